This design comes from an exercise in tuning for small area, a short achievable clock period and few clock cycles per item on the open sky130 flow, not from production work. RTL that was checked went through simulation tests only; none was proved equivalent to the original. The runs stand in the order in which they began. Some may have run side by side, so a run need not build on the results above it, and the first need not be the original design. Not every run is shown, and edits may drop behaviour that the tests do not exercise. Function not checked in runs 6, 7 and 23: the RTL went through the layout flow alone. No activity file was given, so power comes from the tool's default toggle rates.

==> flow/design.v <==
module redmule_mx_encoder #(
  parameter int DATA_W = 256,
  parameter int BITW = 16,
  parameter int NUM_LANES = 8
) (
  input logic clk_i,
  input logic rst_i,
  input logic fp16_valid_i,
  output logic fp16_ready_o,
  input logic [NUM_LANES*BITW-1:0] fp16_data_i,
  output logic mx_val_valid_o,
  input logic mx_val_ready_i,
  output logic [DATA_W-1:0] mx_val_data_o,
  output logic mx_exp_valid_o,
  input logic mx_exp_ready_i,
  output logic [7:0] mx_exp_data_o
);
  localparam int NUM_ELEMS = DATA_W / 8;
  localparam int NUM_BEATS = NUM_ELEMS / NUM_LANES;
  localparam int CW = NUM_BEATS > 1 ? $clog2(NUM_BEATS) : 1;
  typedef enum logic [1:0] {S_COLLECT, S_MAX, S_CONV, S_OUT} state_t;
  state_t r_state, w_next;
  logic [CW-1:0] r_cnt;
  logic [15:0] r_buf [NUM_ELEMS];
  logic [5:0] r_kmax, w_kmax;
  logic r_special, w_special, w_nz;
  logic r_val_v, r_exp_v;
  logic [DATA_W-1:0] r_val;
  logic [7:0] r_exp;
  logic w_acc, w_last, w_val_done, w_exp_done;
  function automatic logic [5:0] k_of(input logic [15:0] x);
    k_of = 6'(x[14:10]) + 6'd9;
    if (x[14:10] == 5'd0)
      for (int i = 0; i < 10; i++) if (x[i]) k_of = 6'(i);
  endfunction
  function automatic logic [7:0] enc(input logic [15:0] x, input logic [5:0] kmax);
    logic [29:0] v;
    logic [4:0] q;
    logic [6:0] cm;
    logic g, st;
    int sh, pos, s, c;
    sh = int'(x[14:10] == 5'd0 ? 5'd1 : x[14:10]) - int'(kmax) + 28;
    v = sh < 0 ? '0 : 30'({x[14:10] != 5'd0, x[9:0]}) << sh;
    pos = 15;
    for (int i = 16; i < 30; i++) if (v[i]) pos = i;
    s = pos - 3;
    q = 5'(v >> s);
    g = v[s-1];
    st = |(v & ((30'd1 << (s - 1)) - 30'd1));
    c = (pos - 15) * 8 + int'(q + 5'(g & (st | q[0])));
    cm = c > 126 ? 7'd126 : c[6:0];
    enc = {x[15], cm};
  endfunction
  assign w_acc = fp16_valid_i && r_state == S_COLLECT;
  assign w_last = r_cnt == CW'(NUM_BEATS - 1);
  assign w_val_done = !r_val_v || mx_val_ready_i;
  assign w_exp_done = !r_exp_v || mx_exp_ready_i;
  assign fp16_ready_o = r_state == S_COLLECT;
  assign mx_val_valid_o = r_val_v;
  assign mx_exp_valid_o = r_exp_v;
  assign mx_val_data_o = r_val;
  assign mx_exp_data_o = r_exp;
  always_comb begin
    w_kmax = '0;
    w_nz = 1'b0;
    w_special = 1'b0;
    for (int i = 0; i < NUM_ELEMS; i++) begin
      if (r_buf[i][14:0] != 15'd0 && k_of(r_buf[i]) > w_kmax) w_kmax = k_of(r_buf[i]);
      w_nz = w_nz | (r_buf[i][14:0] != 15'd0);
      w_special = w_special | (&r_buf[i][14:10]);
    end
  end
  always_ff @(posedge clk_i) begin
    if (rst_i) r_state <= S_COLLECT;
    else r_state <= w_next;
  end
  always_comb begin
    w_next = r_state;
    case (r_state)
      S_COLLECT: w_next = w_acc && w_last ? S_MAX : S_COLLECT;
      S_MAX: w_next = S_CONV;
      S_CONV: w_next = S_OUT;
      default: w_next = w_val_done && w_exp_done ? S_COLLECT : S_OUT;
    endcase
  end
  always_ff @(posedge clk_i) begin
    if (w_acc)
      for (int l = 0; l < NUM_LANES; l++)
        r_buf[NUM_LANES*int'(r_cnt) + l] <= fp16_data_i[BITW*l +: 16];
  end
  always_ff @(posedge clk_i) begin
    if (rst_i) begin
      r_cnt <= '0;
      r_val_v <= 1'b0;
      r_exp_v <= 1'b0;
      r_val <= '0;
      r_exp <= '0;
      r_kmax <= '0;
      r_special <= 1'b0;
    end else begin
      if (w_acc) r_cnt <= w_last ? '0 : r_cnt + 1'b1;
      if (r_state == S_MAX) begin
        r_kmax <= w_kmax;
        r_special <= w_special;
        r_exp <= w_special ? 8'hFF : w_nz ? 8'(w_kmax) + 8'd95 : 8'h00;
      end
      if (r_state == S_CONV) begin
        for (int i = 0; i < NUM_ELEMS; i++)
          r_val[8*i +: 8] <= r_special ? 8'h7F : enc(r_buf[i], r_kmax);
        r_val_v <= 1'b1;
        r_exp_v <= 1'b1;
      end
      if (r_val_v && mx_val_ready_i) r_val_v <= 1'b0;
      if (r_exp_v && mx_exp_ready_i) r_exp_v <= 1'b0;
    end
  end
endmodule
==> flow/run.sh <==
#!/bin/bash
# synth_recipe.tcl (not shown) runs the flow's synth.tcl, then flattens the netlist and writes it again
# the make line also repeats each setting of config.mk as NAME=value (left out here)
make -C /OpenROAD-flow-scripts/flow DESIGN_CONFIG=/design/flow/config.mk WORK_HOME=/design/flow/orfs CLKGATE_MAP_FILE= SYNTH_SCRIPT=/design/flow/synth_recipe.tcl finish
==> flow/config.mk <==
export PLATFORM = sky130hd
export DESIGN_NAME = redmule_mx_encoder
export DESIGN_NICKNAME = redmule_mx_encoder
export VERILOG_FILES = /design/flow/design.v
export SDC_FILE = /design/flow/constraint.sdc
export NUM_CORES = 8
export LEC_CHECK = 0
export CAP_MARGIN = 20
export CORE_MARGIN = 2
export CORE_UTILIZATION = 20
export PLACE_DENSITY = 0.35
export SLEW_MARGIN = 20
==> flow/constraint.sdc <==
create_clock -name core_clock -period 55.0 [get_ports {clk_i}]
set_input_delay 11.0000 -clock core_clock [delete_from_list [all_inputs] [get_ports {clk_i}]]
set_output_delay 11.0000 -clock core_clock [all_outputs]
set_load 0.01 [all_outputs]
==> results.sh, run 1 <==
export IMPL_path_clk_slew_ns=0.07
export IMPL_ys_seq_elements=789
export IMPL_cts_hold_buffers=0
export IMPL_critPathMostFrequentCell="ha_1"
export IMPL_first_global_vias=193100
export IMPL_cp_max_fo=15
export IMPL_status="timing/DRC/antenna clean"
export IMPL_synth_main_ff_cell="edfxtp_1"
export IMPL_worst_r2r_path_depth=256
export IMPL_wl_per_cell_um=26.78
export IMPL_tns_ns=0
export IMPL_max_freq_ghz=0.01917
export IMPL_nFillCells=96690
export IMPL_track_usage=0.2070
export IMPL_startpoint="r_buf[0][11]"
export IMPL_grt_pass1_wl_mm=1389
export IMPL_drt_initial_drc_count=22080
export IMPL_min_from="r_buf[4][15]"
export IMPL_clock_sinks=789
export IMPL_synth_comb_area_leader="compound AO/OA/AOI/OAI gates"
export IMPL_regToRegSetupSlack_ns=2.82
export IMPL_min_path_cells=2
export IMPL_min_period_over_period=0.9486
export IMPL_hold_violations=0
export IMPL_synth_cell_type_count=164
export IMPL_antenna_found_initial=171
export IMPL_hp_class="reg -> reg"
export IMPL_synth_edf_count=512
export IMPL_crit_path_start_kind="flip-flop"
export IMPL_dr_pass1_iters=7
export IMPL_die_x_um=934.4
export IMPL_antenna_left=0
export IMPL_maxSlewHeadroom=0.1481
export IMPL_worst_r2r_startpoint="r_buf[0][11]"
export IMPL_drv_slew=0
export IMPL_end_kind="flip-flop"
export IMPL_postSynth_asyncResetShare=0
export IMPL_final_cell_mix="nor2_1 (2756), nand2_1 (2520), a21oi_1 (1743)"
export IMPL_final_cell_area_um2=194600
export IMPL_muxShareOfSynthArea=0.09533
export IMPL_layout_commonest_cell="nor2_1"
export IMPL_utilization=0.2257
export IMPL_vias=206700
export IMPL_root_buffer="clkbuf_16"
export IMPL_drc=0
export IMPL_totalWireLength_mm=964.3
export IMPL_synth_area_um2=173100
export IMPL_crit_path_top_delay_cell="a211oi_1"
export IMPL_avgSynthCellArea_um2=6.980
export IMPL_gp_congestion=0.9504
export IMPL_numCtsBuffers=122
export IMPL_place_area_um2=189800
export IMPL_design_core_area_um2=862300
export IMPL_syn2layout_area_growth_pct=12.40
export IMPL_num_io_pins=400
export IMPL_synth_xor_area_frac=0.03815
export IMPL_start_util=0.2008
export IMPL_r2r_end="r_exp[7]"
export IMPL_tightestPinTransition_ns=1.278
export IMPL_grt_start_max_net_pins=61
export IMPL_finalCriticalPeriod_ns=52.18
export IMPL_synth_adder_area_share=0.05248
export IMPL_yosysWarnings=1
export IMPL_worstSkewPairLatency_ns=1.02
export IMPL_dieArea_um2=873100
export IMPL_yosys_area_share_simple=0.2820
export IMPL_clock_skew_ns=0.1169
export IMPL_setup_violations=0
export IMPL_fin_ws_ns=2.825
export IMPL_crit_type="reg -> reg"
export IMPL_grt_overflow=0
export IMPL_routed_via_density=5.740
export IMPL_dp_hpwl_mm=767.2
export IMPL_cts_tree="done"
export IMPL_die_height_um=934.4
export IMPL_htree_levels=3
export IMPL_nets=25200
export IMPL_synthCells=24800
export IMPL_max_stage_delay_ns=0.66
export IMPL_min_to="r_val[39]"
export IMPL_yosysSeqAreaShare=0.1208
export IMPL_maxCapViolations=0
export IMPL_cts_max_path_buffers=4
export IMPL_port_buffers=399
export IMPL_num_rows=341
export IMPL_post_place_ws_ns=-1.220
export IMPL_layout_drive_gt1_share=0.08705
export IMPL_synth_compound_area_share=0.3591
export IMPL_critPathRequiredTime_ns=55.86
export IMPL_arrival_ns=53.03
## worst max-delay path: cells and delay by family, from the launching register on
family,cells,cell delay [ns]
AOI/OAI and AO/OA,112,23.15
and+or+nand+nor,73,11.91
adders and majority gates,32,9.16
buffers and inverters,34,5.58
muxes,5,1.74
DFF,1,0.42
## per-stage QoR
step                instances  hold WS (ns)
floorplan               24800        0.4479
global placement        35690        0.4562
detailed placement      35690        0.4642
CTS                     35920        0.4799
global route            35970        0.4980
finish                  36010        0.4728
## layer usage
metal | share of wire | track usage | routed length [um]
met4 | 0.035 | 0.06437 | 33320
met5 | 0.00046 | 0 | 448
met1 | 0.45 | 0.2861 | 435500
met3 | 0.067 | 0.03072 | 64670
met2 | 0.45 | 0.3307 | 430400
## flip-flops by register name, summed over array words and instances (netlist names)
register and cells:
r_state 2, r_cnt 2, r_exp 8, r_kmax 6, r_special 1, r_exp_v 1
r_val_v 1, r_val 256, r_buf 512
## Yosys cell counts (115+ instances only)
library cell | number | area, um^2
nor2_1 | 2764 | 10370
nand2_1 | 2523 | 9470
a21oi_1 | 1747 | 8743
o21ai_0 | 1519 | 7602
clkbuf_1 | 1218 | 4572
nor3_1 | 1105 | 5530
nand3_1 | 987 | 4940
mux2i_1 | 805 | 8058
inv_1 | 683 | 2564
ha_1 | 675 | 8446
a211oi_1 | 629 | 4722
edfxtp_1 | 512 | 15370
o211ai_1 | 475 | 3566
a31oi_1 | 382 | 2390
xnor2_1 | 366 | 3206
mux2_2 | 365 | 4110
a21o_1 | 362 | 2718
and2_1 | 328 | 2052
nor4_1 | 305 | 1908
o22ai_1 | 302 | 1889
and3_1 | 301 | 1883
or3_1 | 300 | 1877
nand4_1 | 290 | 1814
dfxtp_1 | 277 | 5545
o21a_1 | 275 | 2064
o31ai_1 | 265 | 1989
xor2_1 | 230 | 2014
nand2b_1 | 223 | 1395
nor2b_1 | 209 | 1308
mux4_2 | 188 | 4234
or2_2 | 185 | 1157
a211o_1 | 184 | 1612
buf_2 | 169 | 845.8
a311oi_1 | 146 | 1279
o21ai_1 | 140 | 700.7
a21boi_0 | 138 | 1036
o221ai_1 | 128 | 1121
a2111oi_0 | 126 | 1104
a22oi_1 | 126 | 945.9
or4_1 | 124 | 930.9
a221oi_1 | 121 | 1060
o31a_1 | 117 | 1025
o2111ai_1 | 115 | 1007
## worst max-delay path by stage
| stage | to | slack, ns |
|---|---|---|
| 2_1_floorplan | r_exp[7] | 2.32 |
| 3_5_place_dp | r_exp[4] | -1.22 |
| 6_report | r_exp[7] | 2.82 |
| 3_3_place_gp | r_exp[4] | -1.80 |
| 4_1_cts | r_exp[7] | 0.04 |
| 5_1_grt | r_exp[7] | -0.06 |
## cell families after synthesis
kind of cell / count (synthesis)
compound gates: 8884
flops: 789
fa+ha+maj: 707
mux: 1364
simple gates: 10100
xor+xnor: 662
buf+inv: 2293
## cell type report
class | count | area (um^2) | area share
multi-input combinational | 21720 | 143900 | 0.7397
tap | 11490 | 14380 | 0.07388
clock buffer | 135 | 3144 | 0.01616
timing repair buffer | 955 | 8205 | 0.04217
inverter | 772 | 2927 | 0.01504
clock inverter | 87 | 919.6 | 0.004726
sequential | 789 | 20930 | 0.1076
antenna | 63 | 157.7 | 0.0008101
## timing repair
action,4_1_cts,5_1_grt
gates resized for setup,14,67
endpoints found under the setup margin,14,14
hold endpoints to repair,0,0
setup buffers,5,23
pin swaps,2,6
Testbench counts, summed over its fixed seeds: cycles 3,584, blocks 512.
Power of run 1 is left out: the tool's default activity adds up to more than one toggle a clock period on the data nets, which glitch-free logic cannot reach.
==> inputs of run 2 (changes only) <==
==> flow/design.v (replaced) <==
module redmule_mx_encoder #(
  parameter int DATA_W = 256,
  parameter int BITW = 16,
  parameter int NUM_LANES = 8
) (
  input logic clk_i,
  input logic rst_i,
  input logic fp16_valid_i,
  output logic fp16_ready_o,
  input logic [NUM_LANES*BITW-1:0] fp16_data_i,
  output logic mx_val_valid_o,
  input logic mx_val_ready_i,
  output logic [DATA_W-1:0] mx_val_data_o,
  output logic mx_exp_valid_o,
  input logic mx_exp_ready_i,
  output logic [7:0] mx_exp_data_o
);
  localparam int EW = 12;
  logic [NUM_LANES*EW-1:0] w_norm;
  logic [NUM_LANES*EW-1:0] r_c, r_d;
  logic [127:0] r_a, r_b;
  logic [11:0] w_el [32];
  logic [255:0] w_enc;
  logic [5:0] w_kmax, w_kb;
  logic [31:0] w_alive [7];
  logic [31:0] w_col [6];
  logic w_special;
  logic [1:0] r_cnt, w_cnt;
  logic r_full, w_full, r_rdy, w_rdy, r_val_v, w_val_v, r_exp_v, w_exp_v;
  logic [7:0] r_exp;
  logic w_acc, w_go;
  function automatic logic [EW-1:0] norm(input logic [15:0] x);
    logic [5:0] k1;
    logic [4:0] f;
    logic [9:0] t;
    k1 = 6'(x[14:10]) + 6'd30;
    f = {x[9:6], |x[5:0]};
    if (x[14:10] == 5'd0) begin
      k1 = '0;
      f = '0;
      for (int p = 0; p < 10; p++)
        if (x[p]) begin
          k1 = 6'(p + 21);
          t = 10'(x[9:0] << (10 - p));
          f = {t[9:6], |t[5:0]};
        end
    end
    norm = {x[15], k1, f};
  endfunction
  function automatic logic [7:0] enc(input logic [EW-1:0] el, input logic [5:0] kb);
    logic [5:0] j;
    logic [4:0] g;
    logic co, rnd, nrm, sat;
    logic [2:0] lo;
    logic [3:0] sub;
    logic [6:0] c;
    co = &el[4:1];
    g = co ? 5'd0 : el[4:0];
    j = el[10:5] + kb + 6'(co);
    rnd = g[1] & (g[0] | g[2]);
    lo = g[4:2] + 3'(rnd);
    nrm = !j[5] && (j[4] ? j[3:0] == 4'd0 : j[3:0] != 4'd0);
    sat = j[4] || (j[3:0] == 4'hF && lo == 3'd7);
    case (j)
      6'd0: sub = 4'd4 + 4'(g[4:3]) + 4'(g[2] & (g[1] | g[0] | g[3]));
      6'd63: sub = 4'd2 + 4'(g[4]) + 4'(g[3] & ((|g[2:0]) | g[4]));
      6'd62: sub = 4'd1 + 4'(g[4]);
      6'd61: sub = 4'(|g);
      default: sub = 4'd0;
    endcase
    c = nrm ? (sat ? 7'd126 : {j[3:0], lo}) : {3'b000, sub};
    enc = {el[11], c};
  endfunction
  always_comb
    for (int l = 0; l < NUM_LANES; l++) w_norm[EW*l +: EW] = norm(fp16_data_i[BITW*l +: BITW]);
  always_comb
    for (int l = 0; l < NUM_LANES; l++) begin
      w_el[l] = r_c[EW*l +: EW];
      w_el[8 + l] = r_d[EW*l +: EW];
      w_el[16 + l] = r_a[EW*l +: EW];
      w_el[24 + l] = r_b[EW*l +: EW];
    end
  always_comb
    for (int b = 0; b < 6; b++)
      for (int i = 0; i < 32; i++) w_col[b][i] = w_el[i][5 + b];
  assign w_alive[6] = '1;
  always_comb
    for (int b = 5; b >= 0; b--) begin
      w_kmax[b] = |(w_alive[b + 1] & w_col[b]);
      w_alive[b] = w_alive[b + 1] & (w_col[b] | {32{!w_kmax[b]}});
    end
  assign w_special = w_kmax == 6'd61;
  assign w_kb = w_kmax == 6'd0 ? 6'd32 : 6'd15 - w_kmax;
  always_comb
    for (int i = 0; i < 32; i++) w_enc[8*i +: 8] = w_special ? 8'h7F : enc(w_el[i], w_kb);
  assign w_acc = fp16_valid_i && r_rdy;
  assign w_go = r_full && !r_exp_v;
  always_comb begin
    w_cnt = r_cnt + 2'(w_acc);
    w_full = (r_full && !w_go) || (w_acc && r_cnt == 2'd3);
    w_val_v = w_go || (r_val_v && !mx_val_ready_i);
    w_exp_v = w_go || (r_exp_v && !mx_exp_ready_i);
    case (w_cnt)
      2'd0: w_rdy = !w_full || !w_exp_v;
      2'd1: w_rdy = 1'b1;
      default: w_rdy = !w_val_v;
    endcase
  end
  always_ff @(posedge clk_i) begin
    if (rst_i) begin
      r_cnt <= '0;
      r_full <= 1'b0;
      r_rdy <= 1'b1;
      r_val_v <= 1'b0;
      r_exp_v <= 1'b0;
    end else begin
      r_cnt <= w_cnt;
      r_full <= w_full;
      r_rdy <= w_rdy;
      r_val_v <= w_val_v;
      r_exp_v <= w_exp_v;
    end
  end
  always_ff @(posedge clk_i) begin
    if (r_rdy && r_cnt == 2'd0) r_c <= w_norm;
    if (r_rdy && r_cnt == 2'd1) r_d <= w_norm;
    if (w_go) begin
      r_a <= w_enc[127:0];
      r_b <= w_enc[255:128];
    end else begin
      if (r_rdy && r_cnt == 2'd2) r_a[NUM_LANES*EW-1:0] <= w_norm;
      if (r_rdy && r_cnt == 2'd3) r_b[NUM_LANES*EW-1:0] <= w_norm;
    end
    if (w_go) r_exp <= w_special ? 8'hFF : w_kmax == 6'd0 ? 8'h00 : 8'(w_kmax) + 8'd74;
  end
  assign fp16_ready_o = r_rdy;
  assign mx_val_valid_o = r_val_v;
  assign mx_exp_valid_o = r_exp_v;
  assign mx_val_data_o = {r_b, r_a};
  assign mx_exp_data_o = r_exp;
endmodule
==> results.sh, run 2 <==
export IMPL_postSynth_asyncResetShare=0
export IMPL_min_period_over_period=0.2544
export IMPL_p_seq_frac=0.280
export IMPL_gp_congestion=0.9941
export IMPL_tns_ns=0
export IMPL_cts_hold_buffers=0
export IMPL_crit_path_top_delay_cell="xnor2_1"
export IMPL_route_met3_wl_mm=11.80
export IMPL_fin_ws_ns=41.01
export IMPL_synth_edf_count=456
export IMPL_grt_pass1_wl_mm=297.3
export IMPL_cts_tree="done"
export IMPL_ir_drop_mv=0.01807
export IMPL_swShare=0.4325
export IMPL_wl_met2_mm=99.28
export IMPL_syn2layout_area_growth_pct=23.52
export IMPL_vias=39480
export IMPL_ys_seq_elements=462
export IMPL_synth_main_ff_cell="edfxtp_1"
export IMPL_status="timing/DRC/antenna clean"
export IMPL_netSwitchingPower_uw=751.8
export IMPL_wl_per_cell_um=27.53
export IMPL_first_global_vias=37840
export IMPL_synth_xor_area_frac=0.05043
export IMPL_wl_met1_mm=94.09
export IMPL_clock_skew_ns=0.04071
export IMPL_die_height_um=452.2
export IMPL_drc=0
export IMPL_die_x_um=452.2
export IMPL_post_cts_buffers=0
export IMPL_dr_pass1_iters=5
export IMPL_ctsResizeCount=0
export IMPL_clock_sinks=462
export IMPL_yosysSeqAreaShare=0.3439
export IMPL_layout_drive_gt1_share=0.04958
export IMPL_yosys_area_share_simple=0.2109
export IMPL_synth_area_um2=40170
export IMPL_root_buffer="clkbuf_16"
export IMPL_dp_hpwl_mm=168.8
export IMPL_routed_via_density=5.047
export IMPL_hold_violations=0
export IMPL_yosys_area_top_type="edfxtp_1"
export IMPL_num_io_pins=400
export IMPL_pwr_share_comb=0.443
export IMPL_synth_adder_area_share=0.09669
export IMPL_grt_overflow=0
export IMPL_p_clk_frac=0.277
export IMPL_dr_max_layer_used="met5"
export IMPL_worstSkewPairLatency_ns=0.70
export IMPL_max_freq_ghz=0.07148
export IMPL_finalCriticalPeriod_ns=13.99
export IMPL_yosysMostFrequentCell="nor2_1"
export IMPL_synth_comb_area_leader="compound AO/OA/AOI/OAI gates"
export IMPL_power_density_nw_per_um2=35.03
export IMPL_final_cell_area_um2=49620
export IMPL_track_usage=0.2036
export IMPL_layout_commonest_cell="nor2_1"
export IMPL_stdcell_count=7822
export IMPL_synthTopCellsByArea="edfxtp_1 (34%), a21oi_1 (6.5%), ha_1 (6.4%)"
export IMPL_crit_path_start_kind="flip-flop"
export IMPL_place_area_um2=47240
export IMPL_maxCapViolations=0
export IMPL_post_place_ws_ns=40.81
export IMPL_maxSlewHeadroom=0.1395
export IMPL_drt_initial_drc_count=3594
export IMPL_start_util=0.2012
export IMPL_final_cell_mix="nor2_1 (581), a21oi_1 (517), edfxtp_1 (456)"
export IMPL_num_rows=164
export IMPL_arrival_ns=14.34
export IMPL_path_clk_slew_ns=0.06
export IMPL_avgSynthCellArea_um2=8.388
export IMPL_critPathRequiredTime_ns=55.35
export IMPL_place_inst=7693
export IMPL_yosysWarnings=4
export IMPL_critPathMostFrequentCell="buf_4"
export IMPL_numCtsBuffers=71
export IMPL_tightestPinTransition_ns=1.277
export IMPL_yosys_top_cells_count="nor2_1 (585), a21oi_1 (519), edfxtp_1 (456)"
export IMPL_synth_top_area_frac=0.3409
export IMPL_grt_start_max_net_pins=61
export IMPL_p_leak_nw=18.57
export IMPL_port_buffers=399
export IMPL_rsz0062_at_grt="false"
export IMPL_dieArea_um2=204400
export IMPL_synth_cell_type_count=89
export IMPL_cp_max_fo=56
export IMPL_muxShareOfSynthArea=0.01420
export IMPL_totalWireLength_mm=215.4
export IMPL_max_stage_delay_ns=0.83
export IMPL_nFillCells=21580
export IMPL_htree_levels=3
export IMPL_design_core_area_um2=199700
export IMPL_synth_compound_area_share=0.2303
export IMPL_setup_violations=0
export IMPL_reg_top3="r_a: 128 flops, r_b: 128 flops"
export IMPL_p_int_uw=986.5
export IMPL_drv_slew=0
export IMPL_cts_max_path_buffers=3
export IMPL_hp_class="reg -> reg"
export IMPL_antenna_left=0
export IMPL_crit_type="reg -> reg"
export IMPL_synthCells=4789
export IMPL_end_kind="flip-flop"
export IMPL_nets=5511
export IMPL_antenna_found_initial=21
run 2: worst paths after layout:
path                            slack (ns)  startpoint  cells after the start        to
worst max-delay path                 41.01     r_c[58]                     37  r_b[113]
worst min-delay path                  0.51     r_d[95]                      1  r_a[127]
worst max register to register       41.01     r_c[58]                     37  r_b[113]
worst min register to register        0.51     r_d[95]                      1  r_a[127]
run 2: final cells by class:
class	instances	area, um^2	share of cell area
clock inverter	43	465.4	0.009381
inverter	333	1255	0.02529
tap	2656	3323	0.06698
clock buffer	83	1886	0.03800
antenna	3	7.507	0.0001513
multi-input combinational	3777	24380	0.4913
sequential	462	13810	0.2784
timing repair buffer	465	4489	0.09048
run 2: logic make-up (layout without fill, tap and decap cells):
group	Yosys count	in the layout
adder cells (fa/ha/maj)	273	273
XOR/XNOR	212	212
buffers and inverters	550	924
AND/OR/NAND/NOR	1712	1712
multiplexers	56	56
flip-flops	462	462
AO/OA/AOI/OAI	1524	1524
other	0	3
run 2: worst max-delay path, delay by kind of cell (launching register included):
| kind | cells | cell delay, ns |
|---|---|---|
| simple gates | 13 | 5.30 |
| compound gates | 12 | 3.19 |
| buf+inv | 9 | 3.03 |
| xor+xnor | 2 | 1.06 |
| flops | 1 | 0.55 |
| fa+ha+maj | 1 | 0.38 |
run 2: through the flow:
stage / hold slack [ns] / power [mW] / util
floorplan: 0.4672 / 0.9746 / -
finish: 0.5114 / 1.738 / 0.2485
global placement: 0.5048 / 1.264 / 0.2365
global route: 0.5390 / 1.841 / 0.2485
CTS: 0.5083 / 1.747 / 0.2484
detailed placement: 0.5067 / 1.253 / 0.2366
run 2: per-layer routing:
layer / up-vias / GRT usage
li1: 18330 / -
met1: 19470 / 0.2675
met2: 1381 / 0.3313
met3: 296 / 0.02873
met4: 6 / 0.08920
met5: - / 0
run 2: power groups by stage:
stage | clock [mW] | combinational, mW | sequential (mW)
floorplan | 0 | 0.507 | 0.468
global placement | 0 | 0.772 | 0.492
detailed placement | 0 | 0.761 | 0.491
CTS | 0.496 | 0.767 | 0.485
global route | 0.506 | 0.847 | 0.488
finish | 0.482 | 0.770 | 0.486
Testbench counts for the RTL of run 2, summed over its fixed seeds: cycles 2,064, blocks 512.
==> inputs of run 3 (changes only) <==
==> flow/config.mk (replaced) <==
export PLATFORM = sky130hd
export DESIGN_NAME = redmule_mx_encoder
export DESIGN_NICKNAME = redmule_mx_encoder
export VERILOG_FILES = /design/flow/design.v
export SDC_FILE = /design/flow/constraint.sdc
export NUM_CORES = 8
export LEC_CHECK = 0
export CAP_MARGIN = 0
export CORE_MARGIN = 2
export CORE_UTILIZATION = 45
export PLACE_DENSITY = 0.6
export SLEW_MARGIN = 0
==> results.sh, run 3 <==
export IMPL_layout_drive_gt1_share=0.04060
export IMPL_startpoint="r_a[46]"
export IMPL_power_density_nw_per_um2=34.33
export IMPL_min_period_over_period=0.2448
export IMPL_diodes=0
export IMPL_first_global_vias=36380
export IMPL_cts_tree="done"
export IMPL_num_rows=109
export IMPL_syn2layout_area_growth_pct=17.32
export IMPL_grt_pass1_wl_mm=243.6
export IMPL_die_height_um=302.8
export IMPL_finalCriticalPeriod_ns=13.46
export IMPL_synthCells=4789
export IMPL_nets=5476
export IMPL_arrival_ns=13.85
export IMPL_dieArea_um2=91670
export IMPL_yosys_top_cells_count="nor2_1 (585), a21oi_1 (519), edfxtp_1 (456)"
export IMPL_design_core_area_um2=88370
export IMPL_antenna_found_initial=8
export IMPL_crit_buf_inv=5
export IMPL_regToRegSetupSlack_ns=41.54
export IMPL_synth_top_area_frac=0.3409
export IMPL_post_cts_buffers=0
export IMPL_die_x_um=302.8
export IMPL_max_freq_ghz=0.07428
export IMPL_vias=39840
export IMPL_seq_area_um2=13810
export IMPL_crit_path_start_kind="flip-flop"
export IMPL_critPathRequiredTime_ns=55.39
export IMPL_setup_violations=0
export IMPL_worst_r2r_path_depth=39
export IMPL_worst_r2r_startpoint="r_a[46]"
export IMPL_tightestPinTransition_ns=1.045
export IMPL_yosys_area_top_type="edfxtp_1"
export IMPL_hold_violations=0
export IMPL_yosysMostFrequentCell="nor2_1"
export IMPL_totalWireLength_mm=167.8
export IMPL_hp_class="reg -> reg"
export IMPL_cts_hold_buffers=0
export IMPL_synth_area_um2=40170
export IMPL_critPathTopFamily="simple AND/OR/NAND/NOR gates"
export IMPL_tns_ns=0
export IMPL_place_inst=6180
export IMPL_gp_congestion=1.060
export IMPL_yosysSeqAreaShare=0.3439
export IMPL_dp_hpwl_mm=128.5
export IMPL_ys_seq_elements=462
export IMPL_p_leak_nw=18.24
export IMPL_synth_cell_type_count=89
export IMPL_port_buffers=399
export IMPL_grt_overflow=0
export IMPL_status="timing/DRC/antenna clean"
export IMPL_reg_top3="r_a: 128 flops, r_b: 128 flops"
export IMPL_numCtsBuffers=58
export IMPL_root_buffer="clkbuf_16"
export IMPL_worstSkewPairLatency_ns=0.66
export IMPL_track_usage=0.3579
export IMPL_drv_slew=0
export IMPL_clock_sinks=462
export IMPL_layout_commonest_cell="nor2_1"
export IMPL_path_depth=39
export IMPL_max_stage_delay_ns=0.78
export IMPL_postSynth_asyncResetShare=0
export IMPL_rsz0062_at_grt="false"
export IMPL_end_kind="flip-flop"
export IMPL_crit_type="reg -> reg"
export IMPL_yosysWarnings=4
export IMPL_path_clk_slew_ns=0.06
export IMPL_r2r_end="r_a[72]"
export IMPL_num_io_pins=400
export IMPL_critPathCapture="r_a[72]"
export IMPL_maxCapViolations=0
export IMPL_avgSynthCellArea_um2=8.388
export IMPL_antenna_left=0
export IMPL_grt_start_max_net_pins=74
export IMPL_dr_pass1_iters=6
export IMPL_drc=0
export IMPL_ir_drop_mv=0.02775
export IMPL_routed_via_density=6.336
export IMPL_nFillCells=8276
export IMPL_wl_per_cell_um=26.68
export IMPL_stdcell_count=6288
export IMPL_multi_input_area_um2=24330
export IMPL_ctsResizeCount=0
export IMPL_clock_skew_ns=0.02643
export IMPL_final_cell_mix="nor2_1 (581), a21oi_1 (519), edfxtp_1 (456)"
export IMPL_drt_initial_drc_count=5174
export IMPL_cp_max_fo=73
export IMPL_synthTopCellsByArea="edfxtp_1 (34%), a21oi_1 (6.5%), ha_1 (6.4%)"
export IMPL_synth_edf_count=456
export IMPL_synth_main_ff_cell="edfxtp_1"
export IMPL_crit_path_top_delay_cell="nor4_1"
export IMPL_cts_max_path_buffers=3
export IMPL_maxSlewHeadroom=0.2956
export IMPL_start_util=0.4545
export IMPL_htree_levels=2
[run 3: report_power, final]
group	leakage [nW]	switching [mW]	internal [mW]	total (mW)
logic	13.1	0.471	0.263	0.734
clock network	0.934	0.165	0.238	0.402
registers	4.22	0.0480	0.434	0.482
total	18.2	0.683	0.934	1.62
[run 3: worst min-delay path by stage]
stage	from	end	slack, ns	cells after the start
2_1_floorplan	r_full	r_full	0.47	2
3_3_place_gp	r_val_v	r_val_v	0.49	2
3_5_place_dp	r_val_v	r_val_v	0.51	2
4_1_cts	r_d[95]	r_a[127]	0.51	1
5_1_grt	r_d[95]	r_a[127]	0.53	1
6_report	r_d[95]	r_a[127]	0.51	1
[run 3: logic make-up after synthesis]
group	share of synthesized area
AOI/OAI and AO/OA	0.2303
xor gates and xnor gates	0.05043
adders and majority gates	0.09669
buffers and inverters	0.05351
DFF	0.3439
muxes	0.01420
and+or+nand+nor	0.2109
[run 3: stage by stage]
| stage | setup WS [ns] | utilization | area (um^2) | total power [mW] | hold slack [ns] |
|---|---|---|---|---|---|
| 2_1_floorplan | 41.95 | - | 40170 | 0.9746 | 0.4672 |
| 3_3_place_gp | 41.11 | 0.5113 | 45180 | 1.204 | 0.4907 |
| 3_5_place_dp | 41.09 | 0.5113 | 45180 | 1.200 | 0.5078 |
| 4_1_cts | 41.72 | 0.5332 | 47120 | 1.604 | 0.5064 |
| 5_1_grt | 41.18 | 0.5332 | 47120 | 1.709 | 0.5257 |
| 6_report | 41.54 | 0.5332 | 47120 | 1.618 | 0.5097 |
[run 3: routing by layer]
layer	GRT usage	routed length [um]
met1	0.4980	70320
met2	0.5476	73350
met5	0	26
met3	0.07096	16780
met4	0.1403	7260
[run 3: cell type report]
| class | instances | area share |
|---|---|---|
| Multi-Input combinational cell | 3777 | 0.5164 |
| Sequential cell | 462 | 0.2931 |
| Timing Repair Buffer | 443 | 0.09176 |
| Clock buffer | 70 | 0.03221 |
| Tap cell | 1165 | 0.03093 |
| Inverter | 333 | 0.02663 |
| Clock inverter | 38 | 0.008948 |
==> inputs of run 4 (changes only) <==
==> flow/design.v (replaced) <==
module redmule_mx_norm (
  input logic [15:0] x_i,
  output logic [11:0] el_o
);
  logic [9:0] m, pre, h;
  logic [5:0] ks;
  logic [4:0] fs;
  logic enz;
  assign m = x_i[9:0];
  assign enz = |x_i[14:10];
  always_comb begin
    pre[9] = 1'b0;
    for (int i = 8; i >= 0; i--) pre[i] = pre[i + 1] | m[i + 1];
  end
  assign h = m & ~pre;
  always_comb begin
    ks = '0;
    for (int i = 0; i < 10; i++) ks = ks | ({6{h[i]}} & 6'(i + 23));
  end
  assign fs[4] = |(h[9:1] & m[8:0]);
  assign fs[3] = |(h[9:2] & m[7:0]);
  assign fs[2] = |(h[9:3] & m[6:0]);
  assign fs[1] = |(h[9:4] & m[5:0]);
  assign fs[0] = |(m[4:0] & pre[8:4]);
  assign el_o[11] = x_i[15];
  assign el_o[10:5] = enz ? {1'b1, x_i[14:10]} : ks;
  assign el_o[4:0] = enz ? {m[9:6], |m[5:0]} : fs;
endmodule
module redmule_mx_enc (
  input logic [11:0] el_i,
  input logic [5:0] kn_i,
  output logic [7:0] q_o
);
  logic [4:0] f, g;
  logic [5:0] k, j;
  logic [6:0] cy;
  logic co, rnd, nrm, sat, s0, s1, s2, s3, nz;
  logic [2:0] r;
  logic [3:0] sub;
  logic [6:0] c;
  assign f = el_i[4:0];
  assign k = el_i[10:5];
  assign co = &f[4:1];
  assign cy[0] = co;
  always_comb
    for (int i = 0; i < 6; i++) begin
      j[i] = k[i] ^ kn_i[i] ^ cy[i];
      cy[i + 1] = (k[i] & kn_i[i]) | (cy[i] & (k[i] ^ kn_i[i]));
    end
  assign rnd = f[1] & (f[0] | f[2]);
  assign r[0] = f[2] ^ rnd;
  assign r[1] = f[3] ^ (f[2] & f[1]);
  assign r[2] = f[4] ^ (f[3] & f[2] & f[1]);
  assign g = co ? 5'd0 : f;
  assign nz = |j[3:0];
  assign nrm = (j[5] && j[4] && nz) || (j == 6'd0);
  assign sat = (j == 6'd0) || (&j[3:0] && &r);
  assign s0 = j == 6'd48;
  assign s1 = j == 6'd47;
  assign s2 = j == 6'd46;
  assign s3 = j == 6'd45;
  always_comb begin
    sub = 4'd0;
    if (s0) sub = 4'd4 + 4'(g[4:3]) + 4'(g[2] & (g[1] | g[0] | g[3]));
    if (s1) sub = 4'd2 + 4'(g[4]) + 4'(g[3] & ((|g[2:0]) | g[4]));
    if (s2) sub = 4'd1 + 4'(g[4]);
    if (s3) sub = 4'(|g);
  end
  assign c[6:3] = nrm ? (j[3:0] | {4{sat}}) : {3'b000, sub[3]};
  assign c[2:0] = nrm ? (sat ? 3'b110 : r) : sub[2:0];
  assign q_o = {el_i[11], c};
endmodule
module redmule_mx_encoder #(
  parameter int DATA_W = 256,
  parameter int BITW = 16,
  parameter int NUM_LANES = 8
) (
  input logic clk_i,
  input logic rst_i,
  input logic fp16_valid_i,
  output logic fp16_ready_o,
  input logic [NUM_LANES*BITW-1:0] fp16_data_i,
  output logic mx_val_valid_o,
  input logic mx_val_ready_i,
  output logic [DATA_W-1:0] mx_val_data_o,
  output logic mx_exp_valid_o,
  input logic mx_exp_ready_i,
  output logic [7:0] mx_exp_data_o
);
  localparam int EW = 12;
  logic [NUM_LANES*EW-1:0] w_norm;
  logic [NUM_LANES*EW-1:0] r_c, r_d;
  logic [127:0] r_a, r_b;
  logic [EW-1:0] w_el [32];
  logic [255:0] w_enc;
  logic [5:0] r_kmax3, w_kmax3, w_kmax, w_kn;
  logic [23:0] w_col3 [6];
  logic [23:0] w_alive3 [7];
  logic [8:0] w_col [6];
  logic [8:0] w_alive [7];
  logic w_special;
  logic [1:0] r_cnt, w_cnt;
  logic r_full, w_full, r_rdy, w_rdy, r_val_v, w_val_v, r_exp_v, w_exp_v;
  logic [7:0] r_exp;
  logic w_acc, w_go;
  for (genvar l = 0; l < NUM_LANES; l++) begin : g_norm
    redmule_mx_norm u_norm (.x_i(fp16_data_i[BITW*l +: BITW]), .el_o(w_norm[EW*l +: EW]));
  end
  always_comb
    for (int l = 0; l < NUM_LANES; l++) begin
      w_el[l] = r_c[EW*l +: EW];
      w_el[8 + l] = r_d[EW*l +: EW];
      w_el[16 + l] = r_a[EW*l +: EW];
      w_el[24 + l] = r_b[EW*l +: EW];
    end
  always_comb
    for (int b = 0; b < 6; b++) begin
      for (int i = 0; i < 24; i++) w_col3[b][i] = w_el[i][5 + b];
      for (int i = 0; i < 8; i++) w_col[b][i] = w_el[24 + i][5 + b];
      w_col[b][8] = r_kmax3[b];
    end
  assign w_alive3[6] = '1;
  assign w_alive[6] = '1;
  always_comb
    for (int b = 5; b >= 0; b--) begin
      w_kmax3[b] = |(w_alive3[b + 1] & w_col3[b]);
      w_alive3[b] = w_alive3[b + 1] & (w_col3[b] | {24{!w_kmax3[b]}});
      w_kmax[b] = |(w_alive[b + 1] & w_col[b]);
      w_alive[b] = w_alive[b + 1] & (w_col[b] | {9{!w_kmax[b]}});
    end
  assign w_special = &w_kmax;
  assign w_kn = w_kmax == 6'd0 ? 6'd16 : ~w_kmax;
  for (genvar i = 0; i < 32; i++) begin : g_enc
    logic [7:0] q;
    redmule_mx_enc u_enc (.el_i(w_el[i]), .kn_i(w_kn), .q_o(q));
    assign w_enc[8*i +: 8] = w_special ? 8'h7F : q;
  end
  assign w_acc = fp16_valid_i && r_rdy;
  assign w_go = r_full && !r_exp_v;
  always_comb begin
    w_cnt = r_cnt + 2'(w_acc);
    w_full = (r_full && !w_go) || (w_acc && r_cnt == 2'd3);
    w_val_v = w_go || (r_val_v && !mx_val_ready_i);
    w_exp_v = w_go || (r_exp_v && !mx_exp_ready_i);
    case (w_cnt)
      2'd0: w_rdy = !w_full || !w_exp_v;
      2'd1: w_rdy = 1'b1;
      default: w_rdy = !w_val_v;
    endcase
  end
  always_ff @(posedge clk_i) begin
    if (rst_i) begin
      r_cnt <= '0;
      r_full <= 1'b0;
      r_rdy <= 1'b1;
      r_val_v <= 1'b0;
      r_exp_v <= 1'b0;
    end else begin
      r_cnt <= w_cnt;
      r_full <= w_full;
      r_rdy <= w_rdy;
      r_val_v <= w_val_v;
      r_exp_v <= w_exp_v;
    end
  end
  always_ff @(posedge clk_i) begin
    r_kmax3 <= w_kmax3;
    if (r_rdy && r_cnt == 2'd0) r_c <= w_norm;
    if (r_rdy && r_cnt == 2'd1) r_d <= w_norm;
    if (w_go) begin
      r_a <= w_enc[127:0];
      r_b <= w_enc[255:128];
    end else begin
      if (r_rdy && r_cnt == 2'd2) r_a[NUM_LANES*EW-1:0] <= w_norm;
      if (r_rdy && r_cnt == 2'd3) r_b[NUM_LANES*EW-1:0] <= w_norm;
    end
    if (w_go) r_exp <= w_special ? 8'hFF : w_kmax == 6'd0 ? 8'h00 : 8'(w_kmax) + 8'd72;
  end
  assign fp16_ready_o = r_rdy;
  assign mx_val_valid_o = r_val_v;
  assign mx_exp_valid_o = r_exp_v;
  assign mx_val_data_o = {r_b, r_a};
  assign mx_exp_data_o = r_exp;
endmodule
==> flow/flow/run.sh (new file) <==
#!/bin/bash
# Own layout flow: the standard ORFS flow, with three changes:
#  - synthesis is the standard flow's own script (synth_recipe.tcl) with only the ABC mapping script
#    replaced by flow/abc.script; registers and their names are untouched;
#  - the port buffers are sky130_fd_sc_hd__buf_2 instead of the default choice;
#  - repair_timing aims for extra setup margin (FLOW_SETUP_MARGIN, ns).
# Each tool's output goes to the ORFS logs under orfs/logs and to make.log here.
set -euo pipefail
W=$PWD
FL=$W/flow
RES=$W/orfs/results/$FLOW_PLATFORM/redmule_mx_encoder/base
MARGIN=$(cat $FL/margin.txt 2>/dev/null || echo 0)
cat > $W/own_synth.tcl <<EOT
proc abc {args} {
  set i [lsearch -exact \$args -script]
  if {\$i >= 0} { lset args [expr {\$i + 1}] $FL/abc.script }
  yosys abc {*}\$args
}
source $W/synth_recipe.tcl
EOT
export BUFFER_PORTS_ARGS="-buffer_cell sky130_fd_sc_hd__buf_2"
export SETUP_SLACK_MARGIN=$MARGIN
make -C $FLOW_HOME DESIGN_CONFIG=$W/config.mk WORK_HOME=$W/orfs CLKGATE_MAP_FILE= \
  SYNTH_SCRIPT=$W/own_synth.tcl "BUFFER_PORTS_ARGS=$BUFFER_PORTS_ARGS" \
  SETUP_SLACK_MARGIN=$MARGIN finish > $W/make.log 2>&1
: # left out here: write the final layout as DEF
==> flow/flow/abc.script (new file) <==
&get -n
&st
&deepsyn -T 60
&st
&dch -f
&nf -R 1000
&put
==> flow/flow/margin.txt (new file) <==
42
==> flow/standard.sh (new file) <==
#!/bin/bash
# synth_recipe.tcl (not shown) runs the flow's synth.tcl, then flattens the netlist and writes it again
# the make line also repeats each setting of config.mk as NAME=value (left out here)
make -C /OpenROAD-flow-scripts/flow DESIGN_CONFIG=/design/flow/config.mk WORK_HOME=/design/flow/orfs CLKGATE_MAP_FILE= SYNTH_SCRIPT=/design/flow/synth_recipe.tcl "${@:-finish}"
==> flow/config.mk (replaced) <==
export PLATFORM = sky130hd
export DESIGN_NAME = redmule_mx_encoder
export DESIGN_NICKNAME = redmule_mx_encoder
export VERILOG_FILES = /design/flow/design.v
export SDC_FILE = /design/flow/constraint.sdc
export NUM_CORES = 8
export LEC_CHECK = 0
export CAP_MARGIN = 20
export CORE_MARGIN = 2
export CORE_UTILIZATION = 40
export PLACE_DENSITY = 0.5
export SLEW_MARGIN = 20
export SYNTH_HIERARCHICAL = 1
removed: flow/run.sh
==> results.sh, run 4 <==
export IMPL_use_met2=0.4942
export IMPL_p_seq_frac=0.339
export IMPL_antenna_left=0
export IMPL_num_io_pins=400
export IMPL_avgSynthCellArea_um2=9.543
export IMPL_yosysWarnings=19
export IMPL_crit_path_top_delay_cell="o21ai_0"
export IMPL_maxCapViolations=0
export IMPL_routed_via_density=6.159
export IMPL_design_core_area_um2=85010
export IMPL_synth_area_um2=34220
export IMPL_hold_violations=0
export IMPL_reg_top3="r_a: 128 flops, r_b: 128 flops"
export IMPL_dp_hpwl_mm=106.5
export IMPL_post_cts_buffers=0
export IMPL_p_leak_nw=12.94
export IMPL_netSwitchingPower_uw=548.2
export IMPL_synth_edf_count=456
export IMPL_yosys_area_top_type="edfxtp_1"
export IMPL_port_buffers=399
export IMPL_final_cell_area_um2=39740
export IMPL_rsz0062_at_grt="false"
export IMPL_drv_slew=0
export IMPL_dieArea_um2=87910
export IMPL_max_stage_delay_ns=0.86
export IMPL_grt_overflow=0
export IMPL_clock_sinks=468
export IMPL_gp_congestion=0.9717
export IMPL_path_depth=5
export IMPL_p_clk_frac=0.288
export IMPL_place_area_um2=37710
export IMPL_post_place_ws_ns=41.73
export IMPL_num_rows=107
export IMPL_synth_top_area_frac=0.4001
export IMPL_track_usage=0.3149
export IMPL_worst_r2r_startpoint="r_b[10]"
export IMPL_grt_use_met3=0.05267
export IMPL_synthTopCellsByArea="edfxtp_1 (40%), fa_1 (9.4%), clkinv_1 (4.7%)"
export IMPL_ys_seq_elements=468
export IMPL_htree_levels=2
export IMPL_grt_pass1_wl_mm=202.6
export IMPL_layout_commonest_cell="edfxtp_1"
export IMPL_end_kind="flip-flop"
export IMPL_start_util=0.4026
export IMPL_die_height_um=296.5
export IMPL_place_inst=5119
export IMPL_grtUsageMet1=0.4457
export IMPL_syn2layout_area_growth_pct=16.12
export IMPL_clock_skew_ns=0.01902
export IMPL_min_from="r_val_v"
export IMPL_cts_tree="done"
export IMPL_finalCriticalPeriod_ns=12.77
export IMPL_regToRegSetupSlack_ns=43.14
export IMPL_yosysSeqAreaShare=0.4071
export IMPL_crit_path_start_kind="input pin"
export IMPL_numCtsBuffers=58
export IMPL_postSynth_asyncResetShare=0
export IMPL_path_cells="buf_2, nor4_1, a22oi_1, o21ai_0, o22a_1"
export IMPL_hp_class="reg -> reg"
export IMPL_ctsResizeCount=0
export IMPL_antenna_found_initial=6
export IMPL_first_global_vias=29630
export IMPL_stdcell_count=5229
export IMPL_wl_per_cell_um=27.08
export IMPL_die_x_um=296.5
export IMPL_yosysMostFrequentCell="edfxtp_1"
export IMPL_dr_pass1_iters=6
export IMPL_totalWireLength_mm=141.6
export IMPL_cp_max_fo=10
export IMPL_critPathRequiredTime_ns=55.50
export IMPL_worstSkewPairLatency_ns=0.64
export IMPL_busiest_layer="met2"
export IMPL_synth_main_ff_cell="edfxtp_1"
export IMPL_grt_start_max_net_pins=85
export IMPL_crit_buf_inv=1
export IMPL_power_density_nw_per_um2=35.67
export IMPL_drt_initial_drc_count=3107
export IMPL_setup_violations=0
export IMPL_r2r_end="r_a[81]"
export IMPL_swShare=0.3867
export IMPL_crit_type="in -> reg"
export IMPL_fin_ws_ns=42.23
export IMPL_path_clk_slew_ns=0.06
export IMPL_p_int_uw=869.3
export IMPL_max_freq_ghz=0.07829
export IMPL_pwr_share_comb=0.373
export IMPL_yosys_top_cells_count="edfxtp_1 (456), clkinv_1 (430), o21ai_0 (315)"
export IMPL_synthCells=3586
export IMPL_cts_hold_buffers=0
export IMPL_vias=32210
export IMPL_ir_drop_mv=0.02259
export IMPL_synth_cell_type_count=51
export IMPL_cts_max_path_buffers=3
export IMPL_status="timing/DRC/antenna clean"
export IMPL_tightestPinTransition_ns=1.104
export IMPL_layout_drive_gt1_share=0.1327
export IMPL_whs_ns=0.4945
export IMPL_root_buffer="clkbuf_16"
export IMPL_total_power_mw=1.417
export IMPL_min_period_over_period=0.2322
export IMPL_startpoint="fp16_data_i[40]"
export IMPL_utilization=0.4675
export IMPL_tns_ns=0
export IMPL_arrival_ns=13.27
export IMPL_worst_r2r_path_depth=47
export IMPL_nets=4364
export IMPL_drc=0
export IMPL_final_cell_mix="edfxtp_1 (456), clkinv_1 (438), buf_2 (399)"
export IMPL_maxSlewHeadroom=0.2637
export IMPL_critPathCapture="r_b[27]"
export IMPL_critPathTopFamily="compound AO/OA/AOI/OAI gates"
[run 4: cells by family (layout without fill, tap and decap cells)]
| kind of cell | Yosys count | after routing | synth area share |
|---|---|---|---|
| buffers and inverters | 470 | 968 | 0.05594 |
| flip-flops | 468 | 468 | 0.4071 |
| AND/OR/NAND/NOR | 1081 | 1081 | 0.1552 |
| adder cells (fa/ha/maj) | 195 | 195 | 0.1064 |
| other | 0 | 1 | 0 |
| XOR/XNOR | 65 | 65 | 0.01664 |
| AO/OA/AOI/OAI | 1307 | 1307 | 0.2587 |
[run 4: power groups by stage]
stage	Sequential, mW	Combinational, mW	Clock (mW)
2_1_floorplan	0.473	0.360	0
3_3_place_gp	0.488	0.526	0
6_report	0.481	0.528	0.408
3_5_place_dp	0.487	0.520	0
4_1_cts	0.480	0.523	0.414
5_1_grt	0.483	0.586	0.427
[run 4: layout make-up]
| cell class | count | area, um^2 |
|---|---|---|
| multi-input combinational | 2648 | 18500 |
| fill | 8267 | 45270 |
| sequential | 468 | 13930 |
| clock buffer | 66 | 1545 |
| clock inverter | 42 | 467.9 |
| antenna | 1 | 2.502 |
| tap | 1144 | 1431 |
| inverter | 430 | 1622 |
| timing repair buffer | 430 | 2237 |
[run 4: worst reg2reg max path, delay by kind of cell (launching register included)]
family,cells,cell delay [ns]
flip-flops,1,0.77
XOR/XNOR,2,0.56
AND/OR/NAND/NOR,15,2.79
buffers and inverters,8,2.41
AO/OA/AOI/OAI,17,3.20
adder cells (fa/ha/maj),5,1.90
[run 4: layer usage]
layer	routed length, um	vias up
met5	13	-
met4	4684	2
met3	11600	224
met2	63730	1492
met1	61580	16020
li1	-	14470
[run 4: modules after synthesis (local to each module, per instance)]
module              flip-flops and latches  copies in the design  cells inside  area [um^2]
redmule_mx_enc                           0                    32            59        402.9
redmule_mx_encoder                     468                     1          1106        18210
redmule_mx_norm                          0                     8            74        390.4
[run 4: worst min-delay path by stage]
stage                    to  slack (ns)  cells after the start
floorplan            r_full        0.47                      2
global placement    r_val_v        0.49                      2
detailed placement  r_val_v        0.49                      2
CTS                 r_val_v        0.50                      2
global route        r_val_v        0.53                      2
finish              r_val_v        0.49                      2
Testbench counts for the RTL of run 4, summed over its fixed seeds: cycles 2,064, blocks 512.
==> inputs of run 5 (changes only) <==
removed: flow/flow/margin.txt
==> results.sh, run 5 <==
export IMPL_yosys_area_top_type="edfxtp_1"
export IMPL_yosysMostFrequentCell="edfxtp_1"
export IMPL_stdcell_count=5229
export IMPL_numCtsBuffers=58
export IMPL_use_met2=0.4942
export IMPL_busiest_layer="met2"
export IMPL_maxCapViolations=0
export IMPL_avgSynthCellArea_um2=9.543
export IMPL_hold_violations=0
export IMPL_synth_comb_area_leader="compound AO/OA/AOI/OAI gates"
export IMPL_design_core_area_um2=85010
export IMPL_max_freq_ghz=0.07829
export IMPL_synthCells=3586
export IMPL_synth_edf_count=456
export IMPL_path_clk_slew_ns=0.06
export IMPL_htree_levels=2
export IMPL_synth_cell_type_count=51
export IMPL_p_leak_nw=12.94
export IMPL_min_period_over_period=0.2322
export IMPL_die_x_um=296.5
export IMPL_worstSkewPairLatency_ns=0.64
export IMPL_grt_start_max_net_pins=85
export IMPL_syn2layout_area_growth_pct=16.12
export IMPL_whs_ns=0.4945
export IMPL_routed_via_density=6.159
export IMPL_arrival_ns=13.27
export IMPL_totalWireLength_mm=141.6
export IMPL_synth_xor_area_frac=0.01663
export IMPL_regToRegSetupSlack_ns=43.14
export IMPL_cts_tree="done"
export IMPL_grt_use_met3=0.05267
export IMPL_layout_drive_gt1_share=0.1327
export IMPL_ys_seq_elements=468
export IMPL_yosysSeqAreaShare=0.4071
export IMPL_tns_ns=0
export IMPL_grt_overflow=0
export IMPL_num_io_pins=400
export IMPL_grt_pass1_wl_mm=202.6
export IMPL_total_power_mw=1.417
export IMPL_first_global_vias=29630
export IMPL_vias=32210
export IMPL_yosys_top_cells_count="edfxtp_1 (456), clkinv_1 (430), o21ai_0 (315)"
export IMPL_synth_top_area_frac=0.4001
export IMPL_ir_drop_mv=0.02259
export IMPL_synth_adder_area_share=0.1064
export IMPL_wl_per_cell_um=27.08
export IMPL_root_buffer="clkbuf_16"
export IMPL_synthTopCellsByArea="edfxtp_1 (40%), fa_1 (9.4%), clkinv_1 (4.7%)"
export IMPL_antenna_found_initial=6
export IMPL_postSynth_asyncResetShare=0
export IMPL_hp_class="reg -> reg"
export IMPL_setup_violations=0
export IMPL_nets=4364
export IMPL_drt_initial_drc_count=3107
export IMPL_fin_ws_ns=42.23
export IMPL_synth_compound_area_share=0.2587
export IMPL_cp_max_fo=10
export IMPL_cts_max_path_buffers=3
export IMPL_tightestPinTransition_ns=1.104
export IMPL_place_inst=5119
export IMPL_start_util=0.4026
export IMPL_port_buffers=399
export IMPL_grtUsageMet1=0.4457
export IMPL_synth_main_ff_cell="edfxtp_1"
export IMPL_antenna_left=0
export IMPL_layout_commonest_cell="edfxtp_1"
export IMPL_dp_hpwl_mm=106.5
export IMPL_drv_slew=0
export IMPL_dr_pass1_iters=6
export IMPL_muxShareOfSynthArea=0
export IMPL_clock_sinks=468
export IMPL_maxSlewHeadroom=0.2637
export IMPL_finalCriticalPeriod_ns=12.77
export IMPL_drc=0
export IMPL_critPathRequiredTime_ns=55.50
export IMPL_reg_top3="r_a: 128 flops, r_b: 128 flops"
export IMPL_end_kind="flip-flop"
export IMPL_post_cts_buffers=0
export IMPL_crit_path_start_kind="input pin"
export IMPL_clock_skew_ns=0.01902
export IMPL_post_place_ws_ns=41.73
export IMPL_die_height_um=296.5
export IMPL_synth_area_um2=34220
export IMPL_yosys_area_share_simple=0.1552
export IMPL_final_cell_mix="edfxtp_1 (456), clkinv_1 (438), buf_2 (399)"
export IMPL_gp_congestion=0.9717
export IMPL_cts_hold_buffers=0
export IMPL_yosysWarnings=19
export IMPL_status="timing/DRC/antenna clean"
export IMPL_crit_type="in -> reg"
export IMPL_power_density_nw_per_um2=35.67
export IMPL_ctsResizeCount=0
export IMPL_dieArea_um2=87910
export IMPL_num_rows=107
export IMPL_rsz0062_at_grt="false"
export IMPL_track_usage=0.3149
[run 5: cell counts in the layout (fill, tap and decap cells not counted)]
Identical to the previous run, type by type.
[run 5: layer usage]
metal  vias up  share of wire
met5         -       0.000092
met1     16020           0.43
met2      1492           0.45
met3       224          0.082
li1      14470              -
met4         2          0.033
[run 5: cell type report]
class | instances | area, um^2
multi-input combinational | 2648 | 18500
antenna | 1 | 2.502
inverter | 430 | 1622
tap | 1144 | 1431
fill | 8267 | 45270
timing repair buffer | 430 | 2237
sequential | 468 | 13930
clock buffer | 66 | 1545
clock inverter | 42 | 467.9
[run 5: kinds of logic (layout without fill, tap and decap cells)]
logic type	after synthesis	in the layout
AOI/OAI and AO/OA	1307	1307
xor gates and xnor gates	65	65
adders and majority gates	195	195
buffers and inverters	470	968
DFF	468	468
other	0	1
and+or+nand+nor	1081	1081
[run 5: metrics by stage]
| stage | utilization | instance area, um^2 |
|---|---|---|
| finish | 0.4675 | 39740 |
| global route | 0.4674 | 39740 |
| CTS | 0.4673 | 39720 |
| detailed placement | 0.4436 | 37710 |
| global placement | 0.4435 | 37700 |
| floorplan | - | 34220 |
[run 5: worst paths after layout]
path | depth (start not counted) | start | end
worst min-delay path | 2 | r_val_v | r_val_v
worst max-delay path | 5 | fp16_data_i[40] | r_b[27]
worst max register to register | 47 | r_b[10] | r_a[81]
worst min register to register | 2 | r_val_v | r_val_v
[run 5: where the power goes]
| group | leakage [nW] | switching, mW | internal [mW] |
|---|---|---|---|
| clock network | 0.957 | 0.165 | 0.243 |
| logic | 7.83 | 0.341 | 0.188 |
| registers | 4.16 | 0.0430 | 0.438 |
| total | 12.9 | 0.548 | 0.869 |
[run 5: worst max-delay path, stage by stage]
cell and delay [ns]:
buf_2 0.16, nor4_1 0.78, a22oi_1 0.19, o21ai_0 0.86, o22a_1 0.28
[run 5: modules after synthesis (local to each module, per instance)]
module              area, um^2  cells inside  copies in the design
redmule_mx_encoder       18210          1106                     1
redmule_mx_enc           402.9            59                    32
redmule_mx_norm          390.4            74                     8
==> inputs of run 6 (changes only) <==
--- a/flow/design.v
+++ b/flow/design.v
@@ -93,18 +93,19 @@
   logic [127:0] r_a, r_b;
   logic [EW-1:0] w_el [32];
   logic [255:0] w_enc;
-  logic [5:0] r_kmax3, w_kmax3, w_kmax, w_kn;
-  logic [23:0] w_col3 [6];
-  logic [23:0] w_alive3 [7];
+  logic [5:0] r_km, w_kmax, w_kn;
+  logic [47:0] w_kl, r_kl;
+  logic r_klv;
   logic [8:0] w_col [6];
   logic [8:0] w_alive [7];
   logic w_special;
   logic [1:0] r_cnt, w_cnt;
   logic r_full, w_full, r_rdy, w_rdy, r_val_v, w_val_v, r_exp_v, w_exp_v;
   logic [7:0] r_exp;
-  logic w_acc, w_go;
+  logic w_acc, w_go, w_lda, w_ldb, w_hda, w_hdb;
   for (genvar l = 0; l < NUM_LANES; l++) begin : g_norm
     redmule_mx_norm u_norm (.x_i(fp16_data_i[BITW*l +: BITW]), .el_o(w_norm[EW*l +: EW]));
+    assign w_kl[6*l +: 6] = w_norm[EW*l + 5 +: 6];
   end
   always_comb
     for (int l = 0; l < NUM_LANES; l++) begin
@@ -115,16 +116,12 @@
     end
   always_comb
     for (int b = 0; b < 6; b++) begin
-      for (int i = 0; i < 24; i++) w_col3[b][i] = w_el[i][5 + b];
-      for (int i = 0; i < 8; i++) w_col[b][i] = w_el[24 + i][5 + b];
-      w_col[b][8] = r_kmax3[b];
+      for (int i = 0; i < 8; i++) w_col[b][i] = r_kl[6*i + b] & r_klv;
+      w_col[b][8] = r_km[b];
     end
-  assign w_alive3[6] = '1;
   assign w_alive[6] = '1;
   always_comb
     for (int b = 5; b >= 0; b--) begin
-      w_kmax3[b] = |(w_alive3[b + 1] & w_col3[b]);
-      w_alive3[b] = w_alive3[b + 1] & (w_col3[b] | {24{!w_kmax3[b]}});
       w_kmax[b] = |(w_alive[b + 1] & w_col[b]);
       w_alive[b] = w_alive[b + 1] & (w_col[b] | {9{!w_kmax[b]}});
     end
@@ -136,6 +133,10 @@
     assign w_enc[8*i +: 8] = w_special ? 8'h7F : q;
   end
   assign w_acc = fp16_valid_i && r_rdy;
+  assign w_lda = r_rdy && r_cnt == 2'd2;
+  assign w_ldb = r_rdy && r_cnt == 2'd3;
+  assign w_hda = !(w_go || w_lda);
+  assign w_hdb = !(w_go || w_ldb);
   assign w_go = r_full && !r_exp_v;
   always_comb begin
     w_cnt = r_cnt + 2'(w_acc);
@@ -155,7 +156,11 @@
       r_rdy <= 1'b1;
       r_val_v <= 1'b0;
       r_exp_v <= 1'b0;
+      r_klv <= 1'b0;
+      r_km <= '0;
     end else begin
+      r_klv <= w_acc;
+      r_km <= w_go ? 6'd0 : w_kmax;
       r_cnt <= w_cnt;
       r_full <= w_full;
       r_rdy <= w_rdy;
@@ -164,15 +169,14 @@
     end
   end
   always_ff @(posedge clk_i) begin
-    r_kmax3 <= w_kmax3;
+    r_kl <= w_kl;
     if (r_rdy && r_cnt == 2'd0) r_c <= w_norm;
     if (r_rdy && r_cnt == 2'd1) r_d <= w_norm;
+    r_a[95:0] <= ({96{w_go}} & w_enc[95:0]) | ({96{w_lda}} & w_norm) | ({96{w_hda}} & r_a[95:0]);
+    r_b[95:0] <= ({96{w_go}} & w_enc[223:128]) | ({96{w_ldb}} & w_norm) | ({96{w_hdb}} & r_b[95:0]);
     if (w_go) begin
-      r_a <= w_enc[127:0];
-      r_b <= w_enc[255:128];
-    end else begin
-      if (r_rdy && r_cnt == 2'd2) r_a[NUM_LANES*EW-1:0] <= w_norm;
-      if (r_rdy && r_cnt == 2'd3) r_b[NUM_LANES*EW-1:0] <= w_norm;
+      r_a[127:96] <= w_enc[127:96];
+      r_b[127:96] <= w_enc[255:224];
     end
     if (w_go) r_exp <= w_special ? 8'hFF : w_kmax == 6'd0 ? 8'h00 : 8'(w_kmax) + 8'd72;
   end
==> flow/flow/margin.txt (new file) <==
42.5
==> results.sh, run 6 <==
export IMPL_place_inst=5401
export IMPL_path_clk_slew_ns=0.06
export IMPL_start_util=0.4037
export IMPL_tightestPinTransition_ns=1.112
export IMPL_postSynth_asyncResetShare=0
export IMPL_route_met3_wl_mm=8.615
export IMPL_drc=0
export IMPL_gp_congestion=0.9192
export IMPL_yosysWarnings=15
export IMPL_dr_pass1_iters=6
export IMPL_avgSynthCellArea_um2=8.704
export IMPL_hp_class="reg -> reg"
export IMPL_yosysSeqAreaShare=0.3846
export IMPL_end_kind="primary output"
export IMPL_yosys_area_share_simple=0.2370
export IMPL_synth_xor_area_frac=0.01685
export IMPL_place_area_um2=37410
export IMPL_wl_per_cell_um=23.53
export IMPL_stdcell_count=5530
export IMPL_die_height_um=294.6
export IMPL_routed_via_density=5.872
export IMPL_die_x_um=294.6
export IMPL_crit_path_start_kind="flip-flop"
export IMPL_drt_initial_drc_count=2895
export IMPL_critPathTopFamily="flip-flops"
export IMPL_syn2layout_area_growth_pct=17.70
export IMPL_yosys_top_cells_count="clkinv_1 (397), nor2_1 (365), nand2_1 (353)"
export IMPL_cp_max_fo=9
export IMPL_layout_drive_gt1_share=0.1369
export IMPL_regToRegSetupSlack_ns=43.53
export IMPL_max_freq_ghz=0.08036
export IMPL_ys_seq_elements=517
export IMPL_p_leak_nw=15.23
export IMPL_wl_met1_mm=59.03
export IMPL_crit_type="reg -> out"
export IMPL_muxShareOfSynthArea=0
export IMPL_clock_skew_ns=0.02707
export IMPL_critPathCapture="mx_val_data_o[155]"
export IMPL_setup_violations=0
export IMPL_utilization=0.4751
export IMPL_final_cell_area_um2=39760
export IMPL_status="timing/DRC/antenna clean"
export IMPL_fin_ws_ns=42.56
export IMPL_critPathRequiredTime_ns=44.00
export IMPL_crit_path_top_delay_cell="dfxtp_1"
export IMPL_rsz0062_at_grt="true"
export IMPL_grt_start_max_net_pins=95
export IMPL_power_density_nw_per_um2=57.18
export IMPL_path_cells="buf_2"
export IMPL_synth_main_ff_cell="edfxtp_1"
export IMPL_cts_tree="done"
export IMPL_grt_overflow=0
export IMPL_clock_sinks=517
export IMPL_synth_comb_area_leader="simple AND/OR/NAND/NOR gates"
export IMPL_synthCells=3881
export IMPL_grt_pass1_wl_mm=194.6
export IMPL_cts_max_path_buffers=3
export IMPL_wl_met2_mm=59.30
export IMPL_synth_edf_count=264
export IMPL_maxCapViolations=0
export IMPL_layout_commonest_cell="buf_2"
export IMPL_synth_compound_area_share=0.2007
export IMPL_final_cell_mix="buf_2 (399), clkinv_1 (392), nand2_1 (353)"
export IMPL_path_depth=1
export IMPL_diodes=0
export IMPL_track_usage=0.2949
export IMPL_arrival_ns=1.44
export IMPL_yosysMostFrequentCell="clkinv_1"
export IMPL_root_buffer="clkbuf_16"
export IMPL_startpoint="r_b[27]"
export IMPL_dieArea_um2=86790
export IMPL_reg_top3="r_a: 128 flops, r_b: 128 flops"
export IMPL_antenna_found_initial=1
export IMPL_design_core_area_um2=83690
export IMPL_dr_max_layer_used="met4"
export IMPL_maxSlewHeadroom=0.2588
export IMPL_first_global_vias=30630
export IMPL_drv_slew=0
export IMPL_hold_violations=0
export IMPL_num_io_pins=400
export IMPL_totalWireLength_mm=130.1
export IMPL_min_period_over_period=0.2263
export IMPL_yosys_area_top_type="edfxtp_1"
export IMPL_vias=32470
export IMPL_worstSkewPairLatency_ns=0.62
export IMPL_synth_adder_area_share=0.1078
export IMPL_numCtsBuffers=67
export IMPL_synth_top_area_frac=0.2347
export IMPL_ir_drop_mv=0.02965
export IMPL_worst_r2r_path_depth=46
export IMPL_post_place_ws_ns=41.80
export IMPL_max_stage_delay_ns=0.58
export IMPL_antenna_left=0
export IMPL_dp_hpwl_mm=94.02
export IMPL_worst_r2r_startpoint="r_kl[29]"
export IMPL_nets=4669
export IMPL_htree_levels=3
export IMPL_num_rows=106
export IMPL_finalCriticalPeriod_ns=12.44
export IMPL_synth_cell_type_count=45
export IMPL_tns_ns=0
export IMPL_synthTopCellsByArea="edfxtp_1 (23%), dfxtp_1 (15%), fa_1 (9.5%)"
export IMPL_synth_area_um2=33780
export IMPL_port_buffers=399
export IMPL_crit_buf_inv=1
export IMPL_r2r_end="r_b[25]"
-- run 6: cell count changes after synthesis, sizes merged, moves of 92 or more --
cell and change:
nand3 +233, a22oi +186, nand2 +111, o22a -168
o211ai -92, edfxtp -192, dfxtp +241
-- run 6: layout make-up --
class,count,area (um^2)
Clock buffer,95,1938
Timing Repair Buffer,431,2250
Fill cell,8281,43930
Sequential cell,517,12990
Multi-Input combinational cell,2927,19330
Inverter,397,1506
Tap cell,1134,1419
Clock inverter,29,321.6
-- run 6: worst register-to-register path, delay by kind of cell (launching register included) --
kind                     cells  cell delay [ns]
buffers and inverters        8             2.14
XOR/XNOR                     2             0.53
flip-flops                   1             0.39
AO/OA/AOI/OAI               17             3.83
adder cells (fa/ha/maj)      5             1.87
AND/OR/NAND/NOR             14             2.57
-- run 6: timing repair --
action | in CTS | in global routing
hold endpoints to repair | 0 | 0
setup endpoints to repair | 7 | 184
pin swaps | 0 | 2
gates resized for setup | 3 | 20
hold buffers | 0 | 0
setup buffers | 0 | 4
-- run 6: stage by stage --
stage	hold slack [ns]	power, mW
floorplan	0.4749	1.415
global placement	0.4510	1.816
global route	0.4974	2.443
CTS	0.4612	2.272
finish	0.4553	2.274
detailed placement	0.4494	1.809
-- run 6: per-module statistics from Yosys (local to each module, per instance) --
module / copies in the design / cells / cell area (um^2) / flip-flops and latches
redmule_mx_enc: 32 / 63 / 417.9 / 0
redmule_mx_encoder: 1 / 1273 / 17290 / 517
redmule_mx_norm: 8 / 74 / 390.4 / 0
-- run 6: where the power goes --
| group | internal, mW | switching, mW |
|---|---|---|
| sequential | 0.512 | 0.139 |
| clock | 0.271 | 0.182 |
| combinational | 0.460 | 0.709 |
-- run 6: how the worst min path moves through the flow --
stage                  from      end  slack [ns]  cells after the start
floorplan           r_a[95]  r_a[95]        0.47                      2
global placement    r_b[47]  r_b[47]        0.45                      2
detailed placement  r_b[47]  r_b[47]        0.45                      2
CTS                 r_b[47]  r_b[47]        0.46                      2
global route        r_d[23]  r_a[79]        0.50                      2
finish              r_b[23]  r_b[23]        0.46                      2
-- run 6: kinds of logic after synthesis --
group	after synthesis
XOR/XNOR	65
AO/OA/AOI/OAI	1068
AND/OR/NAND/NOR	1599
adder cells (fa/ha/maj)	195
flip-flops	517
buffers and inverters	437
-- run 6: routing by layer --
layer / GRT usage / vias to the layer above
met4: 0.07578 / 0
met2: 0.4719 / 1218
li1: - / 15190
met3: 0.04344 / 183
met5: 0 / -
met1: 0.4169 / 15880
==> inputs of run 7 (changes only) <==
==> flow/flow/margin.txt (replaced) <==
43.0
==> results.sh, run 7 <==
export IMPL_die_height_um=294.6
export IMPL_die_x_um=294.6
export IMPL_ys_seq_elements=517
export IMPL_synthTopCellsByArea="edfxtp_1 (23%), dfxtp_1 (15%), fa_1 (9.5%)"
export IMPL_gp_congestion=0.9591
export IMPL_crit_path_start_kind="flip-flop"
export IMPL_dp_hpwl_mm=95.36
export IMPL_post_place_ws_ns=42.08
export IMPL_crit_buf_inv=1
export IMPL_htree_levels=2
export IMPL_arrival_ns=1.25
export IMPL_nets=4942
export IMPL_synthCells=3881
export IMPL_final_cell_mix="clkinv_1 (374), nand2_1 (340), nand3_1 (327)"
export IMPL_num_io_pins=400
export IMPL_antenna_left=0
export IMPL_wl_per_cell_um=24.17
export IMPL_dr_pass1_iters=9
export IMPL_status="timing/DRC/antenna clean"
export IMPL_drc=0
export IMPL_whs_ns=0.4773
export IMPL_synth_area_um2=33780
export IMPL_critPathTopFamily="flip-flops"
export IMPL_crit_path_top_delay_cell="edfxtp_1"
export IMPL_clock_skew_ns=0.04090
export IMPL_cts_max_path_buffers=3
export IMPL_clock_sinks=517
export IMPL_grt_start_max_net_pins=130
export IMPL_synth_main_ff_cell="edfxtp_1"
export IMPL_port_buffers=399
export IMPL_vias=34040
export IMPL_yosys_area_top_type="edfxtp_1"
export IMPL_cts_tree="done"
export IMPL_crit_type="reg -> out"
export IMPL_finalCriticalPeriod_ns=12.25
export IMPL_min_from="r_c[47]"
export IMPL_tightestPinTransition_ns=1.244
export IMPL_hp_class="reg -> reg"
export IMPL_critPathRequiredTime_ns=44.00
export IMPL_worst_r2r_startpoint="r_kl[29]"
export IMPL_diodes=0
export IMPL_yosysSeqAreaShare=0.3846
export IMPL_cp_max_fo=1
export IMPL_tns_ns=0
export IMPL_avgSynthCellArea_um2=8.704
export IMPL_synth_edf_count=264
export IMPL_design_core_area_um2=83690
export IMPL_max_stage_delay_ns=0.45
export IMPL_num_rows=106
export IMPL_track_usage=0.3150
export IMPL_synth_cell_type_count=45
export IMPL_layout_commonest_cell="clkinv_1"
export IMPL_min_period_over_period=0.2227
export IMPL_rsz0062_at_grt="true"
export IMPL_hold_violations=0
export IMPL_drt_initial_drc_count=3164
export IMPL_path_cells="buf_2"
export IMPL_grt_pass1_wl_mm=207.2
export IMPL_yosysWarnings=15
export IMPL_yosysMostFrequentCell="clkinv_1"
export IMPL_numCtsBuffers=61
export IMPL_postSynth_asyncResetShare=0
export IMPL_drv_slew=0
export IMPL_ir_drop_mv=0.03313
export IMPL_first_global_vias=32150
export IMPL_setup_violations=0
export IMPL_max_freq_ghz=0.08163
export IMPL_total_power_mw=2.525
export IMPL_layout_drive_gt1_share=0.2742
export IMPL_path_clk_slew_ns=0.06
export IMPL_maxCapViolations=0
export IMPL_yosys_top_cells_count="clkinv_1 (397), nor2_1 (365), nand2_1 (353)"
export IMPL_worstSkewPairLatency_ns=0.65
export IMPL_syn2layout_area_growth_pct=33.97
export IMPL_end_kind="primary output"
export IMPL_totalWireLength_mm=140.1
export IMPL_start_util=0.4037
export IMPL_fin_ws_ns=42.75
export IMPL_power_density_nw_per_um2=55.80
export IMPL_nFillCells=7774
export IMPL_antenna_found_initial=2
export IMPL_grt_overflow=0
export IMPL_reg_top3="r_a: 128 flops, r_b: 128 flops"
export IMPL_startpoint="r_exp[0]"
export IMPL_p_leak_nw=17.40
export IMPL_routed_via_density=5.871
export IMPL_dieArea_um2=86790
export IMPL_synth_top_area_frac=0.2347
export IMPL_maxSlewHeadroom=0.1707
export IMPL_root_buffer="clkbuf_16"
==> run 7: changes by cell type in the layout (fill, tap and decap cells not counted), moves of 40 or more <==
cell	change
dfxtp_4	+143
dfxtp_1	-195
a22oi_2	+40
o21ai_0	-79
o21ai_1	+61
buf_2	-237
a22oi_1	-40
buf_4	+262
dfxtp_2	+52
buf_6	+224
==> run 7: per-module statistics from Yosys, one instance, submodules excluded <==
module,cell area [um^2],flops+latches,times used
redmule_mx_enc,417.9,0,32
redmule_mx_norm,390.4,0,8
redmule_mx_encoder,17290,517,1
==> run 7: routing by layer <==
metal,GRT usage,share of wire,vias up
li1,-,-,15710
met1,0.4434,0.44,16780
met2,0.5063,0.46,1353
met3,0.04728,0.072,200
met4,0.08064,0.028,0
met5,0,0,-
==> run 7: cell families after synthesis <==
| kind of cell | Yosys count | share of synthesized area |
|---|---|---|
| DFF | 517 | 0.3846 |
| buffers and inverters | 437 | 0.05300 |
| and+or+nand+nor | 1599 | 0.2370 |
| AOI/OAI and AO/OA | 1068 | 0.2007 |
| adders and majority gates | 195 | 0.1078 |
| xor gates and xnor gates | 65 | 0.01685 |
==> run 7: path summary, 6_finish.rpt <==
check | endpoint | slack, ns | cells after the start
max | mx_exp_data_o[0] | 42.75 | 1
min | r_a[31] | 0.48 | 2
max reg2reg | r_b[10] | 43.91 | 44
min reg2reg | r_a[31] | 0.48 | 2
==> run 7: report_power, final <==
group	switching (mW)	internal, mW
sequential	0.0976	0.549
clock	0.174	0.237
combinational	0.820	0.647
total	1.09	1.43
==> run 7: layout make-up <==
type	count	area [um^2]	share of cell area
multi-input cells	2927	20540	0.4538
flip-flops and latches	517	13590	0.3004
repair buffers	710	5981	0.1322
clock buffers	86	1773	0.03917
inverters	397	1739	0.03843
well taps	1134	1419	0.03135
clock inverters	27	214.0	0.004728
==> run 7: through the flow <==
step | cells | area [um^2] | utilization
finish | 5798 | 45260 | 0.5408
CTS | 5743 | 44140 | 0.5274
detailed placement | 5403 | 38150 | 0.4558
global route | 5798 | 45260 | 0.5408
floorplan | 3881 | 34670 | -
global placement | 5403 | 38150 | 0.4558
==> run 7: repair_timing <==
action	in CTS	in global routing
gates resized for setup	742	170
endpoints found under the setup margin	411	509
setup buffers	227	55
hold buffers	0	0
pin swaps	61	102
==> inputs of run 8 (changes only) <==
--- a/flow/design.v
+++ b/flow/design.v
@@ -34,7 +34,7 @@
   logic [4:0] f, g;
   logic [5:0] k, j;
   logic [6:0] cy;
-  logic co, rnd, nrm, sat, s0, s1, s2, s3, nz;
+  logic co, rnd, nrm, sat, s0, s1, s2, s3, nz, r0, r1, t0, t1;
   logic [2:0] r;
   logic [3:0] sub;
   logic [6:0] c;
@@ -59,13 +59,14 @@
   assign s1 = j == 6'd47;
   assign s2 = j == 6'd46;
   assign s3 = j == 6'd45;
-  always_comb begin
-    sub = 4'd0;
-    if (s0) sub = 4'd4 + 4'(g[4:3]) + 4'(g[2] & (g[1] | g[0] | g[3]));
-    if (s1) sub = 4'd2 + 4'(g[4]) + 4'(g[3] & ((|g[2:0]) | g[4]));
-    if (s2) sub = 4'd1 + 4'(g[4]);
-    if (s3) sub = 4'(|g);
-  end
+  assign r0 = g[2] & (g[1] | g[0] | g[3]);
+  assign r1 = g[3] & (g[2] | g[1] | g[0] | g[4]);
+  assign t0 = g[4] & g[3] & r0;
+  assign t1 = g[4] & r1;
+  assign sub[3] = s0 & t0;
+  assign sub[2] = (s0 & !t0) | (s1 & t1);
+  assign sub[1] = (s0 & (g[4] ^ (g[3] & r0))) | (s1 & !t1) | (s2 & g[4]);
+  assign sub[0] = (s0 & (g[3] ^ r0)) | (s1 & (g[4] ^ r1)) | (s2 & !g[4]) | (s3 & |g);
   assign c[6:3] = nrm ? (j[3:0] | {4{sat}}) : {3'b000, sub[3]};
   assign c[2:0] = nrm ? (sat ? 3'b110 : r) : sub[2:0];
   assign q_o = {el_i[11], c};
==> flow/flow/run.sh (replaced) <==
#!/bin/bash
# Own layout flow: the standard ORFS flow, with these changes:
#  - synthesis is the standard flow's own script (synth_recipe.tcl) with yosys's generic "abc -fast" pass
#    skipped (SYNTH_ARGS=-noabc) and the final ABC mapping script replaced: flow/abc_leaf.script
#    for the small combinational modules, flow/abc_top.script for the top module. Registers and
#    their names are untouched by either change;
#  - the port buffers are sky130_fd_sc_hd__buf_2 instead of the default choice;
#  - repair_timing aims for a setup margin of flow/margin.txt ns.
# ORFS writes each step's log under orfs/logs; make's own output goes to make.log here.
set -euo pipefail
W=$PWD
FL=$W/flow
RES=$W/orfs/results/$FLOW_PLATFORM/redmule_mx_encoder/base
MARGIN=$(cat $FL/margin.txt)
cat > $W/own_synth.tcl <<EOT
proc abc {args} {
  set i [lsearch -exact \$args -script]
  set leaf \$args
  lset leaf [expr {\$i + 1}] $FL/abc_leaf.script
  set top \$args
  lset top [expr {\$i + 1}] $FL/abc_top.script
  yosys abc {*}\$leaf redmule_mx_enc redmule_mx_norm
  yosys abc {*}\$top $FLOW_TOP
}
source $W/synth_recipe.tcl
EOT
export BUFFER_PORTS_ARGS="-buffer_cell sky130_fd_sc_hd__buf_2"
export SETUP_SLACK_MARGIN=$MARGIN
export SYNTH_ARGS=-noabc
make -C $FLOW_HOME DESIGN_CONFIG=$W/config.mk WORK_HOME=$W/orfs CLKGATE_MAP_FILE= \
  SYNTH_SCRIPT=$W/own_synth.tcl "BUFFER_PORTS_ARGS=$BUFFER_PORTS_ARGS" \
  SETUP_SLACK_MARGIN=$MARGIN SYNTH_ARGS=-noabc finish > $W/make.log 2>&1
: # left out here: write the final layout as DEF
==> flow/flow/abc_leaf.script (new file) <==
&get -n
&st
&deepsyn -T 60
&st
&dch -f
&nf -R 1000
&put
==> flow/flow/abc_top.script (new file) <==
&get -n
&st
&dch -f
&nf -R 1000
&st
&syn2
&dch -f
&nf -R 1000
&st
&syn2
&dch -f
&nf -R 1000
&put
==> flow/flow/margin.txt (replaced) <==
42.5
removed: flow/flow/abc.script
==> results.sh, run 8 <==
export IMPL_status="timing/DRC/antenna clean"
export IMPL_drt_initial_drc_count=2686
export IMPL_drv_slew=0
export IMPL_htree_levels=3
export IMPL_max_stage_delay_ns=0.58
export IMPL_synth_area_um2=33670
export IMPL_yosysMostFrequentCell="nand2_1"
export IMPL_dr_max_layer_used="met4"
export IMPL_yosys_area_top_type="edfxtp_1"
export IMPL_synthTopCellsByArea="edfxtp_1 (24%), dfxtp_1 (15%), fa_1 (9.5%)"
export IMPL_totalWireLength_mm=130.7
export IMPL_p_leak_nw=15.62
export IMPL_tightestPinTransition_ns=1.145
export IMPL_synth_cell_type_count=50
export IMPL_nFillCells=8153
export IMPL_layout_commonest_cell="nand2_1"
export IMPL_reg_top3="r_a: 128 flops, r_b: 128 flops"
export IMPL_dieArea_um2=86500
export IMPL_post_place_ws_ns=41.68
export IMPL_num_rows=106
export IMPL_syn2layout_area_growth_pct=18.66
export IMPL_synth_edf_count=264
export IMPL_gp_congestion=0.9381
export IMPL_first_global_vias=30150
export IMPL_wl_met1_mm=57.68
export IMPL_start_util=0.4029
export IMPL_design_core_area_um2=83560
export IMPL_crit_buf_inv=1
export IMPL_cts_max_path_buffers=3
export IMPL_path_cells="buf_2"
export IMPL_finalCriticalPeriod_ns=12.44
export IMPL_tns_ns=0
export IMPL_die_height_um=294.1
export IMPL_yosysWarnings=15
export IMPL_crit_path_start_kind="flip-flop"
export IMPL_stdcell_count=5340
export IMPL_avgSynthCellArea_um2=9.026
export IMPL_numCtsBuffers=66
export IMPL_grt_start_max_net_pins=100
export IMPL_max_freq_ghz=0.08038
export IMPL_rsz0062_at_grt="true"
export IMPL_track_usage=0.2957
export IMPL_vias=32150
export IMPL_synth_main_ff_cell="edfxtp_1"
export IMPL_hold_violations=0
export IMPL_postSynth_asyncResetShare=0
export IMPL_fin_ws_ns=42.56
export IMPL_layout_drive_gt1_share=0.1541
export IMPL_ys_seq_elements=517
export IMPL_worstSkewPairLatency_ns=0.62
export IMPL_port_buffers=399
export IMPL_maxCapViolations=0
export IMPL_grt_overflow=0
export IMPL_seq_area_um2=13000
export IMPL_final_cell_mix="nand2_1 (616), o21ai_0 (419), buf_2 (399)"
export IMPL_drc=0
export IMPL_yosys_top_cells_count="nand2_1 (626), o21ai_0 (438), edfxtp_1 (264)"
export IMPL_clock_skew_ns=0.03076
export IMPL_num_io_pins=400
export IMPL_cp_max_fo=9
export IMPL_crit_path_top_delay_cell="dfxtp_1"
export IMPL_dp_hpwl_mm=95.72
export IMPL_clock_sinks=517
export IMPL_path_clk_slew_ns=0.06
export IMPL_grt_pass1_wl_mm=195.0
export IMPL_hp_class="reg -> reg"
export IMPL_critPathTopFamily="flip-flops"
export IMPL_dr_pass1_iters=5
export IMPL_wl_met2_mm=62.02
export IMPL_crit_type="reg -> out"
export IMPL_synth_top_area_frac=0.2355
export IMPL_wl_per_cell_um=24.48
export IMPL_arrival_ns=1.44
export IMPL_ir_drop_mv=0.02971
export IMPL_maxSlewHeadroom=0.2352
export IMPL_power_density_nw_per_um2=61.73
export IMPL_multi_input_area_um2=20480
export IMPL_antenna_left=0
export IMPL_yosysSeqAreaShare=0.3859
export IMPL_cts_tree="done"
export IMPL_die_x_um=294.1
export IMPL_routed_via_density=6.020
export IMPL_root_buffer="clkbuf_16"
export IMPL_place_inst=5196
export IMPL_critPathRequiredTime_ns=44.00
export IMPL_min_period_over_period=0.2262
export IMPL_regToRegSetupSlack_ns=43.32
export IMPL_setup_violations=0
export IMPL_nets=4564
export IMPL_antenna_found_initial=1
export IMPL_end_kind="primary output"
export IMPL_synthCells=3730
export IMPL_route_met3_wl_mm=7.739
run 8: cell types whose count changed in the layout (fill, tap and decap cells not counted), moves of 69 or more:
cell | previous run | this run
nand3_1 | 327 | 87
nand2_1 | 340 | 616
o211ai_1 | 12 | 82
nand2b_1 | 92 | 11
o21ai_0 | 238 | 419
buf_6 | 224 | 0
clkinv_1 | 374 | 108
buf_2 | 162 | 399
dfxtp_4 | 143 | 1
nor3_1 | 42 | 111
dfxtp_1 | 58 | 252
nor2_1 | 324 | 171
buf_4 | 293 | 47
run 8: final cells by class:
| type | instances | area share |
|---|---|---|
| sequential | 517 | 0.3253 |
| tap | 1080 | 0.03383 |
| antenna | 2 | 0.0001253 |
| inverter | 115 | 0.01153 |
| multi-input combinational | 3058 | 0.5127 |
| clock inverter | 29 | 0.008050 |
| timing repair buffer | 446 | 0.05882 |
| clock buffer | 93 | 0.04961 |
run 8: per-stage QoR:
stage	hold WS, ns	area (um^2)	utilization	power [mW]
after floorplan	0.4533	34050	-	1.546
after global placement	0.4277	37370	0.4473	2.006
after detailed placement	0.4310	37370	0.4473	1.995
after CTS	0.4450	39720	0.4754	2.464
after global routing	0.4612	39940	0.4780	2.658
final	0.4447	39950	0.4781	2.466
run 8: logic make-up (layout without fill, tap and decap cells):
| group | count (synthesis) | count (layout) | synth area share |
|---|---|---|---|
| AOI/OAI and AO/OA | 1165 | 1165 | 0.2202 |
| xor gates and xnor gates | 97 | 97 | 0.02523 |
| adders and majority gates | 227 | 227 | 0.1200 |
| buffers and inverters | 155 | 683 | 0.02174 |
| DFF | 517 | 517 | 0.3859 |
| other | 0 | 2 | 0 |
| and+or+nand+nor | 1569 | 1569 | 0.2268 |
run 8: worst paths after layout:
kind | start | cells past startpoint | endpoint
max | r_a[37] | 1 | mx_val_data_o[37]
max reg2reg | r_klv | 35 | r_b[80]
min | r_d[47] | 2 | r_a[95]
min reg2reg | r_d[47] | 2 | r_a[95]
run 8: Yosys stat by module (local to each module, per instance):
module / cells inside / flip-flops and latches
redmule_mx_enc: 57 / 0
redmule_mx_encoder: 1298 / 517
redmule_mx_norm: 76 / 0
run 8: what timing repair did:
item / in CTS / in global routing
pin swaps: 2 / 12
gates resized for setup: 15 / 31
hold buffers: 0 / 0
setup buffers: 3 / 17
hold endpoints to repair: 0 / 0
setup endpoints to repair: 47 / 109
run 8: power by group:
part           total (mW)  internal, mW  switching, mW
clock network       0.461         0.278          0.183
logic                1.31         0.509          0.804
registers           0.691         0.523          0.168
total                2.47          1.31           1.16
run 8: layer usage:
layer | GRT usage | vias to the layer above
li1 | - | 15100
met2 | 0.4910 | 1082
met1 | 0.4041 | 15790
met4 | 0.07180 | 0
met3 | 0.04502 | 173
met5 | 0 | -
run 8: tightest hold or removal path, cell delays in order, from the launching register on:
cell	delay [ns]
edfxtp_1	0.32
a222oi_1	0.06
clkinv_1	0.04
Testbench counts for the RTL of run 8, summed over its fixed seeds: cycles 2,064, blocks 512.
==> inputs of run 9 (changes only) <==
--- a/flow/config.mk
+++ b/flow/config.mk
@@ -8,6 +8,8 @@
 export CAP_MARGIN = 20
 export CORE_MARGIN = 2
 export CORE_UTILIZATION = 40
+export CTS_BUF_LIST = sky130_fd_sc_hd__clkbuf_4 sky130_fd_sc_hd__clkbuf_8
+export CTS_CLUSTER_SIZE = 24
 export PLACE_DENSITY = 0.5
 export SLEW_MARGIN = 20
 export SYNTH_HIERARCHICAL = 1
==> results.sh, run 9 <==
export IMPL_antenna_left=0
export IMPL_stdcell_count=5384
export IMPL_numCtsBuffers=95
export IMPL_reg_top3="r_a: 128 flops, r_b: 128 flops"
export IMPL_ys_seq_elements=517
export IMPL_design_core_area_um2=83560
export IMPL_synthTopCellsByArea="edfxtp_1 (24%), dfxtp_1 (15%), fa_1 (9.5%)"
export IMPL_vias=32160
export IMPL_gp_congestion=0.9381
export IMPL_dr_pass1_iters=6
export IMPL_clock_sinks=517
export IMPL_busiest_layer="met2"
export IMPL_hold_violations=0
export IMPL_p_leak_nw=15.54
export IMPL_end_kind="primary output"
export IMPL_synth_top_area_frac=0.2355
export IMPL_yosysMostFrequentCell="nand2_1"
export IMPL_arrival_ns=1.45
export IMPL_crit_type="reg -> out"
export IMPL_power_density_nw_per_um2=61.03
export IMPL_worstSkewPairLatency_ns=0.73
export IMPL_tns_ns=0
export IMPL_synth_area_um2=33670
export IMPL_maxSlewHeadroom=0.2326
export IMPL_dieArea_um2=86500
export IMPL_whs_ns=0.4448
export IMPL_dp_hpwl_mm=95.72
export IMPL_cts_hold_buffers=0
export IMPL_maxCapViolations=0
export IMPL_yosys_top_cells_count="nand2_1 (626), o21ai_0 (438), edfxtp_1 (264)"
export IMPL_cts_max_path_buffers=3
export IMPL_rsz0062_at_grt="true"
export IMPL_wl_per_cell_um=24.28
export IMPL_critPathTopFamily="flip-flops"
export IMPL_crit_buf_inv=1
export IMPL_min_period_over_period=0.2263
export IMPL_cts_tree="done"
export IMPL_routed_via_density=5.973
export IMPL_avgSynthCellArea_um2=9.026
export IMPL_die_height_um=294.1
export IMPL_totalWireLength_mm=130.7
export IMPL_crit_path_top_delay_cell="dfxtp_1"
export IMPL_yosysSeqAreaShare=0.3859
export IMPL_synth_edf_count=264
export IMPL_yosysWarnings=15
export IMPL_final_cell_area_um2=39690
export IMPL_use_met2=0.4903
export IMPL_yosys_area_top_type="edfxtp_1"
export IMPL_finalCriticalPeriod_ns=12.45
export IMPL_nets=4580
export IMPL_layout_commonest_cell="nand2_1"
export IMPL_layout_drive_gt1_share=0.1722
export IMPL_num_io_pins=400
export IMPL_grt_start_max_net_pins=100
export IMPL_start_util=0.4029
export IMPL_drv_slew=0
export IMPL_root_buffer="clkbuf_8"
export IMPL_track_usage=0.2961
export IMPL_num_rows=106
export IMPL_critPathRequiredTime_ns=44.00
export IMPL_grt_overflow=0
export IMPL_tightestPinTransition_ns=1.151
export IMPL_cp_max_fo=5
export IMPL_status="timing/DRC/antenna clean"
export IMPL_hp_class="reg -> reg"
export IMPL_place_area_um2=37370
export IMPL_total_power_mw=2.422
export IMPL_drt_initial_drc_count=2980
export IMPL_die_x_um=294.1
export IMPL_postSynth_asyncResetShare=0
export IMPL_place_inst=5196
export IMPL_crit_path_start_kind="flip-flop"
export IMPL_grt_pass1_wl_mm=195.3
export IMPL_syn2layout_area_growth_pct=17.90
export IMPL_htree_levels=3
export IMPL_path_cells="buf_2"
export IMPL_first_global_vias=30410
export IMPL_ir_drop_mv=0.03109
export IMPL_drc=0
export IMPL_synth_main_ff_cell="edfxtp_1"
export IMPL_synthCells=3730
export IMPL_grt_use_met3=0.04781
export IMPL_clock_skew_ns=0.03118
export IMPL_synth_cell_type_count=50
export IMPL_setup_violations=0
export IMPL_max_stage_delay_ns=0.47
export IMPL_port_buffers=399
export IMPL_max_freq_ghz=0.08035
export IMPL_antenna_found_initial=2
export IMPL_grtUsageMet1=0.4030
export IMPL_final_cell_mix="nand2_1 (618), o21ai_0 (420), buf_2 (399)"
export IMPL_path_clk_slew_ns=0.06
## run 9: cell types whose count changed in the layout (fill, tap and decap cells not counted), moves of 3 or more
cell,delta
dfxtp_2,+50
inv_6,-3
or2_0,+3
buf_4,-13
clkbuf_8,+101
clkbuf_16,-73
or3_4,-4
clkbuf_4,+32
clkbuf_1,-12
dfxtp_1,-50
or3_1,+4
or2_1,-3
clkinv_1,+13
## run 9: path summary, 6_finish.rpt
path / startpoint / endpoint / slack (ns) / cells past startpoint
max: r_a[36] / mx_val_data_o[36] / 42.55 / 1
max reg2reg: r_klv / r_b[74] / 43.40 / 37
min: r_d[47] / r_a[95] / 0.44 / 2
min reg2reg: r_d[47] / r_a[95] / 0.44 / 2
## run 9: stage by stage
stage                     utilization  setup WS, ns
after floorplan                     -         42.43
after global placement         0.4473         41.63
after detailed placement       0.4473         41.68
after CTS                      0.4734         42.50
after global routing           0.4750         42.43
final                          0.4750         42.55
## run 9: cell families (layout without fill, tap and decap cells)
kind of cell             count (synthesis)  in the layout  synth area share
other                                    0              2                 0
AND/OR/NAND/NOR                       1569           1569            0.2268
flip-flops                             517            517            0.3859
buffers and inverters                  155            727           0.02174
XOR/XNOR                                97             97           0.02523
adder cells (fa/ha/maj)                227            227            0.1200
AO/OA/AOI/OAI                         1165           1165            0.2202
## run 9: power by group
group,total (mW),switching (mW),internal [mW]
combinational,1.31,0.801,0.509
sequential,0.696,0.168,0.528
clock,0.416,0.179,0.237
## run 9: metal layers
| layer | part of all wire | vias to the layer above | routed length, um |
|---|---|---|---|
| li1 | - | 15160 | - |
| met1 | 0.44 | 15760 | 57500 |
| met2 | 0.48 | 1072 | 62410 |
| met3 | 0.059 | 171 | 7649 |
| met4 | 0.024 | 0 | 3165 |
| met5 | 0 | - | 0 |
## run 9: layout make-up
type,count,area (um^2)
Inverter,115,450.4
Timing Repair Buffer,433,2252
Clock buffer,141,1740
Clock inverter,38,397.9
Sequential cell,517,13060
Fill cell,8207,43860
Antenna cell,2,5.005
Tap cell,1080,1351
Multi-Input combinational cell,3058,20440
## run 9: repair_timing
item | in CTS | in global routing
endpoints found under the hold margin | 0 | 0
resized for setup | 34 | 44
pin swaps | 0 | 6
setup buffers | 0 | 7
endpoints found under the setup margin | 36 | 93
## run 9: Yosys stat by module, one instance, submodules excluded
module / flops+latches / cell area, um^2 / cells / times used
redmule_mx_norm: 0 / 386.6 / 76 / 8
redmule_mx_enc: 0 / 410.4 / 57 / 32
redmule_mx_encoder: 517 / 17440 / 1298 / 1
==> inputs of run 10 (changes only) <==
--- a/flow/config.mk
+++ b/flow/config.mk
@@ -8,8 +8,8 @@
 export CAP_MARGIN = 20
 export CORE_MARGIN = 2
 export CORE_UTILIZATION = 40
-export CTS_BUF_LIST = sky130_fd_sc_hd__clkbuf_4 sky130_fd_sc_hd__clkbuf_8
-export CTS_CLUSTER_SIZE = 24
+export CTS_CLUSTER_DIAMETER = 150
+export CTS_CLUSTER_SIZE = 25
 export PLACE_DENSITY = 0.5
 export SLEW_MARGIN = 20
 export SYNTH_HIERARCHICAL = 1
==> results.sh, run 10 <==
export IMPL_crit_path_top_delay_cell="dfxtp_1"
export IMPL_post_place_ws_ns=41.68
export IMPL_grt_overflow=0
export IMPL_clock_sinks=517
export IMPL_totalWireLength_mm=129.3
export IMPL_synth_cell_type_count=50
export IMPL_path_cells="buf_2"
export IMPL_fin_ws_ns=42.54
export IMPL_maxSlewHeadroom=0.2424
export IMPL_drv_slew=0
export IMPL_worstSkewPairLatency_ns=0.61
export IMPL_synth_compound_area_share=0.2202
export IMPL_ir_drop_mv=0.03272
export IMPL_design_core_area_um2=83560
export IMPL_antenna_found_initial=2
export IMPL_first_global_vias=29630
export IMPL_layout_commonest_cell="nand2_1"
export IMPL_syn2layout_area_growth_pct=13.89
export IMPL_yosys_top_cells_count="nand2_1 (626), o21ai_0 (438), edfxtp_1 (264)"
export IMPL_end_kind="primary output"
export IMPL_crit_buf_inv=1
export IMPL_wl_per_cell_um=24.59
export IMPL_ys_seq_elements=517
export IMPL_yosys_area_top_type="edfxtp_1"
export IMPL_maxCapViolations=0
export IMPL_hold_violations=0
export IMPL_dp_hpwl_mm=95.72
export IMPL_critPathRequiredTime_ns=44.00
export IMPL_path_clk_slew_ns=0.10
export IMPL_track_usage=0.2908
export IMPL_drc=0
export IMPL_synth_comb_area_leader="simple AND/OR/NAND/NOR gates"
export IMPL_max_stage_delay_ns=0.60
export IMPL_postSynth_asyncResetShare=0
export IMPL_num_rows=106
export IMPL_port_buffers=399
export IMPL_p_leak_nw=14.81
export IMPL_final_cell_mix="nand2_1 (617), o21ai_0 (418), buf_2 (399)"
export IMPL_finalCriticalPeriod_ns=12.46
export IMPL_muxShareOfSynthArea=0
export IMPL_htree_levels=1
export IMPL_synth_main_ff_cell="edfxtp_1"
export IMPL_diodes=0
export IMPL_synth_adder_area_share=0.1200
export IMPL_tightestPinTransition_ns=1.136
export IMPL_yosys_area_share_simple=0.2268
export IMPL_max_freq_ghz=0.08024
export IMPL_gp_congestion=0.9381
export IMPL_num_io_pins=400
export IMPL_start_util=0.4029
export IMPL_dr_pass1_iters=7
export IMPL_status="timing/DRC/antenna clean"
export IMPL_setup_violations=0
export IMPL_die_height_um=294.1
export IMPL_yosysSeqAreaShare=0.3859
export IMPL_drt_initial_drc_count=2929
export IMPL_cts_tree="done"
export IMPL_nets=4522
export IMPL_tns_ns=0
export IMPL_yosysMostFrequentCell="nand2_1"
export IMPL_min_period_over_period=0.2266
export IMPL_synth_top_area_frac=0.2355
export IMPL_synthTopCellsByArea="edfxtp_1 (24%), dfxtp_1 (15%), fa_1 (9.5%)"
export IMPL_synth_area_um2=33670
export IMPL_hp_class="reg -> reg"
export IMPL_synth_edf_count=264
export IMPL_crit_type="reg -> out"
export IMPL_rsz0062_at_grt="true"
export IMPL_arrival_ns=1.46
export IMPL_grt_start_max_net_pins=100
export IMPL_regToRegSetupSlack_ns=43.44
export IMPL_reg_top3="r_a: 128 flops, r_b: 128 flops"
export IMPL_cts_max_path_buffers=3
export IMPL_root_buffer="clkbuf_16"
export IMPL_avgSynthCellArea_um2=9.026
export IMPL_clock_skew_ns=0.02184
export IMPL_numCtsBuffers=24
export IMPL_cp_max_fo=9
export IMPL_whs_ns=0.4563
export IMPL_grt_pass1_wl_mm=192.9
export IMPL_die_x_um=294.1
export IMPL_synthCells=3730
export IMPL_vias=31710
export IMPL_utilization=0.4589
export IMPL_synth_xor_area_frac=0.02524
export IMPL_crit_path_start_kind="flip-flop"
export IMPL_antenna_left=0
export IMPL_layout_drive_gt1_share=0.1371
export IMPL_yosysWarnings=15
export IMPL_routed_via_density=6.028
export IMPL_critPathTopFamily="flip-flops"
export IMPL_dieArea_um2=86500
export IMPL_power_density_nw_per_um2=57.90
## run 10: cell counts after synthesis
No cell type changed its count.
## run 10: power breakdown
group | switching, mW | leakage (nW) | internal [mW]
logic | 0.802 | 9.92 | 0.509
clock network | 0.133 | 0.334 | 0.0870
registers | 0.168 | 4.56 | 0.522
## run 10: through the flow
step | cell area (um^2) | total power [mW] | instances
finish | 38340 | 2.220 | 5260
global route | 38340 | 2.410 | 5260
CTS | 38120 | 2.219 | 5243
detailed placement | 37370 | 1.995 | 5196
global placement | 37370 | 2.006 | 5196
floorplan | 34050 | 1.546 | 3730
## run 10: metal layers
| layer | share of wire | up-vias | routed length, um | global-route usage |
|---|---|---|---|---|
| li1 | - | 14960 | - | - |
| met1 | 0.45 | 15640 | 57670 | 0.4055 |
| met2 | 0.48 | 993 | 62220 | 0.4898 |
| met3 | 0.053 | 120 | 6859 | 0.03263 |
| met4 | 0.020 | 0 | 2583 | 0.05388 |
| met5 | 0 | - | 0 | 0 |
## run 10: final cells by class
cell class                 count  area (um^2)
sequential                   517        13000
fill                        8283        45210
clock buffer                  43        693.2
timing repair buffer         446         2350
multi-input combinational   3058        20480
tap                         1080         1351
clock inverter                 1        8.758
inverter                     115        464.2
## run 10: worst paths after layout
check / start / end / cells after the start
hold reg to reg: r_c[11] / r_a[7] / 2
hold / removal: r_c[11] / r_a[7] / 2
setup reg to reg: r_klv / r_b[72] / 38
setup / recovery: r_a[37] / mx_val_data_o[37] / 1
## run 10: kinds of logic after synthesis
family          Yosys count
simple gates           1569
compound gates         1165
flops                   517
fa+ha+maj               227
buf+inv                 155
xor+xnor                 97
## run 10: what timing repair did
item | 4_1_cts | 5_1_grt
pin swaps | 2 | 15
setup buffers | 3 | 17
resized for setup | 15 | 32
endpoints found under the hold margin | 0 | 0
endpoints found under the setup margin | 42 | 104
hold buffers | 0 | 0
## run 10: Yosys stat by module, one instance, submodules excluded
| module | cells inside | flip-flops and latches |
|---|---|---|
| redmule_mx_enc | 57 | 0 |
| redmule_mx_norm | 76 | 0 |
| redmule_mx_encoder | 1298 | 517 |
==> inputs of run 11 (changes only) <==
--- a/flow/flow/run.sh
+++ b/flow/flow/run.sh
@@ -4,7 +4,8 @@
 #    skipped (SYNTH_ARGS=-noabc) and the final ABC mapping script replaced: flow/abc_leaf.script
 #    for the small combinational modules, flow/abc_top.script for the top module. Registers and
 #    their names are untouched by either change;
-#  - the port buffers are sky130_fd_sc_hd__buf_2 instead of the default choice;
+#  - the port buffers are sky130_fd_sc_hd__buf_2 instead of the default choice, and the output
+#    ports' buffers become sky130_fd_sc_hd__buf_1 after global placement (flow/post_gpl.tcl);
 #  - repair_timing aims for a setup margin of flow/margin.txt ns.
 # ORFS writes each step's log under orfs/logs; make's own output goes to make.log here.
 set -euo pipefail
@@ -27,6 +28,7 @@
 export BUFFER_PORTS_ARGS="-buffer_cell sky130_fd_sc_hd__buf_2"
 export SETUP_SLACK_MARGIN=$MARGIN
 export SYNTH_ARGS=-noabc
+if [[ -f $FL/post_gpl.tcl ]]; then export POST_GLOBAL_PLACE_TCL=$FL/post_gpl.tcl; fi
 make -C $FLOW_HOME DESIGN_CONFIG=$W/config.mk WORK_HOME=$W/orfs CLKGATE_MAP_FILE= \
   SYNTH_SCRIPT=$W/own_synth.tcl "BUFFER_PORTS_ARGS=$BUFFER_PORTS_ARGS" \
   SETUP_SLACK_MARGIN=$MARGIN SYNTH_ARGS=-noabc finish > $W/make.log 2>&1
==> flow/flow/post_gpl.tcl (new file) <==
# The output ports drive only their 0.01 pF load: give their buffers the smallest drive.
set n 0
foreach bt [[ord::get_db_block] getBTerms] {
  if {[$bt getIoType] ne "OUTPUT"} continue
  foreach it [[$bt getNet] getITerms] {
    if {![$it isOutputSignal]} continue
    set inst [$it getInst]
    if {[[$inst getMaster] getName] eq "sky130_fd_sc_hd__buf_2"} {
      replace_cell [get_cells [$inst getName]] sky130_fd_sc_hd__buf_1
      incr n
    }
  }
}
puts "post_gpl: $n output port buffers set to sky130_fd_sc_hd__buf_1"
==> results.sh, run 11 <==
export IMPL_die_height_um=294.1
export IMPL_drc=0
export IMPL_busiest_layer="met2"
export IMPL_cts_tree="done"
export IMPL_place_area_um2=37040
export IMPL_synth_top_area_frac=0.2355
export IMPL_grtUsageMet1=0.3986
export IMPL_grt_overflow=0
export IMPL_worst_r2r_startpoint="r_klv"
export IMPL_end_kind="primary output"
export IMPL_root_buffer="clkbuf_16"
export IMPL_yosysWarnings=15
export IMPL_wl_per_cell_um=24.64
export IMPL_stdcell_count=5261
export IMPL_crit_path_top_delay_cell="dfxtp_1"
export IMPL_min_to="r_a[7]"
export IMPL_clock_skew_ns=0.01829
export IMPL_critPathRequiredTime_ns=44.00
export IMPL_num_rows=106
export IMPL_drv_slew=0
export IMPL_postSynth_asyncResetShare=0
export IMPL_vias=31920
export IMPL_first_global_vias=29850
export IMPL_dieArea_um2=86500
export IMPL_numCtsBuffers=24
export IMPL_reg_top3="r_a: 128 flops, r_b: 128 flops"
export IMPL_status="timing/DRC/antenna clean"
export IMPL_synth_edf_count=264
export IMPL_htree_levels=1
export IMPL_maxCapViolations=0
export IMPL_diodes=0
export IMPL_path_clk_slew_ns=0.10
export IMPL_num_io_pins=400
export IMPL_antenna_found_initial=1
export IMPL_r2r_end="r_a[82]"
export IMPL_arrival_ns=1.44
export IMPL_yosysMostFrequentCell="nand2_1"
export IMPL_avgSynthCellArea_um2=9.026
export IMPL_min_period_over_period=0.2262
export IMPL_critPathTopFamily="flip-flops"
export IMPL_synth_area_um2=33670
export IMPL_track_usage=0.2909
export IMPL_crit_path_start_kind="flip-flop"
export IMPL_syn2layout_area_growth_pct=13.02
export IMPL_crit_type="reg -> out"
export IMPL_ys_seq_elements=517
export IMPL_max_freq_ghz=0.08037
export IMPL_hold_violations=0
export IMPL_tns_ns=0
export IMPL_synthTopCellsByArea="edfxtp_1 (24%), dfxtp_1 (15%), fa_1 (9.5%)"
export IMPL_ir_drop_mv=0.03295
export IMPL_synthCells=3730
export IMPL_regToRegSetupSlack_ns=43.64
export IMPL_tightestPinTransition_ns=1.090
export IMPL_final_cell_mix="nand2_1 (618), o21ai_0 (418), buf_1 (267)"
export IMPL_dr_pass1_iters=7
export IMPL_dp_hpwl_mm=95.55
export IMPL_p_leak_nw=14.02
export IMPL_startpoint="r_a[39]"
export IMPL_cp_max_fo=10
export IMPL_whs_ns=0.4561
export IMPL_crit_buf_inv=1
export IMPL_grt_pass1_wl_mm=192.8
export IMPL_min_path_cells=2
export IMPL_max_stage_delay_ns=0.63
export IMPL_yosys_top_cells_count="nand2_1 (626), o21ai_0 (438), edfxtp_1 (264)"
export IMPL_port_buffers=399
export IMPL_finalCriticalPeriod_ns=12.44
export IMPL_routed_via_density=6.067
export IMPL_path_cells="buf_1"
export IMPL_yosysSeqAreaShare=0.3859
export IMPL_synth_main_ff_cell="edfxtp_1"
export IMPL_synth_cell_type_count=50
export IMPL_min_from="r_c[11]"
export IMPL_hp_class="reg -> reg"
export IMPL_nets=4523
export IMPL_layout_drive_gt1_share=0.07438
export IMPL_place_inst=5196
export IMPL_post_place_ws_ns=41.68
export IMPL_final_cell_area_um2=38050
export IMPL_worstSkewPairLatency_ns=0.61
export IMPL_design_core_area_um2=83560
export IMPL_antenna_left=0
export IMPL_die_x_um=294.1
export IMPL_start_util=0.4029
export IMPL_cts_max_path_buffers=3
export IMPL_clock_sinks=517
export IMPL_yosys_area_top_type="edfxtp_1"
export IMPL_drt_initial_drc_count=2838
export IMPL_rsz0062_at_grt="true"
export IMPL_setup_violations=0
export IMPL_use_met2=0.4902
export IMPL_layout_commonest_cell="nand2_1"
export IMPL_totalWireLength_mm=129.6
export IMPL_grt_start_max_net_pins=100
export IMPL_utilization=0.4554
export IMPL_total_power_mw=2.207
export IMPL_worst_r2r_path_depth=37
export IMPL_power_density_nw_per_um2=58.00
export IMPL_grt_use_met3=0.04079
export IMPL_maxSlewHeadroom=0.2659
export IMPL_fin_ws_ns=42.56
## run 11: cell types whose count changed in the layout (fill, tap and decap cells not counted), sizes merged
cell and change:
buf +1, clkinvlp +1, clkinv -1
## run 11: what timing repair did
action                                  in CTS  in global routing
hold buffers                                 0                  0
gates resized for setup                     13                 38
gates cloned                                 0                  0
endpoints found under the setup margin      40                125
pin swaps                                    2                  9
setup buffers                                3                 17
## run 11: area by class of cell
type	instances	area (um^2)
tap	1080	1351
inverter	115	466.7
clock inverter	1	8.758
clock buffer	43	693.2
timing repair buffer	447	2043
fill	8371	45510
multi-input combinational	3058	20480
sequential	517	13000
## run 11: how the worst max path moves through the flow
stage	to	slack [ns]	depth (start not counted)
finish	mx_val_data_o[39]	42.56	1
global route	r_a[37]	42.47	13
CTS	r_b[36]	42.50	9
detailed placement	r_b[6]	41.68	9
global placement	r_b[6]	41.63	9
floorplan	r_a[13]	42.43	10
## run 11: layer usage
metal	wire length, um	vias to the layer above
met5	0	-
met4	2790	0
met3	7611	132
met2	62220	1055
met1	57020	15780
li1	-	14950
## run 11: cells by family after synthesis
family / Yosys count / share of synthesized area
AND/OR/NAND/NOR: 1569 / 0.2268
AO/OA/AOI/OAI: 1165 / 0.2202
flip-flops: 517 / 0.3859
buffers and inverters: 155 / 0.02174
adder cells (fa/ha/maj): 227 / 0.1200
XOR/XNOR: 97 / 0.02523
## run 11: power by group
group          switching [mW]  internal [mW]  leakage (nW)  total, mW
sequential              0.170          0.522          4.56      0.692
combinational           0.804          0.491          9.13       1.30
clock                   0.132         0.0869         0.334      0.219
## run 11: Yosys stat by module, one instance, submodules excluded
module	flops+latches	times used
redmule_mx_encoder	517	1
redmule_mx_enc	0	32
redmule_mx_norm	0	8
==> inputs of run 12 (changes only) <==
--- a/flow/config.mk
+++ b/flow/config.mk
@@ -7,9 +7,9 @@
 export LEC_CHECK = 0
 export CAP_MARGIN = 20
 export CORE_MARGIN = 2
-export CORE_UTILIZATION = 40
+export CORE_UTILIZATION = 55
 export CTS_CLUSTER_DIAMETER = 150
 export CTS_CLUSTER_SIZE = 25
-export PLACE_DENSITY = 0.5
+export PLACE_DENSITY = 0.65
 export SLEW_MARGIN = 20
 export SYNTH_HIERARCHICAL = 1
==> results.sh, run 12 <==
export IMPL_status="timing/DRC/antenna clean"
export IMPL_yosys_top_cells_count="nand2_1 (626), o21ai_0 (438), edfxtp_1 (264)"
export IMPL_total_power_mw=2.178
export IMPL_syn2layout_area_growth_pct=11.65
export IMPL_yosys_area_top_type="edfxtp_1"
export IMPL_routed_via_density=6.520
export IMPL_p_clk_frac=0.098
export IMPL_min_period_over_period=0.2263
export IMPL_crit_buf_inv=1
export IMPL_hp_class="reg -> reg"
export IMPL_whs_ns=0.4425
export IMPL_p_int_mw=1.102
export IMPL_synth_top_area_frac=0.2355
export IMPL_grt_pass1_wl_mm=174.6
export IMPL_pwr_share_comb=0.588
export IMPL_totalWireLength_mm=114.7
export IMPL_max_stage_delay_ns=0.57
export IMPL_maxSlewHeadroom=0.2691
export IMPL_synth_cell_type_count=50
export IMPL_drc=0
export IMPL_layout_drive_gt1_share=0.07112
export IMPL_path_cells="buf_1"
export IMPL_crit_path_start_kind="flip-flop"
export IMPL_max_freq_ghz=0.08034
export IMPL_cts_tree="done"
export IMPL_critPathTopFamily="flip-flops"
export IMPL_crit_path_top_delay_cell="dfxtp_1"
export IMPL_tightestPinTransition_ns=1.094
export IMPL_synthCells=3730
export IMPL_clock_sinks=517
export IMPL_p_seq_frac=0.314
export IMPL_final_cell_mix="nand2_1 (616), o21ai_0 (417), buf_1 (267)"
export IMPL_grt_overflow=0
export IMPL_tns_ns=0
export IMPL_setup_violations=0
export IMPL_netSwitchingPower_mw=1.077
export IMPL_dr_pass1_iters=6
export IMPL_antenna_found_initial=5
export IMPL_num_io_pins=400
export IMPL_maxCapViolations=0
export IMPL_path_clk_slew_ns=0.11
export IMPL_layout_commonest_cell="nand2_1"
export IMPL_rsz0062_at_grt="true"
export IMPL_synth_edf_count=264
export IMPL_wl_per_cell_um=23.12
export IMPL_grt_start_max_net_pins=111
export IMPL_yosysWarnings=15
export IMPL_vias=32340
export IMPL_reg_top3="r_a: 128 flops, r_b: 128 flops"
export IMPL_swShare=0.4942
export IMPL_power_density_nw_per_um2=57.95
export IMPL_htree_levels=1
export IMPL_track_usage=0.3529
export IMPL_critPathRequiredTime_ns=44.00
export IMPL_yosysMostFrequentCell="nand2_1"
export IMPL_worstSkewPairLatency_ns=0.60
export IMPL_ir_drop_mv=0.03865
export IMPL_drt_initial_drc_count=4118
export IMPL_dieArea_um2=63210
export IMPL_cts_max_path_buffers=3
export IMPL_num_rows=90
export IMPL_design_core_area_um2=60470
export IMPL_clock_skew_ns=0.03010
export IMPL_die_x_um=251.4
export IMPL_synth_area_um2=33670
export IMPL_numCtsBuffers=24
export IMPL_crit_type="reg -> out"
export IMPL_ys_seq_elements=517
export IMPL_port_buffers=399
export IMPL_start_util=0.5567
export IMPL_end_kind="primary output"
export IMPL_cp_max_fo=9
export IMPL_finalCriticalPeriod_ns=12.45
export IMPL_arrival_ns=1.45
export IMPL_nFillCells=5348
export IMPL_nets=4518
export IMPL_die_height_um=251.4
export IMPL_dp_hpwl_mm=84.52
export IMPL_regToRegSetupSlack_ns=43.15
export IMPL_first_global_vias=29330
export IMPL_antenna_left=0
export IMPL_drv_slew=0
export IMPL_postSynth_asyncResetShare=0
export IMPL_avgSynthCellArea_um2=9.026
export IMPL_synth_main_ff_cell="edfxtp_1"
export IMPL_hold_violations=0
export IMPL_synthTopCellsByArea="edfxtp_1 (24%), dfxtp_1 (15%), fa_1 (9.5%)"
export IMPL_p_leak_nw=13.98
export IMPL_yosysSeqAreaShare=0.3859
export IMPL_root_buffer="clkbuf_16"
-- run 12: cell types whose count changed in the layout (fill, tap and decap cells not counted), sizes merged --
cell    change
inv         -1
clkinv      +1
buf         -5
diode       +2
-- run 12: metal layers --
metal  vias to the layer above  routed length, um  track usage
met4                         6               3744       0.1041
met2                      1644              52370       0.5642
met3                       225              11130      0.05963
met1                     15520              47410       0.4951
li1                      14950                  -            -
met5                         -                 38            0
-- run 12: cell type report --
cell class                      count  area [um^2]  share of cell area
Antenna cell                        2        5.005           0.0001331
Clock buffer                       43        693.2             0.01844
Clock inverter                      1        8.758           0.0002330
Inverter                          115        462.9             0.01232
Multi-Input combinational cell   3058        20450              0.5442
Sequential cell                   517        13000              0.3457
Tap cell                          782        978.4             0.02603
Timing Repair Buffer              442         1989             0.05293
-- run 12: stage by stage --
step	cell area (um^2)	instances	utilization	setup WS (ns)
after floorplan	34050	3730	-	42.43
after global placement	36990	4897	0.6117	41.69
after detailed placement	36660	4897	0.6062	41.66
after CTS	37390	4943	0.6184	42.50
after global routing	37590	4959	0.6216	42.48
final	37590	4960	0.6216	42.55
-- run 12: path summary, 6_finish.rpt --
path / cells after the start / to / from
max: 1 / mx_val_data_o[74] / r_a[74]
min: 2 / r_a[71] / r_d[11]
min reg2reg: 2 / r_a[71] / r_d[11]
max reg2reg: 41 / r_b[82] / r_klv
-- run 12: cell families (layout without fill, tap and decap cells) --
family | after synthesis | count (layout) | synth area share
buffers and inverters | 155 | 601 | 0.02174
other | 0 | 2 | 0
XOR/XNOR | 97 | 97 | 0.02523
AND/OR/NAND/NOR | 1569 | 1569 | 0.2268
flip-flops | 517 | 517 | 0.3859
AO/OA/AOI/OAI | 1165 | 1165 | 0.2202
adder cells (fa/ha/maj) | 227 | 227 | 0.1200
-- run 12: power groups by stage --
stage	sequential, mW	combinational (mW)	clock (mW)
floorplan	0.667	0.879	0
global placement	0.686	1.26	0
detailed placement	0.687	1.25	0
CTS	0.679	1.26	0.215
global route	0.697	1.43	0.227
finish	0.683	1.28	0.213
-- run 12: worst register-to-register path, delay by kind of cell, from the launching register on --
kind            cells  cell delay (ns)
xor+xnor            2             0.39
fa+ha+maj           4             1.71
flops               1             0.60
simple gates       19             4.43
buf+inv             6             2.24
compound gates     10             2.36
-- run 12: Yosys stat by module, one instance, submodules excluded --
module | area (um^2) | flops+latches | cells
redmule_mx_enc | 410.4 | 0 | 57
redmule_mx_encoder | 17440 | 517 | 1298
redmule_mx_norm | 386.6 | 0 | 76
-- run 12: timing repair --
item | CTS | global route
pin swaps | 1 | 13
endpoints found under the setup margin | 10 | 121
hold buffers | 0 | 0
gates resized for setup | 5 | 36
setup buffers | 2 | 15
==> inputs of run 13 (changes only) <==
==> flow/flow/margin.txt (replaced) <==
42.7
--- a/flow/config.mk
+++ b/flow/config.mk
@@ -7,9 +7,9 @@
 export LEC_CHECK = 0
 export CAP_MARGIN = 20
 export CORE_MARGIN = 2
-export CORE_UTILIZATION = 55
+export CORE_UTILIZATION = 40
 export CTS_CLUSTER_DIAMETER = 150
 export CTS_CLUSTER_SIZE = 25
-export PLACE_DENSITY = 0.65
+export PLACE_DENSITY = 0.5
 export SLEW_MARGIN = 20
 export SYNTH_HIERARCHICAL = 1
==> results.sh, run 13 <==
export IMPL_status="timing/DRC/antenna clean"
export IMPL_root_buffer="clkbuf_16"
export IMPL_p_seq_frac=0.319
export IMPL_routed_via_density=6.052
export IMPL_crit_type="in -> reg"
export IMPL_synth_main_ff_cell="edfxtp_1"
export IMPL_clock_skew_ns=0.03250
export IMPL_ys_seq_elements=517
export IMPL_dr_pass1_iters=6
export IMPL_htree_levels=1
export IMPL_yosys_area_top_type="edfxtp_1"
export IMPL_hp_class="reg -> reg"
export IMPL_syn2layout_area_growth_pct=15.21
export IMPL_crit_path_top_delay_cell="or3_4"
export IMPL_tns_ns=0
export IMPL_die_x_um=294.1
export IMPL_crit_path_start_kind="input pin"
export IMPL_layout_commonest_cell="nand2_1"
export IMPL_port_buffers=399
export IMPL_min_period_over_period=0.2238
export IMPL_yosys_top_cells_count="nand2_1 (626), o21ai_0 (438), edfxtp_1 (264)"
export IMPL_place_inst=5193
export IMPL_yosysSeqAreaShare=0.3859
export IMPL_p_int_mw=1.121
export IMPL_drt_initial_drc_count=3016
export IMPL_num_io_pins=400
export IMPL_antenna_found_initial=2
export IMPL_critPathRequiredTime_ns=55.48
export IMPL_maxSlewHeadroom=0.2875
export IMPL_cts_tree="done"
export IMPL_antenna_left=0
export IMPL_grt_pass1_wl_mm=190.5
export IMPL_swShare=0.4943
export IMPL_totalWireLength_mm=128.7
export IMPL_netSwitchingPower_mw=1.096
export IMPL_cts_max_path_buffers=3
export IMPL_first_global_vias=29510
export IMPL_dp_hpwl_mm=94.33
export IMPL_dieArea_um2=86500
export IMPL_max_freq_ghz=0.08125
export IMPL_synth_area_um2=33670
export IMPL_wl_per_cell_um=24.30
export IMPL_p_leak_nw=14.43
export IMPL_cp_max_fo=8
export IMPL_grt_overflow=0
export IMPL_final_cell_mix="nand2_1 (607), o21ai_0 (415), edfxtp_1 (264)"
export IMPL_synth_top_area_frac=0.2355
export IMPL_finalCriticalPeriod_ns=12.31
export IMPL_avgSynthCellArea_um2=9.026
export IMPL_die_height_um=294.1
export IMPL_maxCapViolations=0
export IMPL_vias=32060
export IMPL_path_cells="buf_2, or3_4, nor3_4, nand2_2, a31oi_4, nand2_1, o21ai_1, a21oi_1, o21ai_2, buf_4"
export IMPL_arrival_ns=12.79
export IMPL_hold_violations=0
export IMPL_track_usage=0.2881
export IMPL_power_density_nw_per_um2=57.15
export IMPL_critPathTopFamily="simple AND/OR/NAND/NOR gates"
export IMPL_p_clk_frac=0.100
export IMPL_ir_drop_mv=0.03251
export IMPL_layout_drive_gt1_share=0.1283
export IMPL_worstSkewPairLatency_ns=0.62
export IMPL_nets=4560
export IMPL_rsz0062_at_grt="true"
export IMPL_drv_slew=0
export IMPL_synthCells=3730
export IMPL_start_util=0.4029
export IMPL_max_stage_delay_ns=0.44
export IMPL_synth_cell_type_count=50
export IMPL_yosysWarnings=15
export IMPL_drc=0
export IMPL_stdcell_count=5298
export IMPL_yosysMostFrequentCell="nand2_1"
export IMPL_grt_start_max_net_pins=176
export IMPL_cts_hold_buffers=0
export IMPL_synth_edf_count=264
export IMPL_end_kind="flip-flop"
export IMPL_crit_buf_inv=2
export IMPL_synthTopCellsByArea="edfxtp_1 (24%), dfxtp_1 (15%), fa_1 (9.5%)"
export IMPL_tightestPinTransition_ns=1.052
export IMPL_postSynth_asyncResetShare=0
export IMPL_clock_sinks=517
export IMPL_diodes=0
export IMPL_setup_violations=0
export IMPL_pwr_share_comb=0.581
export IMPL_reg_top3="r_a: 128 flops, r_b: 128 flops"
export IMPL_path_clk_slew_ns=0.11
export IMPL_design_core_area_um2=83560
export IMPL_numCtsBuffers=24
export IMPL_num_rows=106
export IMPL_regToRegSetupSlack_ns=43.71
run 13: stage by stage:
step / instance area [um^2] / util / total power [mW] / hold WS [ns] / setup slack, ns
floorplan: 34090 / - / 1.547 / 0.4533 / 42.43
finish: 38790 / 0.4642 / 2.217 / 0.4637 / 42.69
CTS: 38090 / 0.4559 / 2.211 / 0.4604 / 42.68
global placement: 37390 / 0.4474 / 1.990 / 0.4306 / 41.74
detailed placement: 37050 / 0.4434 / 1.965 / 0.4313 / 41.77
global route: 38790 / 0.4642 / 2.404 / 0.4872 / 42.66
run 13: kinds of logic (layout without fill, tap and decap cells):
kind of cell | Yosys count | count (layout) | share of synthesized area
AND/OR/NAND/NOR | 1569 | 1569 | 0.2268
AO/OA/AOI/OAI | 1165 | 1165 | 0.2202
flip-flops | 517 | 517 | 0.3859
adder cells (fa/ha/maj) | 227 | 227 | 0.1200
buffers and inverters | 155 | 643 | 0.02174
XOR/XNOR | 97 | 97 | 0.02523
run 13: final timing paths:
kind,from,endpoint,cells after the start
max,fp16_data_i[87],r_c[61],10
min,r_c[59],r_a[39],2
max reg2reg,r_klv,r_b[82],39
min reg2reg,r_c[59],r_a[39],2
run 13: final cells by class:
class	count	area [um^2]
flip-flops and latches	517	13220
clock inverters	1	8.758
repair buffers	484	2410
well taps	1080	1351
clock buffers	43	693.2
inverters	115	451.7
multi-input cells	3058	20650
fillers	8313	44770
run 13: modules after synthesis (local to each module, per instance):
module / flops+latches / times used / area (um^2)
redmule_mx_norm: 0 / 8 / 386.6
redmule_mx_encoder: 517 / 1 / 17440
redmule_mx_enc: 0 / 32 / 410.4
run 13: worst reg2reg max path, delay by kind of cell, from the launching register on:
family / cells / cell delay, ns
and+or+nand+nor: 18 / 3.57
AOI/OAI and AO/OA: 10 / 3.22
buffers and inverters: 5 / 1.79
adders and majority gates: 4 / 1.70
DFF: 1 / 0.58
xor gates and xnor gates: 2 / 0.39
run 13: per-layer routing:
layer	track usage	wire [um]
met3	0.03044	7236
met1	0.4057	57500
met4	0.06222	3035
met5	0	0
met2	0.4779	60950
run 13: timing repair:
action | in CTS | in global routing
setup endpoints to repair | 243 | 190
pin swaps | 10 | 55
resized for setup | 179 | 121
setup buffers | 10 | 51
run 13: power groups by stage:
stage / Sequential [mW] / Clock, mW / Combinational, mW
6_report: 0.707 / 0.223 / 1.29
5_1_grt: 0.723 / 0.239 / 1.44
4_1_cts: 0.703 / 0.230 / 1.28
3_5_place_dp: 0.699 / 0 / 1.27
3_3_place_gp: 0.700 / 0 / 1.29
2_1_floorplan: 0.667 / 0 / 0.880
==> inputs of run 14 (changes only) <==
==> flow/flow/abc_top.script (replaced) <==
&get -n
&st
&deepsyn -T 300
&st
&dch -f
&nf -R 1000
&put
==> flow/flow/margin.txt (replaced) <==
42.5
--- a/flow/config.mk
+++ b/flow/config.mk
@@ -7,9 +7,9 @@
 export LEC_CHECK = 0
 export CAP_MARGIN = 20
 export CORE_MARGIN = 2
-export CORE_UTILIZATION = 40
+export CORE_UTILIZATION = 55
 export CTS_CLUSTER_DIAMETER = 150
 export CTS_CLUSTER_SIZE = 25
-export PLACE_DENSITY = 0.5
+export PLACE_DENSITY = 0.65
 export SLEW_MARGIN = 20
 export SYNTH_HIERARCHICAL = 1
==> results.sh, run 14 <==
export IMPL_status="timing/DRC/antenna clean"
export IMPL_dr_pass1_iters=8
export IMPL_worstSkewPairLatency_ns=0.62
export IMPL_whs_ns=0.4817
export IMPL_yosysMostFrequentCell="nand2_1"
export IMPL_yosys_area_top_type="edfxtp_1"
export IMPL_p_clk_frac=0.109
export IMPL_cts_tree="done"
export IMPL_avgSynthCellArea_um2=9.032
export IMPL_maxCapViolations=0
export IMPL_port_buffers=399
export IMPL_antenna_left=0
export IMPL_die_height_um=250.9
export IMPL_design_core_area_um2=60360
export IMPL_max_stage_delay_ns=0.57
export IMPL_yosys_top_cells_count="nand2_1 (622), o21ai_0 (318), edfxtp_1 (264)"
export IMPL_ir_drop_mv=0.03242
export IMPL_path_clk_slew_ns=0.10
export IMPL_tns_ns=0
export IMPL_netSwitchingPower_uw=952.4
export IMPL_seq_area_um2=12990
export IMPL_clock_sinks=517
export IMPL_drt_initial_drc_count=3494
export IMPL_routed_via_density=6.522
export IMPL_path_cells="buf_1"
export IMPL_final_cell_mix="nand2_1 (611), o21ai_0 (300), buf_1 (265)"
export IMPL_antenna_found_initial=2
export IMPL_dieArea_um2=62950
export IMPL_swShare=0.4818
export IMPL_grt_overflow=0
export IMPL_root_buffer="clkbuf_16"
export IMPL_critPathTopFamily="flip-flops"
export IMPL_p_int_mw=1.024
export IMPL_track_usage=0.3629
export IMPL_setup_violations=0
export IMPL_wl_per_cell_um=23.81
export IMPL_synth_main_ff_cell="edfxtp_1"
export IMPL_crit_buf_inv=1
export IMPL_layout_commonest_cell="nand2_1"
export IMPL_synth_area_um2=33530
export IMPL_finalCriticalPeriod_ns=12.45
export IMPL_drc=0
export IMPL_tightestPinTransition_ns=1.085
export IMPL_path_depth=1
export IMPL_synth_cell_type_count=47
export IMPL_nets=4501
export IMPL_nFillCells=5383
export IMPL_numCtsBuffers=24
export IMPL_cp_max_fo=9
export IMPL_synthTopCellsByArea="edfxtp_1 (24%), dfxtp_1 (15%), fa_1 (9.6%)"
export IMPL_p_seq_frac=0.337
export IMPL_hold_violations=0
export IMPL_min_path_cells=2
export IMPL_grt_pass1_wl_mm=175.4
export IMPL_layout_drive_gt1_share=0.07358
export IMPL_dp_hpwl_mm=86.53
export IMPL_end_kind="primary output"
export IMPL_die_x_um=250.9
export IMPL_cts_hold_buffers=0
export IMPL_max_freq_ghz=0.08033
export IMPL_vias=32240
export IMPL_totalWireLength_mm=117.7
export IMPL_p_leak_nw=14.07
export IMPL_crit_type="reg -> out"
export IMPL_min_period_over_period=0.2263
export IMPL_postSynth_asyncResetShare=0
export IMPL_crit_path_top_delay_cell="dfxtp_1"
export IMPL_crit_path_start_kind="flip-flop"
export IMPL_hp_class="reg -> reg"
export IMPL_drv_slew=0
export IMPL_synth_edf_count=264
export IMPL_start_util=0.5555
export IMPL_reg_top3="r_a: 128 flops, r_b: 128 flops"
export IMPL_power_density_nw_per_um2=52.74
export IMPL_worst_r2r_path_depth=37
export IMPL_yosysSeqAreaShare=0.3875
export IMPL_worst_r2r_startpoint="r_klv"
export IMPL_pwr_share_comb=0.554
export IMPL_critPathRequiredTime_ns=44.00
export IMPL_min_from="r_a[71]"
export IMPL_first_global_vias=28950
export IMPL_arrival_ns=1.45
export IMPL_synth_top_area_frac=0.2364
export IMPL_multi_input_area_um2=20450
export IMPL_htree_levels=1
export IMPL_clock_skew_ns=0.03162
export IMPL_cts_max_path_buffers=3
export IMPL_ys_seq_elements=517
export IMPL_num_io_pins=400
export IMPL_yosysWarnings=15
export IMPL_grt_start_max_net_pins=91
export IMPL_rsz0062_at_grt="false"
export IMPL_num_rows=90
export IMPL_synthCells=3712
export IMPL_startpoint="r_a[49]"
export IMPL_syn2layout_area_growth_pct=11.78
export IMPL_maxSlewHeadroom=0.2710
==> run 14: worst reg2reg max path, delay by kind of cell (launching register included) <==
kind                     cells  cell delay [ns]
flip-flops                   1             0.66
XOR/XNOR                     2             0.38
buffers and inverters        3             1.28
adder cells (fa/ha/maj)      4             1.66
AND/OR/NAND/NOR             13             3.45
AO/OA/AOI/OAI               15             4.29
==> run 14: path summary, 6_finish.rpt <==
kind / to / slack, ns
worst min-delay path: r_a[71] / 0.48
worst max register to register: r_a[34] / 43.16
worst min register to register: r_a[71] / 0.48
worst max-delay path: mx_val_data_o[49] / 42.55
==> run 14: metrics by stage <==
stage               cells  worst slack, ns  instance area [um^2]  utilization  power [mW]
floorplan            3712            42.31                 33920            -       1.396
global placement     4880            41.80                 36920       0.6117       1.751
detailed placement   4880            41.82                 36590       0.6062       1.739
CTS                  4924            42.51                 37300       0.6180       1.953
global route         4941            42.47                 37470       0.6209       2.124
finish               4943            42.55                 37480       0.6210       1.977
==> run 14: final cells by class <==
| cell class | count | area share |
|---|---|---|
| antenna | 2 | 0.0001335 |
| inverter | 88 | 0.009381 |
| clock inverter | 1 | 0.0002337 |
| timing repair buffer | 443 | 0.05325 |
| multi-input combinational | 3067 | 0.5458 |
| clock buffer | 43 | 0.01849 |
| sequential | 517 | 0.3467 |
| tap | 782 | 0.02611 |
==> run 14: Yosys stat by module (local to each module, per instance) <==
module	cells inside	area [um^2]	flip-flops and latches	copies in the design
redmule_mx_norm	76	386.6	0	8
redmule_mx_encoder	1280	17300	517	1
redmule_mx_enc	57	410.4	0	32
==> run 14: per-layer routing <==
layer / vias up / GRT usage / share of wire
li1: 14890 / - / -
met1: 15490 / 0.4921 / 0.40
met2: 1595 / 0.5589 / 0.44
met3: 262 / 0.08439 / 0.10
met4: 2 / 0.1575 / 0.048
met5: - / 0 / 0.00010
==> run 14: power by group through the flow <==
stage | Combinational (mW) | Clock, mW | Sequential, mW
finish | 1.10 | 0.216 | 0.666
global route | 1.22 | 0.229 | 0.678
CTS | 1.08 | 0.216 | 0.661
detailed placement | 1.07 | 0 | 0.669
global placement | 1.08 | 0 | 0.667
floorplan | 0.746 | 0 | 0.650
==> run 14: cell families after synthesis <==
logic type      after synthesis  synth area share
simple gates               1701            0.2460
flops                       517            0.3875
buf+inv                     128           0.01881
fa+ha+maj                   227            0.1205
xor+xnor                     97           0.02534
compound gates             1042            0.2018
==> run 14: timing repair <==
action | in CTS | in global routing
pin swaps | 0 | 15
setup buffers | 0 | 17
resized for setup | 2 | 23
gates cloned | 0 | 0
endpoints found under the setup margin | 4 | 58
==> inputs of run 15 (changes only) <==
==> flow/flow/abc_leaf.script (replaced) <==
&get -n
&st
&deepsyn -J 300 -T 900
&st
&dch -f
&nf -R 1000
&put
==> flow/flow/abc_top.script (replaced) <==
&get -n
&st
&deepsyn -J 300 -T 900
&st
&dch -f
&nf -R 1000
&put
==> results.sh, run 15 <==
export IMPL_yosys_top_cells_count="nand2_1 (622), o21ai_0 (318), edfxtp_1 (264)"
export IMPL_layout_drive_gt1_share=0.07358
export IMPL_yosysMostFrequentCell="nand2_1"
export IMPL_grt_pass1_wl_mm=175.4
export IMPL_design_core_area_um2=60360
export IMPL_min_period_over_period=0.2263
export IMPL_totalWireLength_mm=117.7
export IMPL_p_clk_frac=0.109
export IMPL_synth_edf_count=264
export IMPL_drc=0
export IMPL_rsz0062_at_grt="false"
export IMPL_routed_via_density=6.522
export IMPL_htree_levels=1
export IMPL_setup_violations=0
export IMPL_pwr_share_comb=0.554
export IMPL_hold_violations=0
export IMPL_synth_cell_type_count=47
export IMPL_final_cell_mix="nand2_1 (611), o21ai_0 (300), buf_1 (265)"
export IMPL_reg_top3="r_a: 128 flops, r_b: 128 flops"
export IMPL_yosys_area_top_type="edfxtp_1"
export IMPL_crit_buf_inv=1
export IMPL_final_cell_area_um2=37480
export IMPL_root_buffer="clkbuf_16"
export IMPL_tightestPinTransition_ns=1.085
export IMPL_end_kind="primary output"
export IMPL_dieArea_um2=62950
export IMPL_whs_ns=0.4817
export IMPL_path_clk_slew_ns=0.10
export IMPL_maxSlewHeadroom=0.2710
export IMPL_worstSkewPairLatency_ns=0.62
export IMPL_synth_area_um2=33530
export IMPL_crit_path_start_kind="flip-flop"
export IMPL_track_usage=0.3629
export IMPL_min_path_cells=2
export IMPL_antenna_left=0
export IMPL_clock_sinks=517
export IMPL_p_leak_nw=14.07
export IMPL_arrival_ns=1.45
export IMPL_ys_seq_elements=517
export IMPL_min_from="r_a[71]"
export IMPL_yosysWarnings=15
export IMPL_grt_overflow=0
export IMPL_grt_start_max_net_pins=91
export IMPL_swShare=0.4818
export IMPL_critPathRequiredTime_ns=44.00
export IMPL_crit_path_top_delay_cell="dfxtp_1"
export IMPL_place_area_um2=36590
export IMPL_synth_top_area_frac=0.2364
export IMPL_status="timing/DRC/antenna clean"
export IMPL_cts_max_path_buffers=3
export IMPL_max_freq_ghz=0.08033
export IMPL_drt_initial_drc_count=3494
export IMPL_ir_drop_mv=0.03242
export IMPL_synthCells=3712
export IMPL_dp_hpwl_mm=86.53
export IMPL_crit_type="reg -> out"
export IMPL_syn2layout_area_growth_pct=11.78
export IMPL_antenna_found_initial=2
export IMPL_synth_main_ff_cell="edfxtp_1"
export IMPL_numCtsBuffers=24
export IMPL_avgSynthCellArea_um2=9.032
export IMPL_min_to="r_a[71]"
export IMPL_stdcell_count=4943
export IMPL_synthTopCellsByArea="edfxtp_1 (24%), dfxtp_1 (15%), fa_1 (9.6%)"
export IMPL_path_cells="buf_1"
export IMPL_maxCapViolations=0
export IMPL_num_io_pins=400
export IMPL_first_global_vias=28950
export IMPL_nets=4501
export IMPL_worst_r2r_path_depth=37
export IMPL_power_density_nw_per_um2=52.74
export IMPL_finalCriticalPeriod_ns=12.45
export IMPL_vias=32240
export IMPL_utilization=0.6210
export IMPL_start_util=0.5555
export IMPL_max_stage_delay_ns=0.57
export IMPL_worst_r2r_startpoint="r_klv"
export IMPL_netSwitchingPower_uw=952.4
export IMPL_tns_ns=0
export IMPL_p_seq_frac=0.337
export IMPL_place_inst=4880
export IMPL_clock_skew_ns=0.03162
export IMPL_wl_per_cell_um=23.81
export IMPL_p_int_mw=1.024
export IMPL_postSynth_asyncResetShare=0
export IMPL_cts_tree="done"
export IMPL_r2r_end="r_a[34]"
export IMPL_yosysSeqAreaShare=0.3875
export IMPL_hp_class="reg -> reg"
export IMPL_dr_pass1_iters=8
export IMPL_drv_slew=0
export IMPL_die_x_um=250.9
export IMPL_layout_commonest_cell="nand2_1"
export IMPL_die_height_um=250.9
export IMPL_port_buffers=399
export IMPL_regToRegSetupSlack_ns=43.16
export IMPL_num_rows=90
export IMPL_critPathTopFamily="flip-flops"
export IMPL_cp_max_fo=9
==> run 15: cell counts in the layout (fill, tap and decap cells not counted) <==
No cell type changed its count.
==> run 15: cell families (layout without fill, tap and decap cells) <==
kind of cell | after synthesis | in the layout | share of synthesized area
other | 0 | 2 | 0
and+or+nand+nor | 1701 | 1701 | 0.2460
buffers and inverters | 128 | 575 | 0.01881
DFF | 517 | 517 | 0.3875
xor gates and xnor gates | 97 | 97 | 0.02534
AOI/OAI and AO/OA | 1042 | 1042 | 0.2018
adders and majority gates | 227 | 227 | 0.1205
==> run 15: tightest hold or removal path, cell delays in order (launching register included) <==
cell	delay, ns
dfxtp_1	0.35
nand2_1	0.06
nand2_1	0.04
==> run 15: how the worst max path moves through the flow <==
stage,from,end,slack [ns],depth (start not counted)
finish,r_a[49],mx_val_data_o[49],42.55,1
floorplan,fp16_data_i[38],r_a[25],42.31,10
global placement,fp16_data_i[99],r_b[73],41.80,13
CTS,fp16_data_i[83],r_b[61],42.51,13
global route,fp16_data_i[83],r_a[66],42.47,10
detailed placement,fp16_data_i[99],r_b[73],41.82,13
==> run 15: per-module statistics from Yosys, one instance, submodules excluded <==
module,cell area [um^2],cells inside,times used,flip-flops and latches
redmule_mx_encoder,17300,1280,1,517
redmule_mx_norm,386.6,76,8,0
redmule_mx_enc,410.4,57,32,0
==> run 15: per-layer routing <==
| layer | share of wire | up-vias | GRT usage | wire length [um] |
|---|---|---|---|---|
| met5 | 0.00010 | - | 0 | 12 |
| met4 | 0.048 | 2 | 0.1575 | 5704 |
| met3 | 0.10 | 262 | 0.08439 | 12270 |
| met2 | 0.44 | 1595 | 0.5589 | 52250 |
| met1 | 0.40 | 15490 | 0.4921 | 47470 |
| li1 | - | 14890 | - | - |
==> run 15: area by class of cell <==
type	count	area (um^2)
well taps	782	978.4
clock buffers	43	693.2
fillers	5383	22880
diodes	2	5.005
multi-input cells	3067	20450
flip-flops and latches	517	12990
repair buffers	443	1996
inverters	88	351.6
clock inverters	1	8.758
==> run 15: power by group through the flow <==
stage	combinational, mW	sequential (mW)	clock (mW)
finish	1.10	0.666	0.216
global route	1.22	0.678	0.229
CTS	1.08	0.661	0.216
floorplan	0.746	0.650	0
detailed placement	1.07	0.669	0
global placement	1.08	0.667	0
==> run 15: per-stage QoR <==
| step | power, mW | setup WS, ns |
|---|---|---|
| 6_report | 1.977 | 42.55 |
| 4_1_cts | 1.953 | 42.51 |
| 3_5_place_dp | 1.739 | 41.82 |
| 5_1_grt | 2.124 | 42.47 |
| 3_3_place_gp | 1.751 | 41.80 |
| 2_1_floorplan | 1.396 | 42.31 |
==> run 15: repair_timing <==
action	CTS	global route
endpoints found under the hold margin	0	0
gates resized for setup	2	23
pin swaps	0	15
setup buffers	0	17
endpoints found under the setup margin	4	58
hold buffers	0	0
==> inputs of run 16 (changes only) <==
--- a/flow/config.mk
+++ b/flow/config.mk
@@ -5,11 +5,11 @@
 export SDC_FILE = /design/flow/constraint.sdc
 export NUM_CORES = 8
 export LEC_CHECK = 0
-export CAP_MARGIN = 20
+export CAP_MARGIN = 5
 export CORE_MARGIN = 2
 export CORE_UTILIZATION = 55
 export CTS_CLUSTER_DIAMETER = 150
 export CTS_CLUSTER_SIZE = 25
 export PLACE_DENSITY = 0.65
-export SLEW_MARGIN = 20
+export SLEW_MARGIN = 5
 export SYNTH_HIERARCHICAL = 1
==> results.sh, run 16 <==
export IMPL_status="timing/DRC/antenna clean"
export IMPL_hp_class="reg -> reg"
export IMPL_max_freq_ghz=0.08033
export IMPL_path_clk_slew_ns=0.10
export IMPL_design_core_area_um2=60360
export IMPL_dp_hpwl_mm=86.53
export IMPL_htree_levels=1
export IMPL_worst_r2r_startpoint="r_klv"
export IMPL_max_stage_delay_ns=0.57
export IMPL_die_x_um=250.9
export IMPL_dr_pass1_iters=8
export IMPL_reg_top3="r_a: 128 flops, r_b: 128 flops"
export IMPL_track_usage=0.3629
export IMPL_num_io_pins=400
export IMPL_crit_path_start_kind="flip-flop"
export IMPL_dieArea_um2=62950
export IMPL_cp_max_fo=9
export IMPL_end_kind="primary output"
export IMPL_antenna_left=0
export IMPL_cts_max_path_buffers=3
export IMPL_die_height_um=250.9
export IMPL_total_power_mw=1.977
export IMPL_start_util=0.5555
export IMPL_cts_tree="done"
export IMPL_antenna_found_initial=2
export IMPL_clock_skew_ns=0.03162
export IMPL_grt_start_max_net_pins=91
export IMPL_power_density_nw_per_um2=52.74
export IMPL_p_seq_frac=0.337
export IMPL_num_rows=90
export IMPL_synth_cell_type_count=47
export IMPL_tns_ns=0
export IMPL_synth_edf_count=264
export IMPL_grt_overflow=0
export IMPL_critPathTopFamily="flip-flops"
export IMPL_drv_slew=0
export IMPL_min_period_over_period=0.2263
export IMPL_layout_drive_gt1_share=0.07358
export IMPL_final_cell_mix="nand2_1 (611), o21ai_0 (300), buf_1 (265)"
export IMPL_yosysSeqAreaShare=0.3875
export IMPL_tightestPinTransition_ns=1.085
export IMPL_synth_main_ff_cell="edfxtp_1"
export IMPL_drc=0
export IMPL_nets=4501
export IMPL_arrival_ns=1.45
export IMPL_crit_type="reg -> out"
export IMPL_rsz0062_at_grt="false"
export IMPL_port_buffers=399
export IMPL_path_cells="buf_1"
export IMPL_yosys_area_top_type="edfxtp_1"
export IMPL_first_global_vias=28950
export IMPL_startpoint="r_a[49]"
export IMPL_crit_path_top_delay_cell="dfxtp_1"
export IMPL_hold_violations=0
export IMPL_ir_drop_mv=0.03242
export IMPL_p_int_mw=1.024
export IMPL_root_buffer="clkbuf_16"
export IMPL_routed_via_density=6.522
export IMPL_clock_sinks=517
export IMPL_yosysWarnings=15
export IMPL_wl_per_cell_um=23.81
export IMPL_pwr_share_comb=0.554
export IMPL_drt_initial_drc_count=3494
export IMPL_yosysMostFrequentCell="nand2_1"
export IMPL_swShare=0.4818
export IMPL_layout_commonest_cell="nand2_1"
export IMPL_totalWireLength_mm=117.7
export IMPL_finalCriticalPeriod_ns=12.45
export IMPL_crit_buf_inv=1
export IMPL_synthTopCellsByArea="edfxtp_1 (24%), dfxtp_1 (15%), fa_1 (9.6%)"
export IMPL_netSwitchingPower_uw=952.4
export IMPL_grt_pass1_wl_mm=175.4
export IMPL_syn2layout_area_growth_pct=11.78
export IMPL_avgSynthCellArea_um2=9.032
export IMPL_vias=32240
export IMPL_maxSlewHeadroom=0.2710
export IMPL_postSynth_asyncResetShare=0
export IMPL_worstSkewPairLatency_ns=0.62
export IMPL_cts_hold_buffers=0
export IMPL_setup_violations=0
export IMPL_p_leak_nw=14.07
export IMPL_min_from="r_a[71]"
export IMPL_maxCapViolations=0
export IMPL_synth_top_area_frac=0.2364
export IMPL_p_clk_frac=0.109
export IMPL_yosys_top_cells_count="nand2_1 (622), o21ai_0 (318), edfxtp_1 (264)"
export IMPL_critPathRequiredTime_ns=44.00
export IMPL_numCtsBuffers=24
export IMPL_synthCells=3712
export IMPL_ys_seq_elements=517
export IMPL_synth_area_um2=33530
==> run 16: Yosys stat by module (local to each module, per instance) <==
module | cell area (um^2) | times used | cells
redmule_mx_encoder | 17300 | 1 | 1280
redmule_mx_norm | 386.6 | 8 | 76
redmule_mx_enc | 410.4 | 32 | 57
==> run 16: path summary, 6_finish.rpt <==
| path | slack [ns] | to | cells after the start |
|---|---|---|---|
| max reg2reg | 43.16 | r_a[34] | 37 |
| min reg2reg | 0.48 | r_a[71] | 2 |
| min | 0.48 | r_a[71] | 2 |
| max | 42.55 | mx_val_data_o[49] | 1 |
==> run 16: cell families after synthesis <==
kind of cell               count (synthesis)  synth area share
xor gates and xnor gates                  97           0.02534
adders and majority gates                227            0.1205
AOI/OAI and AO/OA                       1042            0.2018
buffers and inverters                    128           0.01881
and+or+nand+nor                         1701            0.2460
DFF                                      517            0.3875
==> run 16: power groups by stage <==
stage | clock network, mW | logic [mW] | registers [mW]
after global routing | 0.229 | 1.22 | 0.678
after floorplan | 0 | 0.746 | 0.650
final | 0.216 | 1.10 | 0.666
after CTS | 0.216 | 1.08 | 0.661
after global placement | 0 | 1.08 | 0.667
after detailed placement | 0 | 1.07 | 0.669
==> run 16: repair_timing <==
action / CTS / global route
pin swaps: 0 / 15
setup endpoints to repair: 4 / 58
hold endpoints to repair: 0 / 0
setup buffers: 0 / 17
gates resized for setup: 2 / 23
==> run 16: final cells by class <==
type                    instances  area [um^2]
inverters                      88        351.6
flip-flops and latches        517        12990
fillers                      5383        22880
multi-input cells            3067        20450
repair buffers                443         1996
well taps                     782        978.4
clock inverters                 1        8.758
diodes                          2        5.005
clock buffers                  43        693.2
==> run 16: per-stage QoR <==
step	std cells	setup slack, ns	util	cell area, um^2	hold WS (ns)
3_3_place_gp	4880	41.80	0.6117	36920	0.4544
6_report	4943	42.55	0.6210	37480	0.4817
2_1_floorplan	3712	42.31	-	33920	0.4749
3_5_place_dp	4880	41.82	0.6062	36590	0.4633
4_1_cts	4924	42.51	0.6180	37300	0.4854
5_1_grt	4941	42.47	0.6209	37470	0.5118
==> run 16: per-layer routing <==
metal | GRT usage | part of all wire
met1 | 0.4921 | 0.40
met2 | 0.5589 | 0.44
met3 | 0.08439 | 0.10
met4 | 0.1575 | 0.048
met5 | 0 | 0.00010
==> inputs of run 17 (changes only) <==
--- a/flow/flow/run.sh
+++ b/flow/flow/run.sh
@@ -28,6 +28,7 @@
 export BUFFER_PORTS_ARGS="-buffer_cell sky130_fd_sc_hd__buf_2"
 export SETUP_SLACK_MARGIN=$MARGIN
 export SYNTH_ARGS=-noabc
+export REMOVE_ABC_BUFFERS=1
 if [[ -f $FL/post_gpl.tcl ]]; then export POST_GLOBAL_PLACE_TCL=$FL/post_gpl.tcl; fi
 make -C $FLOW_HOME DESIGN_CONFIG=$W/config.mk WORK_HOME=$W/orfs CLKGATE_MAP_FILE= \
   SYNTH_SCRIPT=$W/own_synth.tcl "BUFFER_PORTS_ARGS=$BUFFER_PORTS_ARGS" \
--- a/flow/config.mk
+++ b/flow/config.mk
@@ -5,11 +5,11 @@
 export SDC_FILE = /design/flow/constraint.sdc
 export NUM_CORES = 8
 export LEC_CHECK = 0
-export CAP_MARGIN = 5
+export CAP_MARGIN = 20
 export CORE_MARGIN = 2
 export CORE_UTILIZATION = 55
 export CTS_CLUSTER_DIAMETER = 150
 export CTS_CLUSTER_SIZE = 25
 export PLACE_DENSITY = 0.65
-export SLEW_MARGIN = 5
+export SLEW_MARGIN = 20
 export SYNTH_HIERARCHICAL = 1
==> results.sh, run 17 <==
export IMPL_status="timing/DRC/antenna clean"
export IMPL_clock_sinks=517
export IMPL_yosys_top_cells_count="nand2_1 (622), o21ai_0 (318), edfxtp_1 (264)"
export IMPL_syn2layout_area_growth_pct=11.61
export IMPL_antenna_found_initial=1
export IMPL_rsz0062_at_grt="true"
export IMPL_synth_cell_type_count=47
export IMPL_tightestPinTransition_ns=1.321
export IMPL_drv_slew=0
export IMPL_dieArea_um2=62950
export IMPL_crit_path_top_delay_cell="dfxtp_1"
export IMPL_maxSlewHeadroom=0.1084
export IMPL_nFillCells=5397
export IMPL_first_global_vias=29320
export IMPL_setup_violations=0
export IMPL_layout_drive_gt1_share=0.07047
export IMPL_htree_levels=1
export IMPL_power_density_nw_per_um2=53.04
export IMPL_ys_seq_elements=517
export IMPL_stdcell_count=4940
export IMPL_cts_hold_buffers=0
export IMPL_avgSynthCellArea_um2=9.032
export IMPL_drt_initial_drc_count=3788
export IMPL_place_inst=4876
export IMPL_hp_class="reg -> reg"
export IMPL_grt_overflow=0
export IMPL_layout_commonest_cell="nand2_1"
export IMPL_critPathTopFamily="flip-flops"
export IMPL_ir_drop_mv=0.03120
export IMPL_root_buffer="clkbuf_16"
export IMPL_critPathRequiredTime_ns=44.00
export IMPL_numCtsBuffers=24
export IMPL_synth_edf_count=264
export IMPL_clock_skew_ns=0.03627
export IMPL_postSynth_asyncResetShare=0
export IMPL_cts_max_path_buffers=3
export IMPL_reg_top3="r_a: 128 flops, r_b: 128 flops"
export IMPL_dp_hpwl_mm=84.91
export IMPL_maxCapViolations=0
export IMPL_synthTopCellsByArea="edfxtp_1 (24%), dfxtp_1 (15%), fa_1 (9.6%)"
export IMPL_crit_path_start_kind="flip-flop"
export IMPL_die_height_um=250.9
export IMPL_yosysWarnings=15
export IMPL_p_leak_nw=14.06
export IMPL_vias=32390
export IMPL_port_buffers=399
export IMPL_design_core_area_um2=60360
export IMPL_final_cell_mix="nand2_1 (611), o21ai_0 (307), buf_1 (267)"
export IMPL_cts_tree="done"
export IMPL_hold_violations=0
export IMPL_start_util=0.5555
export IMPL_worstSkewPairLatency_ns=0.61
export IMPL_yosysMostFrequentCell="nand2_1"
export IMPL_min_period_over_period=0.2265
export IMPL_nets=4500
export IMPL_die_x_um=250.9
export IMPL_synthCells=3712
export IMPL_num_rows=90
export IMPL_track_usage=0.3609
export IMPL_routed_via_density=6.556
export IMPL_min_to="r_b[95]"
export IMPL_path_cells="buf_1"
export IMPL_drc=0
export IMPL_path_clk_slew_ns=0.10
export IMPL_crit_buf_inv=1
export IMPL_r2r_end="r_b[74]"
export IMPL_regToRegSetupSlack_ns=43.07
export IMPL_synth_area_um2=33530
export IMPL_wl_per_cell_um=23.71
export IMPL_num_io_pins=400
export IMPL_arrival_ns=1.46
export IMPL_tns_ns=0
export IMPL_max_stage_delay_ns=0.62
export IMPL_worst_r2r_path_depth=37
export IMPL_min_path_cells=2
export IMPL_yosys_area_top_type="edfxtp_1"
export IMPL_grt_pass1_wl_mm=176.5
export IMPL_yosysSeqAreaShare=0.3875
export IMPL_synth_main_ff_cell="edfxtp_1"
export IMPL_dr_pass1_iters=6
export IMPL_worst_r2r_startpoint="r_klv"
export IMPL_crit_type="reg -> out"
export IMPL_grt_start_max_net_pins=158
export IMPL_finalCriticalPeriod_ns=12.46
export IMPL_totalWireLength_mm=117.1
export IMPL_cp_max_fo=10
export IMPL_diodes=0
export IMPL_min_from="r_b[95]"
export IMPL_synth_top_area_frac=0.2364
export IMPL_end_kind="primary output"
export IMPL_antenna_left=0
export IMPL_max_freq_ghz=0.08027
[run 17: worst max path at each step]
stage | start | end | slack, ns | cells after the start
floorplan | r_klv | r_a[66] | 41.91 | 33
global placement | fp16_data_i[60] | r_b[37] | 41.20 | 12
detailed placement | fp16_data_i[60] | r_b[37] | 41.20 | 12
CTS | fp16_data_i[54] | r_b[37] | 42.49 | 11
global route | fp16_data_i[28] | r_b[21] | 42.42 | 9
finish | r_a[51] | mx_val_data_o[51] | 42.54 | 1
[run 17: what timing repair did]
action,4_1_cts,5_1_grt
setup endpoints to repair,194,124
pin swaps,5,16
setup buffers,1,19
resized for setup,69,47
[run 17: power breakdown]
group          total (mW)  switching [mW]  internal [mW]
Combinational        1.10           0.672          0.428
Sequential          0.670           0.159          0.511
Clock               0.215           0.128         0.0867
[run 17: per-layer routing]
layer / up-vias / wire [um] / GRT usage
met5: - / 7 / 0
met4: 2 / 5387 / 0.1480
met3: 266 / 11630 / 0.06523
met2: 1719 / 52920 / 0.5660
met1: 15540 / 47170 / 0.4959
li1: 14860 / - / -
[run 17: per-module statistics from Yosys (local to each module, per instance)]
module | copies in the design | flip-flops and latches | area, um^2 | cells
redmule_mx_encoder | 1 | 517 | 17300 | 1280
redmule_mx_norm | 8 | 0 | 386.6 | 76
redmule_mx_enc | 32 | 0 | 410.4 | 57
[run 17: final cells by class]
type | count | area, um^2 | area share
clock buffers | 43 | 693.2 | 0.01852
inverters | 88 | 349.1 | 0.009329
well taps | 782 | 978.4 | 0.02615
flip-flops and latches | 517 | 12990 | 0.3472
clock inverters | 1 | 8.758 | 0.0002341
multi-input cells | 3067 | 20400 | 0.5451
repair buffers | 442 | 1998 | 0.05340
[run 17: cell families after synthesis]
logic type / share of synthesized area
fa+ha+maj: 0.1205
compound gates: 0.2018
simple gates: 0.2460
xor+xnor: 0.02534
flops: 0.3875
buf+inv: 0.01881
[run 17: metrics by stage]
stage | hold slack [ns] | utilization | power (mW) | cell area (um^2) | worst slack [ns]
2_1_floorplan | 0.4505 | - | 1.385 | 33230 | 41.91
3_3_place_gp | 0.4347 | 0.6050 | 1.752 | 36520 | 41.20
3_5_place_dp | 0.4563 | 0.5995 | 1.744 | 36180 | 41.20
4_1_cts | 0.4703 | 0.6152 | 1.959 | 37130 | 42.49
5_1_grt | 0.5005 | 0.6200 | 2.135 | 37420 | 42.42
6_report | 0.4664 | 0.6200 | 1.985 | 37420 | 42.54
==> inputs of run 18 (changes only) <==
--- a/flow/flow/run.sh
+++ b/flow/flow/run.sh
@@ -28,7 +28,6 @@
 export BUFFER_PORTS_ARGS="-buffer_cell sky130_fd_sc_hd__buf_2"
 export SETUP_SLACK_MARGIN=$MARGIN
 export SYNTH_ARGS=-noabc
-export REMOVE_ABC_BUFFERS=1
 if [[ -f $FL/post_gpl.tcl ]]; then export POST_GLOBAL_PLACE_TCL=$FL/post_gpl.tcl; fi
 make -C $FLOW_HOME DESIGN_CONFIG=$W/config.mk WORK_HOME=$W/orfs CLKGATE_MAP_FILE= \
   SYNTH_SCRIPT=$W/own_synth.tcl "BUFFER_PORTS_ARGS=$BUFFER_PORTS_ARGS" \
==> flow/flow/margin.txt (replaced) <==
42.6
==> results.sh, run 18 <==
export IMPL_final_cell_mix="nand2_1 (606), o21ai_0 (291), edfxtp_1 (264)"
export IMPL_synthTopCellsByArea="edfxtp_1 (24%), dfxtp_1 (15%), fa_1 (9.6%)"
export IMPL_wl_per_cell_um=23.95
export IMPL_die_height_um=250.9
export IMPL_start_util=0.5555
export IMPL_cts_max_path_buffers=3
export IMPL_grt_overflow=0
export IMPL_finalCriticalPeriod_ns=12.40
export IMPL_clock_skew_ns=0.02763
export IMPL_vias=32380
export IMPL_num_rows=90
export IMPL_p_leak_nw=14.19
export IMPL_routed_via_density=6.540
export IMPL_hp_class="reg -> reg"
export IMPL_cts_hold_buffers=0
export IMPL_drv_slew=0
export IMPL_min_period_over_period=0.2254
export IMPL_first_global_vias=29210
export IMPL_antenna_found_initial=4
export IMPL_synth_top_area_frac=0.2364
export IMPL_synth_area_um2=33530
export IMPL_die_x_um=250.9
export IMPL_numCtsBuffers=24
export IMPL_yosysSeqAreaShare=0.3875
export IMPL_synthCells=3712
export IMPL_tightestPinTransition_ns=1.147
export IMPL_synth_edf_count=264
export IMPL_yosys_top_cells_count="nand2_1 (622), o21ai_0 (318), edfxtp_1 (264)"
export IMPL_design_core_area_um2=60360
export IMPL_whs_ns=0.4695
export IMPL_ys_seq_elements=517
export IMPL_drt_initial_drc_count=3647
export IMPL_clock_sinks=517
export IMPL_setup_violations=0
export IMPL_synth_main_ff_cell="edfxtp_1"
export IMPL_rsz0062_at_grt="true"
export IMPL_stdcell_count=4951
export IMPL_grt_pass1_wl_mm=177.8
export IMPL_tns_ns=0
export IMPL_port_buffers=399
export IMPL_path_clk_slew_ns=0.11
export IMPL_crit_path_start_kind="input pin"
export IMPL_htree_levels=1
export IMPL_avgSynthCellArea_um2=9.032
export IMPL_antenna_left=0
export IMPL_crit_type="in -> reg"
export IMPL_grt_start_max_net_pins=93
export IMPL_yosysMostFrequentCell="nand2_1"
export IMPL_root_buffer="clkbuf_16"
export IMPL_reg_top3="r_a: 128 flops, r_b: 128 flops"
export IMPL_layout_commonest_cell="nand2_1"
export IMPL_ir_drop_mv=0.03417
export IMPL_hold_violations=0
export IMPL_dr_pass1_iters=8
export IMPL_maxSlewHeadroom=0.2353
export IMPL_power_density_nw_per_um2=52.68
export IMPL_yosys_area_top_type="edfxtp_1"
export IMPL_arrival_ns=12.94
export IMPL_place_inst=4878
export IMPL_num_io_pins=400
export IMPL_drc=0
export IMPL_status="timing/DRC/antenna clean"
export IMPL_end_kind="flip-flop"
export IMPL_synth_cell_type_count=47
export IMPL_totalWireLength_mm=118.6
export IMPL_cp_max_fo=9
export IMPL_cts_tree="done"
export IMPL_nets=4510
export IMPL_worstSkewPairLatency_ns=0.62
export IMPL_layout_drive_gt1_share=0.08661
export IMPL_max_freq_ghz=0.08065
export IMPL_maxCapViolations=0
export IMPL_yosysWarnings=15
export IMPL_critPathRequiredTime_ns=55.54
export IMPL_dp_hpwl_mm=86.08
export IMPL_syn2layout_area_growth_pct=12.47
export IMPL_track_usage=0.3656
export IMPL_postSynth_asyncResetShare=0
export IMPL_dieArea_um2=62950
[run 18: path summary, 6_finish.rpt]
path | start | endpoint | slack, ns | cells after the start
min reg2reg | r_b[95] | r_b[95] | 0.47 | 2
max reg2reg | r_klv | r_a[32] | 43.29 | 38
min | r_b[95] | r_b[95] | 0.47 | 2
max | fp16_data_i[108] | r_b[75] | 42.60 | 8
[run 18: stage by stage]
step	area [um^2]	total power, mW	worst slack (ns)	util
floorplan	33950	1.396	42.31	-
global placement	36940	1.753	41.94	0.6120
detailed placement	36600	1.743	41.90	0.6064
CTS	37350	1.961	42.60	0.6189
global route	37710	2.134	42.55	0.6247
finish	37710	1.986	42.60	0.6248
[run 18: per-module statistics from Yosys, one instance, submodules excluded]
module	copies in the design	cells	cell area [um^2]
redmule_mx_encoder	1	1280	17300
redmule_mx_enc	32	57	410.4
redmule_mx_norm	8	76	386.6
[run 18: repair_timing]
item	4_1_cts	5_1_grt
resized for setup	23	58
endpoints found under the setup margin	44	210
pin swaps	1	28
setup buffers	1	26
[run 18: kinds of logic after synthesis]
group           count (synthesis)  synth area share
compound gates               1042            0.2018
xor+xnor                       97           0.02534
fa+ha+maj                     227            0.1205
buf+inv                       128           0.01881
flops                         517            0.3875
simple gates                 1701            0.2460
[run 18: final cells by class]
class | instances | area [um^2]
fillers | 5418 | 22650
clock inverters | 1 | 8.758
inverters | 88 | 357.8
clock buffers | 43 | 693.2
multi-input cells | 3067 | 20570
repair buffers | 452 | 2077
well taps | 782 | 978.4
diodes | 1 | 2.502
flip-flops and latches | 517 | 13020
[run 18: metal layers]
metal,vias to the layer above,GRT usage,part of all wire
met4,2,0.1474,0.051
met3,326,0.06906,0.11
li1,14880,-,-
met2,1717,0.5759,0.45
met5,-,0,0.00010
met1,15450,0.4995,0.39
[run 18: worst max-delay path: stages]
cell and delay [ns]:
buf_2 0.11, nor3_2 0.22, nand2_2 0.18, nor2_4 0.25, clkinv_2 0.25, o221ai_1 0.61
a22oi_1 0.19, nand3_1 0.13
[run 18: where the power goes]
part / switching (mW) / internal (mW)
Sequential: 0.157 / 0.513
Clock: 0.129 / 0.0868
Combinational: 0.673 / 0.428
==> inputs of run 19 (changes only) <==
==> flow/flow/margin.txt (replaced) <==
42.4
==> results.sh, run 19 <==
export IMPL_status="timing/DRC/antenna clean"
export IMPL_antenna_found_initial=0
export IMPL_synthTopCellsByArea="edfxtp_1 (24%), dfxtp_1 (15%), fa_1 (9.6%)"
export IMPL_track_usage=0.3658
export IMPL_dp_hpwl_mm=86.75
export IMPL_yosys_top_cells_count="nand2_1 (622), o21ai_0 (318), edfxtp_1 (264)"
export IMPL_dr_pass1_iters=6
export IMPL_critPathRequiredTime_ns=55.54
export IMPL_totalWireLength_mm=118.8
export IMPL_ir_drop_mv=0.03409
export IMPL_end_kind="flip-flop"
export IMPL_num_io_pins=400
export IMPL_power_density_nw_per_um2=53.15
export IMPL_wl_per_cell_um=24.11
export IMPL_root_buffer="clkbuf_16"
export IMPL_whs_ns=0.4742
export IMPL_drc=0
export IMPL_multi_input_area_um2=20420
export IMPL_htree_levels=1
export IMPL_nets=4488
export IMPL_hold_violations=0
export IMPL_maxCapViolations=0
export IMPL_arrival_ns=13.04
export IMPL_synth_top_area_frac=0.2364
export IMPL_place_inst=4877
export IMPL_design_core_area_um2=60360
export IMPL_antenna_left=0
export IMPL_path_clk_slew_ns=0.12
export IMPL_synth_edf_count=264
export IMPL_final_cell_mix="nand2_1 (613), o21ai_0 (304), buf_1 (267)"
export IMPL_num_rows=90
export IMPL_die_x_um=250.9
export IMPL_synth_area_um2=33530
export IMPL_avgSynthCellArea_um2=9.032
export IMPL_startpoint="fp16_data_i[44]"
export IMPL_total_power_mw=1.985
export IMPL_dieArea_um2=62950
export IMPL_start_util=0.5555
export IMPL_finalCriticalPeriod_ns=12.51
export IMPL_crit_path_start_kind="input pin"
export IMPL_yosysWarnings=15
export IMPL_min_period_over_period=0.2274
export IMPL_synth_cell_type_count=47
export IMPL_layout_drive_gt1_share=0.06803
export IMPL_min_from="r_b[95]"
export IMPL_synth_main_ff_cell="edfxtp_1"
export IMPL_max_freq_ghz=0.07996
export IMPL_vias=32340
export IMPL_cp_max_fo=9
export IMPL_layout_commonest_cell="nand2_1"
export IMPL_worstSkewPairLatency_ns=0.61
export IMPL_drt_initial_drc_count=3859
export IMPL_reg_top3="r_a: 128 flops, r_b: 128 flops"
export IMPL_rsz0062_at_grt="true"
export IMPL_cts_max_path_buffers=3
export IMPL_stdcell_count=4927
export IMPL_grt_start_max_net_pins=116
export IMPL_clock_sinks=517
export IMPL_numCtsBuffers=24
export IMPL_seq_area_um2=12990
export IMPL_port_buffers=399
export IMPL_routed_via_density=6.563
export IMPL_die_height_um=250.9
export IMPL_first_global_vias=29370
export IMPL_synthCells=3712
export IMPL_grt_pass1_wl_mm=178.0
export IMPL_hp_class="reg -> reg"
export IMPL_crit_type="in -> reg"
export IMPL_syn2layout_area_growth_pct=11.40
export IMPL_drv_slew=0
export IMPL_ys_seq_elements=517
export IMPL_cts_tree="done"
export IMPL_maxSlewHeadroom=0.3116
export IMPL_yosysMostFrequentCell="nand2_1"
export IMPL_yosysSeqAreaShare=0.3875
export IMPL_grt_overflow=0
export IMPL_p_leak_nw=13.99
export IMPL_nFillCells=5384
export IMPL_worst_r2r_startpoint="r_klv"
export IMPL_tightestPinTransition_ns=1.033
export IMPL_setup_violations=0
export IMPL_yosys_area_top_type="edfxtp_1"
export IMPL_clock_skew_ns=0.02477
export IMPL_diodes=0
export IMPL_postSynth_asyncResetShare=0
export IMPL_tns_ns=0
-- run 19: cell counts after synthesis --
No cell type changed its count.
-- run 19: Yosys stat by module, one instance, submodules excluded --
module              flip-flops and latches  area [um^2]
redmule_mx_enc                           0        410.4
redmule_mx_encoder                     517        17300
redmule_mx_norm                          0        386.6
-- run 19: final cells by class --
type | instances | share of cell area
clock inverters | 1 | 0.0002345
multi-input cells | 3067 | 0.5467
well taps | 782 | 0.02620
clock buffers | 42 | 0.01846
inverters | 88 | 0.009480
flip-flops and latches | 517 | 0.3479
repair buffers | 430 | 0.05109
-- run 19: kinds of logic after synthesis --
family | count (synthesis) | synth area share
buffers and inverters | 128 | 0.01881
XOR/XNOR | 97 | 0.02534
AND/OR/NAND/NOR | 1701 | 0.2460
AO/OA/AOI/OAI | 1042 | 0.2018
flip-flops | 517 | 0.3875
adder cells (fa/ha/maj) | 227 | 0.1205
-- run 19: metrics by stage --
step	area [um^2]	setup WS [ns]	util
6_report	37350	42.49	0.6188
3_5_place_dp	36510	41.67	0.6049
4_1_cts	37210	42.41	0.6165
2_1_floorplan	33870	42.31	-
3_3_place_gp	36850	41.79	0.6105
5_1_grt	37350	42.38	0.6188
-- run 19: metal layers --
metal | wire length, um | track usage | vias up
met5 | 0 | 0 | -
met4 | 5685 | 0.1565 | 0
met3 | 11880 | 0.06337 | 262
met2 | 53560 | 0.5706 | 1661
met1 | 47660 | 0.5046 | 15570
li1 | - | - | 14850
-- run 19: power by group --
group / switching, mW / internal (mW) / total (mW)
combinational: 0.673 / 0.427 / 1.10
sequential: 0.158 / 0.511 / 0.669
clock: 0.130 / 0.0866 / 0.216
total: 0.961 / 1.02 / 1.99
-- run 19: worst max-delay path: stages --
cell	delay (ns)
buf_2	0.11
nor3_2	0.21
nand2_2	0.17
nor2_4	0.24
clkinv_1	0.35
a31oi_1	0.29
or2_0	0.36
a22oi_1	0.16
nand3_1	0.13
-- run 19: final timing paths --
| kind | slack, ns | to | cells past startpoint |
|---|---|---|---|
| worst max-delay path | 42.49 | r_b[30] | 9 |
| worst min-delay path | 0.47 | r_b[95] | 2 |
| worst max register to register | 43.30 | r_a[34] | 37 |
| worst min register to register | 0.47 | r_b[95] | 2 |
-- run 19: what timing repair did --
action	4_1_cts	5_1_grt
setup buffers	0	6
endpoints found under the setup margin	6	52
pin swaps	0	6
resized for setup	2	22
gates cloned	0	0
hold buffers	0	0
==> inputs of run 20 (changes only) <==
==> flow/flow/margin.txt (replaced) <==
42.5
==> flow/flow/post_gpl.tcl (replaced) <==
# The ports' buffers get the smallest drive: the outputs drive only their 0.01 pF load, and the
# repair that follows upsizes any input buffer on a critical path.
set n 0
foreach bt [[ord::get_db_block] getBTerms] {
  set dir [$bt getIoType]
  if {$dir ne "OUTPUT" && $dir ne "INPUT"} continue
  foreach it [[$bt getNet] getITerms] {
    set inst [$it getInst]
    if {[[$inst getMaster] getName] ne "sky130_fd_sc_hd__buf_2"} continue
    if {$dir eq "OUTPUT" && ![$it isOutputSignal]} continue
    if {$dir eq "INPUT" && ![$it isInputSignal]} continue
    replace_cell [get_cells [$inst getName]] sky130_fd_sc_hd__buf_1
    incr n
  }
}
puts "post_gpl: $n port buffers set to sky130_fd_sc_hd__buf_1"
==> results.sh, run 20 <==
export IMPL_status="timing/DRC/antenna clean"
export IMPL_swShare=0.4820
export IMPL_nets=4503
export IMPL_dp_hpwl_mm=86.54
export IMPL_startpoint="r_a[80]"
export IMPL_yosys_top_cells_count="nand2_1 (622), o21ai_0 (318), edfxtp_1 (264)"
export IMPL_synth_top_area_frac=0.2364
export IMPL_synth_edf_count=264
export IMPL_min_from="r_b[31]"
export IMPL_arrival_ns=1.45
export IMPL_clock_skew_ns=0.02474
export IMPL_avgSynthCellArea_um2=9.032
export IMPL_worst_r2r_startpoint="r_klv"
export IMPL_path_cells="buf_1"
export IMPL_synth_area_um2=33530
export IMPL_first_global_vias=29040
export IMPL_final_cell_mix="nand2_1 (609), buf_1 (379), o21ai_0 (300)"
export IMPL_end_kind="primary output"
export IMPL_diodes=0
export IMPL_vias=32490
export IMPL_tightestPinTransition_ns=1.068
export IMPL_max_stage_delay_ns=0.53
export IMPL_numCtsBuffers=24
export IMPL_num_io_pins=400
export IMPL_grt_start_max_net_pins=91
export IMPL_reg_top3="r_a: 128 flops, r_b: 128 flops"
export IMPL_synthCells=3712
export IMPL_whs_ns=0.4856
export IMPL_design_core_area_um2=60360
export IMPL_ir_drop_mv=0.02798
export IMPL_postSynth_asyncResetShare=0
export IMPL_power_density_nw_per_um2=52.87
export IMPL_start_util=0.5555
export IMPL_wl_per_cell_um=23.94
export IMPL_synthTopCellsByArea="edfxtp_1 (24%), dfxtp_1 (15%), fa_1 (9.6%)"
export IMPL_crit_type="reg -> out"
export IMPL_clock_sinks=517
export IMPL_track_usage=0.3646
export IMPL_antenna_left=0
export IMPL_total_power_mw=1.975
export IMPL_min_period_over_period=0.2263
export IMPL_drc=0
export IMPL_dr_pass1_iters=8
export IMPL_drv_slew=0
export IMPL_fin_ws_ns=42.55
export IMPL_pwr_share_comb=0.554
export IMPL_maxSlewHeadroom=0.2862
export IMPL_p_seq_frac=0.337
export IMPL_num_rows=90
export IMPL_maxCapViolations=0
export IMPL_p_clk_frac=0.109
export IMPL_syn2layout_area_growth_pct=11.44
export IMPL_synth_main_ff_cell="edfxtp_1"
export IMPL_layout_drive_gt1_share=0.04784
export IMPL_crit_path_start_kind="flip-flop"
export IMPL_yosysMostFrequentCell="nand2_1"
export IMPL_port_buffers=399
export IMPL_cts_tree="done"
export IMPL_critPathTopFamily="flip-flops"
export IMPL_die_height_um=250.9
export IMPL_cts_hold_buffers=0
export IMPL_antenna_found_initial=1
export IMPL_max_freq_ghz=0.08035
export IMPL_cp_max_fo=3
export IMPL_yosysWarnings=15
export IMPL_totalWireLength_mm=118.3
export IMPL_die_x_um=250.9
export IMPL_hp_class="reg -> reg"
export IMPL_netSwitchingPower_uw=952.2
export IMPL_rsz0062_at_grt="true"
export IMPL_dieArea_um2=62950
export IMPL_yosysSeqAreaShare=0.3875
export IMPL_grt_overflow=0
export IMPL_finalCriticalPeriod_ns=12.45
export IMPL_tns_ns=0
export IMPL_cts_max_path_buffers=3
export IMPL_critPathRequiredTime_ns=44.00
export IMPL_path_clk_slew_ns=0.11
export IMPL_root_buffer="clkbuf_16"
export IMPL_crit_path_top_delay_cell="dfxtp_1"
export IMPL_p_int_mw=1.023
export IMPL_grt_pass1_wl_mm=177.1
export IMPL_routed_via_density=6.574
export IMPL_synth_cell_type_count=47
export IMPL_worstSkewPairLatency_ns=0.60
export IMPL_drt_initial_drc_count=3489
export IMPL_ys_seq_elements=517
export IMPL_hold_violations=0
export IMPL_yosys_area_top_type="edfxtp_1"
export IMPL_layout_commonest_cell="nand2_1"
export IMPL_htree_levels=1
export IMPL_setup_violations=0
export IMPL_crit_buf_inv=1
export IMPL_post_place_ws_ns=41.64
export IMPL_p_leak_nw=13.77
==> run 20: changes by cell type in the layout (fill, tap and decap cells not counted), moves of 5 or more <==
cell      change
buf_4        +15
nor2b_1       -5
buf_1       +112
buf_2       -126
nor2b_2       +5
clkbuf_2     +15
==> run 20: final cells by class <==
| class | count | area, um^2 |
|---|---|---|
| clock buffer | 42 | 689.4 |
| clock inverter | 1 | 8.758 |
| tap | 782 | 978.4 |
| multi-input combinational | 3067 | 20480 |
| sequential | 517 | 12990 |
| timing repair buffer | 445 | 1866 |
| fill | 5454 | 22990 |
| inverter | 88 | 350.3 |
==> run 20: layer usage <==
metal / vias up / global-route usage / wire length (um)
met5: - / 0 / 0
met4: 0 / 0.1298 / 4563
met3: 262 / 0.06233 / 12030
met2: 1770 / 0.5712 / 53500
met1: 15610 / 0.5121 / 48190
li1: 14850 / - / -
==> run 20: power by group through the flow <==
stage | Sequential, mW | Clock [mW] | Combinational [mW]
5_1_grt | 0.677 | 0.229 | 1.22
6_report | 0.666 | 0.215 | 1.09
4_1_cts | 0.661 | 0.216 | 1.08
3_5_place_dp | 0.669 | 0 | 1.07
3_3_place_gp | 0.667 | 0 | 1.08
2_1_floorplan | 0.650 | 0 | 0.746
==> run 20: cells by family after synthesis <==
logic type               share of synthesized area
flip-flops                                  0.3875
adder cells (fa/ha/maj)                     0.1205
AO/OA/AOI/OAI                               0.2018
buffers and inverters                      0.01881
XOR/XNOR                                   0.02534
AND/OR/NAND/NOR                             0.2460
==> run 20: final timing paths <==
check	cells after the start	slack, ns	end
min reg2reg	2	0.49	r_b[31]
min	2	0.49	r_b[31]
max	1	42.55	mx_val_data_o[80]
max reg2reg	37	43.18	r_a[34]
==> run 20: timing repair <==
item | CTS | global route
resized for setup | 12 | 36
setup buffers | 6 | 12
setup endpoints to repair | 31 | 79
pin swaps | 4 | 15
==> run 20: worst reg2reg max path, delay by kind of cell (launching register included) <==
kind	cells	cell delay [ns]
compound gates	15	4.30
xor+xnor	2	0.37
fa+ha+maj	4	1.68
buf+inv	3	1.27
flops	1	0.67
simple gates	13	3.43
==> run 20: per-module statistics from Yosys, one instance, submodules excluded <==
module              area [um^2]  cells
redmule_mx_enc            410.4     57
redmule_mx_norm           386.6     76
redmule_mx_encoder        17300   1280
==> run 20: stage by stage <==
step	util	cells	cell area (um^2)
floorplan	-	3712	33920
global placement	0.6117	4880	36920
detailed placement	0.6035	4880	36420
CTS	0.6163	4929	37200
global route	0.6190	4942	37360
finish	0.6190	4942	37360
==> inputs of run 21 (changes only) <==
==> flow/flow/post_gpl.tcl (replaced) <==
# The output ports drive only their 0.01 pF load: give their buffers the smallest drive.
set n 0
foreach bt [[ord::get_db_block] getBTerms] {
  if {[$bt getIoType] ne "OUTPUT"} continue
  foreach it [[$bt getNet] getITerms] {
    if {![$it isOutputSignal]} continue
    set inst [$it getInst]
    if {[[$inst getMaster] getName] eq "sky130_fd_sc_hd__buf_2"} {
      replace_cell [get_cells [$inst getName]] sky130_fd_sc_hd__buf_1
      incr n
    }
  }
}
puts "post_gpl: $n output port buffers set to sky130_fd_sc_hd__buf_1"
--- a/flow/config.mk
+++ b/flow/config.mk
@@ -10,6 +10,7 @@
 export CORE_UTILIZATION = 55
 export CTS_CLUSTER_DIAMETER = 150
 export CTS_CLUSTER_SIZE = 25
+export GPL_ROUTABILITY_DRIVEN = 0
 export PLACE_DENSITY = 0.65
 export SLEW_MARGIN = 20
 export SYNTH_HIERARCHICAL = 1
==> results.sh, run 21 <==
export IMPL_status="timing/DRC/antenna clean"
export IMPL_syn2layout_area_growth_pct=11.74
export IMPL_drc=0
export IMPL_synthCells=3712
export IMPL_ir_drop_mv=0.02965
export IMPL_p_leak_nw=14.05
export IMPL_totalWireLength_mm=116.9
export IMPL_layout_drive_gt1_share=0.07413
export IMPL_design_core_area_um2=60360
export IMPL_crit_type="reg -> out"
export IMPL_worst_r2r_startpoint="r_klv"
export IMPL_dieArea_um2=62950
export IMPL_min_path_cells=2
export IMPL_regToRegSetupSlack_ns=43.32
export IMPL_yosysMostFrequentCell="nand2_1"
export IMPL_place_inst=4880
export IMPL_postSynth_asyncResetShare=0
export IMPL_reg_top3="r_a: 128 flops, r_b: 128 flops"
export IMPL_crit_path_top_delay_cell="dfxtp_1"
export IMPL_grt_pass1_wl_mm=175.3
export IMPL_worst_r2r_path_depth=37
export IMPL_path_clk_slew_ns=0.10
export IMPL_drt_initial_drc_count=3588
export IMPL_nets=4498
export IMPL_final_cell_mix="nand2_1 (611), o21ai_0 (300), buf_1 (266)"
export IMPL_min_to="r_b[95]"
export IMPL_root_buffer="clkbuf_16"
export IMPL_critPathRequiredTime_ns=44.00
export IMPL_num_rows=90
export IMPL_tightestPinTransition_ns=1.138
export IMPL_muxShareOfSynthArea=0
export IMPL_layout_commonest_cell="nand2_1"
export IMPL_first_global_vias=29160
export IMPL_finalCriticalPeriod_ns=12.45
export IMPL_yosysWarnings=15
export IMPL_routed_via_density=6.525
export IMPL_yosysSeqAreaShare=0.3875
export IMPL_synth_xor_area_frac=0.02534
export IMPL_rsz0062_at_grt="true"
export IMPL_grt_start_max_net_pins=111
export IMPL_max_freq_ghz=0.08034
export IMPL_power_density_nw_per_um2=52.78
export IMPL_cp_max_fo=9
export IMPL_clock_sinks=517
export IMPL_dp_hpwl_mm=85.31
export IMPL_yosys_top_cells_count="nand2_1 (622), o21ai_0 (318), edfxtp_1 (264)"
export IMPL_synth_compound_area_share=0.2018
export IMPL_startpoint="r_a[61]"
export IMPL_synth_comb_area_leader="simple AND/OR/NAND/NOR gates"
export IMPL_worstSkewPairLatency_ns=0.62
export IMPL_synth_main_ff_cell="edfxtp_1"
export IMPL_synth_top_area_frac=0.2364
export IMPL_min_period_over_period=0.2263
export IMPL_htree_levels=1
export IMPL_vias=32220
export IMPL_avgSynthCellArea_um2=9.032
export IMPL_maxCapViolations=0
export IMPL_max_stage_delay_ns=0.56
export IMPL_r2r_end="r_a[34]"
export IMPL_cts_hold_buffers=0
export IMPL_arrival_ns=1.45
export IMPL_synthTopCellsByArea="edfxtp_1 (24%), dfxtp_1 (15%), fa_1 (9.6%)"
export IMPL_cts_tree="done"
export IMPL_drv_slew=0
export IMPL_numCtsBuffers=24
export IMPL_setup_violations=0
export IMPL_dr_pass1_iters=8
export IMPL_min_from="r_b[95]"
export IMPL_yosys_area_top_type="edfxtp_1"
export IMPL_start_util=0.5555
export IMPL_hp_class="reg -> reg"
export IMPL_crit_path_start_kind="flip-flop"
export IMPL_crit_buf_inv=1
export IMPL_post_place_ws_ns=41.84
export IMPL_diodes=0
export IMPL_stdcell_count=4937
export IMPL_maxSlewHeadroom=0.2398
export IMPL_end_kind="primary output"
export IMPL_yosys_area_share_simple=0.2460
export IMPL_ys_seq_elements=517
export IMPL_synth_adder_area_share=0.1205
export IMPL_antenna_left=0
export IMPL_die_height_um=250.9
export IMPL_clock_skew_ns=0.01942
export IMPL_final_cell_area_um2=37470
export IMPL_tns_ns=0
export IMPL_grt_overflow=0
export IMPL_hold_violations=0
export IMPL_die_x_um=250.9
export IMPL_wl_per_cell_um=23.68
export IMPL_port_buffers=399
export IMPL_synth_area_um2=33530
export IMPL_antenna_found_initial=2
export IMPL_cts_max_path_buffers=3
export IMPL_synth_cell_type_count=47
export IMPL_whs_ns=0.4728
export IMPL_fin_ws_ns=42.55
export IMPL_synth_edf_count=264
export IMPL_path_cells="buf_1"
export IMPL_track_usage=0.3600
export IMPL_place_area_um2=36590
export IMPL_critPathTopFamily="flip-flops"
export IMPL_num_io_pins=400
## run 21: changes by cell type in the layout (fill, tap and decap cells not counted), sizes merged
cell    change
buf        +10
clkbuf     -15
## run 21: worst max path at each step
stage / slack (ns) / end / depth (start not counted)
global route: 42.45 / r_a[85] / 13
global placement: 41.84 / r_a[61] / 13
detailed placement: 41.84 / r_a[30] / 9
CTS: 42.51 / r_a[25] / 13
finish: 42.55 / mx_val_data_o[61] / 1
floorplan: 42.31 / r_a[25] / 10
## run 21: cell families after synthesis
group	Yosys count
AND/OR/NAND/NOR	1701
AO/OA/AOI/OAI	1042
flip-flops	517
adder cells (fa/ha/maj)	227
buffers and inverters	128
XOR/XNOR	97
## run 21: metrics by stage
stage / total power [mW] / utilization
2_1_floorplan: 1.396 / -
4_1_cts: 1.956 / 0.6180
6_report: 1.977 / 0.6207
3_5_place_dp: 1.741 / 0.6062
3_3_place_gp: 1.751 / 0.6117
5_1_grt: 2.126 / 0.6207
## run 21: final cells by class
class	count	area [um^2]
Timing Repair Buffer	440	1972
Clock buffer	42	689.4
Multi-Input combinational cell	3067	20470
Inverter	88	350.3
Fill cell	5341	22890
Tap cell	782	978.4
Clock inverter	1	8.758
Sequential cell	517	13000
## run 21: repair_timing
item | 4_1_cts | 5_1_grt
setup buffers | 1 | 13
resized for setup | 4 | 23
setup endpoints to repair | 7 | 62
pin swaps | 1 | 12
## run 21: metal layers
metal	global-route usage	wire, um	up-vias
li1	-	-	14870
met1	0.4929	46890	15450
met2	0.5745	53150	1670
met3	0.07351	12610	223
met4	0.1179	4257	2
met5	0	13	-
## run 21: Yosys stat by module, one instance, submodules excluded
module | copies in the design | cell area, um^2 | cells
redmule_mx_enc | 32 | 410.4 | 57
redmule_mx_encoder | 1 | 17300 | 1280
redmule_mx_norm | 8 | 386.6 | 76
## run 21: power by group
part | switching [mW] | internal [mW] | total [mW]
Sequential | 0.154 | 0.511 | 0.665
Clock | 0.130 | 0.0864 | 0.216
Combinational | 0.670 | 0.427 | 1.10
Total | 0.953 | 1.02 | 1.98
==> inputs of run 22 (changes only) <==
--- a/flow/config.mk
+++ b/flow/config.mk
@@ -7,10 +7,9 @@
 export LEC_CHECK = 0
 export CAP_MARGIN = 20
 export CORE_MARGIN = 2
-export CORE_UTILIZATION = 55
+export CORE_UTILIZATION = 62
 export CTS_CLUSTER_DIAMETER = 150
 export CTS_CLUSTER_SIZE = 25
-export GPL_ROUTABILITY_DRIVEN = 0
-export PLACE_DENSITY = 0.65
+export PLACE_DENSITY = 0.72
 export SLEW_MARGIN = 20
 export SYNTH_HIERARCHICAL = 1
==> results.sh, run 22 <==
export IMPL_pwr_share_comb=0.558
export IMPL_syn2layout_area_growth_pct=11.49
export IMPL_critPathTopFamily="flip-flops"
export IMPL_num_io_pins=400
export IMPL_layout_drive_gt1_share=0.07383
export IMPL_yosysWarnings=15
export IMPL_dr_pass1_iters=6
export IMPL_maxSlewHeadroom=0.2017
export IMPL_yosys_area_share_simple=0.2460
export IMPL_tightestPinTransition_ns=1.197
export IMPL_synth_compound_area_share=0.2018
export IMPL_antenna_left=0
export IMPL_nFillCells=4379
export IMPL_synth_cell_type_count=47
export IMPL_max_freq_ghz=0.08007
export IMPL_min_period_over_period=0.2271
export IMPL_critPathRequiredTime_ns=44.00
export IMPL_synth_area_um2=33530
export IMPL_seq_area_um2=12990
export IMPL_cts_hold_buffers=0
export IMPL_crit_path_start_kind="flip-flop"
export IMPL_p_int_mw=1.025
export IMPL_ys_seq_elements=517
export IMPL_design_core_area_um2=53600
export IMPL_final_cell_mix="nand2_1 (609), o21ai_0 (300), buf_1 (267)"
export IMPL_grt_overflow=0
export IMPL_drt_initial_drc_count=4319
export IMPL_setup_violations=0
export IMPL_wl_per_cell_um=23.76
export IMPL_power_density_nw_per_um2=53.12
export IMPL_multi_input_area_um2=20480
export IMPL_synthCells=3712
export IMPL_path_cells="buf_1"
export IMPL_yosysMostFrequentCell="nand2_1"
export IMPL_cts_tree="done"
export IMPL_synth_main_ff_cell="edfxtp_1"
export IMPL_reg_top3="r_a: 128 flops, r_b: 128 flops"
export IMPL_nets=4500
export IMPL_path_clk_slew_ns=0.10
export IMPL_regToRegSetupSlack_ns=42.94
export IMPL_stdcell_count=4855
export IMPL_start_util=0.6255
export IMPL_cts_max_path_buffers=3
export IMPL_muxShareOfSynthArea=0
export IMPL_totalWireLength_mm=115.4
export IMPL_grt_pass1_wl_mm=174.2
export IMPL_vias=32920
export IMPL_synthTopCellsByArea="edfxtp_1 (24%), dfxtp_1 (15%), fa_1 (9.6%)"
export IMPL_synth_xor_area_frac=0.02534
export IMPL_synth_edf_count=264
export IMPL_synth_comb_area_leader="simple AND/OR/NAND/NOR gates"
export IMPL_tns_ns=0
export IMPL_root_buffer="clkbuf_16"
export IMPL_synth_top_area_frac=0.2364
export IMPL_grt_start_max_net_pins=96
export IMPL_p_leak_nw=14.07
export IMPL_num_rows=85
export IMPL_place_inst=4792
export IMPL_arrival_ns=1.49
export IMPL_clock_sinks=517
export IMPL_hold_violations=0
export IMPL_status="timing/DRC/antenna clean"
export IMPL_yosys_area_top_type="edfxtp_1"
export IMPL_layout_commonest_cell="nand2_1"
export IMPL_crit_path_top_delay_cell="dfxtp_1"
export IMPL_p_seq_frac=0.335
export IMPL_swShare=0.4839
export IMPL_postSynth_asyncResetShare=0
export IMPL_netSwitchingPower_uw=960.8
export IMPL_yosysSeqAreaShare=0.3875
export IMPL_avgSynthCellArea_um2=9.032
export IMPL_die_height_um=236.5
export IMPL_dieArea_um2=55950
export IMPL_dp_hpwl_mm=83.98
export IMPL_rsz0062_at_grt="true"
export IMPL_end_kind="primary output"
export IMPL_clock_skew_ns=0.03887
export IMPL_drc=0
export IMPL_antenna_found_initial=4
export IMPL_crit_type="reg -> out"
export IMPL_finalCriticalPeriod_ns=12.49
export IMPL_worstSkewPairLatency_ns=0.62
export IMPL_crit_buf_inv=1
export IMPL_synth_adder_area_share=0.1205
export IMPL_port_buffers=399
export IMPL_track_usage=0.3993
export IMPL_numCtsBuffers=24
export IMPL_htree_levels=1
export IMPL_drv_slew=0
export IMPL_routed_via_density=6.780
export IMPL_hp_class="reg -> reg"
export IMPL_die_x_um=236.5
export IMPL_cp_max_fo=9
export IMPL_p_clk_frac=0.107
export IMPL_first_global_vias=29800
export IMPL_max_stage_delay_ns=0.57
export IMPL_ir_drop_mv=0.03978
export IMPL_maxCapViolations=0
export IMPL_yosys_top_cells_count="nand2_1 (622), o21ai_0 (318), edfxtp_1 (264)"
[run 22: cell count changes in the layout (fill, tap and decap cells not counted), sizes merged]
cell and delta:
clkinv +1, buf +2, diode +1, clkbuf +1, clkinvlp -1
[run 22: tightest hold or removal path, cell delays in order, from the launching register on]
cell and delay [ns]:
dfxtp_1 0.33, nand2_1 0.06, nand2_1 0.04
[run 22: final cells by class]
| type | count | area share |
|---|---|---|
| tap | 696 | 0.02330 |
| multi-input combinational | 3067 | 0.5479 |
| clock inverter | 1 | 0.0002343 |
| timing repair buffer | 442 | 0.05312 |
| sequential | 517 | 0.3476 |
| antenna | 1 | 0.00006694 |
| inverter | 88 | 0.009305 |
| clock buffer | 43 | 0.01854 |
[run 22: modules after synthesis (local to each module, per instance)]
module / cells / area, um^2 / flip-flops and latches / times used
redmule_mx_enc: 57 / 410.4 / 0 / 32
redmule_mx_norm: 76 / 386.6 / 0 / 8
redmule_mx_encoder: 1280 / 17300 / 517 / 1
[run 22: kinds of logic (layout without fill, tap and decap cells)]
group                    Yosys count  in the layout
AND/OR/NAND/NOR                 1701           1701
AO/OA/AOI/OAI                   1042           1042
flip-flops                       517            517
adder cells (fa/ha/maj)          227            227
buffers and inverters            128            574
XOR/XNOR                          97             97
other                              0              1
[run 22: metal layers]
layer | share of wire | global-route usage | routed length (um)
met3 | 0.13 | 0.09594 | 14620
met1 | 0.38 | 0.5369 | 43540
met2 | 0.44 | 0.6177 | 51050
met4 | 0.053 | 0.1753 | 6112
met5 | 0.00035 | 0 | 40
[run 22: path summary, 6_finish.rpt]
kind | from | endpoint | depth (start not counted)
hold / removal | r_b[47] | r_b[47] | 2
setup reg to reg | r_klv | r_b[82] | 38
setup / recovery | r_b[73] | mx_val_data_o[201] | 1
hold reg to reg | r_b[47] | r_b[47] | 2
[run 22: metrics by stage]
step	total power [mW]	cell area, um^2	worst slack, ns	hold slack, ns	utilization
3_3_place_gp	1.738	36800	41.84	0.4353	0.6866
6_report	1.986	37380	42.51	0.4590	0.6974
5_1_grt	2.127	37380	42.42	0.4763	0.6974
2_1_floorplan	1.396	33920	42.31	0.4749	-
4_1_cts	1.952	37200	42.51	0.4617	0.6939
3_5_place_dp	1.740	36470	41.79	0.4427	0.6803
[run 22: timing repair]
item,in CTS,in global routing
setup buffers,2,16
endpoints found under the setup margin,10,158
pin swaps,0,15
gates resized for setup,4,23
gates cloned,0,0
[run 22: power by group through the flow]
stage / logic, mW / registers [mW] / clock network (mW)
global placement: 1.07 / 0.663 / 0
floorplan: 0.746 / 0.650 / 0
CTS: 1.08 / 0.658 / 0.213
detailed placement: 1.07 / 0.666 / 0
global route: 1.23 / 0.675 / 0.227
finish: 1.11 / 0.665 / 0.213
==> inputs of run 23 (changes only) <==
--- a/flow/design.v
+++ b/flow/design.v
@@ -2,29 +2,24 @@
   input logic [15:0] x_i,
   output logic [11:0] el_o
 );
-  logic [9:0] m, pre, h;
+  logic [9:0] m, a, b, c, d;
+  logic [3:0] sh;
   logic [5:0] ks;
-  logic [4:0] fs;
   logic enz;
   assign m = x_i[9:0];
   assign enz = |x_i[14:10];
-  always_comb begin
-    pre[9] = 1'b0;
-    for (int i = 8; i >= 0; i--) pre[i] = pre[i + 1] | m[i + 1];
-  end
-  assign h = m & ~pre;
-  always_comb begin
-    ks = '0;
-    for (int i = 0; i < 10; i++) ks = ks | ({6{h[i]}} & 6'(i + 23));
-  end
-  assign fs[4] = |(h[9:1] & m[8:0]);
-  assign fs[3] = |(h[9:2] & m[7:0]);
-  assign fs[2] = |(h[9:3] & m[6:0]);
-  assign fs[1] = |(h[9:4] & m[5:0]);
-  assign fs[0] = |(m[4:0] & pre[8:4]);
+  assign sh[3] = ~|m[9:2];
+  assign a = sh[3] ? {m[1:0], 8'd0} : m;
+  assign sh[2] = ~|a[9:6];
+  assign b = sh[2] ? {a[5:0], 4'd0} : a;
+  assign sh[1] = ~|b[9:8];
+  assign c = sh[1] ? {b[7:0], 2'd0} : b;
+  assign sh[0] = ~c[9];
+  assign d = sh[0] ? {c[8:0], 1'b0} : c;
+  assign ks = ~|m ? 6'd0 : 6'd32 - 6'(sh);
   assign el_o[11] = x_i[15];
   assign el_o[10:5] = enz ? {1'b1, x_i[14:10]} : ks;
-  assign el_o[4:0] = enz ? {m[9:6], |m[5:0]} : fs;
+  assign el_o[4:0] = enz ? {m[9:6], |m[5:0]} : {d[8:5], |d[4:0]};
 endmodule
 module redmule_mx_enc (
   input logic [11:0] el_i,
--- a/flow/config.mk
+++ b/flow/config.mk
@@ -7,9 +7,9 @@
 export LEC_CHECK = 0
 export CAP_MARGIN = 20
 export CORE_MARGIN = 2
-export CORE_UTILIZATION = 62
+export CORE_UTILIZATION = 55
 export CTS_CLUSTER_DIAMETER = 150
 export CTS_CLUSTER_SIZE = 25
-export PLACE_DENSITY = 0.72
+export PLACE_DENSITY = 0.65
 export SLEW_MARGIN = 20
 export SYNTH_HIERARCHICAL = 1
==> results.sh, run 23 <==
export IMPL_grt_pass1_wl_mm=177.4
export IMPL_reg_top3="r_a: 128 flops, r_b: 128 flops"
export IMPL_die_height_um=249.8
export IMPL_antenna_found_initial=0
export IMPL_tns_ns=0
export IMPL_final_cell_mix="nand2_1 (663), o21ai_0 (336), buf_1 (267)"
export IMPL_total_power_mw=2.003
export IMPL_cts_hold_buffers=0
export IMPL_path_clk_slew_ns=0.10
export IMPL_wl_per_cell_um=23.61
export IMPL_htree_levels=1
export IMPL_num_rows=90
export IMPL_p_int_mw=1.023
export IMPL_start_util=0.5537
export IMPL_synth_cell_type_count=47
export IMPL_yosysSeqAreaShare=0.3909
export IMPL_postSynth_asyncResetShare=0
export IMPL_netSwitchingPower_uw=980.2
export IMPL_dp_hpwl_mm=84.85
export IMPL_max_freq_ghz=0.07947
export IMPL_root_buffer="clkbuf_16"
export IMPL_num_io_pins=400
export IMPL_arrival_ns=13.07
export IMPL_min_period_over_period=0.2288
export IMPL_place_area_um2=36400
export IMPL_dr_pass1_iters=6
export IMPL_worstSkewPairLatency_ns=0.61
export IMPL_hp_class="reg -> reg"
export IMPL_swShare=0.4894
export IMPL_pwr_share_comb=0.559
export IMPL_first_global_vias=29810
export IMPL_tightestPinTransition_ns=1.152
export IMPL_numCtsBuffers=24
export IMPL_end_kind="flip-flop"
export IMPL_diodes=0
export IMPL_cts_max_path_buffers=3
export IMPL_synth_edf_count=264
export IMPL_ir_drop_mv=0.03701
export IMPL_grt_overflow=0
export IMPL_crit_path_start_kind="input pin"
export IMPL_synthTopCellsByArea="edfxtp_1 (24%), dfxtp_1 (15%), fa_1 (9.6%)"
export IMPL_p_seq_frac=0.334
export IMPL_final_cell_area_um2=39370
export IMPL_setup_violations=0
export IMPL_drv_slew=0
export IMPL_drc=0
export IMPL_synth_area_um2=33230
export IMPL_syn2layout_area_growth_pct=18.47
export IMPL_cp_max_fo=6
export IMPL_hold_violations=0
export IMPL_nets=4604
export IMPL_drt_initial_drc_count=3560
export IMPL_cts_tree="done"
export IMPL_path_cells="buf_8, or4_4, o21bai_4, nor2_2, nor2_2, clkinv_2, ha_4, xnor2_2, a21o_4, a22oi_2, nand2_1"
export IMPL_design_core_area_um2=60020
export IMPL_antenna_left=0
export IMPL_crit_type="in -> reg"
export IMPL_max_stage_delay_ns=0.60
export IMPL_die_x_um=249.8
export IMPL_finalCriticalPeriod_ns=12.58
export IMPL_routed_via_density=6.492
export IMPL_critPathRequiredTime_ns=55.49
export IMPL_clock_sinks=517
export IMPL_synthCells=3691
export IMPL_grt_start_max_net_pins=108
export IMPL_totalWireLength_mm=118.9
export IMPL_layout_commonest_cell="nand2_1"
export IMPL_port_buffers=399
export IMPL_ys_seq_elements=517
export IMPL_synth_top_area_frac=0.2385
export IMPL_yosysWarnings=14
export IMPL_vias=32700
export IMPL_yosysMostFrequentCell="nand2_1"
export IMPL_power_density_nw_per_um2=50.87
export IMPL_p_leak_nw=15.13
export IMPL_synth_main_ff_cell="edfxtp_1"
export IMPL_status="timing/DRC/antenna clean"
export IMPL_crit_path_top_delay_cell="or4_4"
export IMPL_p_clk_frac=0.107
export IMPL_yosys_top_cells_count="nand2_1 (681), o21ai_0 (378), nor2_1 (265)"
export IMPL_layout_drive_gt1_share=0.1394
export IMPL_maxSlewHeadroom=0.2299
export IMPL_yosys_area_top_type="edfxtp_1"
export IMPL_critPathMostFrequentCell="nor2_2"
export IMPL_maxCapViolations=0
export IMPL_dieArea_um2=62410
export IMPL_track_usage=0.3660
export IMPL_avgSynthCellArea_um2=9.004
export IMPL_rsz0062_at_grt="true"
export IMPL_clock_skew_ns=0.02017
## run 23: cell types whose count changed after synthesis, moves of 40 or more
cell | before | now
nand3_1 | 208 | 110
or2_0 | 16 | 81
o21ai_0 | 318 | 378
nand2_1 | 622 | 681
nand2b_1 | 68 | 12
and3_1 | 44 | 1
o211ai_1 | 77 | 34
nor2_1 | 224 | 265
o31a_1 | 0 | 40
## run 23: area by class of cell
cell class | count | area, um^2
fillers | 5037 | 20650
well taps | 782 | 978.4
multi-input cells | 3038 | 21160
flip-flops and latches | 517 | 12990
inverters | 96 | 425.4
clock inverters | 1 | 8.758
repair buffers | 559 | 3119
clock buffers | 43 | 693.2
## run 23: per-stage QoR
step                        util  setup WS (ns)  cells  hold WS (ns)
after floorplan                -          42.10   3691        0.4749
after global routing      0.6560          42.32   5036        0.4930
after CTS                 0.6360          42.45   4976        0.4702
after global placement    0.6120          41.48   4862        0.4445
after detailed placement  0.6064          41.62   4862        0.4562
final                     0.6560          42.42   5036        0.4698
## run 23: path summary, 6_finish.rpt
check	start	end	slack, ns	cells past startpoint
worst max-delay path	fp16_data_i[55]	r_b[43]	42.42	11
worst min-delay path	r_b[47]	r_b[47]	0.47	2
worst max register to register	r_kl[29]	r_b[82]	44.10	37
worst min register to register	r_b[47]	r_b[47]	0.47	2
## run 23: kinds of logic (layout without fill, tap and decap cells)
| family | after synthesis | in the layout | synth area share |
|---|---|---|---|
| AOI/OAI and AO/OA | 1203 | 1203 | 0.2340 |
| xor gates and xnor gates | 73 | 73 | 0.01924 |
| adders and majority gates | 235 | 235 | 0.1246 |
| buffers and inverters | 136 | 699 | 0.01988 |
| DFF | 517 | 517 | 0.3909 |
| muxes | 16 | 16 | 0.004819 |
| and+or+nand+nor | 1511 | 1511 | 0.2065 |
## run 23: power by group through the flow
| stage | registers (mW) | clock network [mW] | logic, mW |
|---|---|---|---|
| CTS | 0.661 | 0.218 | 1.09 |
| detailed placement | 0.669 | 0 | 1.07 |
| floorplan | 0.650 | 0 | 0.738 |
| finish | 0.668 | 0.215 | 1.12 |
| global route | 0.680 | 0.229 | 1.24 |
| global placement | 0.668 | 0 | 1.09 |
## run 23: worst max-delay path: cells and delay by family
kind            cells  cell delay (ns)
xor+xnor            1             0.13
fa+ha+maj           1             0.19
compound gates      3             0.56
buf+inv             2             0.25
simple gates        4             0.92
## run 23: modules after synthesis (local to each module, per instance)
| module | flip-flops and latches | cells | copies in the design |
|---|---|---|---|
| redmule_mx_norm | 0 | 62 | 8 |
| redmule_mx_enc | 0 | 60 | 32 |
| redmule_mx_encoder | 517 | 1275 | 1 |
## run 23: per-layer routing
metal  vias up  share of wire  track usage
met4         0          0.054       0.1740
met1     15710           0.39       0.4805
met3       302          0.088      0.05423
met5         -              0            0
met2      1699           0.47       0.5970
li1      14980              -            -
## run 23: timing repair
action	4_1_cts	5_1_grt
resized for setup	141	184
setup endpoints to repair	178	204
hold endpoints to repair	0	0
pin swaps	84	106
setup buffers	70	59
==> inputs of run 24 (changes only) <==
--- a/flow/design.v
+++ b/flow/design.v
@@ -1,30 +1,34 @@
 module redmule_mx_norm (
-  input logic [15:0] x_i,
-  output logic [11:0] el_o
+  input logic [14:0] x_i,
+  output logic [10:0] el_o
 );
-  logic [9:0] m, a, b, c, d;
-  logic [3:0] sh;
+  logic [9:0] m, pre, h;
   logic [5:0] ks;
+  logic [4:0] fs;
   logic enz;
   assign m = x_i[9:0];
   assign enz = |x_i[14:10];
-  assign sh[3] = ~|m[9:2];
-  assign a = sh[3] ? {m[1:0], 8'd0} : m;
-  assign sh[2] = ~|a[9:6];
-  assign b = sh[2] ? {a[5:0], 4'd0} : a;
-  assign sh[1] = ~|b[9:8];
-  assign c = sh[1] ? {b[7:0], 2'd0} : b;
-  assign sh[0] = ~c[9];
-  assign d = sh[0] ? {c[8:0], 1'b0} : c;
-  assign ks = ~|m ? 6'd0 : 6'd32 - 6'(sh);
-  assign el_o[11] = x_i[15];
+  always_comb begin
+    pre[9] = 1'b0;
+    for (int i = 8; i >= 0; i--) pre[i] = pre[i + 1] | m[i + 1];
+  end
+  assign h = m & ~pre;
+  always_comb begin
+    ks = '0;
+    for (int i = 0; i < 10; i++) ks = ks | ({6{h[i]}} & 6'(i + 23));
+  end
+  assign fs[4] = |(h[9:1] & m[8:0]);
+  assign fs[3] = |(h[9:2] & m[7:0]);
+  assign fs[2] = |(h[9:3] & m[6:0]);
+  assign fs[1] = |(h[9:4] & m[5:0]);
+  assign fs[0] = |(m[4:0] & pre[8:4]);
   assign el_o[10:5] = enz ? {1'b1, x_i[14:10]} : ks;
-  assign el_o[4:0] = enz ? {m[9:6], |m[5:0]} : {d[8:5], |d[4:0]};
+  assign el_o[4:0] = enz ? {m[9:6], |m[5:0]} : fs;
 endmodule
 module redmule_mx_enc (
-  input logic [11:0] el_i,
+  input logic [10:0] el_i,
   input logic [5:0] kn_i,
-  output logic [7:0] q_o
+  output logic [6:0] c_o
 );
   logic [4:0] f, g;
   logic [5:0] k, j;
@@ -32,7 +36,6 @@
   logic co, rnd, nrm, sat, s0, s1, s2, s3, nz, r0, r1, t0, t1;
   logic [2:0] r;
   logic [3:0] sub;
-  logic [6:0] c;
   assign f = el_i[4:0];
   assign k = el_i[10:5];
   assign co = &f[4:1];
@@ -62,9 +65,8 @@
   assign sub[2] = (s0 & !t0) | (s1 & t1);
   assign sub[1] = (s0 & (g[4] ^ (g[3] & r0))) | (s1 & !t1) | (s2 & g[4]);
   assign sub[0] = (s0 & (g[3] ^ r0)) | (s1 & (g[4] ^ r1)) | (s2 & !g[4]) | (s3 & |g);
-  assign c[6:3] = nrm ? (j[3:0] | {4{sat}}) : {3'b000, sub[3]};
-  assign c[2:0] = nrm ? (sat ? 3'b110 : r) : sub[2:0];
-  assign q_o = {el_i[11], c};
+  assign c_o[6:3] = nrm ? (j[3:0] | {4{sat}}) : {3'b000, sub[3]};
+  assign c_o[2:0] = nrm ? (sat ? 3'b110 : r) : sub[2:0];
 endmodule
 module redmule_mx_encoder #(
   parameter int DATA_W = 256,
@@ -100,7 +102,8 @@
   logic [7:0] r_exp;
   logic w_acc, w_go, w_lda, w_ldb, w_hda, w_hdb;
   for (genvar l = 0; l < NUM_LANES; l++) begin : g_norm
-    redmule_mx_norm u_norm (.x_i(fp16_data_i[BITW*l +: BITW]), .el_o(w_norm[EW*l +: EW]));
+    assign w_norm[EW*l + 11] = fp16_data_i[BITW*l + 15];
+    redmule_mx_norm u_norm (.x_i(fp16_data_i[BITW*l +: 15]), .el_o(w_norm[EW*l +: 11]));
     assign w_kl[6*l +: 6] = w_norm[EW*l + 5 +: 6];
   end
   always_comb
@@ -124,9 +127,9 @@
   assign w_special = &w_kmax;
   assign w_kn = w_kmax == 6'd0 ? 6'd16 : ~w_kmax;
   for (genvar i = 0; i < 32; i++) begin : g_enc
-    logic [7:0] q;
-    redmule_mx_enc u_enc (.el_i(w_el[i]), .kn_i(w_kn), .q_o(q));
-    assign w_enc[8*i +: 8] = w_special ? 8'h7F : q;
+    logic [6:0] c;
+    redmule_mx_enc u_enc (.el_i(w_el[i][10:0]), .kn_i(w_kn), .c_o(c));
+    assign w_enc[8*i +: 8] = w_special ? 8'h7F : {w_el[i][11], c};
   end
   assign w_acc = fp16_valid_i && r_rdy;
   assign w_lda = r_rdy && r_cnt == 2'd2;
==> results.sh, run 24 <==
export IMPL_status="timing/DRC/antenna clean"
export IMPL_design_core_area_um2=60020
export IMPL_utilization=0.6250
export IMPL_grtUsageMet1=0.5109
export IMPL_routed_via_density=6.523
export IMPL_final_cell_mix="nand2_1 (617), o21ai_0 (430), buf_1 (267)"
export IMPL_cts_tree="done"
export IMPL_root_buffer="clkbuf_16"
export IMPL_p_int_mw=1.013
export IMPL_totalWireLength_mm=116.3
export IMPL_grt_overflow=0
export IMPL_whs_ns=0.4743
export IMPL_yosysMostFrequentCell="nand2_1"
export IMPL_die_height_um=249.9
export IMPL_yosysSeqAreaShare=0.3906
export IMPL_numCtsBuffers=24
export IMPL_maxSlewHeadroom=0.2489
export IMPL_die_x_um=249.9
export IMPL_cts_max_path_buffers=3
export IMPL_total_power_mw=1.959
export IMPL_grt_start_max_net_pins=182
export IMPL_startpoint="fp16_data_i[108]"
export IMPL_p_clk_frac=0.109
export IMPL_synth_edf_count=264
export IMPL_antenna_left=0
export IMPL_setup_violations=0
export IMPL_synth_area_um2=33260
export IMPL_layout_drive_gt1_share=0.07246
export IMPL_layout_commonest_cell="nand2_1"
export IMPL_netSwitchingPower_uw=946.1
export IMPL_ir_drop_mv=0.03543
export IMPL_pwr_share_comb=0.551
export IMPL_swShare=0.4830
export IMPL_synthTopCellsByArea="edfxtp_1 (24%), dfxtp_1 (15%), fa_1 (9.6%)"
export IMPL_yosysWarnings=15
export IMPL_yosys_area_top_type="edfxtp_1"
export IMPL_crit_path_top_delay_cell="o221ai_1"
export IMPL_track_usage=0.3625
export IMPL_htree_levels=1
export IMPL_end_kind="flip-flop"
export IMPL_vias=32300
export IMPL_path_cells="buf_2, nor3_2, nand2_2, nor2_4, clkinvlp_4, o221ai_1, a22oi_1, nand2_1"
export IMPL_drv_slew=0
export IMPL_clock_sinks=517
export IMPL_antenna_found_initial=1
export IMPL_use_met2=0.5713
export IMPL_synth_main_ff_cell="edfxtp_1"
export IMPL_hp_class="reg -> reg"
export IMPL_syn2layout_area_growth_pct=12.78
export IMPL_grt_use_met3=0.06936
export IMPL_tightestPinTransition_ns=1.124
export IMPL_critPathRequiredTime_ns=55.55
export IMPL_ys_seq_elements=517
export IMPL_min_period_over_period=0.2270
export IMPL_drc=0
export IMPL_first_global_vias=29450
export IMPL_synth_cell_type_count=47
export IMPL_nets=4510
export IMPL_num_rows=90
export IMPL_start_util=0.5542
export IMPL_power_density_nw_per_um2=52.21
export IMPL_min_from="r_a[95]"
export IMPL_critPathTopFamily="compound AO/OA/AOI/OAI gates"
export IMPL_p_leak_nw=14.04
export IMPL_stdcell_count=4952
export IMPL_crit_buf_inv=2
export IMPL_max_freq_ghz=0.08009
export IMPL_grt_pass1_wl_mm=176.6
export IMPL_yosys_top_cells_count="nand2_1 (630), o21ai_0 (441), edfxtp_1 (264)"
export IMPL_cp_max_fo=9
export IMPL_maxCapViolations=0
export IMPL_dieArea_um2=62470
export IMPL_dr_pass1_iters=5
export IMPL_synth_top_area_frac=0.2383
export IMPL_clock_skew_ns=0.02357
export IMPL_crit_type="in -> reg"
export IMPL_port_buffers=399
export IMPL_avgSynthCellArea_um2=9.044
export IMPL_crit_path_start_kind="input pin"
export IMPL_hold_violations=0
export IMPL_wl_per_cell_um=23.48
export IMPL_rsz0062_at_grt="true"
export IMPL_num_io_pins=400
export IMPL_postSynth_asyncResetShare=0
export IMPL_drt_initial_drc_count=3457
export IMPL_synthCells=3678
export IMPL_dp_hpwl_mm=85.04
export IMPL_arrival_ns=13.04
export IMPL_reg_top3="r_a: 128 flops, r_b: 128 flops"
export IMPL_worst_r2r_startpoint="r_kl[5]"
export IMPL_max_stage_delay_ns=0.67
export IMPL_p_seq_frac=0.340
export IMPL_worstSkewPairLatency_ns=0.61
export IMPL_tns_ns=0
export IMPL_finalCriticalPeriod_ns=12.49
export IMPL_place_inst=4883
export IMPL_path_clk_slew_ns=0.11
export IMPL_busiest_layer="met2"
==> run 24: what timing repair did <==
item                       in CTS  in global routing
setup endpoints to repair      22                128
pin swaps                       2                 13
resized for setup               8                 35
hold buffers                    0                  0
setup buffers                   2                 21
==> run 24: final cells by class <==
type	instances	area (um^2)
repair buffers	446	2028
well taps	782	978.4
diodes	2	5.005
clock buffers	43	693.2
multi-input cells	3066	20420
inverters	95	390.4
flip-flops and latches	517	12990
clock inverters	1	8.758
fillers	5381	22510
==> run 24: through the flow <==
stage	worst slack (ns)	cell area, um^2
2_1_floorplan	42.41	33620
3_3_place_gp	41.79	36860
3_5_place_dp	41.69	36530
4_1_cts	42.49	37260
5_1_grt	42.47	37510
6_report	42.51	37510
==> run 24: worst reg2reg max path: cells and delay by family (launching register included) <==
family                     cells  cell delay, ns
AOI/OAI and AO/OA             17            4.41
xor gates and xnor gates       2            0.37
adders and majority gates      4            1.76
buffers and inverters          4            1.26
DFF                            1            0.37
and+or+nand+nor                9            2.62
==> run 24: cell families after synthesis <==
group	synth area share
flip-flops	0.3906
XOR/XNOR	0.02554
AO/OA/AOI/OAI	0.2215
buffers and inverters	0.01072
adder cells (fa/ha/maj)	0.1215
AND/OR/NAND/NOR	0.2302
==> run 24: path summary, 6_finish.rpt <==
check | cells after the start | slack [ns] | endpoint
max | 8 | 42.51 | r_b[75]
min | 2 | 0.47 | r_a[95]
max reg2reg | 36 | 44.15 | r_b[32]
min reg2reg | 2 | 0.47 | r_a[95]
==> run 24: power by group through the flow <==
stage               clock network (mW)  registers (mW)  logic (mW)
global placement                     0           0.669        1.06
CTS                              0.215           0.663        1.06
global route                     0.227           0.680        1.20
detailed placement                   0           0.670        1.05
floorplan                            0           0.650       0.719
finish                           0.214           0.667        1.08
==> run 24: per-module statistics from Yosys (local to each module, per instance) <==
module,flip-flops and latches,cells,area (um^2)
redmule_mx_encoder,517,1286,17340
redmule_mx_enc,0,56,402.9
redmule_mx_norm,0,75,379.1
==> run 24: layer usage <==
metal	part of all wire	wire (um)
met1	0.41	47990
met2	0.45	52220
met3	0.11	12450
met4	0.031	3634
met5	0	0
Testbench counts for the RTL of run 24, summed over its fixed seeds: cycles 2,064, blocks 512.
==> inputs of run 25 (changes only) <==
==> flow/flow/margin.txt (replaced) <==
42.55
==> results.sh, run 25 <==
export IMPL_status="timing/DRC/antenna clean"
export IMPL_yosys_top_cells_count="nand2_1 (630), o21ai_0 (441), edfxtp_1 (264)"
export IMPL_numCtsBuffers=24
export IMPL_pwr_share_comb=0.546
export IMPL_place_area_um2=36510
export IMPL_avgSynthCellArea_um2=9.044
export IMPL_critPathRequiredTime_ns=44.00
export IMPL_dr_max_layer_used="met5"
export IMPL_synth_area_um2=33260
export IMPL_rsz0062_at_grt="true"
export IMPL_cts_tree="done"
export IMPL_synthTopCellsByArea="edfxtp_1 (24%), dfxtp_1 (15%), fa_1 (9.6%)"
export IMPL_dieArea_um2=62470
export IMPL_hold_violations=0
export IMPL_utilization=0.6254
export IMPL_netSwitchingPower_uw=945.3
export IMPL_tightestPinTransition_ns=1.135
export IMPL_tns_ns=0
export IMPL_totalWireLength_mm=116.2
export IMPL_dp_hpwl_mm=84.32
export IMPL_grt_overflow=0
export IMPL_root_buffer="clkbuf_16"
export IMPL_num_rows=90
export IMPL_ir_drop_mv=0.03078
export IMPL_track_usage=0.3593
export IMPL_worstSkewPairLatency_ns=0.61
export IMPL_dr_pass1_iters=7
export IMPL_first_global_vias=29030
export IMPL_synth_main_ff_cell="edfxtp_1"
export IMPL_num_io_pins=400
export IMPL_p_int_mw=1.011
export IMPL_yosys_area_top_type="edfxtp_1"
export IMPL_synth_top_area_frac=0.2383
export IMPL_grt_start_max_net_pins=117
export IMPL_port_buffers=399
export IMPL_maxCapViolations=0
export IMPL_clock_sinks=517
export IMPL_synth_cell_type_count=47
export IMPL_synth_edf_count=264
export IMPL_htree_levels=1
export IMPL_setup_violations=0
export IMPL_path_cells="buf_1"
export IMPL_antenna_left=0
export IMPL_die_height_um=249.9
export IMPL_yosysSeqAreaShare=0.3906
export IMPL_stdcell_count=4952
export IMPL_max_stage_delay_ns=0.60
export IMPL_power_density_nw_per_um2=52.13
export IMPL_cp_max_fo=10
export IMPL_cts_hold_buffers=0
export IMPL_grt_pass1_wl_mm=174.9
export IMPL_nets=4511
export IMPL_vias=32380
export IMPL_min_period_over_period=0.2258
export IMPL_postSynth_asyncResetShare=0
export IMPL_antenna_found_initial=2
export IMPL_whs_ns=0.4679
export IMPL_path_clk_slew_ns=0.11
export IMPL_p_leak_nw=14.05
export IMPL_crit_path_start_kind="flip-flop"
export IMPL_synthCells=3678
export IMPL_wl_met1_mm=48.10
export IMPL_layout_drive_gt1_share=0.07604
export IMPL_layout_commonest_cell="nand2_1"
export IMPL_ys_seq_elements=517
export IMPL_max_freq_ghz=0.08054
export IMPL_swShare=0.4831
export IMPL_reg_top3="r_a: 128 flops, r_b: 128 flops"
export IMPL_routed_via_density=6.539
export IMPL_drv_slew=0
export IMPL_cts_max_path_buffers=3
export IMPL_drc=0
export IMPL_crit_path_top_delay_cell="dfxtp_1"
export IMPL_crit_buf_inv=1
export IMPL_syn2layout_area_growth_pct=12.85
export IMPL_final_cell_mix="nand2_1 (617), o21ai_0 (426), buf_1 (267)"
export IMPL_place_inst=4883
export IMPL_wl_per_cell_um=23.46
export IMPL_arrival_ns=1.42
export IMPL_drt_initial_drc_count=3277
export IMPL_design_core_area_um2=60020
export IMPL_yosysWarnings=15
export IMPL_p_clk_frac=0.111
export IMPL_clock_skew_ns=0.03124
export IMPL_hp_class="reg -> reg"
export IMPL_end_kind="primary output"
export IMPL_p_seq_frac=0.343
export IMPL_final_cell_area_um2=37540
export IMPL_finalCriticalPeriod_ns=12.42
export IMPL_crit_type="reg -> out"
export IMPL_start_util=0.5542
export IMPL_critPathTopFamily="flip-flops"
export IMPL_yosysMostFrequentCell="nand2_1"
export IMPL_route_met3_wl_mm=11.96
export IMPL_die_x_um=249.9
export IMPL_wl_met2_mm=51.86
export IMPL_maxSlewHeadroom=0.2433
-- run 25: cell counts after synthesis --
No cell type changed its count.
-- run 25: cells by family after synthesis --
family | after synthesis | synth area share
AOI/OAI and AO/OA | 1162 | 0.2215
buffers and inverters | 95 | 0.01072
xor gates and xnor gates | 97 | 0.02554
and+or+nand+nor | 1580 | 0.2302
DFF | 517 | 0.3906
adders and majority gates | 227 | 0.1215
-- run 25: final timing paths --
kind | startpoint | end | slack [ns] | cells past startpoint
max | r_b[51] | mx_val_data_o[179] | 42.58 | 1
min | r_a[47] | r_a[47] | 0.47 | 2
max reg2reg | r_kl[29] | r_b[58] | 44.29 | 37
min reg2reg | r_a[47] | r_a[47] | 0.47 | 2
-- run 25: metal layers --
layer | up-vias | track usage
met5 | - | 0
met4 | 4 | 0.1155
met2 | 1686 | 0.5577
met1 | 15570 | 0.5095
met3 | 225 | 0.06738
li1 | 14900 | -
-- run 25: cell type report --
type,count,area [um^2]
repair buffers,447,2023
flip-flops and latches,517,13000
well taps,782,978.4
clock buffers,43,693.2
multi-input cells,3066,20450
clock inverters,1,8.758
inverters,95,382.9
fillers,5372,22480
diodes,1,2.502
-- run 25: Yosys stat by module, one instance, submodules excluded --
module | copies in the design | cells | cell area [um^2] | flip-flops and latches
redmule_mx_norm | 8 | 75 | 379.1 | 0
redmule_mx_encoder | 1 | 1286 | 17340 | 517
redmule_mx_enc | 32 | 56 | 402.9 | 0
-- run 25: per-stage QoR --
stage	worst slack, ns	power (mW)
3_3_place_gp	41.79	1.725
6_report	42.58	1.957
5_1_grt	42.53	2.100
3_5_place_dp	41.79	1.717
4_1_cts	42.55	1.934
2_1_floorplan	42.41	1.369
-- run 25: timing repair --
| action | 4_1_cts | 5_1_grt |
|---|---|---|
| gates resized for setup | 13 | 44 |
| setup buffers | 3 | 21 |
| pin swaps | 2 | 16 |
| gates cloned | 0 | 0 |
| endpoints found under the setup margin | 34 | 110 |
-- run 25: power by group through the flow --
stage               Combinational [mW]  Sequential [mW]  Clock (mW)
finish                            1.07            0.672       0.218
global route                      1.19            0.683       0.230
CTS                               1.05            0.667       0.218
detailed placement                1.04            0.675           0
global placement                  1.05            0.672           0
floorplan                        0.719            0.650           0

re-timing with driven ports:
The results above use ideal ports. As a check the final layouts listed here were re-extracted and re-timed, cells and wires unchanged. Step 1, drivers: a clkbuf_16 drives clk_i and a buf_2 each remaining input, both assumed. Step 2 also shifts input and output timing later by t, the mid clock arrival at the registers, as if the neighbouring blocks saw the same clock. Slacks: no drivers / after step 1 / after step 2; pairs: no drivers / after step 1.
run | shift t [ns] | slack for setup (ns) | clock arrival spread, ns | worst register clock-pin slew, ns | worst slew at a driven data input, ns
run 1 | 1.125 | 2.825 / 2.825 / 2.825 | 0.122 / 0.122 | 0.08 / 0.08 | 0.31
run 2 | 0.768 | 41.010 / 41.010 / 40.844 | 0.040 / 0.041 | 0.06 / 0.06 | 0.08
run 3 | 0.726 | 41.538 / 41.538 / 40.984 | 0.027 / 0.027 | 0.07 / 0.07 | 0.08
run 4 | 0.698 | 42.227 / 42.278 / 41.580 | 0.019 / 0.020 | 0.07 / 0.07 | 0.04
run 5 | 0.698 | 42.227 / 42.278 / 41.580 | 0.019 / 0.020 | 0.07 / 0.07 | 0.04
run 6 | 0.676 | 42.556 / 42.484 / 41.947 | 0.028 / 0.028 | 0.06 / 0.06 | 0.05
run 7 | 0.697 | 42.750 / 42.681 / 42.179 | 0.041 / 0.041 | 0.07 / 0.07 | 0.08
run 8 | 0.673 | 42.559 / 42.493 / 41.977 | 0.031 / 0.031 | 0.06 / 0.06 | 0.05
run 9 | 0.783 | 42.555 / 42.490 / 41.817 | 0.032 / 0.032 | 0.07 / 0.07 | 0.05
run 10 | 0.669 | 42.537 / 42.470 / 41.966 | 0.023 / 0.023 | 0.12 / 0.12 | 0.05
run 11 | 0.678 | 42.557 / 42.484 / 41.947 | 0.018 / 0.019 | 0.11 / 0.11 | 0.06
run 12 | 0.657 | 42.553 / 42.486 / 41.979 | 0.030 / 0.031 | 0.11 / 0.11 | 0.05
run 13 | 0.682 | 42.693 / 42.623 / 42.067 | 0.033 / 0.033 | 0.12 / 0.12 | 0.06
run 14 | 0.667 | 42.551 / 42.486 / 41.945 | 0.032 / 0.031 | 0.11 / 0.11 | 0.09
run 15 | 0.667 | 42.551 / 42.486 / 41.945 | 0.032 / 0.031 | 0.11 / 0.11 | 0.09
run 16 | 0.667 | 42.551 / 42.486 / 41.945 | 0.032 / 0.031 | 0.11 / 0.11 | 0.09
run 17 | 0.662 | 42.542 / 42.477 / 41.926 | 0.038 / 0.038 | 0.11 / 0.11 | 0.04
run 18 | 0.672 | 42.601 / 42.564 / 41.977 | 0.033 / 0.033 | 0.12 / 0.12 | 0.09
run 19 | 0.663 | 42.494 / 42.448 / 41.875 | 0.025 / 0.025 | 0.12 / 0.12 | 0.06
run 20 | 0.657 | 42.554 / 42.488 / 41.944 | 0.025 / 0.024 | 0.11 / 0.11 | 0.09
run 21 | 0.673 | 42.552 / 42.487 / 41.955 | 0.022 / 0.021 | 0.11 / 0.11 | 0.09
run 22 | 0.667 | 42.511 / 42.447 / 41.917 | 0.039 / 0.039 | 0.11 / 0.11 | 0.10
run 23 | 0.661 | 42.417 / 42.442 / 41.780 | 0.021 / 0.021 | 0.11 / 0.11 | 0.07
run 24 | 0.663 | 42.514 / 42.456 / 41.895 | 0.025 / 0.025 | 0.12 / 0.12 | 0.08
run 25 | 0.663 | 42.583 / 42.517 / 42.010 | 0.032 / 0.031 | 0.11 / 0.11 | 0.04
After both steps every run listed still meets setup and hold. The setup slack of run 9, which loses most, moves by -0.065 ns with the drivers and by -0.738 ns with both steps.
